Background: an optimization exercise with open tools, aiming at small area and a short achievable clock period. Do not read the settings as production practice. Where RTL was checked, it was by simulation tests only, not by an equivalence proof against the original. Order is by start time. A run may have started before the one above it ended, and the first run may already hold edits. Not every run is shown, and edits may drop behaviour that the tests do not exercise. The RTL of runs 3 and 4 was laid out without a check of its function. The flow treats the clock pin as an ideal source, which a real chip does not have.

--- design/flow/design.v ---
package voice_recorder_pkg;
  localparam int SAMPLE_WIDTH = 8;
  typedef logic [SAMPLE_WIDTH-1:0] sample_t;
  localparam int ADDR_WIDTH = 10;
  typedef logic [ADDR_WIDTH-1:0] addr_t;
  localparam int DECIMATION = 8;
  localparam int ECHO_DELAY = 128;
  localparam int DEBOUNCE_CYCLES = 20;
  typedef logic [4:0] volume_t;
  localparam volume_t VOLUME_RESET = 5'd8;
  localparam volume_t VOLUME_MAX = 5'd31;
  typedef struct packed {
    logic up;
    logic down;
    logic playback;
  } buttons_t;
  localparam int CODEC_RESET_CYCLES = 1024;
  localparam int SEQUENCE_LENGTH = 16;
  localparam logic [7:0] REG_READ_ID = 8'h80;
  localparam logic [7:0] REG_HEADPHONE_VOL = 8'h04;
  localparam logic [7:0] REG_PCM_VOL = 8'h18;
  localparam logic [7:0] REG_RECORD_SELECT = 8'h1A;
  localparam logic [7:0] REG_RECORD_GAIN = 8'h1C;
  localparam logic [7:0] REG_MIC_GAIN = 8'h0E;
  localparam logic [7:0] REG_BEEP_VOL = 8'h0A;
  localparam logic [7:0] REG_GENERAL = 8'h20;
  localparam logic [15:0] PCM_VOL_DATA = 16'h0808;
  localparam logic [15:0] RECORD_GAIN_DATA = 16'h0F0F;
  localparam logic [15:0] MIC_GAIN_DATA = 16'h8048;
  localparam logic [15:0] BEEP_VOL_DATA = 16'h0000;
  localparam logic [15:0] BYPASS_DATA = 16'h8000;
  localparam logic [2:0] MIC_SOURCE = 3'b000;
  typedef struct packed {
    logic        valid;
    logic [7:0]  address;
    logic [15:0] data;
  } codec_command_t;
endpackage
`timescale 1ns/1ps
module button_debouncer
(
  input  logic clock,
  input  logic reset,
  input  logic noisy,
  output logic clean
);
  logic held;
  logic [$clog2(voice_recorder_pkg::DEBOUNCE_CYCLES+1)-1:0] count;
  always_ff @(posedge clock)
  begin
    if (reset)
    begin
      held <= 1'b0;
      count <= '0;
      clean <= 1'b0;
    end
    else if (noisy != held)
    begin
      held <= noisy;
      count <= '0;
    end
    else if (count == voice_recorder_pkg::DEBOUNCE_CYCLES)
    begin
      clean <= held;
    end
    else
    begin
      count <= count + 1'b1;
    end
  end
endmodule
`timescale 1ns/1ps
module volume_control
(
  input  logic    clock,
  input  logic    reset,
  input  logic    up,
  input  logic    down,
  output voice_recorder_pkg::volume_t volume
);
  logic up_clean;
  logic down_clean;
  logic up_prev;
  logic down_prev;
  logic up_rise;
  logic down_rise;
  button_debouncer i_up_debouncer (
    .clock (clock),
    .reset (reset),
    .noisy (up),
    .clean (up_clean)
  );
  button_debouncer i_down_debouncer (
    .clock (clock),
    .reset (reset),
    .noisy (down),
    .clean (down_clean)
  );
  assign up_rise = up_clean & ~up_prev;
  assign down_rise = down_clean & ~down_prev;
  always_ff @(posedge clock)
  begin
    if (reset)
    begin
      up_prev <= 1'b0;
      down_prev <= 1'b0;
      volume <= voice_recorder_pkg::VOLUME_RESET;
    end
    else
    begin
      up_prev <= up_clean;
      down_prev <= down_clean;
      if (up_rise && volume != voice_recorder_pkg::VOLUME_MAX)
        volume <= volume + 1'b1;
      else if (down_rise && volume != '0)
        volume <= volume - 1'b1;
    end
  end
endmodule
`timescale 1ns/1ps
module codec_control
(
  input  logic           clock,
  input  logic           reset,
  input  logic           sample_strobe,
  input  voice_recorder_pkg::volume_t        volume,
  output logic           codec_reset_b,
  output voice_recorder_pkg::codec_command_t command
);
  logic [$clog2(voice_recorder_pkg::CODEC_RESET_CYCLES)-1:0] reset_count;
  logic [$clog2(voice_recorder_pkg::SEQUENCE_LENGTH)-1:0] step;
  voice_recorder_pkg::volume_t attenuation;
  voice_recorder_pkg::codec_command_t next_command;
  always_ff @(posedge clock)
  begin
    if (reset)
    begin
      reset_count <= '0;
      codec_reset_b <= 1'b0;
    end
    else if (reset_count == voice_recorder_pkg::CODEC_RESET_CYCLES - 1)
      codec_reset_b <= 1'b1;
    else
      reset_count <= reset_count + 1'b1;
  end
  always_ff @(posedge clock)
  begin
    if (reset)
      step <= '0;
    else if (codec_reset_b && sample_strobe)
      step <= (step == voice_recorder_pkg::SEQUENCE_LENGTH - 1) ? '0 : step + 1'b1;
  end
  assign attenuation = voice_recorder_pkg::VOLUME_MAX - volume;
  always_comb
  begin
    next_command.valid = codec_reset_b;
    case (step)
      3:
      begin
        next_command.address = voice_recorder_pkg::REG_HEADPHONE_VOL;
        next_command.data = {3'b000, attenuation, 3'b000, attenuation};
      end
      5:
      begin
        next_command.address = voice_recorder_pkg::REG_PCM_VOL;
        next_command.data = voice_recorder_pkg::PCM_VOL_DATA;
      end
      6:
      begin
        next_command.address = voice_recorder_pkg::REG_RECORD_SELECT;
        next_command.data = {5'b00000, voice_recorder_pkg::MIC_SOURCE, 5'b00000, voice_recorder_pkg::MIC_SOURCE};
      end
      7:
      begin
        next_command.address = voice_recorder_pkg::REG_RECORD_GAIN;
        next_command.data = voice_recorder_pkg::RECORD_GAIN_DATA;
      end
      9:
      begin
        next_command.address = voice_recorder_pkg::REG_MIC_GAIN;
        next_command.data = voice_recorder_pkg::MIC_GAIN_DATA;
      end
      10:
      begin
        next_command.address = voice_recorder_pkg::REG_BEEP_VOL;
        next_command.data = voice_recorder_pkg::BEEP_VOL_DATA;
      end
      11:
      begin
        next_command.address = voice_recorder_pkg::REG_GENERAL;
        next_command.data = voice_recorder_pkg::BYPASS_DATA;
      end
      default:
      begin
        next_command.address = voice_recorder_pkg::REG_READ_ID;
        next_command.data = '0;
      end
    endcase
  end
  always_ff @(posedge clock)
  begin
    if (reset)
      command <= '0;
    else
      command <= next_command;
  end
endmodule
`timescale 1ns/1ps
module sample_ram
(
  input  logic    clock,
  input  logic    write_enable,
  input  voice_recorder_pkg::addr_t   write_addr,
  input  voice_recorder_pkg::sample_t write_data,
  input  voice_recorder_pkg::addr_t   read_addr,
  input  voice_recorder_pkg::addr_t   echo_addr,
  output voice_recorder_pkg::sample_t read_data,
  output voice_recorder_pkg::sample_t echo_data
);
  voice_recorder_pkg::sample_t mem [0:(1 << voice_recorder_pkg::ADDR_WIDTH)-1];
  always_ff @(posedge clock)
  begin
    if (write_enable)
      mem[write_addr] <= write_data;
    read_data <= mem[read_addr];
    echo_data <= mem[echo_addr];
  end
endmodule
`timescale 1ns/1ps
module recorder
(
  input  logic    clock,
  input  logic    reset,
  input  logic    sample_strobe,
  input  voice_recorder_pkg::sample_t mic_sample,
  input  logic    playback,
  output voice_recorder_pkg::sample_t audio_out
);
  logic playback_q;
  logic mode_change;
  logic [$clog2(voice_recorder_pkg::DECIMATION)-1:0] decim_count;
  logic decim_last;
  voice_recorder_pkg::addr_t addr;
  voice_recorder_pkg::addr_t next_addr;
  voice_recorder_pkg::addr_t echo_addr;
  voice_recorder_pkg::addr_t record_length;
  logic full;
  logic write_enable;
  voice_recorder_pkg::sample_t last_stored;
  voice_recorder_pkg::sample_t read_data;
  voice_recorder_pkg::sample_t echo_data;
  voice_recorder_pkg::sample_t mix;
  voice_recorder_pkg::sample_t out_stage;
  logic strobe_d1;
  logic strobe_d2;
  sample_ram i_sample_ram (
    .clock        (clock),
    .write_enable (write_enable),
    .write_addr   (addr),
    .write_data   (mic_sample),
    .read_addr    (addr),
    .echo_addr    (echo_addr),
    .read_data    (read_data),
    .echo_data    (echo_data)
  );
  assign mode_change = playback ^ playback_q;
  assign decim_last = (decim_count == voice_recorder_pkg::DECIMATION - 1);
  assign next_addr = addr + 1'b1;
  assign full = (addr == '1);
  assign write_enable = sample_strobe && !playback_q && !mode_change &&
                        decim_count == '0 && !full;
  assign echo_addr = (addr > voice_recorder_pkg::addr_t'(voice_recorder_pkg::ECHO_DELAY)) ? addr - voice_recorder_pkg::addr_t'(voice_recorder_pkg::ECHO_DELAY) : addr;
  always_ff @(posedge clock)
  begin
    if (reset)
    begin
      playback_q <= 1'b0;
      decim_count <= '0;
      addr <= '0;
      record_length <= '0;
    end
    else
    begin
      playback_q <= playback;
      if (mode_change)
      begin
        decim_count <= '0;
        addr <= '0;
        if (playback)
          record_length <= addr;
      end
      else if (sample_strobe)
      begin
        decim_count <= decim_last ? '0 : decim_count + 1'b1;
        if (!playback_q)
        begin
          if (write_enable)
            addr <= next_addr;
        end
        else if (decim_last)
        begin
          addr <= (next_addr >= record_length) ? '0 : next_addr;
        end
      end
    end
  end
  always_ff @(posedge clock)
  begin
    if (write_enable)
      last_stored <= mic_sample;
  end
  assign mix = (read_data >> 1) + (read_data >> 2) + (echo_data >> 2);
  always_ff @(posedge clock)
  begin
    if (strobe_d1)
      out_stage <= playback_q ? mix : last_stored;
  end
  always_ff @(posedge clock)
  begin
    if (reset)
    begin
      strobe_d1 <= 1'b0;
      strobe_d2 <= 1'b0;
      audio_out <= '0;
    end
    else
    begin
      strobe_d1 <= sample_strobe;
      strobe_d2 <= strobe_d1;
      if (strobe_d2)
        audio_out <= out_stage;
    end
  end
endmodule
`timescale 1ns/1ps
module voice_recorder_top
(
  input  logic           clock,
  input  logic           reset,
  input  logic           sample_strobe,
  input  voice_recorder_pkg::sample_t        mic_sample,
  input  voice_recorder_pkg::buttons_t       buttons,
  output voice_recorder_pkg::sample_t        audio_out,
  output voice_recorder_pkg::volume_t        volume,
  output logic           codec_reset_b,
  output voice_recorder_pkg::codec_command_t command
);
  logic playback;
  button_debouncer i_playback_debouncer (
    .clock (clock),
    .reset (reset),
    .noisy (buttons.playback),
    .clean (playback)
  );
  volume_control i_volume_control (
    .clock  (clock),
    .reset  (reset),
    .up     (buttons.up),
    .down   (buttons.down),
    .volume (volume)
  );
  codec_control i_codec_control (
    .clock         (clock),
    .reset         (reset),
    .sample_strobe (sample_strobe),
    .volume        (volume),
    .codec_reset_b (codec_reset_b),
    .command       (command)
  );
  recorder i_recorder (
    .clock         (clock),
    .reset         (reset),
    .sample_strobe (sample_strobe),
    .mic_sample    (mic_sample),
    .playback      (playback),
    .audio_out     (audio_out)
  );
endmodule
--- design/flow/run.sh ---
#!/bin/bash
# synth_recipe.tcl (not shown) runs the flow's synth.tcl, then flattens the netlist and writes it again
# the make line also repeats each setting of config.mk as NAME=value (left out here)
make -C /OpenROAD-flow-scripts/flow DESIGN_CONFIG=/design/flow/config.mk WORK_HOME=/design/flow/orfs CLKGATE_MAP_FILE= SYNTH_SCRIPT=/design/flow/synth_recipe.tcl finish
--- design/flow/config.mk ---
export PLATFORM = sky130hd
export DESIGN_NAME = voice_recorder_top
export DESIGN_NICKNAME = voice_recorder_top
export VERILOG_FILES = /design/flow/design.v
export SDC_FILE = /design/flow/constraint.sdc
export NUM_CORES = 4
export LEC_CHECK = 0
export CAP_MARGIN = 20
export CORE_MARGIN = 2
export CORE_UTILIZATION = 35
export SLEW_MARGIN = 20
export SYNTH_MEMORY_MAX_BITS = 16384
--- design/flow/constraint.sdc ---
create_clock -name core_clock -period 10.0 [get_ports {clock}]
set_input_delay 2.0000 -clock core_clock [delete_from_list [all_inputs] [get_ports {clock}]]
set_output_delay 2.0000 -clock core_clock [all_outputs]
set_load 0.01 [all_outputs]
==> summary.txt, run 1 <==
STA
The post-route clock period utilization is between 60% and 70%. In the final timing run, aggregate negative setup slack is 0 ps. The worst slew margin relative to its limit is 18.42%.

The final setup violation count is 0. The hold violation total from the final report is 0. The total count of max-transition violations in the final report is 0.

Setup repair after global routing left no endpoint under its margin. The post-layout worst setup margin is between 3000 and 4000 ps. Derived from the worst setup path, the maximum achievable clock frequency is ~0.16 GHz. The transition time at the pin with the least slew margin is 1224 ps. On the final layout, the worst clock skew is 83.84 ps. The routed design could run at a clock period as short as 6085 ps.

Yosys
The number of cells produced by synthesis is 16170. In this run, synthesis produced a sequential element count of about 7300. After synthesis the cells add up to around 0.28 sq mm. The most used flip-flop cell after synthesis is sky130_fd_sc_hd__edfxtp_1. The post-synthesis area per instance is 17.51 sq um. The fraction of registers with async set/reset is 0%. Synthesis instantiated 74 different standard cells from the library. The warning count from the yosys run is 5. Of the synthesized area, sequential elements account for 76.92%. The number of synthesized flops with an enable pin is 7184.

Floorplan
The core box area is between 0.8 and 0.9 sq mm. For this design the top-level I/O count stands at 53. The die footprint is 0.8163 sq mm. The row count is 330. The die boundary height is 903.5 microns.

The width of the die is 903.5 microns. The initial standard-cell utilization of the core is 35.10%.

Route
The routed layout has about 160k vias. The detailed route wirelength on metal2 is 402.8 mm. After detailed routing, the met3 layer carries roughly 95 mm of wire. The via density per instance is roughly 5.7. In this run the remaining antenna-violating nets after routing total 0. The total wire length is 886.2 mm. The total iterations of the first detailed-routing run is 6. The detailed router put a total of 356.3 mm of wire on met1.

After detailed routing, the average wire length per cell comes to roughly 32 microns. The number of DRC violations after detailed-routing iteration 0 is 23670. The detailed router used layers up to and including met5. The number of remaining DRC errors is 0.

Worst setup path
Together, buffers and inverters on the worst path number 2. The slowest stage of the critical path belongs to the cell sky130_fd_sc_hd__clkdlybuf4s50_1. The sort of element at the end of the critical path is a flop. Traced cell by cell, the critical path runs through clkdlybuf4s50_1, nor4bb_1, and3_1, and2_1, nand2_4, buf_4, nor2_1. The kind of cell with the highest combined delay on the critical path is simple AND/OR/NAND/NOR gates. The critical path data required time is 10720 ps. The worst path arrival time is about 7000 ps. For this run, the slowest stage of the critical path takes about 850 ps. The critical path start-end classification is in -> reg. The startpoint class of the critical path is a primary input. The critical-path maximum fanout is 18.

Place
The half-perimeter wire length after placement is between 500 and 600 mm. Routability-driven placement finished with a final weighted congestion of 0.8897. Timing analysis after detailed placement gives a worst setup slack of roughly 3000 ps. During placement, the flow inserted port buffers numbering 46.

CTS
In this run, post-CTS hold repair placed 0 buffers. Counting along the longest clock path gives a buffer depth of 4. The number of resized instances in the post-cts repair step is 0. The clock tree synthesis step divided the H-tree into 6 levels.

The tree is rooted in a sky130_fd_sc_hd__clkbuf_16. The count of clock tree sinks is 7289. In this run, CTS created clock tree buffers numbering 729. TritonCTS built the clock tree.

The clock-pin transition on the worst setup and hold timing paths is 60 ps. The count of buffers added by post-CTS timing repair for setup is 0. The clock latency reported for the late side of the worst-skew pair is 1160 ps.

Global routing
The leftover overflow at the end of global routing is 0. The combined global-route utilization of all metal layers is between 20% and 30%. The number of antenna violations at the first check in global routing came to 70. The largest net degree at the start of global routing is 161. The via count of the first global-routing pass was ~150k. The first global-routing pass estimated between 1000 and 1500 mm of wire.

Run
The number of maximum-capacitance constraint violations is 0.

Layout
Compared with the post-synthesis result, the final layout area differs by 13.08%. The library cells used most frequently in the layout, excluding fill and tap cells, are sky130_fd_sc_hd__edfxtp_1, sky130_fd_sc_hd__mux2i_1, sky130_fd_sc_hd__o22ai_1. Leaving out fill and tap cells, the most frequent cell in the layout is sky130_fd_sc_hd__edfxtp_1. The number of nets in the finished design is 16300.

The fraction of final layout cells sized beyond drive strength 1 is 9.522%.

Hold path
The path type of the worst min-delay path is reg -> reg.

Status
The run finished with no timing, DRC or antenna violations.
synth_stat cells, types with 25 or more instances:
| cell | count | share of area (%) |
|---|---|---|
| sky130_fd_sc_hd__nand2_1 | 142 | 0.19 |
| sky130_fd_sc_hd__nor4_1 | 244 | 0.54 |
| sky130_fd_sc_hd__nor2_1 | 1291 | 1.7 |
| sky130_fd_sc_hd__dfxtp_1 | 105 | 0.74 |
| sky130_fd_sc_hd__o2111ai_1 | 120 | 0.37 |
| sky130_fd_sc_hd__mux2i_1 | 3433 | 12 |
| sky130_fd_sc_hd__o21ai_0 | 227 | 0.40 |
| sky130_fd_sc_hd__o22ai_1 | 1418 | 3.1 |
| sky130_fd_sc_hd__a21oi_1 | 58 | 0.10 |
| sky130_fd_sc_hd__inv_1 | 37 | 0.049 |
| sky130_fd_sc_hd__clkbuf_1 | 391 | 0.52 |
| sky130_fd_sc_hd__nand3_1 | 97 | 0.17 |
| sky130_fd_sc_hd__xnor2_1 | 25 | 0.077 |
| sky130_fd_sc_hd__nand4_1 | 61 | 0.13 |
| sky130_fd_sc_hd__mux4_2 | 89 | 0.71 |
| sky130_fd_sc_hd__ha_1 | 39 | 0.17 |
| sky130_fd_sc_hd__buf_2 | 448 | 0.79 |
| sky130_fd_sc_hd__nor3_1 | 187 | 0.33 |
| sky130_fd_sc_hd__buf_4 | 125 | 0.33 |
| sky130_fd_sc_hd__buf_1 | 87 | 0.12 |
| sky130_fd_sc_hd__o22a_1 | 117 | 0.36 |
| sky130_fd_sc_hd__edfxtp_1 | 7184 | 76 |
metrics by stage:
stage               std cells  util [%]  hold WS, ps  instance area [sq um]
finish                  27670     39.69        481.6                 320200
detailed placement      26300     36.73        471.0                 296300
floorplan               16180         -        454.0                 283200
global placement        26300     36.73        462.9                 296300
CTS                     27620     39.68        486.6                 320100
global route            27630     39.68        500.5                 320100
cell families after synthesis:
family,synth area share (%)
other,0.001324
AND/OR/NAND/NOR,3.325
flip-flops,76.92
buffers and inverters,1.852
AO/OA/AOI/OAI,4.654
adder cells (fa/ha/maj),0.2289
XOR/XNOR,0.1206
multiplexers,12.90
registers in the layout (all words and copies together) (netlist names), 5 cells and up:
| register | cells |
|---|---|
| i_playback_debouncer.count | 5 |
| i_recorder.last_stored | 8 |
| i_recorder.audio_out | 8 |
| i_codec_control.command | 15 |
| i_recorder.i_sample_ram.echo_data | 6 |
| i_recorder.record_length | 10 |
| i_recorder.addr | 10 |
| i_recorder.i_sample_ram.read_data | 7 |
| i_volume_control.volume | 5 |
| i_recorder.out_stage | 8 |
| i_volume_control.i_up_debouncer.count | 5 |
| i_volume_control.i_down_debouncer.count | 5 |
| i_codec_control.reset_count | 10 |
| i_recorder.i_sample_ram.mem | 7168 |
metal layers:
metal,GRT usage [%],up-vias
li1,-,64790
met1,29.20,80990
met2,32.19,9622
met3,4.561,1499
met4,7.170,38
met5,0,-
cell type report:
class / count / area, sq um
Antenna cell: 41 / 102.6
Clock buffer: 856 / 18930
Clock inverter: 466 / 4840
Fill cell: 72170 / 486600
Inverter: 39 / 146.4
Multi-Input combinational cell: 7795 / 60750
Sequential cell: 7289 / 217900
Tap cell: 10790 / 13500
Timing Repair Buffer: 389 / 4118
path summary, 6_finish.rpt:
check | cells after the start | startpoint | slack [ps] | end
max reg2reg | 12 | i_recorder.addr[4]$_SDFFE_PP0P_ | 3950 | i_recorder.i_sample_ram.read_data[2]$_DFF_P_
min | 2 | i_recorder.out_stage[1]$_DFFE_PP_ | 480 | i_recorder.audio_out[1]$_SDFFE_PP0P_
max | 7 | sample_strobe | 3910 | i_recorder.i_sample_ram.mem[980][1]$_DFFE_PP_
min reg2reg | 2 | i_recorder.out_stage[1]$_DFFE_PP_ | 480 | i_recorder.audio_out[1]$_SDFFE_PP0P_
tightest hold or removal path, stage by stage, from the launching register on:
cell and delay, ps:
sky130_fd_sc_hd__edfxtp_1 320, sky130_fd_sc_hd__mux2i_1 60, sky130_fd_sc_hd__nor2_1 70
Power of run 1 is not shown: the default activity estimate is doubtful for this run.
==> run 2, diff against run 1 <==
--- a/design/flow/design.v
+++ b/design/flow/design.v
@@ -208,22 +208,53 @@
 `timescale 1ns/1ps
 module sample_ram
 (
-  input  logic    clock,
-  input  logic    write_enable,
-  input  voice_recorder_pkg::addr_t   write_addr,
-  input  voice_recorder_pkg::sample_t write_data,
-  input  voice_recorder_pkg::addr_t   read_addr,
-  input  voice_recorder_pkg::addr_t   echo_addr,
-  output voice_recorder_pkg::sample_t read_data,
-  output voice_recorder_pkg::sample_t echo_data
+  input  logic        clock,
+  input  logic        reset,
+  input  logic        write_request,
+  input  voice_recorder_pkg::addr_t write_addr,
+  input  logic [6:0]  write_data,
+  output logic [5:0]  slot,
+  output logic [16*7-1:0] taps
 );
-  voice_recorder_pkg::sample_t mem [0:(1 << voice_recorder_pkg::ADDR_WIDTH)-1];
+  localparam int RINGS = 16;
+  localparam int DEPTH = 64;
+  localparam int W = 7;
+  logic       pending;
+  logic [3:0] pending_ring;
+  logic [5:0] pending_slot;
+  logic       insert;
   always_ff @(posedge clock)
   begin
-    if (write_enable)
-      mem[write_addr] <= write_data;
-    read_data <= mem[read_addr];
-    echo_data <= mem[echo_addr];
+    if (reset)
+      slot <= '0;
+    else
+      slot <= slot + 1'b1;
+  end
+  assign insert = pending && (pending_slot == slot + 1'b1);
+  always_ff @(posedge clock)
+  begin
+    if (reset)
+      pending <= 1'b0;
+    else if (write_request)
+      pending <= 1'b1;
+    else if (insert)
+      pending <= 1'b0;
+  end
+  always_ff @(posedge clock)
+  begin
+    if (write_request)
+    begin
+      pending_ring <= write_addr[9:6];
+      pending_slot <= write_addr[5:0];
+    end
+  end
+  for (genvar r = 0; r < RINGS; r++)
+  begin : g_ring
+    logic [DEPTH*W-1:0] words;
+    always_ff @(posedge clock)
+      words <= {words[(DEPTH-1)*W-1:0],
+                (insert && pending_ring == r) ? write_data : words[DEPTH*W-1 -: W]};
+    assign taps[r*W +: W] = words[W-1:0];
   end
 endmodule
 `timescale 1ns/1ps
@@ -242,34 +273,46 @@
   logic decim_last;
   voice_recorder_pkg::addr_t addr;
   voice_recorder_pkg::addr_t next_addr;
-  voice_recorder_pkg::addr_t echo_addr;
+  voice_recorder_pkg::addr_t play_next;
   voice_recorder_pkg::addr_t record_length;
   logic full;
   logic write_enable;
   voice_recorder_pkg::sample_t last_stored;
-  voice_recorder_pkg::sample_t read_data;
-  voice_recorder_pkg::sample_t echo_data;
-  voice_recorder_pkg::sample_t mix;
-  voice_recorder_pkg::sample_t out_stage;
+  logic [6:0] first_sample;
   logic strobe_d1;
   logic strobe_d2;
+  logic [5:0] slot;
+  logic [16*7-1:0] taps;
+  logic [3:0] fetch_ring;
+  logic [3:0] fetch_echo_ring;
+  logic [5:0] fetch_slot;
+  logic fetch_zero;
+  logic fetch_echo;
+  logic fetch_pending;
+  logic fetch_hit;
+  logic fetch_start;
+  logic [6:0] fetch_s;
+  logic [6:0] fetch_e;
+  voice_recorder_pkg::sample_t next_mix;
+  voice_recorder_pkg::sample_t cur_mix;
+  voice_recorder_pkg::sample_t first_mix;
+  logic entered_d1;
   sample_ram i_sample_ram (
-    .clock        (clock),
-    .write_enable (write_enable),
-    .write_addr   (addr),
-    .write_data   (mic_sample),
-    .read_addr    (addr),
-    .echo_addr    (echo_addr),
-    .read_data    (read_data),
-    .echo_data    (echo_data)
+    .clock         (clock),
+    .reset         (reset),
+    .write_request (write_enable),
+    .write_addr    (addr),
+    .write_data    (last_stored[7:1]),
+    .slot          (slot),
+    .taps          (taps)
   );
   assign mode_change = playback ^ playback_q;
   assign decim_last = (decim_count == voice_recorder_pkg::DECIMATION - 1);
   assign next_addr = addr + 1'b1;
   assign full = (addr == '1);
+  assign play_next = (next_addr >= record_length) ? '0 : next_addr;
   assign write_enable = sample_strobe && !playback_q && !mode_change &&
                         decim_count == '0 && !full;
-  assign echo_addr = (addr > voice_recorder_pkg::addr_t'(voice_recorder_pkg::ECHO_DELAY)) ? addr - voice_recorder_pkg::addr_t'(voice_recorder_pkg::ECHO_DELAY) : addr;
   always_ff @(posedge clock)
   begin
     if (reset)
@@ -299,7 +342,7 @@
         end
         else if (decim_last)
         begin
-          addr <= (next_addr >= record_length) ? '0 : next_addr;
+          addr <= play_next;
         end
       end
     end
@@ -308,12 +351,49 @@
   begin
     if (write_enable)
       last_stored <= mic_sample;
+    if (write_enable && addr == '0)
+      first_sample <= mic_sample[7:1];
+  end
+  always_ff @(posedge clock)
+  begin
+    fetch_ring <= play_next[9:6];
+    fetch_echo_ring <= play_next[9:6] - 2'd2;
+    fetch_slot <= play_next[5:0];
+    fetch_zero <= (play_next == '0);
+    fetch_echo <= (play_next > voice_recorder_pkg::addr_t'(voice_recorder_pkg::ECHO_DELAY));
+  end
+  assign fetch_start = (entered_d1 && playback_q) || (strobe_d1 && playback_q && decim_count == '0);
+  assign fetch_hit = fetch_pending && (slot == fetch_slot);
+  always_ff @(posedge clock)
+  begin
+    if (reset)
+      fetch_pending <= 1'b0;
+    else if (fetch_start)
+      fetch_pending <= 1'b1;
+    else if (fetch_hit)
+      fetch_pending <= 1'b0;
+  end
+  assign fetch_s = fetch_zero ? first_sample : taps[fetch_ring*7 +: 7];
+  assign fetch_e = fetch_echo ? taps[fetch_echo_ring*7 +: 7] : fetch_s;
+  always_ff @(posedge clock)
+  begin
+    if (fetch_hit)
+      next_mix <= {1'b0, fetch_s} + {2'b00, fetch_s[6:1]} + {2'b00, fetch_e[6:1]};
+  end
+  assign first_mix = {1'b0, first_sample} + {2'b00, first_sample[6:1]} + {2'b00, first_sample[6:1]};
+  always_ff @(posedge clock)
+  begin
+    if (reset)
+      entered_d1 <= 1'b0;
+    else
+      entered_d1 <= mode_change && playback;
   end
-  assign mix = (read_data >> 1) + (read_data >> 2) + (echo_data >> 2);
   always_ff @(posedge clock)
   begin
-    if (strobe_d1)
-      out_stage <= playback_q ? mix : last_stored;
+    if (mode_change && playback)
+      cur_mix <= first_mix;
+    else if (strobe_d2 && playback_q && decim_count == '0)
+      cur_mix <= next_mix;
   end
   always_ff @(posedge clock)
   begin
@@ -328,7 +408,7 @@
       strobe_d1 <= sample_strobe;
       strobe_d2 <= strobe_d1;
       if (strobe_d2)
-        audio_out <= out_stage;
+        audio_out <= playback_q ? cur_mix : last_stored;
     end
   end
 endmodule
==> summary.txt, run 2 <==
Hold path
The worst hold path belongs to the class reg -> reg. The end point of the worst hold path is i_recorder.i_sample_ram.g_ring[7].words[379]$_DFF_P_. The number of cells traversed by the worst hold path is 0 (-2). In this run the most critical hold path is launched from i_recorder.i_sample_ram.g_ring[7].words[372]$_DFF_P_.

Worst setup path
The worst-case reg-to-reg path depth is 14 (+2). Among all stages on the critical path, the largest delay is contributed by sky130_fd_sc_hd__buf_4. The sum of buffers and inverters on the critical path was 1 (-1). STA classifies the critical path startpoint as a flop.

The worst path arrival time came to 5710 ps (-1090 ps). The critical-path maximum fanout was 46 (+28). The worst register-to-register path begins at i_recorder.fetch_ring[0]$_DFF_P_. The critical path start-end classification is reg -> reg. The flop-to-flop setup slack came to 5050 ps (+1100 ps). Traced cell by cell, the critical path runs through buf_4, mux4_2, mux2i_1, o221ai_1, mux2_2, fa_1, ha_1, fa_1, a21oi_1, nor2_1, nor2_1, nor2b_1, o21ai_0, nand2b_1. The critical register-to-register path endpoint is i_recorder.next_mix[7]$_DFFE_PP_.

The delay of the slowest cell on the worst path is 720 ps (-130 ps). The critical path data required time was 10770 ps (+50 ps). The kind of cell with the highest combined delay on the critical path is multiplexers.

The sort of element at the end of the critical path is a flop.

Yosys
The proportion of netlist area held by the largest area contributor is 94.87% (+19 points). The number of storage elements in the synthesis netlist is 7325 (+0.49%). The dominant cell type by area after synthesis is sky130_fd_sc_hd__dfxtp_1. The synthesized area is 0.1537 sq mm (-46%). Sorting the synthesized cells by area gives the leading types as sky130_fd_sc_hd__dfxtp_1, sky130_fd_sc_hd__mux2_2, sky130_fd_sc_hd__mux4_2.

The fraction of the yosys area taken by sequential cells was 95.67% (+19 points). Sorting the synthesized cells by how often they occur yields sky130_fd_sc_hd__dfxtp_1, sky130_fd_sc_hd__mux2_2, sky130_fd_sc_hd__nor2_1. The largest family of logic cells by synthesized area is multiplexers.

The post-synthesis area per instance is 18.97 sq um (+8.3%). The most used flip-flop cell after synthesis is sky130_fd_sc_hd__dfxtp_1. Among all cell types in the netlist, the one instantiated most often is sky130_fd_sc_hd__dfxtp_1.

The share of synthesized cell area in full adder, half adder and majority cells was 0.4054% (+0.18 points). The synthesized-area fraction occupied by ao, oa, aoi and oai cells came to 0.4550% (-4.2 points). The number of synthesized flops with an enable pin is 41 (-99%). The multiplexer area fraction after synthesis is 2.026% (-11 points). The xor-xnor portion of the synthesized cell area came to 0.3525% (+0.23 points). The warning count from the yosys run is 5 (unchanged). The fraction of registers with async set/reset came to 0% (unchanged). The number of cells produced by synthesis came to 8103 (-50%). The basic-gate share of the synthesized area counting and, or, nand and nor cells is 0.7912% (-2.5 points). The number of different library cells in the post-synthesis netlist came to 62 (-16%).

Floorplan
The die boundary height is 666.7 microns (-26%). The core box area is 0.4378 sq mm (-46%). The row count came to 243 (-26%). The width of the die is 666.7 microns (-26%). The die footprint came to 0.4445 sq mm (-46%).

The number of placed I/O pins is 53 (unchanged). The initial standard-cell utilization of the core is 35.11% (about the same).

Layout
Compared with the post-synthesis result, the final layout area differs by 19.29%. The final standard cell count with taps included and fillers excluded was 15050 (-46%). The sequential cell area is 0.1471 sq mm (-32%).

The number of nets in the finished design was 8816 (-46%). The number of flip-flops in the largest register is 7168 (unchanged). Ranked by flip-flop count, first place goes to i_recorder.i_sample_ram.g_ring.words.

In the final layout, the registers with the most flip-flops are i_recorder.i_sample_ram.g_ring.words (7168), i_codec_control.command (15). The area of the multi-input gates is 0.006248 sq mm (-90%). The fraction of final layout cells sized beyond drive strength 1 is 13.45% (+3.9 points). The cell area after layout is 0.1834 sq mm (-43%). The number of filler cells placed in the layout is 37980 (-47%). The library cell used most frequently in the layout, excluding fill and tap cells, is sky130_fd_sc_hd__dfxtp_1. The library cells used most frequently in the layout, excluding fill and tap cells, are sky130_fd_sc_hd__dfxtp_1, sky130_fd_sc_hd__clkbuf_16, sky130_fd_sc_hd__clkbuf_1.

STA
The sum of negative setup slack is 0 ps (unchanged). The final period demand of the worst path is 4946 ps (-1140 ps). The total count of max-transition violations in the final report is 0 (unchanged). The transition time at the pin with the least slew margin is 988.8 ps (-234.9 ps). The highest attainable clock frequency is 0.2022 GHz (+23%). The final setup violation count is 0 (unchanged).

The setup clock skew after layout came to 47.51 ps (-36.33 ps). The worst slew margin relative to its limit is 32.78% (+14 points). The hold violation total from the final report came to 0 (unchanged). Setup repair after global routing left no endpoint under its margin.

The post-route clock period utilization is 49.46% (-11 points).

CTS
The clock latency reported for the late side of the worst-skew pair is 1010 ps (-150 ps). The H-tree level count is 6 (unchanged). The number of resized instances in the post-cts repair step is 0 (unchanged).

The number of buffers on the longest clock path is 4 (unchanged). The total of hold buffers inserted after clock tree synthesis is 0 (unchanged). The count of buffers added by post-CTS timing repair for setup is 0 (unchanged). The clock-pin transition on the worst setup and hold timing paths came to 60 ps (about the same).

TritonCTS built the clock tree. The tree is rooted in a sky130_fd_sc_hd__clkbuf_16. The CTS buffer count is 649 (-11%). The count of clock tree sinks is 7325 (+0.49%).

Place
The last weighted congestion value of the routability-driven placer is 0.7541 (-15%). The placed cell area was 0.1613 sq mm (-46%). The total instance count after detailed placement is 13860 (-47%).

The half-perimeter wire length after placement came to 108.5 mm (-79%). The count of input and output buffers is 46 (unchanged).

Route
The via density per instance is 3.566 (-37%). The number of antenna-violating nets in the routed design is 0 (unchanged). The routed length per placed instance was 12.92 microns (-60%). The routed via count is 53680 (-66%).

The number of remaining DRC errors is 0 (unchanged). The number of DRC violations after detailed-routing iteration 0 is 2177 (-91%). The total iterations of the first detailed-routing run is 4 (-2). The total wire length is 194.5 mm (-78%).

Global routing
The via count of the first global-routing pass was 55600 (-63%). The combined global-route utilization of all metal layers was 8.684% (-12 points). The largest net degree at the start of global routing is 47 (-71%). The global-route wire length before repair came to 305.6 mm (-75%). The number of antenna violations at the first check in global routing is 18 (-74%). The leftover overflow at the end of global routing is 0 (unchanged).

Status
The flow ran to the end and the layout has no timing, DRC or antenna violations.

Run
The number of maximum-capacitance constraint violations is 0 (unchanged).
[run 2: changes by cell type after synthesis, moves of 356 or more]
cell and change:
sky130_fd_sc_hd__edfxtp_1 -7143, sky130_fd_sc_hd__dfxtp_1 +7179, sky130_fd_sc_hd__nor2_1 -1195, sky130_fd_sc_hd__clkbuf_1 -356, sky130_fd_sc_hd__mux2i_1 -3399, sky130_fd_sc_hd__buf_2 -439
sky130_fd_sc_hd__o22ai_1 -1418
[run 2: how the worst max path moves through the flow]
| stage | endpoint | startpoint | depth (start not counted) |
|---|---|---|---|
| after floorplan | i_recorder.next_mix[7]$_DFFE_PP_ | i_recorder.fetch_ring[0]$_DFF_P_ | 14 |
| after global placement | i_recorder.next_mix[7]$_DFFE_PP_ | i_recorder.fetch_ring[0]$_DFF_P_ | 14 |
| after detailed placement | i_recorder.next_mix[7]$_DFFE_PP_ | i_recorder.fetch_ring[0]$_DFF_P_ | 14 |
| after CTS | i_recorder.next_mix[7]$_DFFE_PP_ | i_recorder.fetch_ring[0]$_DFF_P_ | 14 |
| after global routing | i_recorder.next_mix[7]$_DFFE_PP_ | i_recorder.fetch_ring[0]$_DFF_P_ | 14 |
| final | i_recorder.next_mix[7]$_DFFE_PP_ | i_recorder.fetch_ring[0]$_DFF_P_ | 14 |
[run 2: final cells by class]
type	instances	area share, %
Inverter	41	0.08393
Multi-Input combinational cell	675	3.408
Timing Repair Buffer	65	0.3262
Clock inverter	229	1.722
Antenna cell	14	0.01911
Clock buffer	947	10.31
Tap cell	5757	3.929
Sequential cell	7325	80.20
[run 2: worst register-to-register path, cell delays in order, from the launching register on]
cell and delay (ps):
sky130_fd_sc_hd__dfxtp_4 440, sky130_fd_sc_hd__buf_4 720, sky130_fd_sc_hd__mux4_2 670, sky130_fd_sc_hd__mux2i_1 240, sky130_fd_sc_hd__o221ai_1 390, sky130_fd_sc_hd__mux2_2 410
sky130_fd_sc_hd__fa_1 470, sky130_fd_sc_hd__ha_1 260, sky130_fd_sc_hd__fa_1 430, sky130_fd_sc_hd__a21oi_1 150, sky130_fd_sc_hd__nor2_1 70, sky130_fd_sc_hd__nor2_1 150
sky130_fd_sc_hd__nor2b_1 70, sky130_fd_sc_hd__o21ai_0 150, sky130_fd_sc_hd__nand2b_1 80
[run 2: through the flow]
step                      hold slack, ps  util, %  setup WS, ps
final                              287.6    41.88          5054
after global routing               286.6    41.87          4622
after floorplan                    309.6        -          6022
after detailed placement           312.1    36.83          4809
after CTS                          281.8    41.87          4812
after global placement             309.5    36.83          4532
[run 2: logic make-up after synthesis]
group / Yosys count
buffers and inverters: 108
DFF: 7325
muxes: 219
AOI/OAI and AO/OA: 109
other: 1
adders and majority gates: 45
and+or+nand+nor: 239
xor gates and xnor gates: 57
[run 2: per-layer routing]
layer	vias to the layer above	GRT usage [%]	share of wire [%]
met1	25390	11.97	50
met3	538	2.153	4.4
met5	-	0	0.0057
met2	831	12.79	41
met4	2	4.113	4.5
li1	26920	-	-
Power of run 2 is not shown: the default activity estimate is doubtful for this run.
==> run 3, diff against run 2 <==
--- a/design/flow/design.v
+++ b/design/flow/design.v
@@ -281,6 +281,7 @@
   logic [6:0] first_sample;
   logic strobe_d1;
   logic strobe_d2;
+  logic strobe_d3;
   logic [5:0] slot;
   logic [16*7-1:0] taps;
   logic [3:0] fetch_ring;
@@ -297,6 +298,8 @@
   voice_recorder_pkg::sample_t cur_mix;
   voice_recorder_pkg::sample_t first_mix;
   logic entered_d1;
+  logic entered_d2;
+  logic fetch_match;
   sample_ram i_sample_ram (
     .clock         (clock),
     .reset         (reset),
@@ -362,8 +365,15 @@
     fetch_zero <= (play_next == '0);
     fetch_echo <= (play_next > voice_recorder_pkg::addr_t'(voice_recorder_pkg::ECHO_DELAY));
   end
-  assign fetch_start = (entered_d1 && playback_q) || (strobe_d1 && playback_q && decim_count == '0);
-  assign fetch_hit = fetch_pending && (slot == fetch_slot);
+  always_ff @(posedge clock)
+  begin
+    fetch_s <= fetch_zero ? first_sample : taps[fetch_ring*7 +: 7];
+    fetch_e <= fetch_echo ? taps[fetch_echo_ring*7 +: 7] :
+               fetch_zero ? first_sample : taps[fetch_ring*7 +: 7];
+    fetch_match <= (slot == fetch_slot);
+  end
+  assign fetch_start = (entered_d2 && playback_q) || (strobe_d2 && playback_q && decim_count == '0);
+  assign fetch_hit = fetch_pending && fetch_match;
   always_ff @(posedge clock)
   begin
     if (reset)
@@ -373,8 +383,6 @@
     else if (fetch_hit)
       fetch_pending <= 1'b0;
   end
-  assign fetch_s = fetch_zero ? first_sample : taps[fetch_ring*7 +: 7];
-  assign fetch_e = fetch_echo ? taps[fetch_echo_ring*7 +: 7] : fetch_s;
   always_ff @(posedge clock)
   begin
     if (fetch_hit)
@@ -384,15 +392,21 @@
   always_ff @(posedge clock)
   begin
     if (reset)
+    begin
       entered_d1 <= 1'b0;
+      entered_d2 <= 1'b0;
+    end
     else
+    begin
       entered_d1 <= mode_change && playback;
+      entered_d2 <= entered_d1;
+    end
   end
   always_ff @(posedge clock)
   begin
     if (mode_change && playback)
       cur_mix <= first_mix;
-    else if (strobe_d2 && playback_q && decim_count == '0)
+    else if (strobe_d3 && playback_q && decim_count == '0)
       cur_mix <= next_mix;
   end
   always_ff @(posedge clock)
@@ -401,12 +415,14 @@
     begin
       strobe_d1 <= 1'b0;
       strobe_d2 <= 1'b0;
+      strobe_d3 <= 1'b0;
       audio_out <= '0;
     end
     else
     begin
       strobe_d1 <= sample_strobe;
       strobe_d2 <= strobe_d1;
+      strobe_d3 <= strobe_d2;
       if (strobe_d2)
         audio_out <= playback_q ? cur_mix : last_stored;
     end
--- a/design/flow/config.mk
+++ b/design/flow/config.mk
@@ -7,6 +7,7 @@
 export LEC_CHECK = 0
 export CAP_MARGIN = 20
 export CORE_MARGIN = 2
-export CORE_UTILIZATION = 35
+export CORE_UTILIZATION = 50
+export CTS_CLUSTER_DIAMETER = 80
+export CTS_CLUSTER_SIZE = 30
 export SLEW_MARGIN = 20
-export SYNTH_MEMORY_MAX_BITS = 16384
==> summary.txt, run 3 <==
Hold path
The startpoint identified for the worst hold timing path is i_recorder.i_sample_ram.g_ring[13].words[216]$_DFF_P_. The tightest min-delay check is of the reg -> reg type. The path with the worst hold slack has its endpoint at i_recorder.i_sample_ram.g_ring[13].words[223]$_DFF_P_. The number of cells traversed by the worst hold path came to 0 (unchanged).

Layout
The number of nets in the finished design is 8501 (-3.6%). The most common cell after layout, fill and taps aside is sky130_fd_sc_hd__dfxtp_1. The fraction of final layout cells sized beyond drive strength 1 is 6.832% (-6.6 points). The largest registers in the layout are i_recorder.i_sample_ram.g_ring.words (7168), i_codec_control.command (15). Counting flops per register, the top entry is i_recorder.i_sample_ram.g_ring.words. The number of flip-flops in the largest register was 7168 (unchanged).

Compared with the post-synthesis result, the final layout area differs by 8.776%. In the layout the commonest cells are sky130_fd_sc_hd__dfxtp_1, sky130_fd_sc_hd__clkbuf_16, sky130_fd_sc_hd__mux2_2.

CTS
The CTS buffer count is 291 (-55%). The total of hold buffers inserted after clock tree synthesis is 0 (unchanged). The number of buffers on the longest clock path came to 4 (unchanged). The H-tree level count is 5 (-1). The buffer cell driving the clock tree root is sky130_fd_sc_hd__clkbuf_16. The clock-pin transition on the worst setup and hold timing paths is 100 ps (+40 ps). The clock latency reported for the late side of the worst-skew pair is 920 ps (-90 ps). The count of clock tree sinks is 7341 (+0.22%). The count of buffers added by post-CTS timing repair for setup is 0 (unchanged). The TritonCTS clock tree is done. The number of resized instances in the post-cts repair step came to 0 (unchanged).

Global routing
The leftover overflow at the end of global routing is 0 (unchanged). The global-route wire length before repair came to 282.1 mm (-7.7%). The number of antenna violations at the first check in global routing is 33 (+15). The largest net degree at the start of global routing is 48 (+2.1%). The via count of the first global-routing pass is 50780 (-8.7%).

The combined global-route utilization of all metal layers was 11.40% (+2.7 points).

Yosys
The number of synthesized flops with an enable pin came to 41 (unchanged). The dominant cell type by area after synthesis is sky130_fd_sc_hd__dfxtp_1. The warning count from the yosys run is 5 (unchanged). The proportion of netlist area held by the largest area contributor was 94.75% (-0.11 points). By count the netlist is led by sky130_fd_sc_hd__dfxtp_1, sky130_fd_sc_hd__mux2_2, sky130_fd_sc_hd__nor2_1. The fraction of the yosys area taken by sequential cells is 95.55% (-0.12 points). The post-synthesis area per instance was 18.92 sq um (-0.25%). The number of different library cells in the post-synthesis netlist is 64 (+3.2%). Ranked by total cell area, the synthesized netlist is headed by sky130_fd_sc_hd__dfxtp_1, sky130_fd_sc_hd__mux2_2, sky130_fd_sc_hd__edfxtp_1. The synthesized area was 0.1542 sq mm (+0.34%). The number of storage elements in the synthesis netlist is 7341 (+0.22%).

The largest family of logic cells by synthesized area is multiplexers. The basic-gate share of the synthesized area counting and, or, nand and nor cells is 0.8599% (+0.069 points). The share of synthesized cell area in full adder, half adder and majority cells came to 0.4040% (-0.0014 points). The most used flip-flop cell after synthesis is sky130_fd_sc_hd__dfxtp_1. The xor-xnor portion of the synthesized cell area is 0.3488% (-0.0036 points). The synthesized-area fraction occupied by ao, oa, aoi and oai cells is 0.4656% (+0.011 points). The number of cells produced by synthesis came to 8151 (+0.59%). The multiplexer area fraction after synthesis is 1.987% (-0.039 points). Yosys instantiated no cell more often than sky130_fd_sc_hd__dfxtp_1. The fraction of registers with async set/reset is 0% (unchanged).

STA
The total count of max-transition violations in the final report is 0 (unchanged). The final period demand of the worst path is 4175 ps (-770.7 ps). The post-route clock period utilization is 41.75% (-7.7 points). The worst slew margin relative to its limit is 31.12% (-1.7 points). The transition time at the pin with the least slew margin is 1032 ps (+43.24 ps).

Setup repair after global routing left no endpoint under its margin. The final setup violation count came to 0 (unchanged). The setup clock skew after layout was 49.63 ps (+2.124 ps). The sum of negative setup slack is 0 ps (unchanged). The highest attainable clock frequency came to 0.2395 GHz (+18%). The post-layout worst setup margin was 5825 ps (+770.7 ps).

The hold violation total from the final report came to 0 (unchanged).

Floorplan
The die boundary height came to 559.4 microns (-16%). The core box area came to 0.3063 sq mm (-30%). The row count was 203 (-16%). The die footprint is 0.3129 sq mm (-30%). The width of the die is 559.4 microns (-16%). The initial standard-cell utilization of the core is 50.35% (+15 points).

The number of placed I/O pins is 53 (unchanged).

Route
The total wire length was 179.0 mm (-8.0%). The via density per instance is 4.043 (+13%). The number of DRC violations after detailed-routing iteration 0 came to 2430 (+12%). The routed length per placed instance is 14.20 microns (+9.9%).

The number of antenna-violating nets in the routed design is 0 (unchanged). The routed via count came to 50960 (-5.1%). The number of remaining DRC errors is 0 (unchanged). The total iterations of the first detailed-routing run is 4 (unchanged).

Worst setup path
The critical path data required time is 8000 ps (-2770 ps). The critical-path maximum fanout is 1 (-98%). The slowest stage cell on the critical path is sky130_fd_sc_hd__dfxtp_1. The sort of element at the end of the critical path is a primary output. The critical register-to-register path endpoint is i_recorder.fetch_echo_ring[3]$_DFF_P_. The kind of cell with the highest combined delay on the critical path is flip-flops. The signal on the critical path passes through clkdlybuf4s50_1. The worst-case reg-to-reg path depth was 13 (-1). The sum of buffers and inverters on the critical path is 1 (unchanged). The worst setup path is launched from a flop.

The worst path arrival time was 2180 ps (-3530 ps). The flop-to-flop setup slack came to 6410 ps (+1360 ps). The critical path start-end classification is reg -> out. The startpoint identified for the worst register-to-register timing path is i_recorder.addr[0]$_SDFFE_PP0P_. The delay of the slowest cell on the worst path is 640 ps (-80 ps).

Place
The half-perimeter wire length after placement is 104.2 mm (-4.0%). The last weighted congestion value of the routability-driven placer came to 0.7656 (+1.5%). The count of input and output buffers was 46 (unchanged).

The setup slack at placement is 5155 ps (+345.5 ps).

Status
The flow ran to the end and the layout has no timing, DRC or antenna violations.

Run
The number of maximum-capacitance constraint violations is 0 (unchanged).
run 3: metal layers:
layer	wire length (microns)	global-route usage (%)	part of all wire, %	vias up
met3	6079	1.991	3.4	384
li1	-	-	-	25840
met1	93780	16.99	52	24200
met4	6163	4.095	3.4	0
met5	0	0	0	-
met2	73000	16.71	41	540
run 3: worst max path at each step:
stage	startpoint	endpoint	slack, ps	depth (start not counted)
after global routing	i_codec_control.command[21]$_SDFF_PP0_	command[21]	5670	1
after floorplan	sample_strobe	i_recorder.addr[0]$_SDFFE_PP0P_	6280	7
after detailed placement	sample_strobe	i_recorder.addr[9]$_SDFFE_PP0P_	5150	8
after global placement	sample_strobe	i_recorder.addr[4]$_SDFFE_PP0P_	5160	8
final	i_codec_control.command[15]$_SDFF_PP0_	command[15]	5820	1
after CTS	i_codec_control.command[21]$_SDFF_PP0_	command[21]	5630	1
run 3: cell type report:
| class | instances | area [sq um] |
|---|---|---|
| flip-flops and latches | 7341 | 147400 |
| diodes | 16 | 40.04 |
| inverters | 54 | 202.7 |
| repair buffers | 61 | 568.0 |
| fillers | 23800 | 138500 |
| clock inverters | 40 | 678.2 |
| multi-input cells | 693 | 6294 |
| well taps | 4100 | 5130 |
| clock buffers | 300 | 7485 |
run 3: per-stage QoR:
step / utilization, % / hold WS [ps] / cells / area, sq um
finish: 54.77 / 300.8 / 12610 / 167800
global route: 54.76 / 302.4 / 12590 / 167700
CTS: 54.76 / 302.9 / 12590 / 167700
detailed placement: 52.09 / 312.1 / 12250 / 159600
global placement: 52.09 / 309.6 / 12250 / 159600
floorplan: - / 309.6 / 8156 / 154300
run 3: cell families after synthesis:
| logic type | Yosys count |
|---|---|
| AOI/OAI and AO/OA | 117 |
| xor gates and xnor gates | 59 |
| other | 1 |
| muxes | 226 |
| buffers and inverters | 122 |
| adders and majority gates | 45 |
| and+or+nand+nor | 240 |
| DFF | 7341 |
Power of run 3 is not shown: the default activity estimate is doubtful for this run.
==> run 4, diff against run 3 <==
==> design/flow/flow/run.sh (new file) <==
#!/bin/bash
# Standard ORFS layout with buf_4 port buffers and a setup repair target tighter than the clock.
set -euo pipefail
bash standard.sh \
  BUFFER_PORTS_ARGS="-buffer_cell sky130_fd_sc_hd__buf_4" \
  SETUP_SLACK_MARGIN=6.8 \
  finish > standard.log 2>&1
==> design/flow/standard.sh (new file) <==
#!/bin/bash
# synth_recipe.tcl (not shown) runs the flow's synth.tcl, then flattens the netlist and writes it again
# the make line also repeats each setting of config.mk as NAME=value (left out here)
make -C /OpenROAD-flow-scripts/flow DESIGN_CONFIG=/design/flow/config.mk WORK_HOME=/design/flow/orfs CLKGATE_MAP_FILE= SYNTH_SCRIPT=/design/flow/synth_recipe.tcl "${@:-finish}"
removed: design/flow/run.sh
==> summary.txt, run 4 <==
Worst setup path
By startpoint and endpoint, the worst setup path is classified as reg -> out. The path length in cells of the critical path is 1 (unchanged). The sort of element at the end of the critical path is a primary output. The worst setup path is launched from a flop. The critical register-to-register path endpoint is i_recorder.addr[1]$_SDFFE_PP0P_. The reg-to-reg critical path startpoint is i_recorder.addr[0]$_SDFFE_PP0P_.

The critical path endpoint is command[9]. The kind of cell with the highest combined delay on the critical path is flip-flops. The sum of buffers and inverters on the critical path came to 1 (unchanged). Walking the worst path, the cells encountered are buf_12. The worst path arrival time is 1420 ps (-760 ps). The most critical setup path has its startpoint at i_codec_control.command[9]$_SDFF_PP0_. The worst-case reg-to-reg path depth came to 11 (-2).

The critical path data required time is 8000 ps (about the same). The flop-to-flop setup slack is 7010 ps (+600 ps). The critical-path maximum fanout was 2 (+1).

The slowest stage cell on the critical path is sky130_fd_sc_hd__dfxtp_2. The delay of the slowest cell on the worst path is 370 ps (-270 ps).

Place
The count of input and output buffers is 46 (unchanged). The last weighted congestion value of the routability-driven placer is 0.7664 (+0.10%). The half-perimeter wire length after placement came to 107.7 mm (+3.4%).

Layout
The largest registers in the layout are i_recorder.i_sample_ram.g_ring.words (7168), i_codec_control.command (15). The number of flip-flops in the largest register came to 7168 (unchanged). The register ranked first by flip-flop count is i_recorder.i_sample_ram.g_ring.words. The fraction of final layout cells sized beyond drive strength 1 came to 8.051% (+1.2 points). The area growth from synthesis to layout is 9.007%. The library cell used most frequently in the layout, excluding fill and tap cells, is sky130_fd_sc_hd__dfxtp_1.

The number of filler cells placed in the layout was 23650 (-0.62%). The sequential cell area is 0.1474 sq mm (about the same). Leaving out fill and tap cells, the most frequent cells in the layout are sky130_fd_sc_hd__dfxtp_1, sky130_fd_sc_hd__clkbuf_16, sky130_fd_sc_hd__mux2_2. The number of nets in the finished design is 8520 (+0.22%). The area of the multi-input gates came to 0.006362 sq mm (+1.1%).

CTS
The root buffer cell chosen for the clock tree is sky130_fd_sc_hd__clkbuf_16. The CTS buffer count was 293 (+0.69%). The clock-pin transition on the worst setup and hold timing paths was 100 ps (about the same). The number of buffers on the longest clock path is 4 (unchanged).

The H-tree level count is 5 (unchanged). The clock latency reported for the late side of the worst-skew pair is 910 ps (about the same). The count of clock tree sinks is 7341 (unchanged). The TritonCTS clock tree is done.

Yosys
Yosys attributes the largest share of cell area to sky130_fd_sc_hd__dfxtp_1, sky130_fd_sc_hd__mux2_2, sky130_fd_sc_hd__edfxtp_1. By count the netlist is led by sky130_fd_sc_hd__dfxtp_1, sky130_fd_sc_hd__mux2_2, sky130_fd_sc_hd__nor2_1. The synthesized area is 0.1542 sq mm (unchanged). The number of synthesized flops with an enable pin was 41 (unchanged). The leading cell type by number of instances after synthesis is sky130_fd_sc_hd__dfxtp_1.

The number of storage elements in the synthesis netlist is 7341 (unchanged). The most used flip-flop cell after synthesis is sky130_fd_sc_hd__dfxtp_1. The fraction of registers with async set/reset is 0% (unchanged). The warning count from the yosys run is 5 (unchanged). The number of different library cells in the post-synthesis netlist is 64 (unchanged). The fraction of the yosys area taken by sequential cells is 95.55% (unchanged). The proportion of netlist area held by the largest area contributor came to 94.75% (unchanged). The largest total area in the synthesized netlist belongs to sky130_fd_sc_hd__dfxtp_1.

The post-synthesis area per instance is 18.92 sq um (unchanged). The number of cells produced by synthesis came to 8151 (unchanged).

Route
The number of DRC violations after detailed-routing iteration 0 is 2616 (+7.7%). The total iterations of the first detailed-routing run came to 5 (+1). The routed length per placed instance is 14.64 microns (+3.1%).

The via density per instance is 4.042 (about the same). The total wire length is 184.8 mm (+3.2%). The number of remaining DRC errors is 0 (unchanged).

The routed via count is 51020 (+0.13%). The number of antenna-violating nets in the routed design is 0 (unchanged).

Floorplan
The die footprint is 0.3129 sq mm (unchanged). The die boundary height is 559.4 microns (unchanged). The row count came to 203 (unchanged).

The core box area is 0.3063 sq mm (unchanged). The initial standard-cell utilization of the core is 50.35% (unchanged). The number of placed I/O pins was 53 (unchanged). The width of the die is 559.4 microns (unchanged).

Global routing
The largest net degree at the start of global routing came to 53 (+10%). The combined global-route utilization of all metal layers is 11.75% (+0.35 points). The leftover overflow at the end of global routing is 0 (unchanged). The number of antenna violations at the first check in global routing was 31 (-6.1%). The via count of the first global-routing pass was 50540 (-0.47%). The global-route wire length before repair is 287.2 mm (+1.8%).

STA
The hold violation total from the final report is 0 (unchanged). The transition time at the pin with the least slew margin is 1182 ps (+150.0 ps). The final setup violation count is 0 (unchanged). Setup repair after global routing could not meet its margin everywhere. The final period demand of the worst path is 3418 ps (-757.0 ps). The sum of negative setup slack is 0 ps (unchanged). The total count of max-transition violations in the final report was 0 (unchanged). The setup clock skew after layout is 50.33 ps (+0.6996 ps). The post-route clock period utilization was 34.18% (-7.6 points). The highest attainable clock frequency came to 0.2926 GHz (+22%). The worst slew margin relative to its limit is 21.04% (-10 points).

Hold path
The path type of the worst min-delay path is reg -> reg.

Status
The flow ran to the end and the layout has no timing, DRC or antenna violations.

Run
The number of maximum-capacitance constraint violations is 0 (unchanged).
==> run 4: how the worst min path moves through the flow <==
stage	cells past startpoint	end	slack, ps	start
6_report	0	i_recorder.i_sample_ram.g_ring[14].words[328]$_DFF_P_	310	i_recorder.i_sample_ram.g_ring[14].words[321]$_DFF_P_
5_1_grt	0	i_recorder.i_sample_ram.g_ring[6].words[170]$_DFF_P_	310	i_recorder.i_sample_ram.g_ring[6].words[163]$_DFF_P_
4_1_cts	0	i_recorder.i_sample_ram.g_ring[6].words[170]$_DFF_P_	310	i_recorder.i_sample_ram.g_ring[6].words[163]$_DFF_P_
3_5_place_dp	0	i_recorder.i_sample_ram.g_ring[10].words[29]$_DFF_P_	310	i_recorder.i_sample_ram.g_ring[10].words[22]$_DFF_P_
3_3_place_gp	0	i_recorder.i_sample_ram.g_ring[7].words[244]$_DFF_P_	310	i_recorder.i_sample_ram.g_ring[7].words[237]$_DFF_P_
2_1_floorplan	0	i_recorder.i_sample_ram.g_ring[0].words[100]$_DFF_P_	310	i_recorder.i_sample_ram.g_ring[0].words[93]$_DFF_P_
==> run 4: cells by family after synthesis <==
logic type	Yosys count	synth area share, %
flops	7341	95.55
fa+ha+maj	45	0.4040
mux	226	1.987
other cells	1	0.002431
simple gates	240	0.8599
buf+inv	122	0.3829
compound gates	117	0.4657
xor+xnor	59	0.3488
==> run 4: layout make-up <==
| cell class | count | share of cell area, % |
|---|---|---|
| Sequential cell | 7341 | 87.70 |
| Timing Repair Buffer | 77 | 0.4331 |
| Inverter | 54 | 0.1228 |
| Clock inverter | 38 | 0.4063 |
| Timing Repair inverter | 1 | 0.002977 |
| Clock buffer | 304 | 4.480 |
| Multi-Input combinational cell | 693 | 3.784 |
| Tap cell | 4100 | 3.051 |
| Antenna cell | 15 | 0.02233 |
==> run 4: per-stage QoR <==
| stage | std cells | hold slack, ps | util [%] | setup WS (ps) | instance area (sq um) |
|---|---|---|---|---|---|
| 4_1_cts | 12600 | 308.7 | 54.85 | 6451 | 168000 |
| 3_3_place_gp | 12250 | 309.5 | 52.06 | 5578 | 159500 |
| 3_5_place_dp | 12250 | 312.1 | 52.06 | 5622 | 159500 |
| 2_1_floorplan | 8156 | 309.6 | - | 6664 | 154300 |
| 6_report | 12620 | 312.2 | 54.89 | 6582 | 168100 |
| 5_1_grt | 12610 | 311.9 | 54.88 | 6473 | 168100 |
==> run 4: routing by layer <==
layer	share of wire, %	wire length, microns	vias up	GRT usage, %
met5	0	0	-	0
met4	3.3	6137	0	4.242
met3	3.3	6048	381	1.858
met2	41	75940	512	17.39
met1	52	96670	24240	17.50
li1	-	-	25890	-
==> run 4: timing repair <==
item                                    4_1_cts  5_1_grt
hold buffers                                  0        0
resized for setup                            86        8
setup buffers                                11        8
endpoints found under the setup margin       58       42
gates cloned                                  1        0
hold endpoints to repair                      0        0
pin swaps                                     1        0
Power of run 4 is not shown: the default activity estimate is doubtful for this run.
==> run 5, diff against run 4 <==
--- a/design/flow/design.v
+++ b/design/flow/design.v
@@ -230,7 +230,7 @@
     else
       slot <= slot + 1'b1;
   end
-  assign insert = pending && (pending_slot == slot + 1'b1);
+  assign insert = pending && (pending_slot == slot);
   always_ff @(posedge clock)
   begin
     if (reset)
@@ -245,7 +245,7 @@
     if (write_request)
     begin
       pending_ring <= write_addr[9:6];
-      pending_slot <= write_addr[5:0];
+      pending_slot <= write_addr[5:0] - 1'b1;
     end
   end
   for (genvar r = 0; r < RINGS; r++)
@@ -277,11 +277,14 @@
   voice_recorder_pkg::addr_t record_length;
   logic full;
   logic write_enable;
+  logic write_ok;
+  voice_recorder_pkg::addr_t addr_on_strobe;
   voice_recorder_pkg::sample_t last_stored;
   logic [6:0] first_sample;
   logic strobe_d1;
   logic strobe_d2;
   logic strobe_d3;
+  logic strobe_d4;
   logic [5:0] slot;
   logic [16*7-1:0] taps;
   logic [3:0] fetch_ring;
@@ -299,6 +302,8 @@
   voice_recorder_pkg::sample_t first_mix;
   logic entered_d1;
   logic entered_d2;
+  logic entered_d3;
+  voice_recorder_pkg::addr_t fetch_addr;
   logic fetch_match;
   sample_ram i_sample_ram (
     .clock         (clock),
@@ -314,8 +319,10 @@
   assign next_addr = addr + 1'b1;
   assign full = (addr == '1);
   assign play_next = (next_addr >= record_length) ? '0 : next_addr;
-  assign write_enable = sample_strobe && !playback_q && !mode_change &&
-                        decim_count == '0 && !full;
+  assign write_ok = !playback_q && !mode_change && decim_count == '0 && !full;
+  assign write_enable = sample_strobe && write_ok;
+  assign addr_on_strobe = playback_q ? (decim_last ? play_next : addr) :
+                          (decim_count == '0 && !full) ? next_addr : addr;
   always_ff @(posedge clock)
   begin
     if (reset)
@@ -338,15 +345,7 @@
       else if (sample_strobe)
       begin
         decim_count <= decim_last ? '0 : decim_count + 1'b1;
-        if (!playback_q)
-        begin
-          if (write_enable)
-            addr <= next_addr;
-        end
-        else if (decim_last)
-        begin
-          addr <= play_next;
-        end
+        addr <= addr_on_strobe;
       end
     end
   end
@@ -359,11 +358,12 @@
   end
   always_ff @(posedge clock)
   begin
-    fetch_ring <= play_next[9:6];
-    fetch_echo_ring <= play_next[9:6] - 2'd2;
-    fetch_slot <= play_next[5:0];
-    fetch_zero <= (play_next == '0);
-    fetch_echo <= (play_next > voice_recorder_pkg::addr_t'(voice_recorder_pkg::ECHO_DELAY));
+    fetch_addr <= play_next;
+    fetch_ring <= fetch_addr[9:6];
+    fetch_echo_ring <= fetch_addr[9:6] - 2'd2;
+    fetch_slot <= fetch_addr[5:0];
+    fetch_zero <= (fetch_addr == '0);
+    fetch_echo <= (fetch_addr > voice_recorder_pkg::addr_t'(voice_recorder_pkg::ECHO_DELAY));
   end
   always_ff @(posedge clock)
   begin
@@ -372,7 +372,7 @@
                fetch_zero ? first_sample : taps[fetch_ring*7 +: 7];
     fetch_match <= (slot == fetch_slot);
   end
-  assign fetch_start = (entered_d2 && playback_q) || (strobe_d2 && playback_q && decim_count == '0);
+  assign fetch_start = (entered_d3 && playback_q) || (strobe_d3 && playback_q && decim_count == '0);
   assign fetch_hit = fetch_pending && fetch_match;
   always_ff @(posedge clock)
   begin
@@ -395,18 +395,20 @@
     begin
       entered_d1 <= 1'b0;
       entered_d2 <= 1'b0;
+      entered_d3 <= 1'b0;
     end
     else
     begin
       entered_d1 <= mode_change && playback;
       entered_d2 <= entered_d1;
+      entered_d3 <= entered_d2;
     end
   end
   always_ff @(posedge clock)
   begin
     if (mode_change && playback)
       cur_mix <= first_mix;
-    else if (strobe_d3 && playback_q && decim_count == '0)
+    else if (strobe_d4 && playback_q && decim_count == '0)
       cur_mix <= next_mix;
   end
   always_ff @(posedge clock)
@@ -416,6 +418,7 @@
       strobe_d1 <= 1'b0;
       strobe_d2 <= 1'b0;
       strobe_d3 <= 1'b0;
+      strobe_d4 <= 1'b0;
       audio_out <= '0;
     end
     else
@@ -423,6 +426,7 @@
       strobe_d1 <= sample_strobe;
       strobe_d2 <= strobe_d1;
       strobe_d3 <= strobe_d2;
+      strobe_d4 <= strobe_d3;
       if (strobe_d2)
         audio_out <= playback_q ? cur_mix : last_stored;
     end
==> summary.txt, run 5 <==
Yosys
For this run, the leading register cell type out of synthesis is sky130_fd_sc_hd__dfxtp_1. The warning count from the yosys run is 5 (unchanged). By area the synthesized netlist is led by sky130_fd_sc_hd__dfxtp_1, sky130_fd_sc_hd__mux2_2, sky130_fd_sc_hd__mux4_2.

The commonest cells after synthesis are sky130_fd_sc_hd__dfxtp_1, sky130_fd_sc_hd__mux2_2, sky130_fd_sc_hd__nor2_1. The xor-xnor portion of the synthesized cell area is 0.3350% (-0.014 points). The fraction of registers with async set/reset is 0% (unchanged). The number of cells produced by synthesis is 8150 (-0.012%). The number of synthesized flops with an enable pin is 41 (unchanged).

The number of different library cells in the post-synthesis netlist is 54 (-16%). The post-synthesis area per instance is 18.93 sq um (about the same). The proportion of netlist area held by the largest area contributor is 94.90% (+0.15 points).

The leading cell type by number of instances after synthesis is sky130_fd_sc_hd__dfxtp_1. The synthesized-area fraction occupied by ao, oa, aoi and oai cells is 0.4137% (-0.052 points). The biggest area contributor in the post-synthesis netlist is sky130_fd_sc_hd__dfxtp_1. The basic-gate share of the synthesized area counting and, or, nand and nor cells was 0.7966% (-0.063 points). The synthesized area is 0.1542 sq mm (about the same). The multiplexer area fraction after synthesis is 2.001% (+0.015 points). The share of synthesized cell area in full adder, half adder and majority cells is 0.4202% (+0.016 points).

By area, the combinational part of the netlist is dominated by multiplexers. The fraction of the yosys area taken by sequential cells was 95.70% (+0.15 points). The number of storage elements in the synthesis netlist is 7353 (+0.16%).

Worst setup path
Traced cell by cell, the critical path runs through buf_6. The critical path data required time is 8000 ps (about the same). The kind of cell with the highest combined delay on the critical path is flip-flops.

The critical register-to-register path endpoint is i_recorder.addr[4]$_SDFFE_PP0P_. The worst register-to-register path begins at i_recorder.addr[1]$_SDFFE_PP0P_. The startpoint class of the critical path is a flop.

The sum of buffers and inverters on the critical path is 1 (unchanged). The delay of the slowest cell on the worst path is 370 ps (about the same). The critical-path maximum fanout came to 5 (+3). The worst-case reg-to-reg path depth is 12 (+1). The worst path arrival time is 1380 ps (-40 ps). The flop-to-flop setup slack is 7010 ps (about the same). The slowest stage cell on the critical path is sky130_fd_sc_hd__dfxtp_4.

STA classifies the critical path endpoint as a primary output. The worst setup path is of the reg -> out kind.

Route
The number of antenna-violating nets in the routed design came to 0 (unchanged). The routed length per placed instance is 14.22 microns (-2.9%). The via density per instance came to 4.033 (-0.23%).

The number of remaining DRC errors was 0 (unchanged). The total wire length is 179.2 mm (-3.0%). The routed via count is 50840 (-0.37%). The total iterations of the first detailed-routing run is 5 (unchanged). The number of DRC violations after detailed-routing iteration 0 is 2714 (+3.7%).

CTS
The CTS buffer count came to 293 (unchanged). The buffer cell driving the clock tree root is sky130_fd_sc_hd__clkbuf_16. The TritonCTS clock tree is done. The number of buffers on the longest clock path is 4 (unchanged). The count of clock tree sinks is 7353 (+0.16%). The clock latency reported for the late side of the worst-skew pair came to 910 ps (about the same). The clock-pin transition on the worst setup and hold timing paths is 100 ps (about the same).

The H-tree level count is 5 (unchanged).

Floorplan
The die boundary height came to 559.4 microns (about the same). The number of placed I/O pins is 53 (unchanged). The row count was 203 (unchanged). The core box area came to 0.3063 sq mm (unchanged). The width of the die is 559.4 microns (about the same). The initial standard-cell utilization of the core was 50.35% (about the same).

The die footprint came to 0.3129 sq mm (about the same).

Global routing
The number of antenna violations at the first check in global routing is 37 (+19%). The largest net degree at the start of global routing was 75 (+42%). The combined global-route utilization of all metal layers is 11.36% (-0.39 points). The global-route wire length before repair is 281.0 mm (-2.2%).

The leftover overflow at the end of global routing came to 0 (unchanged). The via count of the first global-routing pass was 50280 (-0.52%).

Layout
The fraction of final layout cells sized beyond drive strength 1 is 7.584% (-0.47 points). The register ranked first by flip-flop count is i_recorder.i_sample_ram.g_ring.words. The number of nets in the finished design was 8507 (-0.15%). The number of flip-flops in the largest register is 7168 (unchanged). Relative to the synthesized area, the layout overhead comes to 8.894%. In the layout the commonest cells are sky130_fd_sc_hd__dfxtp_1, sky130_fd_sc_hd__clkbuf_16, sky130_fd_sc_hd__mux2_2.

The number of filler cells placed in the layout is 23590 (-0.27%). The library cell used most frequently in the layout, excluding fill and tap cells, is sky130_fd_sc_hd__dfxtp_1. The largest registers in the layout are i_recorder.i_sample_ram.g_ring.words (7168), i_codec_control.command (15).

Place
The half-perimeter wire length after placement was 104.2 mm (-3.3%). The count of input and output buffers is 46 (unchanged). The last weighted congestion value of the routability-driven placer came to 0.7746 (+1.1%).

Hold path
The hold path startpoint is i_recorder.i_sample_ram.g_ring[7].words[237]$_DFF_P_. The number of cells traversed by the worst hold path was 0 (unchanged). The worst hold path terminates at i_recorder.i_sample_ram.g_ring[7].words[244]$_DFF_P_. The path type of the worst min-delay path is reg -> reg.

STA
The worst slew margin relative to its limit is 27.46% (+6.4 points). The transition time at the pin with the least slew margin is 1058 ps (-124.1 ps). The final setup violation count is 0 (unchanged). The setup clock skew after layout is 49.36 ps (-0.9774 ps). The highest attainable clock frequency came to 0.2957 GHz (+1.1%). The total count of max-transition violations in the final report is 0 (unchanged).

The post-route clock period utilization was 33.82% (-0.37 points). The hold violation total from the final report is 0 (unchanged). Setup repair after global routing could not meet its margin everywhere. The sum of negative setup slack was 0 ps (unchanged). The final period demand of the worst path is 3382 ps (-36.51 ps).

Status
The flow ran to the end and the layout has no timing, DRC or antenna violations.

Run
The number of maximum-capacitance constraint violations came to 0 (unchanged).
==> run 5: cells by family after synthesis <==
logic type / after synthesis
DFF: 7353
and+or+nand+nor: 246
muxes: 220
buffers and inverters: 122
AOI/OAI and AO/OA: 102
xor gates and xnor gates: 59
adders and majority gates: 47
other: 1
==> run 5: timing repair <==
action                     in CTS  in global routing
setup buffers                   7                  3
pin swaps                       3                  1
hold buffers                    0                  0
resized for setup              77                  4
setup endpoints to repair      53                 51
==> run 5: how the worst max path moves through the flow <==
stage                                               start                                    to  slack [ps]  cells past startpoint
3_5_place_dp              i_recorder.addr[0]$_SDFFE_PP0P_       i_recorder.addr[2]$_SDFFE_PP0P_        6060                     10
3_3_place_gp              i_recorder.addr[0]$_SDFFE_PP0P_       i_recorder.addr[2]$_SDFFE_PP0P_        5420                     10
5_1_grt        i_codec_control.codec_reset_b$_SDFFE_PP0N_                         codec_reset_b        6510                      1
4_1_cts        i_codec_control.codec_reset_b$_SDFFE_PP0N_                         codec_reset_b        6480                      1
6_report       i_codec_control.codec_reset_b$_SDFFE_PP0N_                         codec_reset_b        6620                      1
2_1_floorplan                               sample_strobe  i_recorder.first_sample[0]$_DFFE_PP_        6530                      4
==> run 5: metal layers <==
layer  GRT usage, %  wire, microns  vias to the layer above
met5              0             27                        -
met4          4.249           6125                        4
met3          2.084           6885                      373
met1          17.08          94700                    24100
li1               -              -                    25800
met2          16.32          71510                      556
==> run 5: cell type report <==
class,count,area (sq um),area share (%)
Timing Repair Buffer,62,601.8,0.3583
Multi-Input combinational cell,680,6223,3.705
Sequential cell,7353,147700,87.92
Clock inverter,40,623.1,0.3710
Inverter,56,210.2,0.1252
Antenna cell,13,32.53,0.01937
Clock buffer,301,7468,4.447
Tap cell,4100,5130,3.054
==> run 5: stage by stage <==
step	cell area [sq um]	hold slack, ps	cells	setup WS, ps	util, %
floorplan	154300	309.6	8155	6526	-
global placement	159500	309.5	12240	5417	52.08
detailed placement	159500	312.1	12240	6057	52.08
CTS	167900	290.7	12590	6484	54.81
global route	167900	295.2	12590	6511	54.82
finish	168000	300.6	12610	6618	54.83
Power of run 5 is not shown: the default activity estimate is doubtful for this run.
==> run 6, diff against run 5 <==
--- a/design/flow/config.mk
+++ b/design/flow/config.mk
@@ -7,7 +7,8 @@
 export LEC_CHECK = 0
 export CAP_MARGIN = 20
 export CORE_MARGIN = 2
-export CORE_UTILIZATION = 50
-export CTS_CLUSTER_DIAMETER = 80
-export CTS_CLUSTER_SIZE = 30
+export CORE_UTILIZATION = 70
+export CTS_CLUSTER_DIAMETER = 70
+export CTS_CLUSTER_SIZE = 25
+export PLACE_DENSITY = 0.8
 export SLEW_MARGIN = 20
==> summary.txt, run 6 <==
Yosys
The synthesized area is 0.1542 sq mm (unchanged). Among all cell types in the netlist, the one instantiated most often is sky130_fd_sc_hd__dfxtp_1. The number of storage elements in the synthesis netlist came to 7353 (unchanged). The warning count from the yosys run is 5 (unchanged). The number of synthesized flops with an enable pin came to 41 (unchanged). The proportion of netlist area held by the largest area contributor is 94.90% (unchanged). The post-synthesis area per instance was 18.93 sq um (unchanged). The number of different library cells in the post-synthesis netlist is 54 (unchanged). The fraction of the yosys area taken by sequential cells was 95.70% (unchanged).

By area the synthesized netlist is led by sky130_fd_sc_hd__dfxtp_1, sky130_fd_sc_hd__mux2_2, sky130_fd_sc_hd__mux4_2. The commonest cells after synthesis are sky130_fd_sc_hd__dfxtp_1, sky130_fd_sc_hd__mux2_2, sky130_fd_sc_hd__nor2_1. For this run, the leading register cell type out of synthesis is sky130_fd_sc_hd__dfxtp_1. The number of cells produced by synthesis was 8150 (unchanged).

The fraction of registers with async set/reset is 0% (unchanged). The dominant cell type by area after synthesis is sky130_fd_sc_hd__dfxtp_1.

CTS
The CTS buffer count was 351 (+20%). The clock latency reported for the late side of the worst-skew pair was 970 ps (+60 ps). TritonCTS built the clock tree. The number of buffers on the longest clock path was 4 (unchanged). The count of clock tree sinks was 7353 (unchanged).

The H-tree level count is 5 (unchanged). The clock-pin transition on the worst setup and hold timing paths came to 90 ps (about the same). The buffer cell driving the clock tree root is sky130_fd_sc_hd__clkbuf_16. The total of hold buffers inserted after clock tree synthesis is 0 (unchanged).

Worst setup path
The worst register-to-register path begins at i_recorder.i_sample_ram.slot[0]$_SDFF_PP0_. The critical path is of the reg -> out type. The path length in cells of the critical path is 1 (unchanged). The critical path data required time is 8000 ps (about the same).

The sum of buffers and inverters on the critical path is 1 (unchanged). The critical-path maximum fanout was 2 (-3). The worst-case reg-to-reg path depth was 6 (-6). The slowest stage cell on the critical path is sky130_fd_sc_hd__dfxtp_4. The kind of cell with the highest combined delay along the critical path is flip-flops. The sort of element at the end of the critical path is a primary output. The worst setup path is launched from a flop.

Traced cell by cell, the critical path runs through buf_6. The delay of the slowest cell on the worst path is 370 ps (about the same). In this run the critical register-to-register path is captured at i_recorder.i_sample_ram.g_ring[7].words[5]$_DFF_P_. The worst path arrival time is 1430 ps (+50 ps). The flop-to-flop setup slack was 7000 ps (about the same).

Route
The routed via count is 53580 (+5.4%). The number of antenna-violating nets in the routed design is 0 (unchanged). The via density per instance was 4.690 (+16%). The number of remaining DRC errors is 0 (unchanged). The total wire length is 271.1 mm (+51%). The routed length per placed instance is 23.73 microns (+67%).

The total iterations of the first detailed-routing run came to 5 (unchanged). The number of DRC violations after detailed-routing iteration 0 is 3282 (+21%).

Hold path
The number of cells traversed by the worst hold path is 0 (unchanged). The end point of the worst hold path is i_recorder.i_sample_ram.g_ring[11].words[346]$_DFF_P_. The hold path startpoint is i_recorder.i_sample_ram.g_ring[11].words[339]$_DFF_P_. The path type of the worst min-delay path is reg -> reg.

STA
The sum of negative setup slack came to 0 ps (unchanged). Setup repair after global routing could not meet its margin everywhere. The worst slew margin relative to its limit is 27.28% (-0.18 points). The total count of max-transition violations in the final report is 0 (unchanged).

The post-route clock period utilization came to 34.27% (+0.45 points). The setup clock skew after layout is 68.33 ps (+18.97 ps). The highest attainable clock frequency is 0.2918 GHz (-1.3%). The final period demand of the worst path is 3427 ps (+45.34 ps).

The hold violation total from the final report is 0 (unchanged). The final setup violation count is 0 (unchanged). The transition time at the pin with the least slew margin is 1089 ps (+30.77 ps).

Layout
The end-of-flow core utilization is 76.49% (+22 points). The top cell types in the final layout, fill and taps aside, are sky130_fd_sc_hd__dfxtp_1, sky130_fd_sc_hd__clkbuf_16, sky130_fd_sc_hd__mux2_2. The number of flip-flops in the largest register was 7168 (unchanged). The fraction of final layout cells sized beyond drive strength 1 is 8.203% (+0.62 points).

The number of nets in the finished design is 8575 (+0.80%). The area overhead of the layout relative to synthesis is 8.756%. The register ranked first by flip-flop count is i_recorder.i_sample_ram.g_ring.words. Leaving out fill and tap cells, the most frequent cell in the layout is sky130_fd_sc_hd__dfxtp_1. The largest registers in the layout are i_recorder.i_sample_ram.g_ring.words (7168), i_codec_control.command (15).

Floorplan
The initial standard-cell utilization of the core is 70.34% (+20 points). The die boundary height is 473.4 microns (-15%). The row count came to 172 (-15%). The width of the die came to 473.4 microns (-15%). The number of placed I/O pins came to 53 (unchanged).

The core box area is 0.2193 sq mm (-28%). The die footprint is 0.2241 sq mm (-28%).

Global routing
The number of antenna violations at the first check in global routing came to 33 (-11%). The global-route wire length before repair is 404.0 mm (+44%). The leftover overflow at the end of global routing is 0 (unchanged). The via count of the first global-routing pass is 61370 (+22%).

The largest net degree at the start of global routing was 75 (unchanged). The combined global-route utilization of all metal layers is 24.71% (+13 points).

Place
The half-perimeter wire length after placement is 137.4 mm (+32%). The last weighted congestion value of the routability-driven placer is 0.8119 (+4.8%). The count of input and output buffers is 46 (unchanged).

Status
The flow ran to the end and the layout has no timing, DRC or antenna violations.

Run
The number of maximum-capacitance constraint violations is 0 (unchanged).
run 6: cell counts after synthesis:
Identical to the previous run, type by type.
run 6: kinds of logic after synthesis:
| family | after synthesis | share of synthesized area [%] |
|---|---|---|
| compound gates | 102 | 0.4137 |
| xor+xnor | 59 | 0.3350 |
| fa+ha+maj | 47 | 0.4202 |
| buf+inv | 122 | 0.3293 |
| flops | 7353 | 95.70 |
| mux | 220 | 2.001 |
| other cells | 1 | 0.002431 |
| simple gates | 246 | 0.7966 |
run 6: cell type report:
cell class | instances | area (sq um)
inverter | 56 | 210.2
clock inverter | 21 | 279.0
tap | 2871 | 3592
fill | 10280 | 51550
multi-input combinational | 680 | 6238
sequential | 7353 | 147700
clock buffer | 364 | 9066
timing repair buffer | 72 | 664.4
antenna | 7 | 17.52
run 6: routing by layer:
metal / vias up / track usage, % / wire [microns]
met5: - / 0 / 27
li1: 25930 / - / -
met2: 795 / 46.04 / 147300
met3: 370 / 3.267 / 7479
met1: 26490 / 30.32 / 110800
met4: 4 / 5.918 / 5591
run 6: worst max path at each step:
stage                                                  from                              endpoint  slack (ps)
floorplan                                     sample_strobe  i_recorder.first_sample[0]$_DFFE_PP_        6530
global placement            i_recorder.addr[2]$_SDFFE_PP0P_       i_recorder.addr[2]$_SDFFE_PP0P_        5960
detailed placement          i_recorder.addr[1]$_SDFFE_PP0P_       i_recorder.addr[2]$_SDFFE_PP0P_        6430
CTS                 i_volume_control.volume[0]$_SDFFE_PP0P_                             volume[0]        6500
global route          i_codec_control.command[8]$_SDFF_PP0_                            command[8]        6510
finish              i_volume_control.volume[1]$_SDFFE_PP0P_                             volume[1]        6570
run 6: metrics by stage:
step / hold slack, ps / cells / worst slack, ps / cell area, sq um
after floorplan: 309.6 / 8155 / 6526 / 154300
after global placement: 309.5 / 11020 / 5964 / 158000
after detailed placement: 312.1 / 11020 / 6434 / 158000
after CTS: 287.7 / 11410 / 6503 / 167700
after global routing: 291.9 / 11420 / 6510 / 167700
final: 298.2 / 11420 / 6573 / 167700
run 6: worst register-to-register path, delay by kind of cell (launching register included):
kind,cells,cell delay [ps]
muxes,1,430
DFF,1,450
xor gates and xnor gates,1,150
and+or+nand+nor,4,1850
run 6: repair_timing:
| action | CTS | global route |
|---|---|---|
| endpoints found under the setup margin | 53 | 47 |
| pin swaps | 1 | 2 |
| cloned | 0 | 0 |
| resized for setup | 75 | 12 |
| setup buffers | 10 | 4 |
Power of run 6 is not shown: the default activity estimate is doubtful for this run.
==> run 7, diff against run 6 <==
--- a/design/flow/design.v
+++ b/design/flow/design.v
@@ -124,10 +124,11 @@
   input  logic           reset,
   input  logic           sample_strobe,
   input  voice_recorder_pkg::volume_t        volume,
+  input  logic [5:0]     slot,
   output logic           codec_reset_b,
   output voice_recorder_pkg::codec_command_t command
 );
-  logic [$clog2(voice_recorder_pkg::CODEC_RESET_CYCLES)-1:0] reset_count;
+  logic [$clog2(voice_recorder_pkg::CODEC_RESET_CYCLES)-7:0] reset_count;
   logic [$clog2(voice_recorder_pkg::SEQUENCE_LENGTH)-1:0] step;
   voice_recorder_pkg::volume_t attenuation;
   voice_recorder_pkg::codec_command_t next_command;
@@ -138,9 +139,9 @@
       reset_count <= '0;
       codec_reset_b <= 1'b0;
     end
-    else if (reset_count == voice_recorder_pkg::CODEC_RESET_CYCLES - 1)
+    else if ({reset_count, slot} == voice_recorder_pkg::CODEC_RESET_CYCLES - 1)
       codec_reset_b <= 1'b1;
-    else
+    else if (slot == '1)
       reset_count <= reset_count + 1'b1;
   end
   always_ff @(posedge clock)
@@ -265,7 +266,8 @@
   input  logic    sample_strobe,
   input  voice_recorder_pkg::sample_t mic_sample,
   input  logic    playback,
-  output voice_recorder_pkg::sample_t audio_out
+  output voice_recorder_pkg::sample_t audio_out,
+  output logic [5:0] slot
 );
   logic playback_q;
   logic mode_change;
@@ -277,21 +279,21 @@
   voice_recorder_pkg::addr_t record_length;
   logic full;
   logic write_enable;
-  logic write_ok;
   voice_recorder_pkg::addr_t addr_on_strobe;
   voice_recorder_pkg::sample_t last_stored;
   logic [6:0] first_sample;
   logic strobe_d1;
   logic strobe_d2;
   logic strobe_d3;
-  logic strobe_d4;
-  logic [5:0] slot;
+  logic entered_d1;
+  logic entered_d2;
   logic [16*7-1:0] taps;
+  logic [8*7-1:0] pair_taps;
   logic [3:0] fetch_ring;
-  logic [3:0] fetch_echo_ring;
+  logic [2:0] fetch_echo_pair;
   logic [5:0] fetch_slot;
-  logic fetch_zero;
   logic fetch_echo;
+  logic fetch_match;
   logic fetch_pending;
   logic fetch_hit;
   logic fetch_start;
@@ -300,11 +302,6 @@
   voice_recorder_pkg::sample_t next_mix;
   voice_recorder_pkg::sample_t cur_mix;
   voice_recorder_pkg::sample_t first_mix;
-  logic entered_d1;
-  logic entered_d2;
-  logic entered_d3;
-  voice_recorder_pkg::addr_t fetch_addr;
-  logic fetch_match;
   sample_ram i_sample_ram (
     .clock         (clock),
     .reset         (reset),
@@ -319,8 +316,8 @@
   assign next_addr = addr + 1'b1;
   assign full = (addr == '1);
   assign play_next = (next_addr >= record_length) ? '0 : next_addr;
-  assign write_ok = !playback_q && !mode_change && decim_count == '0 && !full;
-  assign write_enable = sample_strobe && write_ok;
+  assign write_enable = sample_strobe && !playback_q && !mode_change &&
+                        decim_count == '0 && !full;
   assign addr_on_strobe = playback_q ? (decim_last ? play_next : addr) :
                           (decim_count == '0 && !full) ? next_addr : addr;
   always_ff @(posedge clock)
@@ -358,21 +355,22 @@
   end
   always_ff @(posedge clock)
   begin
-    fetch_addr <= play_next;
-    fetch_ring <= fetch_addr[9:6];
-    fetch_echo_ring <= fetch_addr[9:6] - 2'd2;
-    fetch_slot <= fetch_addr[5:0];
-    fetch_zero <= (fetch_addr == '0);
-    fetch_echo <= (fetch_addr > voice_recorder_pkg::addr_t'(voice_recorder_pkg::ECHO_DELAY));
+    fetch_ring <= play_next[9:6];
+    fetch_echo_pair <= play_next[9:7] - 1'b1;
+    fetch_slot <= play_next[5:0];
+    fetch_echo <= (play_next > voice_recorder_pkg::addr_t'(voice_recorder_pkg::ECHO_DELAY));
+  end
+  for (genvar p = 0; p < 8; p++)
+  begin : g_pair
+    assign pair_taps[p*7 +: 7] = fetch_ring[0] ? taps[(2*p+1)*7 +: 7] : taps[2*p*7 +: 7];
   end
   always_ff @(posedge clock)
   begin
-    fetch_s <= fetch_zero ? first_sample : taps[fetch_ring*7 +: 7];
-    fetch_e <= fetch_echo ? taps[fetch_echo_ring*7 +: 7] :
-               fetch_zero ? first_sample : taps[fetch_ring*7 +: 7];
+    fetch_s <= pair_taps[fetch_ring[3:1]*7 +: 7];
+    fetch_e <= fetch_echo ? pair_taps[fetch_echo_pair*7 +: 7] : pair_taps[fetch_ring[3:1]*7 +: 7];
     fetch_match <= (slot == fetch_slot);
   end
-  assign fetch_start = (entered_d3 && playback_q) || (strobe_d3 && playback_q && decim_count == '0);
+  assign fetch_start = (entered_d2 && playback_q) || (strobe_d2 && playback_q && decim_count == '0);
   assign fetch_hit = fetch_pending && fetch_match;
   always_ff @(posedge clock)
   begin
@@ -395,20 +393,18 @@
     begin
       entered_d1 <= 1'b0;
       entered_d2 <= 1'b0;
-      entered_d3 <= 1'b0;
     end
     else
     begin
       entered_d1 <= mode_change && playback;
       entered_d2 <= entered_d1;
-      entered_d3 <= entered_d2;
     end
   end
   always_ff @(posedge clock)
   begin
     if (mode_change && playback)
       cur_mix <= first_mix;
-    else if (strobe_d4 && playback_q && decim_count == '0)
+    else if (strobe_d3 && playback_q && decim_count == '0 && record_length != '0)
       cur_mix <= next_mix;
   end
   always_ff @(posedge clock)
@@ -418,7 +414,6 @@
       strobe_d1 <= 1'b0;
       strobe_d2 <= 1'b0;
       strobe_d3 <= 1'b0;
-      strobe_d4 <= 1'b0;
       audio_out <= '0;
     end
     else
@@ -426,7 +421,6 @@
       strobe_d1 <= sample_strobe;
       strobe_d2 <= strobe_d1;
       strobe_d3 <= strobe_d2;
-      strobe_d4 <= strobe_d3;
       if (strobe_d2)
         audio_out <= playback_q ? cur_mix : last_stored;
     end
@@ -446,6 +440,7 @@
   output voice_recorder_pkg::codec_command_t command
 );
   logic playback;
+  logic [5:0] slot;
   button_debouncer i_playback_debouncer (
     .clock (clock),
     .reset (reset),
@@ -464,6 +459,7 @@
     .reset         (reset),
     .sample_strobe (sample_strobe),
     .volume        (volume),
+    .slot          (slot),
     .codec_reset_b (codec_reset_b),
     .command       (command)
   );
@@ -473,6 +469,7 @@
     .sample_strobe (sample_strobe),
     .mic_sample    (mic_sample),
     .playback      (playback),
-    .audio_out     (audio_out)
+    .audio_out     (audio_out),
+    .slot          (slot)
   );
 endmodule
--- a/design/flow/config.mk
+++ b/design/flow/config.mk
@@ -7,8 +7,7 @@
 export LEC_CHECK = 0
 export CAP_MARGIN = 20
 export CORE_MARGIN = 2
-export CORE_UTILIZATION = 70
-export CTS_CLUSTER_DIAMETER = 70
-export CTS_CLUSTER_SIZE = 25
-export PLACE_DENSITY = 0.8
+export CORE_UTILIZATION = 50
+export CTS_CLUSTER_DIAMETER = 80
+export CTS_CLUSTER_SIZE = 30
 export SLEW_MARGIN = 20
==> summary.txt, run 7 <==
Yosys
In the synthesized netlist, the cells that appear most often are sky130_fd_sc_hd__dfxtp_1, sky130_fd_sc_hd__mux2_2, sky130_fd_sc_hd__nor2_1. The number of synthesized flops with an enable pin came to 41 (unchanged). The number of cells produced by synthesis is 8100 (-0.61%). The number of storage elements in the synthesis netlist is 7334 (-0.26%). The leading cell type by number of instances after synthesis is sky130_fd_sc_hd__dfxtp_1. The synthesized area was 0.1539 sq mm (-0.24%). The warning count from the yosys run is 5 (unchanged). The fraction of registers with async set/reset came to 0% (unchanged). The proportion of netlist area held by the largest area contributor is 94.88% (about the same). The number of different library cells in the post-synthesis netlist is 61 (+13%). The post-synthesis area per instance is 19.00 sq um (+0.38%).

After synthesis, the cell types taking the most area are sky130_fd_sc_hd__dfxtp_1, sky130_fd_sc_hd__mux2_2, sky130_fd_sc_hd__edfxtp_1. The most used flip-flop cell after synthesis is sky130_fd_sc_hd__dfxtp_1. The fraction of the yosys area taken by sequential cells is 95.68% (about the same).

Of all cell types, the one taking the most synthesized area is sky130_fd_sc_hd__dfxtp_1.

Global routing
The fraction of met2 tracks used by global routing is 15.93% (-30 points). The number of antenna violations at the first check in global routing is 30 (-9.1%). The global routing usage on met3 came to 1.932% (-1.3 points). The via count of the first global-routing pass is 50240 (-18%). The leftover overflow at the end of global routing is 0 (unchanged).

The combined global-route utilization of all metal layers is 11.25% (-13 points). The largest net degree at the start of global routing was 68 (-9.3%). The routing usage on met1 is 16.94% (-13 points). The peak-usage layer in the global routing report is met1. The global-route wire length before repair came to 274.9 mm (-32%).

Route
The total iterations of the first detailed-routing run is 5 (unchanged). The number of remaining DRC errors was 0 (unchanged). The number of antenna-violating nets in the routed design is 0 (unchanged). The via density per instance is 4.036 (-14%). The routed length per placed instance is 14.10 microns (-41%). The total wire length is 177.4 mm (-35%). The routed via count is 50770 (-5.3%). The number of DRC violations after detailed-routing iteration 0 is 2557 (-22%).

CTS
The number of buffers on the longest clock path came to 4 (unchanged). The count of clock tree sinks was 7334 (-0.26%). TritonCTS built the clock tree.

The clock-pin transition on the worst setup and hold timing paths is 100 ps (about the same). The tree is rooted in a sky130_fd_sc_hd__clkbuf_16. The CTS buffer count is 295 (-16%). The clock latency reported for the late side of the worst-skew pair is 900 ps (-70 ps).

The H-tree level count is 5 (unchanged).

Worst setup path
The setup path with the least slack is of type reg -> out. The critical-path maximum fanout is 2 (unchanged). The critical path data required time is 8000 ps (about the same). The sum of buffers and inverters on the critical path is 1 (unchanged).

The delay of the slowest cell on the worst path was 380 ps (about the same). The largest individual stage delay along the critical path comes from the cell sky130_fd_sc_hd__dfxtp_4. The worst path arrival time was 1390 ps (-40 ps).

The start point of the critical path is i_codec_control.codec_reset_b$_SDFFE_PP0N_. The kind of cell with the highest combined delay on the critical path is flip-flops. The worst setup path is captured at a primary output. The flop-to-flop setup slack came to 6940 ps (-60 ps). The worst register-to-register path begins at i_recorder.addr[1]$_SDFFE_PP0P_. The worst register-to-register path ends at i_recorder.fetch_echo_pair[2]$_DFF_P_. The worst-case reg-to-reg path depth came to 12 (+6). The startpoint class of the critical path is a flop. The signal on the critical path passes through buf_6.

Layout
The cell area after layout is 0.1681 sq mm (+0.22%). The number of filler cells placed in the layout came to 23390 (+130%). The number of flip-flops in the largest register is 7168 (unchanged). The final standard cell count with taps included and fillers excluded is 12580 (+10%).

In the layout the commonest cells are sky130_fd_sc_hd__dfxtp_1, sky130_fd_sc_hd__clkbuf_16, sky130_fd_sc_hd__mux2_2. The sequential cell area came to 0.1473 sq mm (-0.24%). i_recorder.i_sample_ram.g_ring.words holds more flip-flops than any other register. The area of the multi-input gates is 0.006336 sq mm (+1.6%). From synthesis to final layout, the design area changed by 9.251%.

Leaving out fill and tap cells, the most frequent cell in the layout is sky130_fd_sc_hd__dfxtp_1. The fraction of final layout cells sized beyond drive strength 1 was 8.056% (-0.15 points). The number of nets in the finished design is 8473 (-1.2%). In the final layout, the registers with the most flip-flops are i_recorder.i_sample_ram.g_ring.words (7168), i_codec_control.command (15).

Run
The number of maximum-capacitance constraint violations is 0 (unchanged).

STA
The post-route worst hold slack is 301.1 ps (+2.908 ps). The setup clock skew after layout came to 46.82 ps (-21.51 ps). The final period demand of the worst path is 3390 ps (-37.15 ps).

The transition time at the pin with the least slew margin came to 1044 ps (-44.93 ps). The worst slew margin relative to its limit came to 30.42% (+3.1 points). Setup repair after global routing could not meet its margin everywhere.

The post-route clock period utilization is 33.90% (-0.37 points). The highest attainable clock frequency was 0.2950 GHz (+1.1%). The final setup violation count is 0 (unchanged). The sum of negative setup slack is 0 ps (unchanged). The total count of max-transition violations in the final report is 0 (unchanged).

The hold violation total from the final report is 0 (unchanged).

Place
The placed cell area was 0.1592 sq mm (+0.71%). The half-perimeter wire length after placement came to 101.5 mm (-26%). The total instance count after detailed placement is 12190 (+11%). The last weighted congestion value of the routability-driven placer is 0.7694 (-5.2%). The count of input and output buffers came to 46 (unchanged).

Hold path
The number of cells traversed by the worst hold path is 0 (unchanged). The path type of the worst min-delay path is reg -> reg. The hold path startpoint is i_recorder.i_sample_ram.g_ring[0].words[127]$_DFF_P_. The worst hold path terminates at i_recorder.i_sample_ram.g_ring[0].words[134]$_DFF_P_.

Floorplan
The number of placed I/O pins is 53 (unchanged). The initial standard-cell utilization of the core was 50.28% (-20 points). The die boundary height came to 558.8 microns (+18%). The width of the die is 558.8 microns (+18%).

The core box area came to 0.3061 sq mm (+40%). The row count is 203 (+18%). The die footprint is 0.3122 sq mm (+39%).

Status
The run finished with no timing, DRC or antenna violations.
-- run 7: metrics by stage --
| stage | setup slack (ps) | utilization [%] |
|---|---|---|
| 5_1_grt | 6533 | 54.92 |
| 6_report | 6610 | 54.93 |
| 2_1_floorplan | 6808 | - |
| 4_1_cts | 6503 | 54.87 |
| 3_5_place_dp | 5831 | 52.00 |
| 3_3_place_gp | 5550 | 52.00 |
-- run 7: cells by family (layout without fill, tap and decap cells) --
family | Yosys count | in the layout | share of synthesized area, %
compound gates | 111 | 111 | 0.4659
xor+xnor | 54 | 54 | 0.3074
fa+ha+maj | 46 | 46 | 0.4131
buf+inv | 112 | 473 | 0.3090
flops | 7334 | 7334 | 95.68
mux | 211 | 211 | 1.914
other cells | 1 | 19 | 0.002437
simple gates | 231 | 231 | 0.9058
-- run 7: final cells by class --
| type | count | area share [%] |
|---|---|---|
| Tap cell | 4100 | 3.052 |
| Clock inverter | 48 | 0.5426 |
| Clock buffer | 302 | 4.457 |
| Inverter | 44 | 0.1005 |
| Timing Repair Buffer | 79 | 0.4265 |
| Sequential cell | 7334 | 87.63 |
| Multi-Input combinational cell | 659 | 3.769 |
| Antenna cell | 13 | 0.01935 |
-- run 7: layer usage --
layer / wire, microns / up-vias
li1: - / 25730
met1: 94470 / 24050
met2: 69590 / 587
met3: 6243 / 404
met4: 7037 / 2
met5: 11 / -
-- run 7: worst max path at each step --
stage / end / slack, ps / cells past startpoint
finish: codec_reset_b / 6610 / 1
global route: codec_reset_b / 6530 / 1
CTS: codec_reset_b / 6500 / 1
detailed placement: i_recorder.fetch_echo_pair[2]$_DFF_P_ / 5830 / 12
global placement: i_recorder.addr[4]$_SDFFE_PP0P_ / 5550 / 10
floorplan: i_recorder.fetch_echo_pair[2]$_DFF_P_ / 6810 / 13
-- run 7: repair_timing --
| item | CTS | global route |
|---|---|---|
| pin swaps | 2 | 4 |
| hold buffers | 0 | 0 |
| setup endpoints to repair | 64 | 46 |
| setup buffers | 15 | 14 |
| endpoints found under the hold margin | 0 | 0 |
| gates cloned | 0 | 0 |
| gates resized for setup | 90 | 11 |
-- run 7: worst reg2reg max path, cell delays in order, from the launching register on --
cell and delay, ps:
sky130_fd_sc_hd__dfxtp_4 400, sky130_fd_sc_hd__ha_4 190, sky130_fd_sc_hd__and4_4 280, sky130_fd_sc_hd__nand4_1 160, sky130_fd_sc_hd__xnor2_2 240, sky130_fd_sc_hd__ha_1 280, sky130_fd_sc_hd__o21ai_1 130, sky130_fd_sc_hd__nor2_1 60
sky130_fd_sc_hd__or3_4 400, sky130_fd_sc_hd__or2_4 270, sky130_fd_sc_hd__nand2b_1 170, sky130_fd_sc_hd__ha_1 220, sky130_fd_sc_hd__xor2_1 160
Power of run 7 is not shown: the default activity estimate is doubtful for this run.
==> run 8, diff against run 7 <==
==> design/flow/flow/run.sh (replaced) <==
#!/bin/bash
# Standard ORFS layout with buf_4 port buffers, a setup repair target tighter than the
# clock, and clock tree synthesis without dummy balancing loads.
set -euo pipefail
bash standard.sh \
  BUFFER_PORTS_ARGS="-buffer_cell sky130_fd_sc_hd__buf_4" \
  SETUP_SLACK_MARGIN=6.6 \
  CTS_ARGS="-sink_clustering_enable -repair_clock_nets -sink_clustering_size 30 -sink_clustering_max_diameter 80 -dont_use_dummy_load" \
  finish > standard.log 2>&1
==> summary.txt, run 8 <==
Layout
The fraction of final layout cells sized beyond drive strength 1 is 7.270% (-0.79 points). The top cell types in the final layout, fill and taps aside, are sky130_fd_sc_hd__dfxtp_1, sky130_fd_sc_hd__clkbuf_16, sky130_fd_sc_hd__mux2_2. The end-of-flow core utilization came to 54.54% (-0.38 points). The largest registers in the layout are i_recorder.i_sample_ram.g_ring.words (7168), i_codec_control.command (15). The number of nets in the finished design is 8466 (-0.083%).

Leaving out fill and tap cells, the most frequent cell in the layout is sky130_fd_sc_hd__dfxtp_1. The number of flip-flops in the largest register was 7168 (unchanged). The final standard cell count with taps included and fillers excluded is 12520 (-0.48%). The number of filler cells placed in the layout came to 23640 (+1.1%). The register ranked first by flip-flop count is i_recorder.i_sample_ram.g_ring.words. The area growth from synthesis to layout is 8.486%.

Route
The routed via count is 50660 (-0.22%). The total wire length is 179.5 mm (+1.2%). The routed length per placed instance is 14.34 microns (+1.7%).

The via density per instance is 4.047 (+0.26%). The number of antenna-violating nets in the routed design is 0 (unchanged). The number of DRC violations after detailed-routing iteration 0 is 2595 (+1.5%).

The number of remaining DRC errors is 0 (unchanged). The total iterations of the first detailed-routing run is 5 (unchanged).

Worst setup path
The sum of buffers and inverters on the critical path came to 1 (unchanged). The flop-to-flop setup slack is 6710 ps (-230 ps). The delay of the slowest cell on the worst path is 370 ps (about the same). The critical path is of the reg -> out type.

The worst-case reg-to-reg path depth came to 13 (+1). In this run the critical register-to-register path is launched from i_recorder.addr[0]$_SDFFE_PP0P_. STA classifies the critical path startpoint as a flop.

The slowest stage cell on the critical path is sky130_fd_sc_hd__dfxtp_4. The critical path ends at codec_reset_b. The critical path data required time is 8000 ps (about the same). The path length in cells of the critical path is 1 (unchanged). The critical-path maximum fanout is 2 (unchanged).

Walking the worst path, the cells encountered are buf_6. The start point of the critical path is i_codec_control.codec_reset_b$_SDFFE_PP0N_. The sort of element at the end of the critical path is a primary output.

The worst path arrival time was 1360 ps (-30 ps). The kind of cell with the highest combined delay on the critical path is flip-flops. In this run the critical register-to-register path is captured at i_recorder.fetch_echo_pair[2]$_DFF_P_.

CTS
The TritonCTS clock tree is done. The number of buffers on the longest clock path is 4 (unchanged). The count of clock tree sinks came to 7334 (unchanged). The clock latency reported for the late side of the worst-skew pair is 900 ps (about the same).

The tree is rooted in a sky130_fd_sc_hd__clkbuf_16. The H-tree level count was 5 (unchanged). The total of hold buffers inserted after clock tree synthesis is 0 (unchanged).

The CTS buffer count is 292 (-1.0%). The clock-pin transition on the worst setup and hold timing paths came to 100 ps (about the same).

Yosys
By count the netlist is led by sky130_fd_sc_hd__dfxtp_1, sky130_fd_sc_hd__mux2_2, sky130_fd_sc_hd__nor2_1. The number of different library cells in the post-synthesis netlist was 61 (unchanged). The number of cells produced by synthesis came to 8100 (unchanged). Among all cell types in the netlist, the one instantiated most often is sky130_fd_sc_hd__dfxtp_1. The number of storage elements in the synthesis netlist is 7334 (unchanged). The synthesized area was 0.1539 sq mm (unchanged). The dominant cell type by area after synthesis is sky130_fd_sc_hd__dfxtp_1. Among all flip-flop cells after synthesis, the most frequent one is sky130_fd_sc_hd__dfxtp_1.

The fraction of registers with async set/reset is 0% (unchanged). The warning count from the yosys run came to 5 (unchanged). The fraction of the yosys area taken by sequential cells is 95.68% (unchanged). The post-synthesis area per instance came to 19.00 sq um (unchanged).

The number of synthesized flops with an enable pin was 41 (unchanged). By area the synthesized netlist is led by sky130_fd_sc_hd__dfxtp_1, sky130_fd_sc_hd__mux2_2, sky130_fd_sc_hd__edfxtp_1. The proportion of netlist area held by the largest area contributor is 94.88% (unchanged).

Floorplan
The number of placed I/O pins is 53 (unchanged). The die footprint came to 0.3122 sq mm (unchanged). The row count is 203 (unchanged). The die boundary height came to 558.8 microns (unchanged). The initial standard-cell utilization of the core came to 50.28% (unchanged). The width of the die is 558.8 microns (unchanged). The core box area came to 0.3061 sq mm (unchanged).

Global routing
The largest net degree at the start of global routing is 53 (-22%). The combined global-route utilization of all metal layers is 11.43% (+0.18 points). The leftover overflow at the end of global routing is 0 (unchanged).

The global-route wire length before repair is 278.0 mm (+1.1%). The via count of the first global-routing pass is 49920 (-0.63%). The number of antenna violations at the first check in global routing is 28 (-6.7%).

STA
The final setup violation count is 0 (unchanged). The post-route clock period utilization was 33.60% (-0.29 points). The final period demand of the worst path is 3360 ps (-29.48 ps). The highest attainable clock frequency is 0.2976 GHz (+0.88%). The transition time at the pin with the least slew margin was 918.4 ps (-125.2 ps).

The worst slew margin relative to its limit is 38.77% (+8.3 points). The setup clock skew after layout is 123.9 ps (+77.06 ps). The hold violation total from the final report is 0 (unchanged). The total count of max-transition violations in the final report came to 0 (unchanged). The sum of negative setup slack is 0 ps (unchanged). The post-route worst hold slack is 222.5 ps (-78.66 ps). Setup repair after global routing could not meet its margin everywhere.

Status
The run finished with no timing, DRC or antenna violations.

Run
The number of maximum-capacitance constraint violations came to 0 (unchanged).

Place
The half-perimeter wire length after placement was 105.8 mm (+4.2%). The total instance count after detailed placement was 12190 (+0.057%). The count of input and output buffers is 46 (unchanged). The last weighted congestion value of the routability-driven placer is 0.7860 (+2.2%).

Hold path
In this run the worst hold path is classified as reg -> reg.
[run 8: worst min-delay path by stage]
stage	startpoint	endpoint	depth (start not counted)	slack [ps]
6_report	i_recorder.i_sample_ram.g_ring[10].words[173]$_DFF_P_	i_recorder.i_sample_ram.g_ring[10].words[180]$_DFF_P_	0	220
3_5_place_dp	i_recorder.i_sample_ram.g_ring[0].words[276]$_DFF_P_	i_recorder.i_sample_ram.g_ring[0].words[283]$_DFF_P_	0	310
4_1_cts	i_recorder.i_sample_ram.g_ring[10].words[173]$_DFF_P_	i_recorder.i_sample_ram.g_ring[10].words[180]$_DFF_P_	0	210
5_1_grt	i_recorder.i_sample_ram.g_ring[10].words[173]$_DFF_P_	i_recorder.i_sample_ram.g_ring[10].words[180]$_DFF_P_	0	220
2_1_floorplan	i_recorder.i_sample_ram.g_ring[0].words[93]$_DFF_P_	i_recorder.i_sample_ram.g_ring[0].words[100]$_DFF_P_	0	310
3_3_place_gp	i_recorder.i_sample_ram.g_ring[15].words[223]$_DFF_P_	i_recorder.i_sample_ram.g_ring[15].words[230]$_DFF_P_	0	310
[run 8: logic make-up after synthesis]
logic type | count (synthesis) | synth area share, %
compound gates | 111 | 0.4659
xor+xnor | 54 | 0.3074
fa+ha+maj | 46 | 0.4131
buf+inv | 112 | 0.3090
flops | 7334 | 95.68
mux | 211 | 1.914
other cells | 1 | 0.002437
simple gates | 231 | 0.9058
[run 8: area by class of cell]
class	instances	area (sq um)	area share, %
clock buffer	292	7307	4.377
multi-input combinational	659	6285	3.765
timing repair buffer	75	710.7	0.4257
antenna	15	37.54	0.02249
tap	4100	5130	3.073
inverter	44	168.9	0.1012
sequential	7334	147300	88.24
[run 8: layer usage]
metal	vias to the layer above	part of all wire, %	track usage [%]
li1	25670	-	-
met1	24110	53	17.18
met2	499	40	16.60
met3	384	3.4	1.765
met4	0	3.8	4.465
met5	-	0	0
[run 8: metrics by stage]
stage / area [sq um] / setup WS, ps
3_3_place_gp: 159200 / 5224
6_report: 166900 / 6640
3_5_place_dp: 159200 / 5531
4_1_cts: 166800 / 6538
5_1_grt: 166900 / 6556
2_1_floorplan: 153900 / 6633
[run 8: repair_timing]
action / in CTS / in global routing
setup endpoints to repair: 57 / 20
resized for setup: 79 / 8
pin swaps: 3 / 1
setup buffers: 13 / 4
Power of run 8 is not shown: the default activity estimate is doubtful for this run.
==> run 9, diff against run 8 <==
==> design/flow/flow/run.sh (replaced) <==
#!/bin/bash
# Standard ORFS layout with buf_4 port buffers, a setup repair target tighter than the
# clock, and clock tree synthesis without dummy balancing loads.
set -euo pipefail
bash standard.sh \
  BUFFER_PORTS_ARGS="-buffer_cell sky130_fd_sc_hd__buf_4" \
  SETUP_SLACK_MARGIN=6.6 \
  CTS_ARGS="-sink_clustering_enable -repair_clock_nets -sink_clustering_size 34 -sink_clustering_max_diameter 80 -dont_use_dummy_load" \
  finish > standard.log 2>&1
==> summary.txt, run 9 <==
STA
The hold violation total from the final report came to 0 (unchanged). The highest attainable clock frequency is 0.2981 GHz (+0.17%). The final period demand of the worst path is 3355 ps (-5.630 ps).

The setup clock skew after layout was 144.3 ps (+20.40 ps). The transition time at the pin with the least slew margin is 902.9 ps (-15.50 ps). The post-route clock period utilization is 33.55% (-0.056 points).

The final setup violation count came to 0 (unchanged). The worst slew margin relative to its limit was 39.72% (+0.95 points). The total count of max-transition violations in the final report came to 0 (unchanged).

The sum of negative setup slack is 0 ps (unchanged). Setup repair after global routing could not meet its margin everywhere.

Place
The count of input and output buffers is 46 (unchanged). The total instance count after detailed placement was 12190 (unchanged). The last weighted congestion value of the routability-driven placer is 0.7860 (unchanged). The half-perimeter wire length after placement is 105.8 mm (unchanged).

Worst setup path
The kind of cell with the highest combined delay on the critical path is flip-flops. The slowest stage cell on the critical path is sky130_fd_sc_hd__dfxtp_4. The critical path data required time is 8000 ps (about the same). The delay of the slowest cell on the worst path came to 380 ps (about the same). The startpoint class of the critical path is a flop. The critical path in this run is classified as reg -> out. The sort of element at the end of the critical path is a primary output.

The sum of buffers and inverters on the critical path was 1 (unchanged). The critical-path maximum fanout is 2 (unchanged). Traced cell by cell, the critical path runs through buf_6. The flop-to-flop setup slack is 6700 ps (about the same). The worst path arrival time was 1350 ps (about the same).

Layout
The number of flip-flops in the largest register is 7168 (unchanged). In the final layout, the registers with the most flip-flops are i_recorder.i_sample_ram.g_ring.words (7168), i_codec_control.command (15). The area overhead of the layout relative to synthesis is 8.040%. The sequential cell area is 0.1473 sq mm (unchanged). The area of the multi-input gates came to 0.006285 sq mm (unchanged). The most common cell after layout, fill and taps aside is sky130_fd_sc_hd__dfxtp_1. i_recorder.i_sample_ram.g_ring.words holds more flip-flops than any other register. The number of filler cells placed in the layout is 23680 (+0.16%).

The final standard cell count with taps included and fillers excluded came to 12500 (-0.19%). The fraction of final layout cells sized beyond drive strength 1 is 6.936% (-0.33 points). The end-of-flow core utilization came to 54.32% (-0.22 points). In the layout the commonest cells are sky130_fd_sc_hd__dfxtp_1, sky130_fd_sc_hd__clkbuf_16, sky130_fd_sc_hd__mux2_2. The number of nets in the finished design is 8438 (-0.33%).

Status
The run finished with no timing, DRC or antenna violations.

Global routing
The combined global-route utilization of all metal layers is 11.38% (-0.055 points). The global routing usage on met3 is 1.728% (-0.037 points). The global-route wire length before repair is 276.5 mm (-0.54%). The number of antenna violations at the first check in global routing is 28 (unchanged). The leftover overflow at the end of global routing is 0 (unchanged).

The largest net degree at the start of global routing was 53 (unchanged). The fraction of met2 tracks used by global routing is 16.45% (-0.15 points). The routing usage on met1 came to 17.22% (+0.036 points). The via count of the first global-routing pass is 49290 (-1.3%).

The peak-usage layer in the global routing report is met1.

Floorplan
The die footprint is 0.3122 sq mm (unchanged). The row count was 203 (unchanged). The width of the die came to 558.8 microns (unchanged). The die boundary height was 558.8 microns (unchanged). The number of placed I/O pins came to 53 (unchanged).

The core box area came to 0.3061 sq mm (unchanged). The initial standard-cell utilization of the core came to 50.28% (unchanged).

CTS
The H-tree level count was 5 (unchanged). The CTS buffer count was 266 (-8.9%). The clock latency reported for the late side of the worst-skew pair is 910 ps (about the same). The clock-pin transition on the worst setup and hold timing paths came to 110 ps (about the same). The root buffer cell chosen for the clock tree is sky130_fd_sc_hd__clkbuf_16.

The count of clock tree sinks is 7334 (unchanged). The TritonCTS clock tree is done. The number of buffers on the longest clock path is 4 (unchanged).

Yosys
The proportion of netlist area held by the largest area contributor is 94.88% (unchanged). The number of cells produced by synthesis came to 8100 (unchanged). The number of synthesized flops with an enable pin is 41 (unchanged). Among all flip-flop cells after synthesis, the most frequent one is sky130_fd_sc_hd__dfxtp_1.

After synthesis, the cell types taking the most area are sky130_fd_sc_hd__dfxtp_1, sky130_fd_sc_hd__mux2_2, sky130_fd_sc_hd__edfxtp_1. The synthesized area was 0.1539 sq mm (unchanged). The fraction of the yosys area taken by sequential cells is 95.68% (unchanged). The post-synthesis area per instance is 19.00 sq um (unchanged).

The number of different library cells in the post-synthesis netlist is 61 (unchanged). By count the netlist is led by sky130_fd_sc_hd__dfxtp_1, sky130_fd_sc_hd__mux2_2, sky130_fd_sc_hd__nor2_1. The leading cell type by number of instances after synthesis is sky130_fd_sc_hd__dfxtp_1.

The warning count from the yosys run came to 5 (unchanged). The dominant cell type by area after synthesis is sky130_fd_sc_hd__dfxtp_1. The number of storage elements in the synthesis netlist is 7334 (unchanged). The fraction of registers with async set/reset is 0% (unchanged).

Hold path
The path type of the worst min-delay path is reg -> reg.

Route
The number of remaining DRC errors came to 0 (unchanged). The via density per instance was 4.031 (-0.38%). The total iterations of the first detailed-routing run is 6 (+1). The number of antenna-violating nets in the routed design is 0 (unchanged). The routed via count came to 50370 (-0.57%).

The total wire length is 178.8 mm (-0.38%). The number of DRC violations after detailed-routing iteration 0 is 2659 (+2.5%). The routed length per placed instance came to 14.31 microns (-0.19%).

Run
The number of maximum-capacitance constraint violations is 0 (unchanged).
[run 9: layout make-up]
type                    instances  area share (%)
diodes                         19         0.02860
clock buffers                 266           4.004
inverters                      44          0.1016
flip-flops and latches       7334           88.60
multi-input cells             659           3.780
repair buffers                 73          0.4004
well taps                    4100           3.086
[run 9: timing repair]
action,in CTS,in global routing
gates resized for setup,69,9
hold buffers,0,0
endpoints found under the setup margin,49,17
pin swaps,3,1
setup buffers,13,2
[run 9: worst paths after layout]
check / end / startpoint / cells past startpoint
worst max-delay path: codec_reset_b / i_codec_control.codec_reset_b$_SDFFE_PP0N_ / 1
worst min-delay path: i_recorder.i_sample_ram.g_ring[4].words[201]$_DFF_P_ / i_recorder.i_sample_ram.g_ring[4].words[194]$_DFF_P_ / 0
worst max register to register: i_recorder.fetch_echo_pair[2]$_DFF_P_ / i_recorder.addr[0]$_SDFFE_PP0P_ / 13
worst min register to register: i_recorder.i_sample_ram.g_ring[4].words[201]$_DFF_P_ / i_recorder.i_sample_ram.g_ring[4].words[194]$_DFF_P_ / 0
[run 9: per-layer routing]
layer | vias to the layer above | part of all wire [%]
li1 | 25600 | -
met1 | 23910 | 53
met2 | 493 | 40
met3 | 370 | 3.4
met4 | 0 | 3.8
met5 | - | 0
[run 9: per-stage QoR]
stage / worst slack, ps / cell area, sq um / hold slack (ps)
after floorplan: 6633 / 153900 / 309.6
after CTS: 6543 / 166100 / 218.4
after detailed placement: 5531 / 159200 / 312.1
after global routing: 6557 / 166200 / 219.3
final: 6645 / 166200 / 221.2
after global placement: 5224 / 159200 / 309.6
[run 9: kinds of logic (layout without fill, tap and decap cells)]
kind of cell	after synthesis	in the layout	share of synthesized area, %
AO/OA/AOI/OAI	111	111	0.4659
AND/OR/NAND/NOR	231	231	0.9058
XOR/XNOR	54	54	0.3074
other	1	25	0.002437
flip-flops	7334	7334	95.68
multiplexers	211	211	1.914
adder cells (fa/ha/maj)	46	46	0.4131
buffers and inverters	112	383	0.3090
Power of run 9 is not shown: the default activity estimate is doubtful for this run.
==> run 10, diff against run 9 <==
--- a/design/flow/design.v
+++ b/design/flow/design.v
@@ -276,7 +276,8 @@
   voice_recorder_pkg::addr_t addr;
   voice_recorder_pkg::addr_t next_addr;
   voice_recorder_pkg::addr_t play_next;
-  voice_recorder_pkg::addr_t record_length;
+  voice_recorder_pkg::addr_t last_addr;
+  logic single_word;
   logic full;
   logic write_enable;
   voice_recorder_pkg::addr_t addr_on_strobe;
@@ -291,6 +292,7 @@
   logic [8*7-1:0] pair_taps;
   logic [3:0] fetch_ring;
   logic [2:0] fetch_echo_pair;
+  logic [2:0] fetch_pair;
   logic [5:0] fetch_slot;
   logic fetch_echo;
   logic fetch_match;
@@ -315,7 +317,7 @@
   assign decim_last = (decim_count == voice_recorder_pkg::DECIMATION - 1);
   assign next_addr = addr + 1'b1;
   assign full = (addr == '1);
-  assign play_next = (next_addr >= record_length) ? '0 : next_addr;
+  assign play_next = (addr == last_addr) ? '0 : next_addr;
   assign write_enable = sample_strobe && !playback_q && !mode_change &&
                         decim_count == '0 && !full;
   assign addr_on_strobe = playback_q ? (decim_last ? play_next : addr) :
@@ -327,7 +329,8 @@
       playback_q <= 1'b0;
       decim_count <= '0;
       addr <= '0;
-      record_length <= '0;
+      last_addr <= '0;
+      single_word <= 1'b1;
     end
     else
     begin
@@ -337,7 +340,10 @@
         decim_count <= '0;
         addr <= '0;
         if (playback)
-          record_length <= addr;
+        begin
+          last_addr <= (addr == '0) ? '0 : addr - 1'b1;
+          single_word <= (addr[9:1] == '0);
+        end
       end
       else if (sample_strobe)
       begin
@@ -356,18 +362,19 @@
   always_ff @(posedge clock)
   begin
     fetch_ring <= play_next[9:6];
-    fetch_echo_pair <= play_next[9:7] - 1'b1;
     fetch_slot <= play_next[5:0];
-    fetch_echo <= (play_next > voice_recorder_pkg::addr_t'(voice_recorder_pkg::ECHO_DELAY));
   end
+  assign fetch_echo = (fetch_ring[3:2] != '0) || (fetch_ring[1] && (fetch_ring[0] || fetch_slot != '0));
+  assign fetch_pair = fetch_ring[3:1];
+  assign fetch_echo_pair = fetch_pair - 1'b1;
   for (genvar p = 0; p < 8; p++)
   begin : g_pair
     assign pair_taps[p*7 +: 7] = fetch_ring[0] ? taps[(2*p+1)*7 +: 7] : taps[2*p*7 +: 7];
   end
   always_ff @(posedge clock)
   begin
-    fetch_s <= pair_taps[fetch_ring[3:1]*7 +: 7];
-    fetch_e <= fetch_echo ? pair_taps[fetch_echo_pair*7 +: 7] : pair_taps[fetch_ring[3:1]*7 +: 7];
+    fetch_s <= pair_taps[fetch_pair*7 +: 7];
+    fetch_e <= pair_taps[(fetch_echo ? fetch_echo_pair : fetch_pair)*7 +: 7];
     fetch_match <= (slot == fetch_slot);
   end
   assign fetch_start = (entered_d2 && playback_q) || (strobe_d2 && playback_q && decim_count == '0);
@@ -386,7 +393,7 @@
     if (fetch_hit)
       next_mix <= {1'b0, fetch_s} + {2'b00, fetch_s[6:1]} + {2'b00, fetch_e[6:1]};
   end
-  assign first_mix = {1'b0, first_sample} + {2'b00, first_sample[6:1]} + {2'b00, first_sample[6:1]};
+  assign first_mix = {first_sample[6:1], 1'b0, first_sample[0]};
   always_ff @(posedge clock)
   begin
     if (reset)
@@ -404,7 +411,7 @@
   begin
     if (mode_change && playback)
       cur_mix <= first_mix;
-    else if (strobe_d3 && playback_q && decim_count == '0 && record_length != '0)
+    else if (strobe_d3 && playback_q && decim_count == '0 && !single_word)
       cur_mix <= next_mix;
   end
   always_ff @(posedge clock)
==> design/flow/flow/run.sh (replaced) <==
#!/bin/bash
# Standard ORFS layout with buf_4 port buffers, a setup repair target tighter than the
# clock, and clock tree synthesis without dummy balancing loads.
set -euo pipefail
bash standard.sh \
  BUFFER_PORTS_ARGS="-buffer_cell sky130_fd_sc_hd__buf_4" \
  SETUP_SLACK_MARGIN=6.6 \
  CTS_ARGS="-sink_clustering_enable -repair_clock_nets -sink_clustering_size 30 -sink_clustering_max_diameter 80 -dont_use_dummy_load" \
  finish > standard.log 2>&1
==> summary.txt, run 10 <==
Status
The flow ran to the end and the layout has no timing, DRC or antenna violations.

Worst setup path
The worst path arrival time is 1370 ps (+20 ps). The critical-path maximum fanout is 2 (unchanged). Walking the worst path, the cells encountered are buf_6. The slowest stage cell on the critical path is sky130_fd_sc_hd__dfxtp_4. The critical path data required time is 8000 ps (about the same). The critical path start-end classification is reg -> out. The delay of the slowest cell on the worst path is 370 ps (about the same). The startpoint class of the critical path is a flop. The worst setup path is captured at a primary output. Broken down by cell family, the worst path's largest delay share belongs to flip-flops.

The sum of buffers and inverters on the critical path came to 1 (unchanged).

STA
The sum of negative setup slack is 0 ps (unchanged). The final period demand of the worst path is 3373 ps (+18.58 ps). Setup repair after global routing could not meet its margin everywhere.

The total count of max-transition violations in the final report was 0 (unchanged). The post-route clock period utilization is 33.73% (+0.19 points). The highest attainable clock frequency is 0.2964 GHz (-0.55%). The worst slew margin relative to its limit is 35.31% (-4.4 points). The hold violation total from the final report was 0 (unchanged). The setup clock skew after layout is 112.4 ps (-31.84 ps).

The transition time at the pin with the least slew margin is 970.3 ps (+67.36 ps). The final setup violation count is 0 (unchanged).

Layout
In the final layout, the registers with the most flip-flops are i_recorder.i_sample_ram.g_ring.words (7168), i_codec_control.command (15). The register ranked first by flip-flop count is i_recorder.i_sample_ram.g_ring.words. The fraction of final layout cells sized beyond drive strength 1 came to 6.588% (-0.35 points). The number of flip-flops in the largest register is 7168 (unchanged). Leaving out fill and tap cells, the most frequent cells in the layout are sky130_fd_sc_hd__dfxtp_1, sky130_fd_sc_hd__clkbuf_16, sky130_fd_sc_hd__mux2_2. The number of nets in the finished design is 8614 (+2.1%). The area overhead of the layout relative to synthesis is 8.427%. Leaving out fill and tap cells, the most frequent cell in the layout is sky130_fd_sc_hd__dfxtp_1.

Global routing
The global routing usage on met3 is 1.855% (+0.13 points). The number of antenna violations at the first check in global routing is 35 (+25%). The fraction of met2 tracks used by global routing is 18.73% (+2.3 points). The leftover overflow at the end of global routing is 0 (unchanged).

The via count of the first global-routing pass is 51260 (+4.0%). The peak-usage layer in the global routing report is met2. The global-route wire length before repair was 298.0 mm (+7.8%). The largest net degree at the start of global routing is 66 (+25%).

The routing usage on met1 is 18.48% (+1.3 points). The combined global-route utilization of all metal layers is 12.41% (+1.0 points).

Route
The number of DRC violations after detailed-routing iteration 0 is 2526 (-5.0%). The number of antenna-violating nets in the routed design is 0 (unchanged). The number of remaining DRC errors was 0 (unchanged). The via density per instance was 4.078 (+1.2%). The routed length per placed instance is 15.28 microns (+6.8%). The routed via count is 51710 (+2.7%). The total iterations of the first detailed-routing run came to 4 (-2).

The total wire length is 193.8 mm (+8.4%).

Floorplan
The initial standard-cell utilization of the core came to 50.29% (about the same). The width of the die is 558.9 microns (about the same). The number of placed I/O pins is 53 (unchanged).

The core box area is 0.3061 sq mm (unchanged). The row count is 203 (unchanged). The die boundary height is 558.9 microns (about the same). The die footprint is 0.3123 sq mm (about the same).

Yosys
The most used flip-flop cell after synthesis is sky130_fd_sc_hd__dfxtp_1. The largest family of logic cells by synthesized area is multiplexers. The synthesized area is 0.1539 sq mm (about the same).

The post-synthesis area per instance came to 18.63 sq um (-1.9%). The xor-xnor portion of the synthesized cell area was 0.3641% (+0.057 points). In the synthesized netlist, the cells that appear most often are sky130_fd_sc_hd__dfxtp_1, sky130_fd_sc_hd__mux2_2, sky130_fd_sc_hd__nor2_1. The basic-gate share of the synthesized area counting and, or, nand and nor cells is 1.087% (+0.18 points).

The synthesized-area fraction occupied by ao, oa, aoi and oai cells is 0.8039% (+0.34 points). The proportion of netlist area held by the largest area contributor is 94.82% (about the same). The warning count from the yosys run is 5 (unchanged).

Yosys instantiated no cell more often than sky130_fd_sc_hd__dfxtp_1. The number of different library cells in the post-synthesis netlist is 78 (+28%). The synthesized design spends more area on one cell type than any other, namely sky130_fd_sc_hd__dfxtp_1.

The fraction of registers with async set/reset is 0% (unchanged). The share of synthesized cell area in full adder, half adder and majority cells is 0.3398% (-0.073 points). In the post-synthesis netlist, the biggest area contributors are sky130_fd_sc_hd__dfxtp_1, sky130_fd_sc_hd__mux2_2, sky130_fd_sc_hd__edfxtp_1. The number of storage elements in the synthesis netlist came to 7331 (-0.041%).

The number of cells produced by synthesis is 8262 (+2.0%). The number of synthesized flops with an enable pin was 40 (-2.4%). The multiplexer area fraction after synthesis is 1.470% (-0.44 points). The fraction of the yosys area taken by sequential cells is 95.60% (about the same).

CTS
The clock latency reported for the late side of the worst-skew pair was 920 ps (about the same). The count of clock tree sinks is 7331 (-0.041%). The H-tree level count is 5 (unchanged). The number of buffers on the longest clock path was 4 (unchanged).

The CTS buffer count is 293 (+10%). The clock-pin transition on the worst setup and hold timing paths is 100 ps (about the same). The TritonCTS clock tree is done. The buffer cell driving the clock tree root is sky130_fd_sc_hd__clkbuf_16.

Place
The half-perimeter wire length after placement is 114.5 mm (+8.3%). The last weighted congestion value of the routability-driven placer is 0.7732 (-1.6%). The count of input and output buffers is 46 (unchanged).

Hold path
The path type of the worst min-delay path is reg -> reg.

Run
The number of maximum-capacitance constraint violations is 0 (unchanged).
## run 10: changes by cell type in the layout (fill, tap and decap cells not counted), sizes merged, moves of 9 or more
cell	delta
nor2b	-11
clkbuf	+27
mux4	-38
xnor2	+10
nand2	+65
nor2	+27
nand3	+17
a21oi	+17
o21ai	+9
mux2i	+14
ha	-9
## run 10: cell type report
class                   count  area, sq um
flip-flops and latches   7331       147200
fillers                 23750       139200
clock buffers             293         7332
multi-input cells         815         6295
well taps                4100         5130
repair buffers             79        716.9
inverters                  43        165.2
diodes                     20        50.05
## run 10: path summary, 6_finish.rpt
kind,startpoint,endpoint,slack [ps],cells after the start
hold reg to reg,i_recorder.i_sample_ram.g_ring[4].words[188]$_DFF_P_,i_recorder.i_sample_ram.g_ring[4].words[195]$_DFF_P_,250,0
setup reg to reg,i_recorder.fetch_ring[2]$_DFF_P_,i_recorder.fetch_e[5]$_DFF_P_,6900,9
hold / removal,i_recorder.i_sample_ram.g_ring[4].words[188]$_DFF_P_,i_recorder.i_sample_ram.g_ring[4].words[195]$_DFF_P_,250,0
setup / recovery,i_volume_control.volume[3]$_SDFFE_PP1P_,volume[3],6630,1
## run 10: routing by layer
metal / vias up / part of all wire, %
li1: 26190 / -
met1: 24690 / 52
met2: 495 / 42
met3: 343 / 3.4
met4: 0 / 2.7
met5: - / 0
## run 10: metrics by stage
step	setup WS (ps)	instances	utilization [%]	cell area [sq um]	hold slack (ps)
6_report	6627	12680	54.53	166900	254.8
5_1_grt	6518	12660	54.52	166900	255.4
4_1_cts	6499	12660	54.50	166800	254.2
3_5_place_dp	5989	12360	52.03	159200	312.1
3_3_place_gp	5691	12360	52.03	159200	309.5
2_1_floorplan	6619	8267	-	154000	309.6
## run 10: logic make-up (layout without fill, tap and decap cells)
logic type / after synthesis / count (layout)
xor gates and xnor gates: 64 / 64
and+or+nand+nor: 337 / 337
muxes: 190 / 190
adders and majority gates: 37 / 37
AOI/OAI and AO/OA: 181 / 181
DFF: 7331 / 7331
other: 1 / 26
buffers and inverters: 121 / 415
## run 10: repair_timing
action,CTS,global route
pin swaps,0,1
endpoints found under the setup margin,39,34
setup buffers,8,5
resized for setup,68,3
hold buffers,0,0
## run 10: worst register-to-register path, cell delays in order (launching register included)
cell and delay (ps):
sky130_fd_sc_hd__dfxtp_1 320, sky130_fd_sc_hd__buf_4 360, sky130_fd_sc_hd__clkinvlp_4 320, sky130_fd_sc_hd__ha_1 320, sky130_fd_sc_hd__buf_4 240, sky130_fd_sc_hd__nor2b_1 230
sky130_fd_sc_hd__a21boi_2 500, sky130_fd_sc_hd__nor2_1 210, sky130_fd_sc_hd__o211ai_1 260, sky130_fd_sc_hd__a22oi_1 150
Power of run 10 is not shown: the default activity estimate is doubtful for this run.
==> run 11, diff against run 10 <==
==> design/flow/flow/run.sh (replaced) <==
#!/bin/bash
# Standard ORFS layout with buf_4 port buffers, a setup repair target tighter than the
# clock, and clock tree synthesis without dummy balancing loads.
set -euo pipefail
bash standard.sh \
  BUFFER_PORTS_ARGS="-buffer_cell sky130_fd_sc_hd__buf_4" \
  SETUP_SLACK_MARGIN=6.6 \
  CTS_ARGS="-sink_clustering_enable -repair_clock_nets -sink_clustering_size 34 -sink_clustering_max_diameter 80 -dont_use_dummy_load" \
  finish > standard.log 2>&1
==> summary.txt, run 11 <==
STA
The worst slew margin relative to its limit is 36.37% (+1.1 points). The post-route clock period utilization was 33.75% (about the same). The transition time at the pin with the least slew margin is 954.5 ps (-15.83 ps).

The setup clock skew after layout is 104.4 ps (-8.017 ps). The highest attainable clock frequency is 0.2963 GHz (about the same). The final setup violation count came to 0 (unchanged). The post-route worst hold slack is 221.3 ps (-33.41 ps). The hold violation total from the final report is 0 (unchanged). The sum of negative setup slack is 0 ps (unchanged). The total count of max-transition violations in the final report is 0 (unchanged).

The final period demand of the worst path came to 3375 ps (+2.020 ps). Setup repair after global routing could not meet its margin everywhere.

Yosys
The number of different library cells in the post-synthesis netlist is 78 (unchanged). The number of cells produced by synthesis was 8262 (unchanged). The share of synthesized cell area in full adder, half adder and majority cells was 0.3398% (unchanged).

The dominant cell type by area after synthesis is sky130_fd_sc_hd__dfxtp_1. The number of synthesized flops with an enable pin is 40 (unchanged). The fraction of the yosys area taken by sequential cells is 95.60% (unchanged). The commonest cells after synthesis are sky130_fd_sc_hd__dfxtp_1, sky130_fd_sc_hd__mux2_2, sky130_fd_sc_hd__nor2_1.

The fraction of registers with async set/reset is 0% (unchanged). The warning count from the yosys run is 5 (unchanged). The multiplexer area fraction after synthesis is 1.470% (unchanged).

The number of storage elements in the synthesis netlist is 7331 (unchanged). Yosys attributes the largest share of cell area to sky130_fd_sc_hd__dfxtp_1, sky130_fd_sc_hd__mux2_2, sky130_fd_sc_hd__edfxtp_1. The post-synthesis area per instance is 18.63 sq um (unchanged). The proportion of netlist area held by the largest area contributor is 94.82% (unchanged).

The most common cell in the synthesized netlist is sky130_fd_sc_hd__dfxtp_1. By area, the combinational part of the netlist is dominated by multiplexers. The basic-gate share of the synthesized area counting and, or, nand and nor cells is 1.087% (unchanged).

The xor-xnor portion of the synthesized cell area is 0.3641% (unchanged). The most used flip-flop cell after synthesis is sky130_fd_sc_hd__dfxtp_1. The synthesized-area fraction occupied by ao, oa, aoi and oai cells came to 0.8039% (unchanged). The synthesized area was 0.1539 sq mm (unchanged).

Worst setup path
The startpoint identified for the worst register-to-register timing path is i_recorder.fetch_ring[0]$_DFF_P_. The worst path arrival time is 1380 ps (about the same). The startpoint class of the critical path is a flop. Tracing the worst setup path back leads to its startpoint at i_volume_control.volume[2]$_SDFFE_PP0P_. The critical path start-end classification is reg -> out. The critical path data required time is 8000 ps (about the same).

The sum of buffers and inverters on the critical path is 1 (unchanged). The delay of the slowest cell on the worst path is 370 ps (about the same). The slowest stage cell on the critical path is sky130_fd_sc_hd__dfxtp_4. The critical-path maximum fanout was 2 (unchanged). The sort of element at the end of the critical path is a primary output. Traced cell by cell, the critical path runs through buf_6. In this design, the largest share of critical-path delay is due to flip-flops.

Floorplan
The number of placed I/O pins is 53 (unchanged). The initial standard-cell utilization of the core came to 50.29% (unchanged). The core box area came to 0.3061 sq mm (unchanged).

The width of the die came to 558.9 microns (unchanged). The die boundary height was 558.9 microns (unchanged). The die footprint is 0.3123 sq mm (unchanged). The row count is 203 (unchanged).

Layout
The library cell used most frequently in the layout, excluding fill and tap cells, is sky130_fd_sc_hd__dfxtp_1. The area overhead of the layout relative to synthesis is 7.964%. The cell area after layout came to 0.1662 sq mm (-0.43%).

The end-of-flow core utilization came to 54.30% (-0.23 points). In the final layout, the registers with the most flip-flops are i_recorder.i_sample_ram.g_ring.words (7168), i_codec_control.command (15). The register ranked first by flip-flop count is i_recorder.i_sample_ram.g_ring.words. The number of nets in the finished design is 8585 (-0.34%).

The number of filler cells placed in the layout came to 23780 (+0.12%). The fraction of final layout cells sized beyond drive strength 1 is 6.271% (-0.32 points). The number of flip-flops in the largest register came to 7168 (unchanged). The top cell types in the final layout, fill and taps aside, are sky130_fd_sc_hd__dfxtp_1, sky130_fd_sc_hd__clkbuf_16, sky130_fd_sc_hd__mux2_2.

Global routing
The global-route wire length before repair came to 296.0 mm (-0.65%). The via count of the first global-routing pass came to 50880 (-0.74%). After global routing, the most crowded layer is met2. The leftover overflow at the end of global routing is 0 (unchanged). The global routing usage on met3 is 1.727% (-0.13 points).

The routing usage on met1 is 18.43% (-0.055 points). The largest net degree at the start of global routing is 66 (unchanged). The fraction of met2 tracks used by global routing came to 18.60% (-0.13 points).

The combined global-route utilization of all metal layers is 12.34% (-0.072 points). The number of antenna violations at the first check in global routing was 35 (unchanged).

CTS
The clock latency reported for the late side of the worst-skew pair came to 910 ps (about the same). The number of buffers on the longest clock path was 4 (unchanged). The clock-pin transition on the worst setup and hold timing paths came to 110 ps (about the same).

The H-tree level count is 5 (unchanged). The CTS buffer count was 265 (-9.6%). The buffer cell driving the clock tree root is sky130_fd_sc_hd__clkbuf_16. The count of clock tree sinks is 7331 (unchanged). TritonCTS built the clock tree.

Place
The placed cell area is 0.1592 sq mm (unchanged). The half-perimeter wire length after placement is 114.5 mm (unchanged). The last weighted congestion value of the routability-driven placer is 0.7732 (unchanged). The count of input and output buffers was 46 (unchanged).

Route
The routed via count is 51600 (-0.21%). The total wire length was 193.5 mm (-0.15%). The number of remaining DRC errors is 0 (unchanged). The number of DRC violations after detailed-routing iteration 0 was 2613 (+3.4%). The via density per instance is 4.079 (about the same). The routed length per placed instance came to 15.29 microns (about the same). The total iterations of the first detailed-routing run is 5 (+1). The number of antenna-violating nets in the routed design is 0 (unchanged).

Hold path
The worst hold path belongs to the class reg -> reg. The hold path startpoint is i_recorder.i_sample_ram.g_ring[11].words[7]$_DFF_P_.

Status
The flow ran to the end and the layout has no timing, DRC or antenna violations.

Run
The number of maximum-capacitance constraint violations was 0 (unchanged).
run 11: kinds of logic (layout without fill, tap and decap cells):
kind of cell    after synthesis  count (layout)
fa+ha+maj                    37              37
flops                      7331            7331
xor+xnor                     64              64
mux                         190             190
simple gates                337             337
buf+inv                     121             386
compound gates              181             181
other cells                   1              24
run 11: timing repair:
item / 4_1_cts / 5_1_grt
setup buffers: 8 / 4
pin swaps: 0 / 1
hold buffers: 0 / 0
resized for setup: 68 / 3
setup endpoints to repair: 39 / 29
run 11: final cells by class:
cell class                      instances  area, sq um  share of cell area, %
Antenna cell                           18        45.04                0.02710
Clock buffer                          265         6631                  3.990
Inverter                               43        165.2                0.09938
Multi-Input combinational cell        815         6295                  3.788
Sequential cell                      7331       147200                  88.58
Tap cell                             4100         5130                  3.087
Timing Repair Buffer                   78        709.4                 0.4269
run 11: through the flow:
step,worst slack [ps],std cells
after floorplan,6619,8267
after global placement,5691,12360
after detailed placement,5989,12360
after CTS,6504,12630
after global routing,6533,12630
final,6625,12650
run 11: layer usage:
metal  vias up  wire, microns
met5         -              0
met4         0           5800
met3       342           5731
met2       449          80560
met1     24700         101400
li1      26110              -
run 11: path summary, 6_finish.rpt:
path	cells after the start	end	slack, ps
worst max register to register	4	i_recorder.fetch_s[1]$_DFF_P_	6840
worst min register to register	0	i_recorder.i_sample_ram.g_ring[11].words[14]$_DFF_P_	220
worst max-delay path	1	volume[2]	6620
worst min-delay path	0	i_recorder.i_sample_ram.g_ring[11].words[14]$_DFF_P_	220
run 11: worst register-to-register path, delay by kind of cell (launching register included):
kind / cells / cell delay (ps)
compound gates: 1 / 560
buf+inv: 1 / 650
flops: 1 / 840
mux: 2 / 900
Power of run 11 is not shown: the default activity estimate is doubtful for this run.
==> run 12, diff against run 11 <==
--- a/design/flow/config.mk
+++ b/design/flow/config.mk
@@ -5,6 +5,7 @@
 export SDC_FILE = /design/flow/constraint.sdc
 export NUM_CORES = 4
 export LEC_CHECK = 0
+export ABC_AREA = 1
 export CAP_MARGIN = 20
 export CORE_MARGIN = 2
 export CORE_UTILIZATION = 50
==> summary.txt, run 12 <==
CTS
TritonCTS built the clock tree. The total of hold buffers inserted after clock tree synthesis was 0 (unchanged). The clock latency reported for the late side of the worst-skew pair is 890 ps (-20 ps). In this run the clock root is driven by a sky130_fd_sc_hd__clkbuf_16. The H-tree level count is 5 (unchanged). The number of buffers on the longest clock path came to 4 (unchanged).

The CTS buffer count is 268 (+1.1%). The clock-pin transition on the worst setup and hold timing paths is 110 ps (about the same). The count of clock tree sinks is 7331 (unchanged).

Yosys
The leading cell type by number of instances after synthesis is sky130_fd_sc_hd__dfxtp_1. The warning count from the yosys run is 5 (unchanged). The number of different library cells in the post-synthesis netlist is 42 (-46%). The number of storage elements in the synthesis netlist is 7331 (unchanged). The number of synthesized flops with an enable pin is 40 (unchanged). The synthesized area is 0.1539 sq mm (about the same). The most used flip-flop cell after synthesis is sky130_fd_sc_hd__dfxtp_1.

In the post-synthesis netlist, the biggest area contributors are sky130_fd_sc_hd__dfxtp_1, sky130_fd_sc_hd__nand2_1, sky130_fd_sc_hd__edfxtp_1. The fraction of the yosys area taken by sequential cells came to 95.61% (about the same). By count the netlist is led by sky130_fd_sc_hd__dfxtp_1, sky130_fd_sc_hd__nand2_1, sky130_fd_sc_hd__nand3_1.

The dominant cell type by area after synthesis is sky130_fd_sc_hd__dfxtp_1. The proportion of netlist area held by the largest area contributor is 94.83% (about the same). The number of cells produced by synthesis is 8681 (+5.1%). The post-synthesis area per instance is 17.73 sq um (-4.8%). The fraction of registers with async set/reset is 0% (unchanged).

Worst setup path
The delay of the slowest cell on the worst path is 370 ps (about the same). The slowest stage cell on the critical path is sky130_fd_sc_hd__dfxtp_4. The critical-path maximum fanout is 2 (unchanged). The critical path data required time is 8000 ps (about the same). The worst path arrival time was 1340 ps (-40 ps). Traced cell by cell, the critical path runs through buf_6. The startpoint class of the critical path is a flop.

The sum of buffers and inverters on the critical path is 1 (unchanged). STA classifies the critical path endpoint as a primary output. By startpoint and endpoint, the worst setup path is classified as reg -> out. Broken down by cell family, the worst path's largest delay share belongs to flip-flops.

Global routing
The via count of the first global-routing pass is 52050 (+2.3%). The leftover overflow at the end of global routing is 0 (unchanged). The number of antenna violations at the first check in global routing was 33 (-5.7%). The combined global-route utilization of all metal layers is 12.28% (-0.055 points). The largest net degree at the start of global routing came to 66 (unchanged). The global-route wire length before repair is 296.7 mm (+0.23%).

STA
The sum of negative setup slack is 0 ps (unchanged). The transition time at the pin with the least slew margin was 842.1 ps (-112.3 ps). The post-route worst hold slack was 257.0 ps (+35.67 ps). Setup repair after global routing could not meet its margin everywhere. The post-route clock period utilization came to 33.41% (-0.34 points). The final setup violation count is 0 (unchanged). The total count of max-transition violations in the final report is 0 (unchanged). The final period demand of the worst path was 3341 ps (-33.98 ps). The hold violation total from the final report is 0 (unchanged).

The worst slew margin relative to its limit came to 42.25% (+5.9 points). The highest attainable clock frequency is 0.2993 GHz (+1.0%). The setup clock skew after layout is 98.93 ps (-5.496 ps).

Route
The routed length per placed instance came to 14.72 microns (-3.8%). The number of antenna-violating nets in the routed design is 0 (unchanged). The total wire length is 192.1 mm (-0.68%). The via density per instance is 4.057 (-0.56%).

The number of remaining DRC errors is 0 (unchanged). The number of DRC violations after detailed-routing iteration 0 is 2718 (+4.0%). The total iterations of the first detailed-routing run was 5 (unchanged). The routed via count came to 52960 (+2.6%).

Place
The total instance count after detailed placement was 12770 (+3.3%). The last weighted congestion value of the routability-driven placer was 0.7750 (+0.23%). The half-perimeter wire length after placement came to 112.5 mm (-1.7%). The count of input and output buffers is 46 (unchanged).

Status
The flow ran to the end and the layout has no timing, DRC or antenna violations.

Layout
The top cell types in the final layout, fill and taps aside, are sky130_fd_sc_hd__dfxtp_1, sky130_fd_sc_hd__nand2_1, sky130_fd_sc_hd__clkbuf_16. The fraction of final layout cells sized beyond drive strength 1 came to 4.347% (-1.9 points). The sequential cell area was 0.1472 sq mm (about the same).

Ranked by flip-flop count, first place goes to i_recorder.i_sample_ram.g_ring.words. The number of filler cells placed in the layout is 23930 (+0.64%). The area overhead of the layout relative to synthesis is 7.878% (about the same). The most common cell after layout, fill and taps aside is sky130_fd_sc_hd__dfxtp_1. The number of flip-flops in the largest register was 7168 (unchanged). The number of nets in the finished design was 9001 (+4.8%).

In the final layout, the registers with the most flip-flops are i_recorder.i_sample_ram.g_ring.words (7168), i_codec_control.command (15). The area of the multi-input gates is 0.005927 sq mm (-5.8%). The final standard cell count with taps included and fillers excluded is 13050 (+3.2%).

Floorplan
The initial standard-cell utilization of the core is 50.29% (about the same). The core box area is 0.3061 sq mm (unchanged). The die footprint was 0.3123 sq mm (about the same). The number of placed I/O pins is 53 (unchanged). The die boundary height is 558.8 microns (about the same).

The row count is 203 (unchanged). The width of the die was 558.8 microns (about the same).

Run
The number of maximum-capacitance constraint violations is 0 (unchanged).

Hold path
The path type of the worst min-delay path is reg -> reg.
==> run 12: worst paths after layout <==
| kind | from | end | slack, ps | cells past startpoint |
|---|---|---|---|---|
| min reg2reg | i_recorder.i_sample_ram.g_ring[3].words[7]$_DFF_P_ | i_recorder.i_sample_ram.g_ring[3].words[14]$_DFF_P_ | 260 | 0 |
| max reg2reg | i_recorder.i_sample_ram.slot[4]$_SDFF_PP0_ | i_recorder.i_sample_ram.g_ring[5].words[5]$_DFF_P_ | 6960 | 9 |
| max | i_volume_control.volume[3]$_SDFFE_PP1P_ | volume[3] | 6660 | 1 |
| min | i_recorder.i_sample_ram.g_ring[3].words[7]$_DFF_P_ | i_recorder.i_sample_ram.g_ring[3].words[14]$_DFF_P_ | 260 | 0 |
==> run 12: routing by layer <==
layer  vias to the layer above  global-route usage [%]  wire length, microns
li1                      27080                       -                     -
met1                     24980                   18.34                100700
met2                       563                   18.14                 78290
met3                       334                   2.395                  7747
met4                         2                   3.524                  5350
met5                         -                       0                    13
==> run 12: stage by stage <==
| stage | cell area, sq um | setup WS [ps] | util (%) |
|---|---|---|---|
| 2_1_floorplan | 153900 | 6845 | - |
| 3_3_place_gp | 159100 | 5965 | 52.00 |
| 3_5_place_dp | 159100 | 5970 | 52.00 |
| 4_1_cts | 166000 | 6558 | 54.24 |
| 5_1_grt | 166000 | 6559 | 54.25 |
| 6_report | 166000 | 6659 | 54.25 |
==> run 12: final cells by class <==
class                           instances  area share [%]
Multi-Input combinational cell       1152           3.569
Sequential cell                      7331           88.65
Timing Repair Buffer                   75          0.3662
Tap cell                             4100           3.089
Clock buffer                          268           4.039
Inverter                              122          0.2780
Antenna cell                            6        0.009042
==> run 12: cells by family (layout without fill, tap and decap cells) <==
| logic type | count (synthesis) | after routing | synth area share (%) |
|---|---|---|---|
| AOI/OAI and AO/OA | 159 | 159 | 0.5528 |
| DFF | 7331 | 7331 | 95.61 |
| adders and majority gates | 37 | 37 | 0.3398 |
| and+or+nand+nor | 864 | 864 | 2.410 |
| xor gates and xnor gates | 40 | 40 | 0.2276 |
| other | 1 | 12 | 0.002436 |
| buffers and inverters | 203 | 465 | 0.5601 |
| muxes | 46 | 46 | 0.2991 |
==> run 12: what timing repair did <==
action / CTS / global route
setup buffers: 9 / 3
setup endpoints to repair: 20 / 16
hold endpoints to repair: 0 / 0
gates resized for setup: 33 / 4
==> run 12: worst reg2reg max path: stages, from the launching register on <==
cell	delay, ps
sky130_fd_sc_hd__dfxtp_1	370
sky130_fd_sc_hd__xor2_1	180
sky130_fd_sc_hd__nor3b_1	230
sky130_fd_sc_hd__nand3_1	180
sky130_fd_sc_hd__nor2_4	110
sky130_fd_sc_hd__buf_4	590
sky130_fd_sc_hd__buf_4	710
sky130_fd_sc_hd__nand2_1	360
sky130_fd_sc_hd__nand2_1	150
sky130_fd_sc_hd__nand2_1	60
Power of run 12 is not shown: the default activity estimate is doubtful for this run.
==> run 13, diff against run 12 <==
==> design/flow/flow/run.sh (replaced) <==
#!/bin/bash
# Standard ORFS layout with buf_4 port buffers, a setup repair target tighter than the
# clock, and clock tree synthesis without dummy balancing loads.
set -euo pipefail
bash standard.sh \
  BUFFER_PORTS_ARGS="-buffer_cell sky130_fd_sc_hd__buf_4" \
  SETUP_SLACK_MARGIN=6.6 \
  CTS_ARGS="-sink_clustering_enable -repair_clock_nets -sink_clustering_size 36 -sink_clustering_max_diameter 80 -dont_use_dummy_load" \
  finish > standard.log 2>&1
==> summary.txt, run 13 <==
Yosys
The number of different library cells in the post-synthesis netlist is 42 (unchanged). The warning count from the yosys run is 5 (unchanged). The synthesized area is 0.1539 sq mm (unchanged). The dominant cell type by area after synthesis is sky130_fd_sc_hd__dfxtp_1. The number of cells produced by synthesis came to 8681 (unchanged). The number of synthesized flops with an enable pin is 40 (unchanged).

The number of storage elements in the synthesis netlist is 7331 (unchanged). After synthesis, the cell types taking the most area are sky130_fd_sc_hd__dfxtp_1, sky130_fd_sc_hd__nand2_1, sky130_fd_sc_hd__edfxtp_1. The fraction of the yosys area taken by sequential cells is 95.61% (unchanged). The leading cell type by number of instances after synthesis is sky130_fd_sc_hd__dfxtp_1. The most used flip-flop cell after synthesis is sky130_fd_sc_hd__dfxtp_1. By count the netlist is led by sky130_fd_sc_hd__dfxtp_1, sky130_fd_sc_hd__nand2_1, sky130_fd_sc_hd__nand3_1.

The post-synthesis area per instance was 17.73 sq um (unchanged). The fraction of registers with async set/reset was 0% (unchanged). The proportion of netlist area held by the largest area contributor is 94.83% (unchanged).

STA
The final period demand of the worst path was 3406 ps (+64.29 ps). The final setup violation count came to 0 (unchanged). The post-route clock period utilization is 34.06% (+0.64 points). The hold violation total from the final report is 0 (unchanged). Setup repair after global routing could not meet its margin everywhere.

The sum of negative setup slack was 0 ps (unchanged). The total count of max-transition violations in the final report is 0 (unchanged). The worst slew margin relative to its limit came to 33.94% (-8.3 points). The highest attainable clock frequency is 0.2936 GHz (-1.9%). The transition time at the pin with the least slew margin came to 991.0 ps (+148.8 ps). The setup clock skew after layout was 150.3 ps (+51.34 ps).

Layout
The largest registers in the layout are i_recorder.i_sample_ram.g_ring.words (7168), i_codec_control.command (15). The register with the most flip-flops in the final layout is i_recorder.i_sample_ram.g_ring.words. The end-of-flow core utilization is 54.06% (-0.19 points). The library cell used most frequently in the layout, excluding fill and tap cells, is sky130_fd_sc_hd__dfxtp_1.

The library cells used most frequently in the layout, excluding fill and tap cells, are sky130_fd_sc_hd__dfxtp_1, sky130_fd_sc_hd__nand2_1, sky130_fd_sc_hd__clkbuf_16. The sequential cell area was 0.1472 sq mm (about the same). The fraction of final layout cells sized beyond drive strength 1 came to 4.203% (-0.14 points).

The cell area after layout is 0.1655 sq mm (-0.35%). The area of the multi-input gates is 0.005927 sq mm (unchanged). The number of nets in the finished design is 8975 (-0.29%). The area overhead of the layout relative to synthesis is 7.501%. The number of flip-flops in the largest register is 7168 (unchanged).

The number of filler cells placed in the layout is 24020 (+0.37%). The final standard cell count with taps included and fillers excluded is 13030 (-0.21%).

Worst setup path
Traced cell by cell, the critical path runs through buf_6. The worst setup path is captured at a primary output. The worst-case reg-to-reg path depth is 9 (unchanged). The critical register-to-register path endpoint is i_recorder.i_sample_ram.g_ring[5].words[5]$_DFF_P_. The startpoint identified for the worst register-to-register timing path is i_recorder.i_sample_ram.slot[4]$_SDFF_PP0_. The critical path is of the reg -> out type.

Grouping stages by cell kind, the critical path spends the most delay in flip-flops. The critical-path maximum fanout is 2 (unchanged). The delay of the slowest cell on the worst path was 360 ps (about the same).

The worst path arrival time is 1410 ps (+70 ps). The flop-to-flop setup slack was 7000 ps (+40 ps). The slowest stage of the critical path is the sky130_fd_sc_hd__dfxtp_2 cell. The critical path data required time came to 8000 ps (about the same).

The worst setup path is launched from a flop. The sum of buffers and inverters on the critical path was 1 (unchanged).

CTS
The clock-pin transition on the worst setup and hold timing paths is 120 ps (about the same). The number of buffers on the longest clock path came to 4 (unchanged). The TritonCTS clock tree is done. The count of clock tree sinks is 7331 (unchanged). The total of hold buffers inserted after clock tree synthesis is 0 (unchanged). The CTS buffer count is 241 (-10%). The clock latency reported for the late side of the worst-skew pair came to 940 ps (+50 ps). CTS placed an instance of sky130_fd_sc_hd__clkbuf_16 at the clock tree root. The H-tree level count was 4 (-1).

Place
The last weighted congestion value of the routability-driven placer was 0.7750 (unchanged). The count of input and output buffers is 46 (unchanged). The half-perimeter wire length after placement was 112.5 mm (unchanged).

The placed cell area is 0.1591 sq mm (unchanged). The total instance count after detailed placement was 12770 (unchanged).

Hold path
The end point of the worst hold path is i_recorder.i_sample_ram.g_ring[11].words[21]$_DFF_P_. The number of cells traversed by the worst hold path was 0 (unchanged). The path type of the worst min-delay path is reg -> reg. In this run the most critical hold path is launched from i_recorder.i_sample_ram.g_ring[11].words[14]$_DFF_P_.

Route
The routed via count came to 52710 (-0.47%). The total wire length is 191.0 mm (-0.61%). The number of remaining DRC errors is 0 (unchanged). The number of DRC violations after detailed-routing iteration 0 was 2869 (+5.6%). The total iterations of the first detailed-routing run came to 5 (unchanged). The via density per instance is 4.046 (-0.26%). The number of antenna-violating nets in the routed design is 0 (unchanged). The routed length per placed instance is 14.66 microns (-0.41%).

Floorplan
The core box area is 0.3061 sq mm (unchanged). The number of placed I/O pins is 53 (unchanged). The width of the die is 558.8 microns (unchanged).

The row count was 203 (unchanged). The initial standard-cell utilization of the core is 50.29% (unchanged). The die boundary height came to 558.8 microns (unchanged). The die footprint came to 0.3123 sq mm (unchanged).

Global routing
The leftover overflow at the end of global routing was 0 (unchanged). The combined global-route utilization of all metal layers came to 12.18% (-0.10 points). The largest net degree at the start of global routing is 66 (unchanged). The number of antenna violations at the first check in global routing is 33 (unchanged). The global-route wire length before repair was 294.2 mm (-0.85%).

The via count of the first global-routing pass is 51580 (-0.90%).

Status
The flow ran to the end and the layout has no timing, DRC or antenna violations.

Run
The number of maximum-capacitance constraint violations was 0 (unchanged).
run 13: cell counts after synthesis:
Identical to the previous run, type by type.
run 13: final cells by class:
class	count	share of cell area [%]
Tap cell	4100	3.100
Timing Repair Buffer	76	0.4197
Antenna cell	5	0.007562
Sequential cell	7331	88.97
Inverter	122	0.2790
Clock buffer	241	3.645
Multi-Input combinational cell	1152	3.582
run 13: how the worst max path moves through the flow:
| stage | depth (start not counted) | endpoint | slack [ps] | start |
|---|---|---|---|---|
| after global placement | 7 | i_recorder.addr[0]$_SDFFE_PP0P_ | 5970 | reset |
| after CTS | 1 | audio_out[5] | 6470 | i_recorder.audio_out[5]$_SDFFE_PP0P_ |
| after detailed placement | 7 | i_recorder.addr[4]$_SDFFE_PP0P_ | 5970 | reset |
| after floorplan | 6 | i_recorder.i_sample_ram.pending_ring[0]$_DFFE_PP_ | 6840 | sample_strobe |
| final | 1 | audio_out[5] | 6590 | i_recorder.audio_out[5]$_SDFFE_PP0P_ |
| after global routing | 1 | audio_out[5] | 6480 | i_recorder.audio_out[5]$_SDFFE_PP0P_ |
run 13: layer usage:
| metal | wire, microns | vias to the layer above | global-route usage (%) | share of wire [%] |
|---|---|---|---|---|
| li1 | - | 27000 | - | - |
| met1 | 100300 | 24880 | 18.25 | 53 |
| met2 | 77830 | 539 | 18.02 | 41 |
| met3 | 8050 | 285 | 2.434 | 4.2 |
| met4 | 4765 | 2 | 3.213 | 2.5 |
| met5 | 13 | - | 0 | 0.0068 |
run 13: kinds of logic (layout without fill, tap and decap cells):
group / count (synthesis) / count (layout) / synth area share (%)
simple gates: 864 / 864 / 2.410
compound gates: 159 / 159 / 0.5528
other cells: 1 / 11 / 0.002436
flops: 7331 / 7331 / 95.61
buf+inv: 203 / 439 / 0.5601
fa+ha+maj: 37 / 37 / 0.3398
xor+xnor: 40 / 40 / 0.2276
mux: 46 / 46 / 0.2991
run 13: through the flow:
stage               hold slack [ps]  setup WS, ps
detailed placement            312.1          5970
floorplan                     309.6          6845
global route                  210.7          6483
finish                        224.7          6594
CTS                           211.0          6467
global placement              309.6          5965
run 13: timing repair:
action,in CTS,in global routing
endpoints found under the setup margin,33,37
gates cloned,0,0
gates resized for setup,66,3
setup buffers,10,3
pin swaps,0,0
Power of run 13 is not shown: the default activity estimate is doubtful for this run.

[re-timing with driven ports]
Ports are ideal in the flow. The routed layouts listed here were re-timed in OpenROAD.
Step 1 (the two cells are an assumption about what drives the block):
set clk [get_ports {clock}]
set_driving_cell -lib_cell sky130_fd_sc_hd__clkbuf_16 $clk
set_driving_cell -lib_cell sky130_fd_sc_hd__buf_2 [delete_from_list [all_inputs] $clk]
Step 2 also shifts input and output timing later by t, the mid clock arrival at the registers, as if the neighbouring blocks saw the same clock.
Slacks: ideal ports / drivers / drivers and shift; pairs: ideal ports / drivers.
| run | t, ns | setup slack, ns | hold WS [ns] | pins driven straight from the clock port |
|---|---|---|---|---|
| run 1 | 1.248 | 3.915 / 3.952 / 2.761 | 0.482 / 0.482 / 0.482 | 1 |
| run 2 | 1.091 | 5.054 / 5.054 / 5.054 | 0.288 / 0.288 / 0.288 | 1 |
| run 3 | 0.986 | 5.825 / 5.729 / 5.269 | 0.301 / 0.301 / 0.301 | 1 |
| run 4 | 0.970 | 6.582 / 6.493 / 6.034 | 0.312 / 0.312 / 0.312 | 1 |
| run 5 | 0.971 | 6.618 / 6.531 / 6.497 | 0.301 / 0.301 / 0.301 | 1 |
| run 6 | 1.020 | 6.573 / 6.480 / 6.501 | 0.298 / 0.298 / 0.298 | 1 |
| run 7 | 0.982 | 6.610 / 6.519 / 6.166 | 0.301 / 0.301 / 0.301 | 1 |
| run 8 | 0.930 | 6.640 / 6.548 / 6.166 | 0.222 / 0.222 / 0.222 | 1 |
| run 9 | 0.929 | 6.645 / 6.552 / 6.119 | 0.221 / 0.221 / 0.221 | 1 |
| run 10 | 0.957 | 6.627 / 6.536 / 5.976 | 0.255 / 0.255 / 0.255 | 1 |
| run 11 | 0.946 | 6.625 / 6.529 / 5.981 | 0.221 / 0.221 / 0.221 | 1 |
| run 12 | 0.936 | 6.659 / 6.569 / 5.960 | 0.257 / 0.257 / 0.257 | 1 |
| run 13 | 0.965 | 6.594 / 6.505 / 5.935 | 0.225 / 0.225 / 0.225 | 1 |
After both steps every run listed still meets setup and hold. For run 1, which loses most, drivers alone change the setup slack by +0.037 ns; drivers and shift together by -1.154 ns.
